From an optimization exercise on the open Yosys and OpenROAD flow, aimed at small area; shortcuts taken in it are not production practice. At most, simulation tests tie the RTL to the original design; equivalence was not proved. Order is by start time. A run may have started before the one above it ended, and the first run may already hold edits. The series may have gaps, and a smaller design here may also do less where the tests do not look. For run 18, only the layout was checked, not whether the RTL still works. Power is estimated from default activity; no workload was simulated.

## flow/config.mk

```make
export PLATFORM = sky130hd
export DESIGN_NAME = flr_csr_responder
export DESIGN_NICKNAME = flr_csr_responder
export VERILOG_FILES = /design/flow/design.v
export SDC_FILE = /design/flow/constraint.sdc
export NUM_CORES = 4
export LEC_CHECK = 0
export CAP_MARGIN = 20
export CORE_MARGIN = 2
export CORE_UTILIZATION = 40
export PLACE_DENSITY = 0.6
export SLEW_MARGIN = 20
```

## flow/constraint.sdc

```tcl
create_clock -name core_clock -period 5.0 [get_ports {clk}]
set_input_delay 1.0000 -clock core_clock [delete_from_list [all_inputs] [get_ports {clk}]]
set_output_delay 1.0000 -clock core_clock [all_outputs]
set_load 0.01 [all_outputs]
```

## flow/design.v

```verilog
package flr_csr_pkg;
    localparam logic [15:0] DFH_OFS     = 16'h0000;
    localparam logic [15:0] SCRATCH_OFS = 16'h0008;
    localparam logic [15:0] TESTPAD_OFS = 16'h0028;
    localparam logic [63:0] ERR_DATA    = 64'hFFFF_FFFF_FFFF_FFFF;
    localparam int RSP_TAG_MAX_W = 16;
    typedef enum logic [1:0] {
        FLR_IDLE  = 2'd0,
        FLR_DRAIN = 2'd1,
        FLR_CLEAR = 2'd2,
        FLR_ACK   = 2'd3
    } flr_state_e;
    typedef struct packed {
        logic [63:0]              data;
        logic [RSP_TAG_MAX_W-1:0] tag;
        logic                     err;
    } rsp_t;
    function automatic logic is_aligned(input logic [2:0] addr_lsb);
        is_aligned = (addr_lsb == 3'b000);
    endfunction
endpackage
module flr_csr_rsp_fifo
(
    input  logic       clk,
    input  logic       rst_n,
    input  logic       push,
    input  flr_csr_pkg::rsp_t       push_data,
    input  logic       pop,
    output flr_csr_pkg::rsp_t       head,
    output logic [1:0] count
);
    flr_csr_pkg::rsp_t       ent0_q, ent0_d;
    flr_csr_pkg::rsp_t       ent1_q, ent1_d;
    logic [1:0] cnt_q, cnt_d;
    logic       push_s;
    logic       pop_s;
    always_comb begin
        ent0_d = ent0_q;
        ent1_d = ent1_q;
        cnt_d  = cnt_q;
        push_s = push && (cnt_q != 2'd2);
        pop_s  = pop && (cnt_q != 2'd0);
        case ({push_s, pop_s})
            2'b10: begin
                if (cnt_q == 2'd0) begin
                    ent0_d = push_data;
                end else begin
                    ent1_d = push_data;
                end
                cnt_d = cnt_q + 2'd1;
            end
            2'b01: begin
                ent0_d = ent1_q;
                cnt_d  = cnt_q - 2'd1;
            end
            2'b11: begin
                ent0_d = push_data;
            end
            default: begin
                cnt_d = cnt_q;
            end
        endcase
    end
    always_ff @(posedge clk) begin
        if (!rst_n) begin
            ent0_q <= '0;
            ent1_q <= '0;
            cnt_q  <= 2'd0;
        end else begin
            ent0_q <= ent0_d;
            ent1_q <= ent1_d;
            cnt_q  <= cnt_d;
        end
    end
    assign head  = ent0_q;
    assign count = cnt_q;
endmodule
module flr_csr_responder
#(
    parameter int          NUM_FUNCS = 4,
    parameter logic [63:0] DFH_VALUE = 64'h3000000010000020,
    parameter logic [19:0] WIN_BASE  = 20'h10000,
    parameter int          TAG_W     = 10
) (
    input  logic             clk,
    input  logic             rst_n,
    input  logic             req_valid,
    output logic             req_ready,
    input  logic             req_write,
    input  logic [3:0]       req_func,
    input  logic [19:0]      req_addr,
    input  logic [63:0]      req_wdata,
    input  logic [TAG_W-1:0] req_tag,
    output logic             rsp_valid,
    input  logic             rsp_ready,
    output logic [63:0]      rsp_data,
    output logic [TAG_W-1:0] rsp_tag,
    output logic             rsp_err,
    input  logic             flr_req_valid,
    output logic             flr_req_ready,
    input  logic [3:0]       flr_func,
    output logic             flr_ack
);
    flr_csr_pkg::flr_state_e  state_q, state_d;
    logic [3:0]  flr_func_q, flr_func_d;
    logic        flr_ack_q, flr_ack_d;
    logic        flr_req_ready_q, flr_req_ready_d;
    logic        req_ready_q, req_ready_d;
    logic [NUM_FUNCS-1:0][63:0] scratch_q;
    logic [NUM_FUNCS-1:0][63:0] scratch_d;
    logic [NUM_FUNCS-1:0][63:0] testpad_q;
    logic [NUM_FUNCS-1:0][63:0] testpad_d;
    logic        accept_s;
    logic        pop_s;
    logic        push_s;
    logic        req_err_s;
    logic [63:0] rd_data_s;
    logic [63:0] sel_scratch_s;
    logic [63:0] sel_testpad_s;
    logic [15:0] offset_s;
    flr_csr_pkg::rsp_t        push_data_s;
    flr_csr_pkg::rsp_t        fifo_head_s;
    logic [1:0]  fifo_cnt_s;
    logic [1:0]  fifo_cnt_next_s;
    logic        rsp_tag_unused_s;
    assign accept_s = req_valid && req_ready_q;
    assign pop_s    = rsp_valid && rsp_ready;
    assign offset_s = req_addr[15:0];
    always_comb begin
        sel_scratch_s = 64'd0;
        sel_testpad_s = 64'd0;
        for (int i = 0; i < NUM_FUNCS; i++) begin
            if (req_func == 4'(i)) begin
                sel_scratch_s = scratch_q[i];
                sel_testpad_s = testpad_q[i];
            end else begin
                sel_scratch_s = sel_scratch_s;
                sel_testpad_s = sel_testpad_s;
            end
        end
        req_err_s = (req_addr[19:16] != WIN_BASE[19:16])
                 || !flr_csr_pkg::is_aligned(req_addr[2:0])
                 || ({28'd0, req_func} >= 32'(NUM_FUNCS))
                 || (((state_q == flr_csr_pkg::FLR_DRAIN) || (state_q == flr_csr_pkg::FLR_CLEAR)) && (req_func == flr_func_q));
        case (offset_s)
            flr_csr_pkg::DFH_OFS:     rd_data_s = DFH_VALUE;
            flr_csr_pkg::SCRATCH_OFS: rd_data_s = sel_scratch_s;
            flr_csr_pkg::TESTPAD_OFS: rd_data_s = sel_testpad_s;
            default:     rd_data_s = 64'd0;
        endcase
        push_s           = accept_s && (!req_write || req_err_s);
        push_data_s.data = req_err_s ? flr_csr_pkg::ERR_DATA : rd_data_s;
        push_data_s.tag  = flr_csr_pkg::RSP_TAG_MAX_W'(req_tag);
        push_data_s.err  = req_err_s;
    end
    always_comb begin
        case ({push_s, pop_s})
            2'b10:   fifo_cnt_next_s = fifo_cnt_s + 2'd1;
            2'b01:   fifo_cnt_next_s = fifo_cnt_s - 2'd1;
            default: fifo_cnt_next_s = fifo_cnt_s;
        endcase
    end
    always_comb begin
        scratch_d = scratch_q;
        testpad_d = testpad_q;
        for (int i = 0; i < NUM_FUNCS; i++) begin
            if (accept_s && req_write && !req_err_s && (req_func == 4'(i))) begin
                if (offset_s == flr_csr_pkg::SCRATCH_OFS) begin
                    scratch_d[i] = req_wdata;
                end else if (offset_s == flr_csr_pkg::TESTPAD_OFS) begin
                    testpad_d[i] = req_wdata;
                end else begin
                    scratch_d[i] = scratch_d[i];
                end
            end else begin
                scratch_d[i] = scratch_d[i];
            end
            if ((state_q == flr_csr_pkg::FLR_CLEAR) && (flr_func_q == 4'(i))) begin
                scratch_d[i] = 64'd0;
                testpad_d[i] = 64'd0;
            end else begin
                testpad_d[i] = testpad_d[i];
            end
        end
    end
    always_comb begin
        state_d    = state_q;
        flr_func_d = flr_func_q;
        case (state_q)
            flr_csr_pkg::FLR_IDLE: begin
                if (flr_req_valid && flr_req_ready_q) begin
                    flr_func_d = flr_func;
                    if ({28'd0, flr_func} >= 32'(NUM_FUNCS)) begin
                        state_d = flr_csr_pkg::FLR_ACK;
                    end else begin
                        state_d = flr_csr_pkg::FLR_DRAIN;
                    end
                end else begin
                    state_d = flr_csr_pkg::FLR_IDLE;
                end
            end
            flr_csr_pkg::FLR_DRAIN: begin
                if (fifo_cnt_next_s == 2'd0) begin
                    state_d = flr_csr_pkg::FLR_CLEAR;
                end else begin
                    state_d = flr_csr_pkg::FLR_DRAIN;
                end
            end
            flr_csr_pkg::FLR_CLEAR: state_d = flr_csr_pkg::FLR_ACK;
            flr_csr_pkg::FLR_ACK:   state_d = flr_csr_pkg::FLR_IDLE;
            default:   state_d = flr_csr_pkg::FLR_IDLE;
        endcase
        flr_ack_d       = (state_d == flr_csr_pkg::FLR_ACK);
        flr_req_ready_d = (state_d == flr_csr_pkg::FLR_IDLE);
        req_ready_d     = (fifo_cnt_next_s != 2'd2) && (state_d != flr_csr_pkg::FLR_CLEAR);
    end
    always_ff @(posedge clk) begin
        if (!rst_n) begin
            state_q         <= flr_csr_pkg::FLR_IDLE;
            flr_func_q      <= 4'd0;
            flr_ack_q       <= 1'b0;
            flr_req_ready_q <= 1'b1;
            req_ready_q     <= 1'b0;
        end else begin
            state_q         <= state_d;
            flr_func_q      <= flr_func_d;
            flr_ack_q       <= flr_ack_d;
            flr_req_ready_q <= flr_req_ready_d;
            req_ready_q     <= req_ready_d;
        end
    end
    always_ff @(posedge clk) begin
        if (!rst_n) begin
            for (int i = 0; i < NUM_FUNCS; i++) begin
                scratch_q[i] <= 64'd0;
                testpad_q[i] <= 64'd0;
            end
        end else begin
            scratch_q <= scratch_d;
            testpad_q <= testpad_d;
        end
    end
    flr_csr_rsp_fifo u_rsp_fifo (
        .clk       (clk),
        .rst_n     (rst_n),
        .push      (push_s),
        .push_data (push_data_s),
        .pop       (pop_s),
        .head      (fifo_head_s),
        .count     (fifo_cnt_s)
    );
    assign rsp_tag_unused_s = ^fifo_head_s.tag;
    assign rsp_valid     = (fifo_cnt_s != 2'd0);
    assign rsp_data      = fifo_head_s.data;
    assign rsp_tag       = fifo_head_s.tag[TAG_W-1:0];
    assign rsp_err       = fifo_head_s.err;
    assign req_ready     = req_ready_q;
    assign flr_req_ready = flr_req_ready_q;
    assign flr_ack       = flr_ack_q;
endmodule
```

## flow/run.sh

```bash
#!/bin/bash
# synth_recipe.tcl (not shown) runs the flow's synth.tcl, then flattens the netlist and writes it again
# the make line also repeats each setting of config.mk as NAME=value (left out here)
make -C /OpenROAD-flow-scripts/flow DESIGN_CONFIG=/design/flow/config.mk WORK_HOME=/design/flow/orfs CLKGATE_MAP_FILE= SYNTH_SCRIPT=/design/flow/synth_recipe.tcl finish
```

==> qor.txt, run 1 <==
Placement Rows -> 99
pwr dens -> 409 nW/um^2
routed length per placed instance -> 21.0 um
endpoints failing setup -> 0
area grow syn2layout -> 14.9%
CP max FO -> 57
CTS buffer count -> 74
cells along the critical path -> clkdlybuf4s50_1 -> xor2_1 -> o41ai_2 -> o21bai_1 -> inv_1 -> nand2b_1 -> ha_1 -> inv_2 -> nand3_4 -> nor3b_1 -> a211oi_1
clock latency (worst-skew pair) -> 0.63 ns
DR DRC count -> 0
Root Driver -> clkbuf_16
largest net degree at the start of global routing -> 129
most common cell after layout, fill and taps aside -> nand2_1
Worst path max stage delay -> 0.80 ns
IO Pins -> 187
Seq cells post-synth -> 673
CTS Buffer Depth -> 3
ys flop type -> dfxtp_1
WP data arrival -> 4.45 ns
Worst-path clk slew -> 0.06 ns
Yosys cell types -> 58
DIE WIDTH -> 274 um
number of global-route vias before repair -> 24007
synth top area cells -> dfxtp_1 (46%), nand2_1 (14%), mux4_2 (7.1%), a21oi_1 (7.0%), a21oi_2 (4.7%)
commonest non-fill, non-tap cells in the layout -> nand2_1 (1060), dfxtp_1 (673), a21oi_1 (409), clkdlybuf4s50_1 (184), a21oi_2 (158)
CTS tree -> done
dpl cells -> 4234
first-pass GRT wire length -> 143 mm
Post-DP HPWL -> 50.8 mm
H-tree depth -> 3
Final Hold Viols -> 0
crit path time final -> 3.98 ns
RSZ-0062 raised after global routing -> no
Port Buffer Count -> 186
worst slack at placement -> 0.419 ns
vias per std cell -> 5.50
Routed WL -> 91.8 mm
Die Area -> 75100 um^2
Synth area leader -> dfxtp_1
total congestion overflow -> 0
Worst setup SP type -> primary input
drt first pass iters -> 6
Mapped Area -> 29200 um^2
FFs w/ async S/R, synth -> 0
Leak -> 10.7 nW
Slew HR -> 0.279
Core Area -> 72600 um^2
WS Path Type -> primary input to flip-flop
fmax -> 252 MHz
net switching power -> 3.85 mW
share of cells above drive strength 1 -> 0.143
cts hold-fix bufs -> 0
Non-Filler Instances -> 4370
Slew Limit Fails -> 0
Seq/Total Area, Yosys -> 0.462
outcome -> no timing/DRC/antenna violations
final instance area -> 33500 um^2
All-Layer GR Usage -> 0.243
crit end category -> flip-flop
Seq pwr share -> 0.437
Yosys top cell area share -> 0.462
Post-synth EDFFs -> 0
setup ws final -> 1.02 ns
switch share -> 0.280
Hold WC Path Type -> flip-flop to flip-flop
post-layout net count -> 3469
via count -> 24019
Slowest cell on crit path -> nand3_4
CTS resizes -> 0
setup TNS -> 0 ns
setup bufs post-CTS -> 0
max_cap viols -> 0
clock share of power -> 0.392
Die Span Y -> 274 um
Period Utilization, post-route -> 0.795
placed cell areas -> 31200 um^2
Final Skew -> 0.0221 ns
worst endpoint required time -> 5.48 ns
P_int -> 9.88 mW
RD Place Congestion -> 0.772
initial antenna violation count -> 4
combinational group share of total power -> 0.171
Cells after Synth -> 3374
total power -> 13.7 mW
Peak supply drop -> 225 uV
initial core utilization -> 0.402
Mapped Nets -> 3492
DR iter-0 viols -> 1827
Final ANT Viol Nets -> 0
CTS Sinks -> 673
syn avg cell area -> 8.65 um^2
actual slew at the worst max-slew pin -> 1.08 ns
synth warn -> 2
## cell type report
cell class / count / area [um^2]
fill: 7044 / 39100
multi-input combinational: 2349 / 14000
sequential: 673 / 13500
timing repair buffer: 240 / 2430
clock buffer: 111 / 2160
tap: 959 / 1200
clock inverter: 23 / 203
inverter: 13 / 50.0
antenna: 2 / 5.00
## power groups by stage
stage               clock (mW)  combinational (mW)  sequential [mW]
floorplan                    0                1.17             6.17
global placement             0                2.35             6.11
detailed placement           0                2.37             6.11
CTS                       5.49                2.37             6.00
global route              5.71                2.55             6.04
finish                    5.38                2.35             5.99
## layer usage
| layer | up-vias | GRT usage | routed length [um] |
|---|---|---|---|
| met1 | 11692 | 0.318 | 40200 |
| met4 | 4 | 0.0712 | 1960 |
| met2 | 720 | 0.414 | 44400 |
| met3 | 146 | 0.0373 | 5280 |
| met5 | - | 0 | 31 |
| li1 | 11457 | - | - |
## stage by stage
step                utilization  hold WS, ns
floorplan                     -        0.428
global placement          0.429        0.435
detailed placement        0.429        0.440
CTS                       0.462        0.448
global route              0.462        0.463
finish                    0.462        0.446
## synthesized netlist by cell type (4+ instances only)
cell type and number:
buf_2 102, o211ai_1 5, or3_1 10, nor3_4 4, a21oi_2 158, nand3_1 11, nand2_1 1062, inv_1 11
o22ai_1 57, nor3_1 114, dfxtp_1 673, mux2i_1 56, buf_4 21, a211oi_1 14, nor2_1 114, o21ai_0 14
mux2_2 31, nand3b_1 4, o2bb2ai_1 86, ha_1 10, buf_6 43, clkbuf_1 158, a22oi_1 4, a2bb2oi_1 4
nor2b_1 4, a21oi_1 409, mux4_2 92, nor3_2 4, buf_1 15, nand2b_1 8, o221ai_1 4, a22o_1 30
xor2_1 5
## worst max-delay path: cells and delay by family
kind / cells / cell delay, ns
adders and majority gates: 1 / 0.23
xor gates and xnor gates: 1 / 0.18
and+or+nand+nor: 3 / 1.41
buffers and inverters: 3 / 0.97
AOI/OAI and AO/OA: 3 / 0.65
## worst paths after layout
path / from / end / slack (ns) / depth (start not counted)
worst max-delay path: req_func[3] / u_rsp_fifo.ent0_q[45] / 1.02 / 11
worst min-delay path: testpad_q[177] / testpad_q[177] / 0.45 / 2
worst max register to register: flr_func_q[0] / u_rsp_fifo.ent0_q[45] / 1.34 / 10
worst min register to register: testpad_q[177] / testpad_q[177] / 0.45 / 2
## state kept, by name, summed over array words and instances, names as in the netlist
name               count
testpad_q            256
u_rsp_fifo.ent0_q     75
u_rsp_fifo.cnt_q       2
flr_ack_q              1
req_ready_q            1
flr_func_q             4
scratch_q            256
u_rsp_fifo.ent1_q     75
flr_req_ready_q        1
state_q                2
## kinds of logic after synthesis
group           share of synthesized area
compound gates                      0.179
flops                               0.462
mux                                 0.102
xor+xnor                          0.00180
simple gates                        0.188
buf+inv                            0.0634
fa+ha+maj                         0.00429
==> run 2, diff against run 1 <==
==> flow/design.v (replaced) <==
package flr_csr_pkg;
    localparam logic [15:0] DFH_OFS     = 16'h0000;
    localparam logic [15:0] SCRATCH_OFS = 16'h0008;
    localparam logic [15:0] TESTPAD_OFS = 16'h0028;
    localparam logic [1:0] FLR_IDLE  = 2'd0;
    localparam logic [1:0] FLR_DRAIN = 2'd1;
    localparam logic [1:0] FLR_CLEAR = 2'd2;
    localparam logic [1:0] FLR_ACK   = 2'd3;
    localparam logic [1:0] CLS_NONE    = 2'd0;
    localparam logic [1:0] CLS_DFH     = 2'd1;
    localparam logic [1:0] CLS_SCRATCH = 2'd2;
    localparam logic [1:0] CLS_TESTPAD = 2'd3;
endpackage
module flr_csr_responder
#(
    parameter int          NUM_FUNCS = 4,
    parameter logic [63:0] DFH_VALUE = 64'h3000000010000020,
    parameter logic [19:0] WIN_BASE  = 20'h10000,
    parameter int          TAG_W     = 10
) (
    input  logic             clk,
    input  logic             rst_n,
    input  logic             req_valid,
    output logic             req_ready,
    input  logic             req_write,
    input  logic [3:0]       req_func,
    input  logic [19:0]      req_addr,
    input  logic [63:0]      req_wdata,
    input  logic [TAG_W-1:0] req_tag,
    output logic             rsp_valid,
    input  logic             rsp_ready,
    output logic [63:0]      rsp_data,
    output logic [TAG_W-1:0] rsp_tag,
    output logic             rsp_err,
    input  logic             flr_req_valid,
    output logic             flr_req_ready,
    input  logic [3:0]       flr_func,
    output logic             flr_ack
);
    logic [1:0]  state_q, state_d;
    logic [1:0]  flr_func_q;           
    logic        req_ready_q, req_ready_d;
    logic        cnt_ge1_q, cnt_ge1_d;  
    logic        cnt_eq2_q, cnt_eq2_d;
    logic [7:0]       rf_vld_q, rf_vld_d;
    logic [7:0][63:0] rf_q;
    logic [63:0]      hd_data_q, hd_data_d;
    logic [TAG_W-1:0] hd_tag_q;
    logic             hd_err_q;
    logic [TAG_W-1:0] e1_tag_q;
    logic             e1_err_q;
    logic [1:0]       e1_func_q;
    logic [1:0]       e1_cls_q;
    logic        accept_s, pop_s, push_s, req_err_s, cnt_zero_next_s;
    logic [1:0]  req_cls_s;
    logic [1:0]  src_func_s, src_cls_s;
    logic        src_err_s, load_s;
    logic [TAG_W-1:0] src_tag_s;
    logic [7:0]  rd_sel_s;
    logic        dfh_sel_s, err_sel_s;
    assign accept_s = req_valid && req_ready_q;
    assign pop_s    = cnt_ge1_q && rsp_ready;
    always_comb begin
        case (req_addr[15:0])
            flr_csr_pkg::DFH_OFS:     req_cls_s = flr_csr_pkg::CLS_DFH;
            flr_csr_pkg::SCRATCH_OFS: req_cls_s = flr_csr_pkg::CLS_SCRATCH;
            flr_csr_pkg::TESTPAD_OFS: req_cls_s = flr_csr_pkg::CLS_TESTPAD;
            default:                  req_cls_s = flr_csr_pkg::CLS_NONE;
        endcase
        req_err_s = (req_addr[19:16] != WIN_BASE[19:16])
                 || (req_addr[2:0] != 3'b000)
                 || (req_func[3:2] != 2'b00)
                 || (((state_q == flr_csr_pkg::FLR_DRAIN) || (state_q == flr_csr_pkg::FLR_CLEAR))
                     && (req_func[1:0] == flr_func_q));
        push_s = accept_s && (!req_write || req_err_s);
    end
    always_comb begin
        cnt_ge1_d       = push_s || cnt_eq2_q || (cnt_ge1_q && !pop_s);
        cnt_eq2_d       = (push_s && cnt_ge1_q && !pop_s) || (cnt_eq2_q && !pop_s);
        cnt_zero_next_s = !cnt_ge1_d;
    end
    always_comb begin
        state_d = state_q;
        case (state_q)
            flr_csr_pkg::FLR_IDLE:
                if (flr_req_valid)
                    state_d = (flr_func[3:2] != 2'b00) ? flr_csr_pkg::FLR_ACK : flr_csr_pkg::FLR_DRAIN;
            flr_csr_pkg::FLR_DRAIN:
                if (cnt_zero_next_s) state_d = flr_csr_pkg::FLR_CLEAR;
            flr_csr_pkg::FLR_CLEAR: state_d = flr_csr_pkg::FLR_ACK;
            default:                state_d = flr_csr_pkg::FLR_IDLE;
        endcase
        req_ready_d = !cnt_eq2_d && (state_d != flr_csr_pkg::FLR_CLEAR);
    end
    always_comb begin
        rf_vld_d = rf_vld_q;
        for (int i = 0; i < 8; i++) begin
            if (accept_s && req_write && !req_err_s && (req_func[1:0] == 2'(i >> 1))
                && (req_cls_s == ((i & 1) ? flr_csr_pkg::CLS_TESTPAD : flr_csr_pkg::CLS_SCRATCH)))
                rf_vld_d[i] = 1'b1;
            if ((state_q == flr_csr_pkg::FLR_CLEAR) && (flr_func_q == 2'(i >> 1)))
                rf_vld_d[i] = 1'b0;
        end
    end
    always_ff @(posedge clk) begin
        if (!rst_n) begin
            state_q     <= flr_csr_pkg::FLR_IDLE;
            req_ready_q <= 1'b0;
            cnt_ge1_q   <= 1'b0;
            cnt_eq2_q   <= 1'b0;
            rf_vld_q    <= '0;
        end else begin
            state_q     <= state_d;
            req_ready_q <= req_ready_d;
            cnt_ge1_q   <= cnt_ge1_d;
            cnt_eq2_q   <= cnt_eq2_d;
            rf_vld_q    <= rf_vld_d;
        end
    end
    always_ff @(posedge clk) begin
        if (state_q == flr_csr_pkg::FLR_IDLE) flr_func_q <= flr_func[1:0];
    end
    always_ff @(posedge clk) begin
        for (int i = 0; i < 8; i++) begin
            if (rst_n && accept_s && req_write && !req_err_s && (req_func[1:0] == 2'(i >> 1))
                && (req_cls_s == ((i & 1) ? flr_csr_pkg::CLS_TESTPAD : flr_csr_pkg::CLS_SCRATCH)))
                rf_q[i] <= req_wdata;
        end
    end
    always_comb begin
        src_func_s = cnt_eq2_q ? e1_func_q : req_func[1:0];
        src_cls_s  = cnt_eq2_q ? e1_cls_q  : req_cls_s;
        src_err_s  = cnt_eq2_q ? e1_err_q  : req_err_s;
        src_tag_s  = cnt_eq2_q ? e1_tag_q  : req_tag;
        load_s     = !cnt_ge1_q || rsp_ready;
        for (int i = 0; i < 8; i++) begin
            rd_sel_s[i] = load_s && !src_err_s && (src_func_s == 2'(i >> 1)) && rf_vld_q[i]
                       && (src_cls_s == ((i & 1) ? flr_csr_pkg::CLS_TESTPAD : flr_csr_pkg::CLS_SCRATCH));
        end
        dfh_sel_s = load_s && !src_err_s && (src_cls_s == flr_csr_pkg::CLS_DFH);
        err_sel_s = load_s && src_err_s;
        hd_data_d = ({64{!load_s}} & hd_data_q) | {64{err_sel_s}} | ({64{dfh_sel_s}} & DFH_VALUE);
        for (int i = 0; i < 8; i++) begin
            hd_data_d = hd_data_d | ({64{rd_sel_s[i]}} & rf_q[i]);
        end
    end
    always_ff @(posedge clk) begin
        hd_data_q <= hd_data_d;
        if (load_s) begin
            hd_tag_q <= src_tag_s;
            hd_err_q <= src_err_s;
        end
        if (!cnt_eq2_q) begin
            e1_tag_q  <= req_tag;
            e1_err_q  <= req_err_s;
            e1_func_q <= req_func[1:0];
            e1_cls_q  <= req_cls_s;
        end
    end
    assign req_ready     = req_ready_q;
    assign rsp_valid     = cnt_ge1_q;
    assign rsp_data      = hd_data_q;
    assign rsp_tag       = hd_tag_q;
    assign rsp_err       = hd_err_q;
    assign flr_req_ready = (state_q == flr_csr_pkg::FLR_IDLE);
    assign flr_ack       = (state_q == flr_csr_pkg::FLR_ACK);
endmodule
==> run 2 against run 1 <==
Register-to-register slack better by 0.53 ns. Worst hold slack better by 0.0028 ns. Routed wire length is 40% lower. Total power is 18% lower. Sequential share of layout area is 25 points higher. Clock skew is 0.0050 ns higher. Combinational power is 72% lower. Critical endpoint is now rf_q[342].
==> qor.txt, run 2 <==
outcome -> no timing/DRC/antenna violations (unchanged)
commonest cells in the netlist -> edfxtp_1 (525), a221oi_1 (96), dfxtp_1 (92) (was nand2_1 (1062), dfxtp_1 (673), a21oi_1 (409))
Final Util -> 0.501 (was 0.462)
actual slew at the worst max-slew pin -> 1.10 ns (was 1.08 ns)
CTS Sinks -> 617 (was 673)
Slew HR -> 0.266 (was 0.279)
Slew Limit Fails -> 0 (unchanged)
All-Layer GR Usage -> 0.195 (was 0.243)
Synth area leader -> edfxtp_1 (was dfxtp_1)
Yosys cell types -> 54 (was 58)
Root Driver -> clkbuf_16 (unchanged)
number of global-route vias before repair -> 12711 (was 24007)
RD Place Congestion -> 0.775 (was 0.772)
Hold WC Path Type -> flip-flop to flip-flop (unchanged)
Peak supply drop -> 204 uV (was 225 uV)
pwr dens -> 419 nW/um^2 (was 409 nW/um^2)
total congestion overflow -> 0 (unchanged)
H-tree depth -> 3 (unchanged)
Post-synth EDFFs -> 525 (was 0)
switch share -> 0.207 (was 0.280)
initial core utilization -> 0.404 (was 0.402)
net switching power -> 2.34 mW (was 3.85 mW)
total power -> 11.3 mW (was 13.7 mW)
Non-Filler Instances -> 2151 (was 4370)
synth warn -> 1 (was 2)
Die Area -> 56100 um^2 (was 75100 um^2)
final instance area -> 26900 um^2 (was 33500 um^2)
DR iter-0 viols -> 1544 (was 1827)
fmax -> 261 MHz (was 252 MHz)
CTS buffer count -> 66 (was 74)
Mapped Area -> 21700 um^2 (was 29200 um^2)
Seq/Total Area, Yosys -> 0.812 (was 0.462)
P_int -> 8.95 mW (was 9.88 mW)
Seq cells post-synth -> 617 (was 673)
DR DRC count -> 0 (unchanged)
syn avg cell area -> 18.3 um^2 (was 8.65 um^2)
Post-DP HPWL -> 29.1 mm (was 50.8 mm)
Worst-path clk slew -> 0.06 ns (about the same)
Worst setup SP type -> primary input (unchanged)
worst path buffer plus inverter count -> 2 (was 3)
routed length per placed instance -> 25.5 um (was 21.0 um)
first-pass GRT wire length -> 81.5 mm (was 143 mm)
clock share of power -> 0.432 (was 0.392)
Routed WL -> 54.8 mm (was 91.8 mm)
Worst path max stage delay -> 0.75 ns (was 0.80 ns)
area grow syn2layout -> 24.1% (was 14.9%)
Placement Rows -> 85 (was 99)
CP dominant cell by count -> nor3_1
CTS Buffer Depth -> 3 (unchanged)
vias per std cell -> 5.84 (was 5.50)
Cells after Synth -> 1185 (was 3374)
max_cap viols -> 0 (unchanged)
dpl cells -> 2031 (was 4234)
cts hold-fix bufs -> 0 (unchanged)
Mapped Nets -> 1297 (was 3492)
max reg flops -> 512
largest net degree at the start of global routing -> 68 (was 129)
Final ANT Viol Nets -> 0 (unchanged)
drt first pass iters -> 8 (was 6)
Yosys top cell area share -> 0.727 (was 0.462)
WS Path Type -> primary input to flip-flop (unchanged)
CP max FO -> 15 (was 57)
crit path time final -> 3.83 ns (was 3.98 ns)
RSZ-0062 raised after global routing -> no (unchanged)
Final Skew -> 0.0271 ns (was 0.0221 ns)
CTS resizes -> 0 (unchanged)
top flop regs -> rf_q: 512 flops, hd_data_q: 64 flops (was scratch_q: 256 flops, testpad_q: 256 flops)
initial antenna violation count -> 5 (was 4)
Die Span Y -> 237 um (was 274 um)
worst endpoint required time -> 5.28 ns (was 5.48 ns)
count leader, synth -> edfxtp_1 (was nand2_1)
CP delay by family, top -> simple AND/OR/NAND/NOR gates (unchanged)
Slowest cell on crit path -> nor2_4 (was nand3_4)
Top reg by flops -> rf_q
CTS tree -> done (unchanged)
IO Pins -> 187 (unchanged)
DIE WIDTH -> 237 um (was 274 um)
crit end category -> flip-flop (unchanged)
Period Utilization, post-route -> 0.765 (was 0.795)
FFs w/ async S/R, synth -> 0 (unchanged)
via count -> 12552 (was 24019)
endpoints failing setup -> 0 (unchanged)
setup bufs post-CTS -> 0 (unchanged)
commonest non-fill, non-tap cells in the layout -> edfxtp_1 (525), clkdlybuf4s50_1 (186), a221oi_1 (96), dfxtp_1 (92), clkbuf_16 (71) (was nand2_1 (1060), dfxtp_1 (673), a21oi_1 (409), clkdlybuf4s50_1 (184), a21oi_2 (158))
Core Area -> 53700 um^2 (was 72600 um^2)
most common cell after layout, fill and taps aside -> edfxtp_1 (was nand2_1)
post-layout net count -> 1515 (was 3469)
ys flop type -> edfxtp_1 (was dfxtp_1)
placed cell areas -> 24700 um^2 (was 31200 um^2)
Leak -> 8.52 nW (was 10.7 nW)
combinational group share of total power -> 0.057 (was 0.171)
Final Hold Viols -> 0 (unchanged)
share of cells above drive strength 1 -> 0.117 (was 0.143)
cells along the critical path -> clkdlybuf4s50_1 -> nor3_1 -> and4_1 -> nand2_1 -> nor3_1 -> nand3_1 -> nor2_4 -> buf_12 (was clkdlybuf4s50_1 -> xor2_1 -> o41ai_2 -> o21bai_1 -> inv_1 -> nand2b_1 -> ha_1 -> inv_2 -> nand3_4 -> nor3b_1 -> a211oi_1)
Seq pwr share -> 0.510 (was 0.437)
Port Buffer Count -> 186 (unchanged)
WP data arrival -> 4.11 ns (was 4.45 ns)
synth top area cells -> edfxtp_1 (73%), dfxtp_1 (8.5%), a221oi_1 (3.9%), a222oi_1 (2.9%), a22o_1 (2.3%) (was dfxtp_1 (46%), nand2_1 (14%), mux4_2 (7.1%), a21oi_1 (7.0%), a21oi_2 (4.7%))
clock latency (worst-skew pair) -> 0.59 ns (was 0.63 ns)
-- run 2: changes by cell type in the layout (fill, tap and decap cells not counted), moves of 92 or more --
cell      previous run  this run
dfxtp_1            673        92
nand2_1           1060        38
edfxtp_1             0       525
nor3_1             114         4
nor2_1             113        12
a221oi_1             2        96
mux4_2              92         0
a21oi_2            158         0
a21oi_1            409         7
-- run 2: cell type report --
cell class	instances	area [um^2]
inverter	8	30.0
timing repair buffer	223	2360
tap	696	871
antenna	1	2.50
sequential	617	17600
clock buffer	91	1910
multi-input combinational	487	3850
clock inverter	28	275
fill	4325	26800
-- run 2: through the flow --
step                      setup TNS, ns  setup slack [ns]  hold slack [ns]
after floorplan                 -168.79            -0.391            0.418
after global placement                0             0.640            0.425
after detailed placement              0             0.590            0.440
after CTS                             0              1.19            0.451
after global routing                  0             0.928            0.488
final                                 0              1.17            0.449
-- run 2: worst min-delay path, delay by kind of cell, from the launching register on --
| kind | cells | cell delay [ns] |
|---|---|---|
| DFF | 1 | 0.32 |
| and+or+nand+nor | 2 | 0.10 |
-- run 2: cell families (layout without fill, tap and decap cells) --
| group | count (synthesis) | count (layout) | share of synthesized area |
|---|---|---|---|
| buffers and inverters | 81 | 350 | 0.0170 |
| XOR/XNOR | 3 | 3 | 0.00121 |
| flip-flops | 617 | 617 | 0.812 |
| AND/OR/NAND/NOR | 180 | 180 | 0.0451 |
| multiplexers | 11 | 11 | 0.00571 |
| other | 0 | 1 | 0 |
| adder cells (fa/ha/maj) | 4 | 4 | 0.00231 |
| AO/OA/AOI/OAI | 289 | 289 | 0.117 |
-- run 2: metal layers --
layer	GRT usage	part of all wire	vias to the layer above
met5	0	0.00099	-
met4	0.0543	0.020	8
met3	0.0481	0.088	87
met2	0.318	0.48	551
met1	0.262	0.41	6424
li1	-	-	5482
-- run 2: power by group through the flow --
| stage | clock network, mW | logic (mW) | registers (mW) |
|---|---|---|---|
| final | 4.88 | 0.648 | 5.76 |
| after detailed placement | 0 | 0.653 | 5.87 |
| after CTS | 4.98 | 0.656 | 5.76 |
| after global routing | 5.19 | 0.705 | 5.77 |
| after floorplan | 0 | 0.232 | 5.87 |
| after global placement | 0 | 0.643 | 5.87 |
-- run 2: final timing paths --
check	end	depth (start not counted)	startpoint	slack [ns]
worst max register to register	rf_q[342]	8	state_q[0]	1.87
worst max-delay path	rf_q[342]	8	req_addr[1]	1.17
worst min-delay path	hd_data_q[28]	2	rf_q[412]	0.45
worst min register to register	hd_data_q[28]	2	rf_q[412]	0.45
==> run 3, diff against run 2 <==
--- a/flow/config.mk
+++ b/flow/config.mk
@@ -7,6 +7,8 @@
 export LEC_CHECK = 0
-export CAP_MARGIN = 20
+export CAP_MARGIN = 0
 export CORE_MARGIN = 2
-export CORE_UTILIZATION = 40
-export PLACE_DENSITY = 0.6
-export SLEW_MARGIN = 20
+export CORE_UTILIZATION = 60
+export CTS_BUF_LIST = sky130_fd_sc_hd__clkbuf_8
+export CTS_CLUSTER_SIZE = 30
+export PLACE_DENSITY = 0.75
+export SLEW_MARGIN = 0
==> run 3 against run 2 <==
Largest cell class unchanged. Global-route usage is 7.0 points higher. Core utilization is 24 points higher. Routed wire length is 9.6% lower. Sequential share of layout area is 1.6 points higher. Via count is 0.42% higher. First-iteration DRC count is 7.9% lower. Synthesized cell count stayed put. Worst hold slack worse by 0.018 ns. Non-clock buffer count is 1 higher. Clock skew is 0.0032 ns lower.
==> qor.txt, run 3 <==
setup bufs post-CTS -> 0 (unchanged)
Cells after Synth -> 1185 (unchanged)
ys flop type -> edfxtp_1 (unchanged)
Hold WC Path Type -> flip-flop to flip-flop (unchanged)
commonest cells in the netlist -> edfxtp_1 (525), a221oi_1 (96), dfxtp_1 (92) (unchanged)
GRT met1 Usage -> 0.366 (was 0.262)
CTS resizes -> 0 (unchanged)
IO Pins -> 187 (unchanged)
crit path time final -> 3.58 ns (was 3.83 ns)
Peak supply drop -> 246 uV (was 204 uV)
max reg flops -> 512 (unchanged)
Final Skew -> 0.0239 ns (was 0.0271 ns)
CTS Sinks -> 617 (unchanged)
Slew Limit Fails -> 0 (unchanged)
Placement Rows -> 69 (was 85)
Post-synth EDFFs -> 525 (unchanged)
DR iter-0 viols -> 1422 (was 1544)
Yosys top cell area share -> 0.727 (unchanged)
Period Utilization, post-route -> 0.716 (was 0.765)
final instance area -> 26300 um^2 (was 26900 um^2)
Port Buffer Count -> 186 (unchanged)
initial antenna violation count -> 3 (was 5)
count leader, synth -> edfxtp_1 (unchanged)
Synth area leader -> edfxtp_1 (unchanged)
Worst-path clk slew -> 0.06 ns (about the same)
placed cell areas -> 24400 um^2 (was 24700 um^2)
DR DRC count -> 0 (unchanged)
WS Path Type -> primary input to flip-flop (unchanged)
Final Hold Viols -> 0 (unchanged)
cts hold-fix bufs -> 0 (unchanged)
Final Util -> 0.739 (was 0.501)
syn avg cell area -> 18.3 um^2 (unchanged)
Root Driver -> clkbuf_8 (was clkbuf_16)
Slew HR -> 0.351 (was 0.266)
Post-DP HPWL -> 26.1 mm (was 29.1 mm)
met2 usage -> 0.429 (was 0.318)
via count -> 12605 (was 12552)
H-tree depth -> 3 (unchanged)
pwr dens -> 392 nW/um^2 (was 419 nW/um^2)
crit end category -> flip-flop (unchanged)
busiest grt layer -> met2 (unchanged)
Die Area -> 37700 um^2 (was 56100 um^2)
Final ANT Viol Nets -> 0 (unchanged)
synth top area cells -> edfxtp_1 (73%), dfxtp_1 (8.5%), a221oi_1 (3.9%), a222oi_1 (2.9%), a22o_1 (2.3%) (unchanged)
Mapped Area -> 21700 um^2 (unchanged)
Non-Filler Instances -> 1974 (was 2151)
CTS Buffer Depth -> 3 (unchanged)
actual slew at the worst max-slew pin -> 0.971 ns (was 1.10 ns)
Worst setup SP type -> primary input (unchanged)
CP max FO -> 24 (was 15)
synth warn -> 1 (unchanged)
dpl cells -> 1797 (was 2031)
Mapped Nets -> 1297 (unchanged)
WP data arrival -> 3.91 ns (was 4.11 ns)
All-Layer GR Usage -> 0.265 (was 0.195)
initial core utilization -> 0.610 (was 0.404)
endpoints failing setup -> 0 (unchanged)
CTS buffer count -> 93 (was 66)
vias per std cell -> 6.39 (was 5.84)
largest net degree at the start of global routing -> 65 (was 68)
share of cells above drive strength 1 -> 0.132 (was 0.117)
Core Area -> 35600 um^2 (was 53700 um^2)
total power -> 10.3 mW (was 11.3 mW)
fmax -> 279 MHz (was 261 MHz)
Fill cells -> 2132 (was 4325)
Top reg by flops -> rf_q (unchanged)
number of global-route vias before repair -> 12828 (was 12711)
Seq/Total Area, Yosys -> 0.812 (unchanged)
top flop regs -> rf_q: 512 flops, hd_data_q: 64 flops (unchanged)
Leak -> 8.52 nW (about the same)
clock latency (worst-skew pair) -> 0.64 ns (was 0.59 ns)
outcome -> no timing/DRC/antenna violations (unchanged)
FFs w/ async S/R, synth -> 0 (unchanged)
max_cap viols -> 0 (unchanged)
routed length per placed instance -> 25.1 um (was 25.5 um)
commonest non-fill, non-tap cells in the layout -> edfxtp_1 (525), clkdlybuf4s50_1 (186), clkbuf_8 (111), a221oi_1 (96), dfxtp_1 (92) (was edfxtp_1 (525), clkdlybuf4s50_1 (186), a221oi_1 (96), dfxtp_1 (92), clkbuf_16 (71))
first-pass GRT wire length -> 76.0 mm (was 81.5 mm)
Routed WL -> 49.5 mm (was 54.8 mm)
RD Place Congestion -> 0.802 (was 0.775)
total congestion overflow -> 0 (unchanged)
DIE WIDTH -> 194 um (was 237 um)
Seq cells post-synth -> 617 (unchanged)
post-layout net count -> 1543 (was 1515)
Die Span Y -> 194 um (was 237 um)
worst endpoint required time -> 5.33 ns (was 5.28 ns)
area grow syn2layout -> 21.2% (was 24.1%)
most common cell after layout, fill and taps aside -> edfxtp_1 (unchanged)
GR met3 Demand/Resource -> 0.0510 (was 0.0481)
RSZ-0062 raised after global routing -> no (unchanged)
Yosys cell types -> 54 (unchanged)
CTS tree -> done (unchanged)
Hold Slack -> 0.431 ns (was 0.449 ns)
drt first pass iters -> 7 (was 8)
[run 3: critical path, stage by stage]
cell and delay [ns]:
clkdlybuf4s50_1 0.42, nor3_1 0.43, and4_1 0.35, nand2_1 0.08, nor3_1 0.27, nand3_1 0.36, nor3_4 0.68, buf_12 0.28
[run 3: final cells by class]
type	instances	area [um^2]	share of cell area
inverters	8	30.0	0.00114
repair buffers	224	2370	0.0902
well taps	461	577	0.0219
clock inverters	65	319	0.0121
diodes	1	2.50	0.0000952
multi-input cells	487	3850	0.147
clock buffers	111	1530	0.0581
flip-flops and latches	617	17600	0.670
[run 3: final timing paths]
path / startpoint / end / slack (ns) / cells past startpoint
worst max-delay path: req_addr[1] / rf_q[54] / 1.42 / 8
worst max register to register: cnt_eq2_q / hd_data_q[51] / 1.93 / 7
worst min-delay path: rf_q[412] / hd_data_q[28] / 0.43 / 2
worst min register to register: rf_q[412] / hd_data_q[28] / 0.43 / 2
[run 3: kinds of logic (layout without fill, tap and decap cells)]
logic type      after synthesis  count (layout)  share of synthesized area
compound gates              289             289                      0.117
xor+xnor                      3               3                    0.00121
fa+ha+maj                     4               4                    0.00231
buf+inv                      81             408                     0.0170
flops                       617             617                      0.812
mux                          11              11                    0.00571
other cells                   0               1                          0
simple gates                180             180                     0.0451
[run 3: metal layers]
layer / share of wire / up-vias
met4: 0.022 / 4
met2: 0.48 / 675
met3: 0.094 / 76
li1: - / 5555
met5: 0.00046 / -
met1: 0.40 / 6295
[run 3: report_power, final]
part           internal (mW)  switching (mW)
logic                  0.331           0.312
clock network           2.08            1.84
registers               5.68          0.0765
total                   8.09            2.23
[run 3: stage by stage]
step / setup WS [ns] / setup TNS, ns
6_report: 1.42 / 0
5_1_grt: 1.22 / 0
4_1_cts: 1.45 / 0
3_5_place_dp: 0.786 / 0
3_3_place_gp: 0.841 / 0
2_1_floorplan: -0.391 / -168.79
==> run 4, diff against run 3 <==
--- a/flow/config.mk
+++ b/flow/config.mk
@@ -9,6 +9,6 @@
 export CORE_MARGIN = 2
-export CORE_UTILIZATION = 60
-export CTS_BUF_LIST = sky130_fd_sc_hd__clkbuf_8
-export CTS_CLUSTER_SIZE = 30
-export PLACE_DENSITY = 0.75
+export CORE_UTILIZATION = 40
+export CTS_BUF_LIST = sky130_fd_sc_hd__clkbuf_4
+export CTS_CLUSTER_SIZE = 20
+export PLACE_DENSITY = 0.6
 export SLEW_MARGIN = 0
==> run 4 against run 3 <==
Still clean. Critical path depth stayed put. Combinational power is 0.8% higher. Sequential share of layout area is 1.3 points lower. Total power is 4.2% higher. Final area is 2.0% higher. Die area is 49% higher. Core utilization is 24 points lower. Global-route usage is 6.5 points lower. Setup slack better by 0.087 ns. Flip-flop and latch count stayed put. Routed wire length is 12% higher. Critical path type unchanged.
==> qor.txt, run 4 <==
endpoints failing setup -> 0 (unchanged)
FF/Latch Area -> 17600 um^2 (unchanged)
R2R Setup Slk -> 1.86 ns (was 1.93 ns)
footprint of the multi-input gates -> 3850 um^2 (unchanged)
Worst-path clk slew -> 0.07 ns (was 0.06 ns)
outcome -> no timing/DRC/antenna violations (unchanged)
CTS resizes -> 0 (unchanged)
Hold Slack -> 0.436 ns (was 0.431 ns)
total power -> 10.8 mW (was 10.3 mW)
CTS buffer count -> 158 (was 93)
FFs w/ async S/R, synth -> 0 (unchanged)
initial antenna violation count -> 6 (was 3)
first-pass GRT wire length -> 82.8 mm (was 76.0 mm)
Fill cells -> 4472 (was 2132)
WP data arrival -> 4.13 ns (was 3.91 ns)
Non-Filler Instances -> 2322 (was 1974)
Core Area -> 53700 um^2 (was 35600 um^2)
Cells after Synth -> 1185 (unchanged)
synth top area cells -> edfxtp_1 (73%), dfxtp_1 (8.5%), a221oi_1 (3.9%), a222oi_1 (2.9%), a22o_1 (2.3%) (unchanged)
vias per std cell -> 5.63 (was 6.39)
number of global-route vias before repair -> 13498 (was 12828)
Slew Limit Fails -> 0 (unchanged)
DR DRC count -> 0 (unchanged)
Synth area leader -> edfxtp_1 (unchanged)
share of cells above drive strength 1 -> 0.207 (was 0.132)
DIE WIDTH -> 237 um (was 194 um)
RD Place Congestion -> 0.775 (was 0.802)
Yosys cell types -> 54 (unchanged)
commonest non-fill, non-tap cells in the layout -> edfxtp_1 (525), clkbuf_4 (251), clkdlybuf4s50_1 (186), a221oi_1 (96), dfxtp_1 (92) (was edfxtp_1 (525), clkdlybuf4s50_1 (186), clkbuf_8 (111), a221oi_1 (96), dfxtp_1 (92))
clock latency (worst-skew pair) -> 0.95 ns (was 0.64 ns)
drt first pass iters -> 9 (was 7)
H-tree depth -> 4 (was 3)
count leader, synth -> edfxtp_1 (unchanged)
cts hold-fix bufs -> 0 (unchanged)
DR iter-0 viols -> 1465 (was 1422)
max_cap viols -> 0 (unchanged)
CTS Sinks -> 617 (unchanged)
via count -> 13073 (was 12605)
reg2reg start -> state_q[0] (was cnt_eq2_q)
setup bufs post-CTS -> 0 (unchanged)
IO Pins -> 187 (unchanged)
setup ws final -> 1.50 ns (was 1.42 ns)
Hold WC Path Type -> flip-flop to flip-flop (unchanged)
CTS tree -> done (unchanged)
fmax -> 286 MHz (was 279 MHz)
dpl cells -> 2031 (was 1797)
Slew HR -> 0.259 (was 0.351)
Root Driver -> clkbuf_4 (was clkbuf_8)
synth warn -> 1 (unchanged)
Die Area -> 56100 um^2 (was 37700 um^2)
Worst setup SP type -> primary input (unchanged)
Mapped Nets -> 1297 (unchanged)
post-layout net count -> 1607 (was 1543)
worst slack at placement -> 0.590 ns (was 0.786 ns)
crit end category -> flip-flop (unchanged)
Routed WL -> 55.7 mm (was 49.5 mm)
pwr dens -> 401 nW/um^2 (was 392 nW/um^2)
All-Layer GR Usage -> 0.200 (was 0.265)
ys flop type -> edfxtp_1 (unchanged)
crit path time final -> 3.50 ns (was 3.58 ns)
actual slew at the worst max-slew pin -> 1.11 ns (was 0.971 ns)
Die Span Y -> 237 um (was 194 um)
commonest cells in the netlist -> edfxtp_1 (525), a221oi_1 (96), dfxtp_1 (92) (unchanged)
RSZ-0062 raised after global routing -> no (unchanged)
Post-synth EDFFs -> 525 (unchanged)
Reg2Reg Depth -> 8 (was 7)
Peak supply drop -> 181 uV (was 246 uV)
Post-DP HPWL -> 29.1 mm (was 26.1 mm)
Final Skew -> 0.0454 ns (was 0.0239 ns)
area grow syn2layout -> 23.7% (was 21.2%)
Port Buffer Count -> 186 (unchanged)
Placement Rows -> 85 (was 69)
Yosys top cell area share -> 0.727 (unchanged)
Final ANT Viol Nets -> 0 (unchanged)
placed cell areas -> 24700 um^2 (was 24400 um^2)
Seq cells post-synth -> 617 (unchanged)
largest net degree at the start of global routing -> 68 (was 65)
CP max FO -> 15 (was 24)
syn avg cell area -> 18.3 um^2 (unchanged)
WS Path Type -> primary input to flip-flop (unchanged)
max reg flops -> 512 (unchanged)
Leak -> 8.70 nW (was 8.52 nW)
Mapped Area -> 21700 um^2 (unchanged)
CTS Buffer Depth -> 3 (unchanged)
most common cell after layout, fill and taps aside -> edfxtp_1 (unchanged)
total congestion overflow -> 0 (unchanged)
top flop regs -> rf_q: 512 flops, hd_data_q: 64 flops (unchanged)
worst endpoint required time -> 5.64 ns (was 5.33 ns)
CP startpoint -> req_addr[1] (unchanged)
Critical path destination -> rf_q[340] (was rf_q[54])
Period Utilization, post-route -> 0.699 (was 0.716)
Seq/Total Area, Yosys -> 0.812 (unchanged)
routed length per placed instance -> 24.0 um (was 25.1 um)
Final Hold Viols -> 0 (unchanged)
final instance area -> 26800 um^2 (was 26300 um^2)
FF-to-FF End -> rf_q[340] (was hd_data_q[51])
Top reg by flops -> rf_q (unchanged)
initial core utilization -> 0.404 (was 0.610)
run 4: cells by family (layout without fill, tap and decap cells):
family	count (synthesis)	after routing	synth area share
DFF	617	617	0.812
AOI/OAI and AO/OA	289	289	0.117
and+or+nand+nor	180	180	0.0451
buffers and inverters	81	516	0.0170
muxes	11	11	0.00571
adders and majority gates	4	4	0.00231
xor gates and xnor gates	3	3	0.00121
other	0	6	0
run 4: power by group:
group | switching [mW] | internal (mW) | leakage, nW | total, mW
sequential | 0.0807 | 5.68 | 5.49 | 5.76
clock | 1.97 | 2.37 | 1.25 | 4.35
combinational | 0.319 | 0.329 | 1.96 | 0.648
run 4: stage by stage:
stage / util / TNS [ns]
2_1_floorplan: - / -168.79
3_3_place_gp: 0.460 / 0
3_5_place_dp: 0.460 / 0
4_1_cts: 0.499 / 0
5_1_grt: 0.499 / 0
6_report: 0.499 / 0
run 4: worst max-delay path, cell delays in order:
cell and delay (ns):
clkdlybuf4s50_1 0.42, nor3_1 0.46, and4_1 0.37, nand2_1 0.08, nor3_1 0.39, nand3_1 0.40
nor2_4 0.75, buf_12 0.25
run 4: area by class of cell:
class                   instances  share of cell area
flip-flops and latches        617               0.656
multi-input cells             487               0.144
repair buffers                223              0.0882
clock buffers                 251              0.0702
well taps                     696              0.0325
clock inverters                34             0.00746
inverters                       8             0.00112
diodes                          6            0.000560
run 4: how the worst min path moves through the flow:
stage,cells past startpoint,slack (ns),from,endpoint
after floorplan,2,0.42,rf_q[412],hd_data_q[28]
after global placement,2,0.43,rf_q[412],hd_data_q[28]
after detailed placement,2,0.44,rf_q[412],hd_data_q[28]
after CTS,2,0.44,rf_q[412],hd_data_q[28]
after global routing,2,0.48,rf_q[51],hd_data_q[51]
final,2,0.44,rf_q[412],hd_data_q[28]
run 4: metal layers:
| metal | GRT usage | vias to the layer above | routed length [um] |
|---|---|---|---|
| met5 | 0 | - | 24 |
| met4 | 0.0712 | 4 | 929 |
| met3 | 0.0635 | 74 | 4840 |
| li1 | - | 5796 | - |
| met1 | 0.256 | 6612 | 23000 |
| met2 | 0.320 | 587 | 26900 |
==> run 5, diff against run 4 <==
==> flow/flow/run.sh (new file) <==
#!/bin/bash
# Own layout flow: the standard ORFS flow, with each port buffered by the smallest buffer
# and the clock tree built without dummy loads.
set -euo pipefail
export BUFFER_PORTS_ARGS="-buffer_cell sky130_fd_sc_hd__buf_1"
export CTS_ARGS="-sink_clustering_enable -repair_clock_nets -dont_use_dummy_load -buf_list sky130_fd_sc_hd__clkbuf_8"
bash standard.sh > standard_flow.log 2>&1
==> flow/standard.sh (new file) <==
#!/bin/bash
# synth_recipe.tcl (not shown) runs the flow's synth.tcl, then flattens the netlist and writes it again
# the make line also repeats each setting of config.mk as NAME=value (left out here)
make -C /OpenROAD-flow-scripts/flow DESIGN_CONFIG=/design/flow/config.mk WORK_HOME=/design/flow/orfs CLKGATE_MAP_FILE= SYNTH_SCRIPT=/design/flow/synth_recipe.tcl "${@:-finish}"
--- a/flow/config.mk
+++ b/flow/config.mk
@@ -9,6 +9,4 @@
 export CORE_MARGIN = 2
-export CORE_UTILIZATION = 40
-export CTS_BUF_LIST = sky130_fd_sc_hd__clkbuf_4
-export CTS_CLUSTER_SIZE = 20
-export PLACE_DENSITY = 0.6
+export CORE_UTILIZATION = 60
+export PLACE_DENSITY = 0.75
 export SLEW_MARGIN = 0
removed: flow/run.sh
==> run 5 against run 4 <==
Still clean on timing, DRC and antenna. Core utilization increased by 19 points. Die area shrank 33%. Fmax fell by 0.93%. Sequential power about the same. Final area decreased by 8.9%. Non-clock buffer count down 6. Routed wire length fell by 11%. Critical path type unchanged. Largest cell class unchanged. Highest routed layer unchanged.
==> qor.txt, run 5 <==
endpoints failing setup -> 0 (unchanged)
setup bufs post-CTS -> 0 (unchanged)
clock latency (worst-skew pair) -> 0.64 ns (was 0.95 ns)
CTS Buffer Depth -> 3 (unchanged)
Leak -> 7.53 nW (was 8.70 nW)
cts hold-fix bufs -> 0 (unchanged)
synth top area cells -> edfxtp_1 (73%), dfxtp_1 (8.5%), a221oi_1 (3.9%), a222oi_1 (2.9%), a22o_1 (2.3%) (unchanged)
FFs w/ async S/R, synth -> 0 (unchanged)
crit path time final -> 3.53 ns (was 3.50 ns)
fmax -> 283 MHz (was 286 MHz)
setup ws final -> 1.47 ns (was 1.50 ns)
Slew Limit Fails -> 0 (unchanged)
first-pass GRT wire length -> 74.7 mm (was 82.8 mm)
CTS buffer count -> 90 (was 158)
Crit. path cell count -> 8 (unchanged)
Final Hold Viols -> 0 (unchanged)
commonest cells in the netlist -> edfxtp_1 (525), a221oi_1 (96), dfxtp_1 (92) (unchanged)
largest net degree at the start of global routing -> 68 (unchanged)
Top reg by flops -> rf_q (unchanged)
worst endpoint required time -> 5.30 ns (was 5.64 ns)
Yosys top cell area share -> 0.727 (unchanged)
share of cells above drive strength 1 -> 0.110 (was 0.207)
area grow syn2layout -> 12.7% (was 23.7%)
Final Skew -> 0.0467 ns (was 0.0454 ns)
min-delay src -> rf_q[9] (was rf_q[412])
most common cell after layout, fill and taps aside -> edfxtp_1 (unchanged)
Slew HR -> 0.229 (was 0.259)
Post-DP HPWL -> 26.2 mm (was 29.1 mm)
Worst path max stage delay -> 0.63 ns (was 0.75 ns)
Non-Filler Instances -> 1882 (was 2322)
Seq cells post-synth -> 617 (unchanged)
Port Buffer Count -> 186 (unchanged)
Placement Rows -> 69 (was 85)
CP startpoint -> req_addr[17] (was req_addr[1])
Hold Slack -> 0.455 ns (was 0.436 ns)
All-Layer GR Usage -> 0.261 (was 0.200)
busiest grt layer -> met2 (unchanged)
Root Driver -> clkbuf_8 (was clkbuf_4)
WP data arrival -> 3.82 ns (was 4.13 ns)
top flop regs -> rf_q: 512 flops, hd_data_q: 64 flops (unchanged)
CTS resizes -> 0 (unchanged)
count leader, synth -> edfxtp_1 (unchanged)
GR met3 Demand/Resource -> 0.0518 (was 0.0635)
crit end category -> flip-flop (unchanged)
initial core utilization -> 0.610 (was 0.404)
pwr dens -> 387 nW/um^2 (was 401 nW/um^2)
DR iter-0 viols -> 1470 (was 1465)
drt first pass iters -> 6 (was 9)
Worst-path clk slew -> 0.06 ns (was 0.07 ns)
Mapped Nets -> 1297 (unchanged)
routed length per placed instance -> 26.2 um (was 24.0 um)
syn avg cell area -> 18.3 um^2 (unchanged)
Mapped Area -> 21700 um^2 (unchanged)
dpl cells -> 1790 (was 2031)
Final ANT Viol Nets -> 0 (unchanged)
total congestion overflow -> 0 (unchanged)
synth warn -> 1 (unchanged)
ys flop type -> edfxtp_1 (unchanged)
Hold WC Path Type -> flip-flop to flip-flop (unchanged)
RD Place Congestion -> 0.843 (was 0.775)
vias per std cell -> 6.69 (was 5.63)
Yosys cell types -> 54 (unchanged)
commonest non-fill, non-tap cells in the layout -> edfxtp_1 (525), buf_1 (186), a221oi_1 (96), dfxtp_1 (92), clkbuf_8 (90) (was edfxtp_1 (525), clkbuf_4 (251), clkdlybuf4s50_1 (186), a221oi_1 (96), dfxtp_1 (92))
Seq/Total Area, Yosys -> 0.812 (unchanged)
Core Area -> 35600 um^2 (was 53700 um^2)
actual slew at the worst max-slew pin -> 1.16 ns (was 1.11 ns)
max_cap viols -> 0 (unchanged)
RSZ-0062 raised after global routing -> no (unchanged)
DR DRC count -> 0 (unchanged)
Die Area -> 37700 um^2 (was 56100 um^2)
reg2reg start -> state_q[0] (unchanged)
WS Path Type -> primary input to flip-flop (unchanged)
initial antenna violation count -> 3 (was 6)
Cells after Synth -> 1185 (unchanged)
CTS tree -> done (unchanged)
DIE WIDTH -> 194 um (was 237 um)
CP delay by family, top -> simple AND/OR/NAND/NOR gates (unchanged)
max reg flops -> 512 (unchanged)
met2 usage -> 0.412 (was 0.320)
Slowest cell on crit path -> nor2_4 (unchanged)
number of global-route vias before repair -> 12724 (was 13498)
post-layout net count -> 1533 (was 1607)
Routed WL -> 49.3 mm (was 55.7 mm)
Fill cells -> 2274 (was 4472)
Hold Path Depth -> 2 (unchanged)
Peak supply drop -> 266 uV (was 181 uV)
Worst setup SP type -> primary input (unchanged)
outcome -> no timing/DRC/antenna violations (unchanged)
IO Pins -> 187 (unchanged)
Reg2Reg Depth -> 8 (unchanged)
Period Utilization, post-route -> 0.706 (was 0.699)
Post-synth EDFFs -> 525 (unchanged)
GRT met1 Usage -> 0.365 (was 0.256)
H-tree depth -> 3 (was 4)
Die Span Y -> 194 um (was 237 um)
CTS Sinks -> 617 (unchanged)
cells along the critical path -> buf_1 -> or4b_1 -> nor3_2 -> nand4_1 -> nor3_1 -> nand3_1 -> nor2_4 -> buf_4 (was clkdlybuf4s50_1 -> nor3_1 -> and4_1 -> nand2_1 -> nor3_1 -> nand3_1 -> nor2_4 -> buf_12)
via count -> 12589 (was 13073)
CP max FO -> 17 (was 15)
worst slack at placement -> 0.889 ns (was 0.590 ns)
worst path buffer plus inverter count -> 2 (unchanged)
Synth area leader -> edfxtp_1 (unchanged)
## run 5: cell counts after synthesis
Identical to the previous run, type by type.
## run 5: kinds of logic (layout without fill, tap and decap cells)
group,count (synthesis),after routing,share of synthesized area
buffers and inverters,81,315,0.0170
DFF,617,617,0.812
adders and majority gates,4,4,0.00231
muxes,11,11,0.00571
other,0,2,0
AOI/OAI and AO/OA,289,289,0.117
xor gates and xnor gates,3,3,0.00121
and+or+nand+nor,180,180,0.0451
## run 5: path summary, 6_finish.rpt
| check | end | slack (ns) |
|---|---|---|
| setup / recovery | rf_q[408] | 1.47 |
| hold / removal | hd_data_q[9] | 0.46 |
| hold reg to reg | hd_data_q[9] | 0.46 |
| setup reg to reg | rf_q[408] | 1.75 |
## run 5: layout make-up
cell class                 instances  area (um^2)  area share
antenna                            2         5.00    0.000205
clock buffer                      90         1240      0.0507
inverter                           8         30.0     0.00123
multi-input combinational        487         3850       0.158
sequential                       617        17600       0.720
tap                              461          577      0.0236
timing repair buffer             217         1130      0.0463
## run 5: routing by layer
| metal | up-vias | part of all wire |
|---|---|---|
| li1 | 5446 | - |
| met5 | - | 0.00075 |
| met2 | 664 | 0.48 |
| met4 | 6 | 0.021 |
| met3 | 85 | 0.091 |
| met1 | 6388 | 0.41 |
## run 5: power by group
group          internal, mW  switching (mW)  total [mW]
clock network          1.59            1.62        3.20
registers              5.68          0.0769        5.76
logic                 0.177           0.316       0.493
total                  7.44            2.01        9.45
## run 5: stage by stage
stage          area [um^2]   util  power [mW]  TNS (ns)
4_1_cts              24400  0.687        9.50         0
3_5_place_dp         23200  0.652        6.35         0
2_1_floorplan        21700      -        6.10   -168.79
3_3_place_gp         23200  0.652        6.33         0
6_report             24400  0.687        9.45         0
5_1_grt              24400  0.687        9.75         0
## run 5: worst min-delay path, cell delays in order, from the launching register on
cell      delay (ns)
edfxtp_1        0.31
a222oi_1        0.07
nand3_1         0.07
==> run 6, diff against run 5 <==
--- a/flow/config.mk
+++ b/flow/config.mk
@@ -10,2 +10,3 @@
 export CORE_UTILIZATION = 60
+export GPL_TIMING_DRIVEN = 0
 export PLACE_DENSITY = 0.75
==> run 6 against run 5 <==
Via count rose by 4.1%. Total power rose by 1.1%. Clock-buffer cell count grew 5. Combinational power up 1%. Sequential share of layout area fell by 1.2 points. Sequential power hardly changed. Register-to-register slack got worse by 0.35 ns. Routed wire length up 7.9%. Clock power rose by 3%. Core utilization up 1.2 points. Die area unchanged. Fmax is 14% lower. Largest power group unchanged. Highest routed layer unchanged.
==> qor.txt, run 6 <==
min-delay src -> rf_q[494] (was rf_q[9])
endpoints failing setup -> 0 (unchanged)
fmax -> 243 MHz (was 283 MHz)
max reg flops -> 512 (unchanged)
Die Span Y -> 194 um (unchanged)
Worst setup SP type -> primary input (unchanged)
worst slack at placement -> 0.424 ns (was 0.889 ns)
setup ws final -> 0.885 ns (was 1.47 ns)
hold worst-path end -> hd_data_q[46] (was hd_data_q[9])
Mapped Nets -> 1297 (unchanged)
Fill cells -> 2214 (was 2274)
cells along the critical path -> buf_1 -> nor4b_1 -> nand4_1 -> o21ai_0 -> nor3b_2 -> clkbuf_1 -> a221oi_1 -> nand3_1 (was buf_1 -> or4b_1 -> nor3_2 -> nand4_1 -> nor3_1 -> nand3_1 -> nor2_4 -> buf_4)
Hold WC Path Type -> flip-flop to flip-flop (unchanged)
worst path buffer plus inverter count -> 2 (unchanged)
clock share of power -> 0.346 (was 0.339)
setup bufs post-CTS -> 0 (unchanged)
All-Layer GR Usage -> 0.282 (was 0.261)
CTS buffer count -> 95 (was 90)
worst endpoint required time -> 5.52 ns (was 5.30 ns)
DIE WIDTH -> 194 um (unchanged)
max_cap viols -> 0 (unchanged)
Period Utilization, post-route -> 0.823 (was 0.706)
switch share -> 0.213 (about the same)
Root Driver -> clkbuf_8 (unchanged)
outcome -> no timing/DRC/antenna violations (unchanged)
Placement Rows -> 69 (unchanged)
synth top area cells -> edfxtp_1 (73%), dfxtp_1 (8.5%), a221oi_1 (3.9%), a222oi_1 (2.9%), a22o_1 (2.3%) (unchanged)
first-pass GRT wire length -> 78.8 mm (was 74.7 mm)
Seq cells post-synth -> 617 (unchanged)
actual slew at the worst max-slew pin -> 1.12 ns (was 1.16 ns)
most common cell after layout, fill and taps aside -> edfxtp_1 (unchanged)
Reg2Reg Depth -> 9 (was 8)
Worst path max stage delay -> 0.89 ns (was 0.63 ns)
RSZ-0062 raised after global routing -> no (unchanged)
Mapped Area -> 21700 um^2 (unchanged)
Slew HR -> 0.251 (was 0.229)
Die Area -> 37700 um^2 (unchanged)
FF-to-FF End -> hd_data_q[54] (was rf_q[408])
FFs w/ async S/R, synth -> 0 (unchanged)
CP delay by family, top -> simple AND/OR/NAND/NOR gates (unchanged)
vias per std cell -> 6.72 (was 6.69)
P_int -> 7.53 mW (was 7.44 mW)
Slowest cell on crit path -> clkbuf_1 (was nor2_4)
reg2reg start -> cnt_eq2_q (was state_q[0])
RD Place Congestion -> 0.841 (was 0.843)
count leader, synth -> edfxtp_1 (unchanged)
initial antenna violation count -> 6 (was 3)
net switching power -> 2.04 mW (was 2.01 mW)
R2R Setup Slk -> 1.40 ns (was 1.75 ns)
combinational group share of total power -> 0.052 (about the same)
Slew Limit Fails -> 0 (unchanged)
total congestion overflow -> 0 (unchanged)
area grow syn2layout -> 14.6% (was 12.7%)
CTS tree -> done (unchanged)
Worst-path clk slew -> 0.05 ns (was 0.06 ns)
CTS Buffer Depth -> 3 (unchanged)
syn avg cell area -> 18.3 um^2 (unchanged)
commonest non-fill, non-tap cells in the layout -> edfxtp_1 (525), buf_1 (189), a221oi_1 (96), clkbuf_8 (95), dfxtp_1 (92) (was edfxtp_1 (525), buf_1 (186), a221oi_1 (96), dfxtp_1 (92), clkbuf_8 (90))
commonest cells in the netlist -> edfxtp_1 (525), a221oi_1 (96), dfxtp_1 (92) (unchanged)
Post-DP HPWL -> 34.9 mm (was 26.2 mm)
Final Hold Viols -> 0 (unchanged)
dpl cells -> 1854 (was 1790)
initial core utilization -> 0.610 (unchanged)
Seq/Total Area, Yosys -> 0.812 (unchanged)
WP data arrival -> 4.64 ns (was 3.82 ns)
share of cells above drive strength 1 -> 0.117 (was 0.110)
DR DRC count -> 0 (unchanged)
Non-Filler Instances -> 1952 (was 1882)
Leak -> 7.74 nW (was 7.53 nW)
Core Area -> 35600 um^2 (unchanged)
crit path time final -> 4.12 ns (was 3.53 ns)
ys flop type -> edfxtp_1 (unchanged)
clock latency (worst-skew pair) -> 0.66 ns (was 0.64 ns)
Cells after Synth -> 1185 (unchanged)
H-tree depth -> 3 (unchanged)
Port Buffer Count -> 185 (was 186)
post-layout net count -> 1602 (was 1533)
CP max FO -> 10 (was 17)
CTS resizes -> 0 (unchanged)
routed length per placed instance -> 27.3 um (was 26.2 um)
CTS Sinks -> 617 (unchanged)
Post-synth EDFFs -> 525 (unchanged)
via count -> 13108 (was 12589)
Final Skew -> 0.0753 ns (was 0.0467 ns)
Synth area leader -> edfxtp_1 (unchanged)
cts hold-fix bufs -> 0 (unchanged)
DR iter-0 viols -> 1846 (was 1470)
Seq pwr share -> 0.602 (was 0.609)
WS Path Type -> primary input to flip-flop (unchanged)
top flop regs -> rf_q: 512 flops, hd_data_q: 64 flops (unchanged)
Peak supply drop -> 238 uV (was 266 uV)
Hold Path Depth -> 2 (unchanged)
Yosys top cell area share -> 0.727 (unchanged)
synth warn -> 1 (unchanged)
Final ANT Viol Nets -> 0 (unchanged)
crit end category -> flip-flop (unchanged)
number of global-route vias before repair -> 13089 (was 12724)
largest net degree at the start of global routing -> 26 (was 68)
Top reg by flops -> rf_q (unchanged)
Yosys cell types -> 54 (unchanged)
pwr dens -> 385 nW/um^2 (was 387 nW/um^2)
IO Pins -> 187 (unchanged)
Routed WL -> 53.2 mm (was 49.3 mm)
Crit. path cell count -> 8 (unchanged)
drt first pass iters -> 6 (unchanged)
[run 6: cell counts after synthesis]
Identical to the previous run, type by type.
[run 6: worst max path at each step]
stage	from	to	slack (ns)
3_5_place_dp	req_addr[3]	hd_data_q[34]	0.42
3_3_place_gp	req_addr[17]	rf_q[354]	-3.19
2_1_floorplan	req_addr[17]	rf_q[384]	-0.39
5_1_grt	req_addr[1]	hd_data_q[40]	0.77
4_1_cts	req_addr[1]	hd_data_q[54]	1.06
6_report	req_addr[3]	hd_data_q[40]	0.88
[run 6: per-stage QoR]
| step | TNS, ns | power, mW | utilization | cell area (um^2) | hold WS [ns] |
|---|---|---|---|---|---|
| after floorplan | -168.79 | 6.10 | - | 21700 | 0.418 |
| after global placement | -1509.90 | 6.32 | 0.646 | 23000 | 0.429 |
| after detailed placement | 0 | 6.35 | 0.662 | 23500 | 0.449 |
| after CTS | 0 | 9.60 | 0.699 | 24800 | 0.402 |
| after global routing | 0 | 9.86 | 0.699 | 24900 | 0.428 |
| final | 0 | 9.56 | 0.699 | 24900 | 0.411 |
[run 6: area by class of cell]
class | instances | area [um^2] | share of cell area
flip-flops and latches | 617 | 17600 | 0.708
multi-input cells | 487 | 3780 | 0.152
clock buffers | 95 | 1310 | 0.0526
repair buffers | 208 | 1200 | 0.0484
well taps | 461 | 577 | 0.0232
plain buffers | 73 | 338 | 0.0136
inverters | 8 | 30.0 | 0.00121
diodes | 3 | 7.51 | 0.000302
[run 6: cells by family after synthesis]
group,after synthesis,synth area share
AO/OA/AOI/OAI,289,0.117
XOR/XNOR,3,0.00121
adder cells (fa/ha/maj),4,0.00231
buffers and inverters,81,0.0170
flip-flops,617,0.812
multiplexers,11,0.00571
AND/OR/NAND/NOR,180,0.0451
[run 6: worst register-to-register path, stage by stage, from the launching register on]
cell	delay [ns]
dfxtp_1	0.30
clkbuf_1	0.32
clkbuf_1	0.39
nor4bb_1	0.38
nand2_1	0.09
o21ai_0	0.22
nor3b_2	0.80
clkbuf_1	0.72
a222oi_1	0.21
nand3_1	0.13
[run 6: per-layer routing]
layer	global-route usage	wire [um]	vias to the layer above
met2	0.447	25100	881
met5	0	58	-
met3	0.0591	5660	117
met1	0.385	20500	6507
met4	0.123	1850	8
li1	-	-	5595
[run 6: power by group through the flow]
| stage | Clock, mW | Combinational [mW] | Sequential [mW] |
|---|---|---|---|
| 2_1_floorplan | 0 | 0.232 | 5.87 |
| 3_3_place_gp | 0 | 0.470 | 5.85 |
| 3_5_place_dp | 0 | 0.494 | 5.86 |
| 4_1_cts | 3.35 | 0.496 | 5.75 |
| 5_1_grt | 3.56 | 0.542 | 5.76 |
| 6_report | 3.31 | 0.499 | 5.75 |
==> run 7, diff against run 6 <==
==> flow/flow/run.sh (replaced) <==
#!/bin/bash
# Own layout flow: the standard ORFS flow, with each port buffered by the smallest buffer
# and a clock tree of fewer, larger sink clusters built without dummy loads.
set -euo pipefail
export BUFFER_PORTS_ARGS="-buffer_cell sky130_fd_sc_hd__buf_1"
export CTS_ARGS="-sink_clustering_enable -repair_clock_nets -dont_use_dummy_load -sink_buffer_max_cap_derate 1.0 -buf_list sky130_fd_sc_hd__clkbuf_16 -sink_clustering_size 25 -sink_clustering_max_diameter 100"
bash standard.sh > standard_flow.log 2>&1
--- a/flow/config.mk
+++ b/flow/config.mk
@@ -9,5 +9,4 @@
 export CORE_MARGIN = 2
-export CORE_UTILIZATION = 60
-export GPL_TIMING_DRIVEN = 0
-export PLACE_DENSITY = 0.75
+export CORE_UTILIZATION = 70
+export PLACE_DENSITY = 0.8
 export SLEW_MARGIN = 0
==> run 7 against run 6 <==
Worst hold slack gained 0.054 ns. Synthesized cell count is the same. Final area shrank 4.4%. First-iteration DRC count grew 11%. Die area shrank 14%. Via count shrank 2.6%. Register-to-register slack gained 0.08 ns. Critical path type is now flip-flop to flip-flop. Critical endpoint is now hd_data_q[37]. Largest cell class unchanged.
==> qor.txt, run 7 <==
outcome -> no timing/DRC/antenna violations (unchanged)
CTS buffer count -> 28 (was 95)
RD Place Congestion -> 0.783 (was 0.841)
Worst setup SP type -> flip-flop (was primary input)
Core Area -> 30600 um^2 (was 35600 um^2)
crit end category -> flip-flop (unchanged)
Mapped Nets -> 1297 (unchanged)
DR DRC count -> 0 (unchanged)
Final Skew -> 0.0476 ns (was 0.0753 ns)
commonest non-fill, non-tap cells in the layout -> edfxtp_1 (525), buf_1 (186), a221oi_1 (96), dfxtp_1 (92), nand3_1 (67) (was edfxtp_1 (525), buf_1 (189), a221oi_1 (96), clkbuf_8 (95), dfxtp_1 (92))
total power -> 8.65 mW (was 9.56 mW)
Slew Limit Fails -> 0 (unchanged)
Cells after Synth -> 1185 (unchanged)
top flop regs -> rf_q: 512 flops, hd_data_q: 64 flops (unchanged)
Hold Path Depth -> 2 (unchanged)
Post-synth EDFFs -> 525 (unchanged)
largest net degree at the start of global routing -> 68 (was 26)
FFs w/ async S/R, synth -> 0 (unchanged)
min-delay src -> rf_q[412] (was rf_q[494])
max_cap viols -> 0 (unchanged)
fmax -> 284 MHz (was 243 MHz)
max reg flops -> 512 (unchanged)
count leader, synth -> edfxtp_1 (unchanged)
Routed WL -> 50.2 mm (was 53.2 mm)
CTS tree -> done (unchanged)
Hold Slack -> 0.465 ns (was 0.411 ns)
clock latency (worst-skew pair) -> 0.60 ns (was 0.66 ns)
actual slew at the worst max-slew pin -> 1.12 ns (about the same)
DIE WIDTH -> 180 um (was 194 um)
CP max FO -> 37 (was 10)
Hold WC Path Type -> flip-flop to flip-flop (unchanged)
cts hold-fix bufs -> 0 (unchanged)
dpl cells -> 1733 (was 1854)
number of global-route vias before repair -> 12497 (was 13089)
routed length per placed instance -> 28.4 um (was 27.3 um)
endpoints failing setup -> 0 (unchanged)
reg2reg start -> cnt_eq2_q (unchanged)
Seq cells post-synth -> 617 (unchanged)
Top reg by flops -> rf_q (unchanged)
WP data arrival -> 4.02 ns (was 4.64 ns)
initial antenna violation count -> 5 (was 6)
IO Pins -> 187 (unchanged)
FF-to-FF End -> hd_data_q[37] (was hd_data_q[54])
share of cells above drive strength 1 -> 0.0747 (was 0.117)
synth warn -> 1 (unchanged)
H-tree depth -> 1 (was 3)
Yosys top cell area share -> 0.727 (unchanged)
pwr dens -> 364 nW/um^2 (was 385 nW/um^2)
Seq/Total Area, Yosys -> 0.812 (unchanged)
ys flop type -> edfxtp_1 (unchanged)
area grow syn2layout -> 9.51% (was 14.6%)
Final Hold Viols -> 0 (unchanged)
Slew HR -> 0.251 (about the same)
most common cell after layout, fill and taps aside -> edfxtp_1 (unchanged)
Final Util -> 0.777 (was 0.699)
All-Layer GR Usage -> 0.301 (was 0.282)
syn avg cell area -> 18.3 um^2 (unchanged)
Worst-path clk slew -> 0.10 ns (was 0.05 ns)
via count -> 12768 (was 13108)
crit path time final -> 3.52 ns (was 4.12 ns)
Non-Filler Instances -> 1766 (was 1952)
Placement Rows -> 64 (was 69)
Synth area leader -> edfxtp_1 (unchanged)
Leak -> 7.24 nW (was 7.74 nW)
CTS resizes -> 0 (unchanged)
Port Buffer Count -> 186 (was 185)
Mapped Area -> 21700 um^2 (unchanged)
setup TNS -> 0 ns (unchanged)
hold worst-path end -> hd_data_q[28] (was hd_data_q[46])
CTS Sinks -> 617 (unchanged)
CTS Buffer Depth -> 3 (unchanged)
first-pass GRT wire length -> 74.0 mm (was 78.8 mm)
R2R Setup Slk -> 1.48 ns (was 1.40 ns)
drt first pass iters -> 10 (was 6)
worst endpoint required time -> 5.50 ns (was 5.52 ns)
vias per std cell -> 7.23 (was 6.72)
Die Area -> 32400 um^2 (was 37700 um^2)
Post-DP HPWL -> 26.8 mm (was 34.9 mm)
Peak supply drop -> 357 uV (was 238 uV)
setup bufs post-CTS -> 0 (unchanged)
total congestion overflow -> 0 (unchanged)
Final ANT Viol Nets -> 0 (unchanged)
Die Span Y -> 180 um (was 194 um)
RSZ-0062 raised after global routing -> no (unchanged)
DR iter-0 viols -> 2051 (was 1846)
Period Utilization, post-route -> 0.704 (was 0.823)
Root Driver -> clkbuf_16 (was clkbuf_8)
post-layout net count -> 1479 (was 1602)
synth top area cells -> edfxtp_1 (73%), dfxtp_1 (8.5%), a221oi_1 (3.9%), a222oi_1 (2.9%), a22o_1 (2.3%) (unchanged)
initial core utilization -> 0.709 (was 0.610)
commonest cells in the netlist -> edfxtp_1 (525), a221oi_1 (96), dfxtp_1 (92) (unchanged)
Fill cells -> 1647 (was 2214)
Yosys cell types -> 54 (unchanged)
WS Path Type -> flip-flop to flip-flop (was primary input to flip-flop)
Reg2Reg Depth -> 7 (was 9)
[run 7: cell families after synthesis]
kind of cell / after synthesis / share of synthesized area
adders and majority gates: 4 / 0.00231
AOI/OAI and AO/OA: 289 / 0.117
and+or+nand+nor: 180 / 0.0451
buffers and inverters: 81 / 0.0170
DFF: 617 / 0.812
muxes: 11 / 0.00571
xor gates and xnor gates: 3 / 0.00121
[run 7: final cells by class]
type / instances / area [um^2] / share of cell area
multi-input combinational: 487 / 3850 / 0.162
antenna: 5 / 12.5 / 0.000527
sequential: 617 / 17600 / 0.741
clock buffer: 28 / 701 / 0.0295
tap: 396 / 495 / 0.0209
timing repair buffer: 225 / 1050 / 0.0444
inverter: 8 / 30.0 / 0.00126
[run 7: worst max-delay path: stages, from the launching register on]
cell and delay (ns):
dfxtp_1 0.96, mux2_2 0.44, nand2b_1 0.29, nor4b_2 0.52, buf_4 0.58, buf_4 0.36, a222oi_1 0.15, nand3_1 0.13
[run 7: report_power, final]
part / switching [mW] / internal, mW
Combinational: 0.318 / 0.177
Clock: 1.42 / 0.999
Sequential: 0.0719 / 5.67
Total: 1.81 / 6.84
[run 7: worst max-delay path by stage]
stage | from | endpoint | slack [ns]
final | cnt_eq2_q | hd_data_q[37] | 1.48
after CTS | cnt_eq2_q | hd_data_q[37] | 1.52
after floorplan | req_addr[17] | rf_q[384] | -0.39
after global placement | req_addr[17] | hd_data_q[29] | 1.15
after detailed placement | req_addr[17] | hd_data_q[48] | 1.08
after global routing | cnt_eq2_q | hd_data_q[37] | 1.28
[run 7: metrics by stage]
| step | area [um^2] | setup slack [ns] |
|---|---|---|
| final | 23800 | 1.48 |
| after global routing | 23700 | 1.28 |
| after CTS | 23700 | 1.52 |
| after detailed placement | 23000 | 1.08 |
| after global placement | 23000 | 1.15 |
| after floorplan | 21700 | -0.391 |
[run 7: per-layer routing]
layer / routed length (um) / GRT usage
met5: 13 / 0
met4: 1530 / 0.0965
met3: 5790 / 0.0517
met2: 24100 / 0.488
met1: 18800 / 0.429
==> run 8, diff against run 7 <==
==> flow/flow/run.sh (replaced) <==
#!/bin/bash
# Own layout flow: the standard ORFS flow, with each port buffered by the smallest buffer
# and a clock tree of fewer, larger sink clusters built without dummy loads.
set -euo pipefail
export BUFFER_PORTS_ARGS="-buffer_cell sky130_fd_sc_hd__buf_1"
export CTS_ARGS="-sink_clustering_enable -repair_clock_nets -dont_use_dummy_load -sink_buffer_max_cap_derate 1.0 -buf_list sky130_fd_sc_hd__clkbuf_8 -sink_clustering_size 14 -sink_clustering_max_diameter 100"
bash standard.sh > standard_flow.log 2>&1
--- a/flow/config.mk
+++ b/flow/config.mk
@@ -9,4 +9,4 @@
 export CORE_MARGIN = 2
-export CORE_UTILIZATION = 70
-export PLACE_DENSITY = 0.8
+export CORE_UTILIZATION = 60
+export PLACE_DENSITY = 0.75
 export SLEW_MARGIN = 0
==> run 8 against run 7 <==
Still clean. Global-route usage down 4.5 points. Flip-flop and latch count unchanged. Fmax is 0.53% lower. Via count is 2.6% lower. Clock-buffer cell count up 22. Clock power fell by 3%. Routed wire length fell by 2.9%. Critical path depth is 1 higher. Worst hold slack lost 0.056 ns.
==> qor.txt, run 8 <==
most common cell after layout, fill and taps aside -> edfxtp_1 (unchanged)
Post-synth EDFFs -> 525 (unchanged)
FF-to-FF End -> rf_q[429] (was hd_data_q[37])
share of cells above drive strength 1 -> 0.0841 (was 0.0747)
Die Area -> 37700 um^2 (was 32400 um^2)
Final Hold Viols -> 0 (unchanged)
routed length per placed instance -> 26.5 um (was 28.4 um)
FFs w/ async S/R, synth -> 0 (unchanged)
min-delay src -> rf_q[412] (unchanged)
net switching power -> 1.85 mW (was 1.81 mW)
crit path time final -> 3.54 ns (was 3.52 ns)
syn avg cell area -> 18.3 um^2 (unchanged)
clock share of power -> 0.274 (was 0.279)
number of global-route vias before repair -> 12319 (was 12497)
Worst-path clk slew -> 0.09 ns (was 0.10 ns)
commonest cells in the netlist -> edfxtp_1 (525), a221oi_1 (96), dfxtp_1 (92) (unchanged)
CTS Sinks -> 617 (unchanged)
actual slew at the worst max-slew pin -> 1.23 ns (was 1.12 ns)
CTS Buffer Depth -> 3 (unchanged)
worst endpoint required time -> 5.30 ns (was 5.50 ns)
Root Driver -> clkbuf_8 (was clkbuf_16)
Hold WC Path Type -> flip-flop to flip-flop (unchanged)
Reg2Reg Depth -> 8 (was 7)
synth warn -> 1 (unchanged)
Cells after Synth -> 1185 (unchanged)
area grow syn2layout -> 10.1% (was 9.51%)
largest net degree at the start of global routing -> 68 (unchanged)
H-tree depth -> 2 (was 1)
DIE WIDTH -> 194 um (was 180 um)
Placement Rows -> 69 (was 64)
CTS tree -> done (unchanged)
CP delay by family, top -> simple AND/OR/NAND/NOR gates (was flip-flops)
Post-DP HPWL -> 26.2 mm (was 26.8 mm)
All-Layer GR Usage -> 0.256 (was 0.301)
commonest non-fill, non-tap cells in the layout -> edfxtp_1 (525), buf_1 (186), a221oi_1 (96), dfxtp_1 (92), nand3_1 (67) (unchanged)
switch share -> 0.215 (was 0.209)
crit end category -> flip-flop (unchanged)
fmax -> 283 MHz (was 284 MHz)
post-layout net count -> 1493 (was 1479)
Seq pwr share -> 0.669 (was 0.664)
Leak -> 7.24 nW (about the same)
Core Area -> 35600 um^2 (was 30600 um^2)
DR DRC count -> 0 (unchanged)
WS Path Type -> primary input to flip-flop (was flip-flop to flip-flop)
Period Utilization, post-route -> 0.708 (was 0.704)
total congestion overflow -> 0 (unchanged)
Final ANT Viol Nets -> 0 (unchanged)
CP max FO -> 17 (was 37)
setup bufs post-CTS -> 0 (unchanged)
initial antenna violation count -> 4 (was 5)
endpoints failing setup -> 0 (unchanged)
IO Pins -> 187 (unchanged)
Port Buffer Count -> 186 (unchanged)
Synth area leader -> edfxtp_1 (unchanged)
Routed WL -> 48.7 mm (was 50.2 mm)
outcome -> no timing/DRC/antenna violations (unchanged)
Worst path max stage delay -> 0.63 ns (was 0.96 ns)
Yosys top cell area share -> 0.727 (unchanged)
setup TNS -> 0 ns (unchanged)
Top reg by flops -> rf_q (unchanged)
Slowest cell on crit path -> nor2_4 (was dfxtp_1)
synth top area cells -> edfxtp_1 (73%), dfxtp_1 (8.5%), a221oi_1 (3.9%), a222oi_1 (2.9%), a22o_1 (2.3%) (unchanged)
max reg flops -> 512 (unchanged)
cells along the critical path -> buf_1 -> or4b_1 -> nor3_2 -> nand4_1 -> nor3_1 -> nand3_1 -> nor2_4 -> buf_4 (was mux2_2 -> nand2b_1 -> nor4b_2 -> buf_4 -> buf_4 -> a222oi_1 -> nand3_1)
cts hold-fix bufs -> 0 (unchanged)
worst path buffer plus inverter count -> 2 (unchanged)
first-pass GRT wire length -> 74.0 mm (about the same)
top flop regs -> rf_q: 512 flops, hd_data_q: 64 flops (unchanged)
setup ws final -> 1.46 ns (was 1.48 ns)
Slew HR -> 0.177 (was 0.251)
Worst setup SP type -> primary input (was flip-flop)
max_cap viols -> 0 (unchanged)
count leader, synth -> edfxtp_1 (unchanged)
R2R Setup Slk -> 1.76 ns (was 1.48 ns)
reg2reg start -> state_q[0] (was cnt_eq2_q)
CTS buffer count -> 50 (was 28)
Seq cells post-synth -> 617 (unchanged)
WP data arrival -> 3.83 ns (was 4.02 ns)
pwr dens -> 359 nW/um^2 (was 364 nW/um^2)
DR iter-0 viols -> 1605 (was 2051)
Fill cells -> 2349 (was 1647)
Die Span Y -> 194 um (was 180 um)
combinational group share of total power -> 0.057 (about the same)
vias per std cell -> 6.75 (was 7.23)
Mapped Nets -> 1297 (unchanged)
Final Skew -> 0.0579 ns (was 0.0476 ns)
RSZ-0062 raised after global routing -> no (unchanged)
via count -> 12431 (was 12768)
clock latency (worst-skew pair) -> 0.61 ns (was 0.60 ns)
ys flop type -> edfxtp_1 (unchanged)
worst slack at placement -> 0.889 ns (was 1.08 ns)
Hold Path Depth -> 2 (unchanged)
Yosys cell types -> 54 (unchanged)
drt first pass iters -> 8 (was 10)
Peak supply drop -> 206 uV (was 357 uV)
CTS resizes -> 0 (unchanged)
RD Place Congestion -> 0.843 (was 0.783)
Mapped Area -> 21700 um^2 (unchanged)
Slew Limit Fails -> 0 (unchanged)
hold worst-path end -> hd_data_q[28] (unchanged)
P_int -> 6.74 mW (was 6.84 mW)
initial core utilization -> 0.610 (was 0.709)
Seq/Total Area, Yosys -> 0.812 (unchanged)
-- run 8: worst reg2reg max path: cells and delay by family (launching register included) --
kind	cells	cell delay, ns
adder cells (fa/ha/maj)	1	0.29
flip-flops	1	0.42
buffers and inverters	2	0.49
AND/OR/NAND/NOR	5	1.72
-- run 8: power by group through the flow --
stage / logic, mW / registers (mW) / clock network, mW
5_1_grt: 0.540 / 5.76 / 2.57
4_1_cts: 0.493 / 5.74 / 2.39
6_report: 0.491 / 5.74 / 2.35
3_3_place_gp: 0.472 / 5.86 / 0
3_5_place_dp: 0.489 / 5.86 / 0
2_1_floorplan: 0.232 / 5.87 / 0
-- run 8: through the flow --
| step | hold slack (ns) | util | area (um^2) | power [mW] | cells |
|---|---|---|---|---|---|
| floorplan | 0.418 | - | 21700 | 6.10 | 1185 |
| global placement | 0.428 | 0.652 | 23200 | 6.33 | 1790 |
| detailed placement | 0.441 | 0.652 | 23200 | 6.35 | 1790 |
| CTS | 0.419 | 0.672 | 23900 | 8.63 | 1840 |
| global route | 0.467 | 0.672 | 23900 | 8.86 | 1841 |
| finish | 0.409 | 0.672 | 23900 | 8.59 | 1842 |
-- run 8: worst max path at each step --
| stage | startpoint | end | cells past startpoint |
|---|---|---|---|
| floorplan | req_addr[17] | rf_q[384] | 6 |
| global placement | req_addr[17] | rf_q[410] | 8 |
| detailed placement | req_addr[17] | rf_q[410] | 8 |
| CTS | req_addr[17] | rf_q[429] | 8 |
| global route | req_addr[17] | rf_q[424] | 8 |
| finish | req_addr[17] | rf_q[429] | 8 |
-- run 8: kinds of logic after synthesis --
family | Yosys count | synth area share
AOI/OAI and AO/OA | 289 | 0.117
buffers and inverters | 81 | 0.0170
xor gates and xnor gates | 3 | 0.00121
adders and majority gates | 4 | 0.00231
and+or+nand+nor | 180 | 0.0451
DFF | 617 | 0.812
muxes | 11 | 0.00571
-- run 8: cell type report --
| class | instances | area, um^2 | share of cell area |
|---|---|---|---|
| multi-input cells | 487 | 3850 | 0.161 |
| well taps | 461 | 577 | 0.0241 |
| diodes | 2 | 5.00 | 0.000209 |
| clock buffers | 50 | 688 | 0.0288 |
| flip-flops and latches | 617 | 17600 | 0.737 |
| inverters | 8 | 30.0 | 0.00126 |
| repair buffers | 217 | 1130 | 0.0473 |
-- run 8: layer usage --
| metal | part of all wire | wire length [um] | up-vias | track usage |
|---|---|---|---|---|
| met4 | 0.019 | 924 | 6 | 0.0766 |
| met1 | 0.41 | 19800 | 6306 | 0.367 |
| met5 | 0.00076 | 37 | - | 0 |
| met2 | 0.48 | 23400 | 687 | 0.410 |
| li1 | - | - | 5361 | - |
| met3 | 0.093 | 4540 | 71 | 0.0468 |
==> run 9, diff against run 8 <==
==> flow/flow/run.sh (replaced) <==
#!/bin/bash
# Own layout flow: the standard ORFS flow with three changes.
#  1. After the standard synthesis, the combinational logic is mapped again with an
#     area-oriented abc script (remap.sh); the registers keep their cells and names.
#  2. Each port is buffered with the smallest buffer.
#  3. The clock tree uses fewer, larger sink clusters and no dummy loads.
set -euo pipefail
export BUFFER_PORTS_ARGS="-buffer_cell sky130_fd_sc_hd__buf_1"
export CTS_ARGS="-sink_clustering_enable -repair_clock_nets -dont_use_dummy_load -sink_buffer_max_cap_derate 1.0 -buf_list sky130_fd_sc_hd__clkbuf_8 -sink_clustering_size 14 -sink_clustering_max_diameter 100"
R=orfs/results/sky130hd/flr_csr_responder/base
bash standard.sh synth > standard_synth.log 2>&1
cp $R/1_2_yosys.v $R/1_2_yosys.standard.v
bash flow/remap.sh $R/1_2_yosys.standard.v $R/1_2_yosys.remap.v flow/area.abc remap_yosys.log
cp $R/1_2_yosys.remap.v $R/1_2_yosys.v
touch $R/1_2_yosys.v
bash standard.sh > standard_flow.log 2>&1
==> flow/flow/area.abc (new file) <==
&get -n
&st
&syn2
&dch
&nf -a -R 1000
&put
==> flow/flow/gen_map.py (new file) <==
#!/usr/bin/env python3
"""Write a Yosys techmap file that turns each combinational cell of a Liberty library back into
its logic function, so that abc can map the logic again. Sequential cells and tie cells are left
out, so their instances stay as they are. Usage: gen_map.py LIB OUT.v"""
import re
import sys

lib, out = sys.argv[1], sys.argv[2]
text = open(lib).read()
mods = []
for m in re.finditer(r'\n\s*cell\s*\(\s*"?(\w+)"?\s*\)\s*\{', text):
    name = m.group(1)
    # Cell body: up to the next top-level cell.
    start = m.end()
    nxt = re.search(r'\n\s*cell\s*\(', text[start:])
    body = text[start:start + nxt.start()] if nxt else text[start:]
    if re.search(r'\b(ff|latch|statetable|ff_bank|latch_bank)\s*\(', body) or 'conb' in name:
        continue
    ins, outs = [], []
    for pm in re.finditer(r'\n\s*pin\s*\(\s*"?(\w+)"?\s*\)\s*\{(.*?)\n\s*\}', body, re.S):
        pname, pbody = pm.group(1), pm.group(2)
        d = re.search(r'direction\s*:\s*"?(\w+)"?', pbody)
        if not d:
            continue
        f = re.search(r'\bfunction\s*:\s*"([^"]*)"', pbody)
        if d.group(1) == 'input':
            ins.append(pname)
        elif d.group(1) == 'output':
            if not f:
                outs = None
                break
            outs.append((pname, f.group(1)))
    if not outs:
        continue
    assigns = []
    ok = True
    for pname, fn in outs:
        e = fn.replace('!', '~').replace('+', '|').replace('*', '&')
        if not re.fullmatch(r"[\w\s~&|^()]*", e) or re.search(r'\w\s+\w', e):
            ok = False
            break
        assigns.append(f"  assign {pname} = {e};")
    if not ok:
        continue
    ports = ", ".join(ins + [p for p, _ in outs])
    decl = "".join(f"  input {p};\n" for p in ins) + "".join(f"  output {p};\n" for p, _ in outs)
    mods.append(f"module {name}({ports});\n{decl}" + "\n".join(assigns) + "\nendmodule\n")
open(out, "w").write("(* techmap_celltype *)\n" * 0 + "".join(mods))
print(f"{len(mods)} cells")
==> flow/flow/remap.sh (new file) <==
#!/bin/bash
# remap.sh IN.v OUT.v ABC_SCRIPT LOG
# Maps the combinational logic of a mapped netlist again with abc, for area. Each combinational
# cell is turned back into its logic function (gen_map.py), abc maps that logic with the given
# script, and the registers, which abc does not see, keep their cells and names.
set -euo pipefail
HERE=$(cd "$(dirname "$0")" && pwd)
LIB=${LIB:-$FLOW_HOME/platforms/sky130hd/lib/sky130_fd_sc_hd__tt_025C_1v80.lib}
TOP=${FLOW_TOP:-flr_csr_responder}
YOSYS=${YOSYS_EXE:-$(command -v yosys || echo "$FLOW_HOME/../tools/install/yosys/bin/yosys")}
TMP=$PWD/remap_tmp
mkdir -p "$TMP"
python3 "$HERE/gen_map.py" "$LIB" "$TMP/comb_map.v" > /dev/null
DU=$(grep -oE 'cell *\( *"?sky130_fd_sc_hd__(lpflow|probe)[a-z0-9_]*' "$LIB" | sed -E 's/.*(sky130\w*)/-dont_use \1/' | tr '\n' ' ')
cat > "$TMP/remap.ys" <<EOY
read_liberty -lib $LIB
read_verilog $1
hierarchy -top $TOP
techmap -map $TMP/comb_map.v
simplemap
opt -purge
abc -script $3 -liberty $LIB $DU
opt_clean -purge
setundef -zero
hilomap -singleton -hicell sky130_fd_sc_hd__conb_1 HI -locell sky130_fd_sc_hd__conb_1 LO
insbuf -buf sky130_fd_sc_hd__buf_4 A X
splitnets
opt_clean -purge
check -assert -mapped
stat -liberty $LIB
write_verilog -noattr -noexpr -nohex -nodec $2
EOY
"$YOSYS" -l "$4" "$TMP/remap.ys" > /dev/null
==> run 9 against run 8 <==
Still clean on timing, DRC and antenna. Clock-buffer cell count unchanged. Fmax is 1.4% lower. Combinational power shrank about 50%. Synthesized cell count decreased by 9.3%. Setup slack got worse by 0.048 ns. Highest routed layer unchanged.
==> qor.txt, run 9 <==
total power -> 8.23 mW (was 8.59 mW)
initial core utilization -> 0.608 (was 0.610)
combinational group share of total power -> 0.030 (was 0.057)
P_int -> 6.59 mW (was 6.74 mW)
area grow syn2layout -> 12.2% (was 10.1%)
RD Place Congestion -> 0.812 (was 0.843)
setup ws final -> 1.41 ns (was 1.46 ns)
number of global-route vias before repair -> 11912 (was 12319)
switch share -> 0.199 (was 0.215)
total congestion overflow -> 0 (unchanged)
Worst-path clk slew -> 0.08 ns (was 0.09 ns)
synth warn -> 1 (unchanged)
Leak -> 7.11 nW (was 7.24 nW)
top flop regs -> rf_q: 512 flops, hd_data_q: 64 flops (unchanged)
DIE WIDTH -> 191 um (was 194 um)
worst slack at placement -> 0.873 ns (was 0.889 ns)
Port Buffer Count -> 186 (unchanged)
Routed WL -> 48.2 mm (was 48.7 mm)
Root Driver -> clkbuf_8 (unchanged)
Core Area -> 34500 um^2 (was 35600 um^2)
share of cells above drive strength 1 -> 0.0779 (was 0.0841)
CP max FO -> 32 (was 17)
Cells after Synth -> 1075 (was 1185)
Final Hold Viols -> 0 (unchanged)
first-pass GRT wire length -> 70.9 mm (was 74.0 mm)
Post-DP HPWL -> 26.5 mm (was 26.2 mm)
All-Layer GR Usage -> 0.262 (was 0.256)
Mapped Nets -> 1183 (was 1297)
CTS buffer count -> 50 (unchanged)
RSZ-0062 raised after global routing -> no (unchanged)
Slew Limit Fails -> 0 (unchanged)
Placement Rows -> 68 (was 69)
outcome -> no timing/DRC/antenna violations (unchanged)
WP data arrival -> 4.11 ns (was 3.83 ns)
CTS Sinks -> 617 (unchanged)
Fill cells -> 2268 (was 2349)
initial antenna violation count -> 4 (unchanged)
drt first pass iters -> 6 (was 8)
routed length per placed instance -> 26.7 um (was 26.5 um)
clock latency (worst-skew pair) -> 0.60 ns (was 0.61 ns)
CTS resizes -> 0 (unchanged)
Slew HR -> 0.300 (was 0.177)
setup TNS -> 0 ns (unchanged)
Period Utilization, post-route -> 0.717 (was 0.708)
CTS Buffer Depth -> 3 (unchanged)
max_cap viols -> 0 (unchanged)
FF/Latch Area -> 17600 um^2 (unchanged)
Final Skew -> 0.0492 ns (was 0.0579 ns)
Worst setup SP type -> primary input (unchanged)
DR DRC count -> 0 (unchanged)
fmax -> 279 MHz (was 283 MHz)
vias per std cell -> 6.71 (was 6.75)
Top reg by flops -> rf_q (unchanged)
most common cell after layout, fill and taps aside -> edfxtp_1 (unchanged)
H-tree depth -> 2 (unchanged)
footprint of the multi-input gates -> 3450 um^2 (was 3850 um^2)
crit path time final -> 3.59 ns (was 3.54 ns)
pwr dens -> 349 nW/um^2 (was 359 nW/um^2)
via count -> 12115 (was 12431)
IO Pins -> 187 (unchanged)
Die Span Y -> 191 um (was 194 um)
Die Area -> 36500 um^2 (was 37700 um^2)
worst endpoint required time -> 5.52 ns (was 5.30 ns)
cts hold-fix bufs -> 0 (unchanged)
Mapped Area -> 21000 um^2 (was 21700 um^2)
DR iter-0 viols -> 1807 (was 1605)
WS Path Type -> primary input to flip-flop (unchanged)
net switching power -> 1.63 mW (was 1.85 mW)
Peak supply drop -> 303 uV (was 206 uV)
CTS tree -> done (unchanged)
Final ANT Viol Nets -> 0 (unchanged)
largest net degree at the start of global routing -> 66 (was 68)
endpoints failing setup -> 0 (unchanged)
commonest non-fill, non-tap cells in the layout -> edfxtp_1 (525), buf_1 (186), dfxtp_1 (92), a221oi_1 (81), a222oi_1 (66) (was edfxtp_1 (525), buf_1 (186), a221oi_1 (96), dfxtp_1 (92), nand3_1 (67))
clock share of power -> 0.283 (was 0.274)
Seq pwr share -> 0.687 (was 0.669)
post-layout net count -> 1458 (was 1493)
Hold WC Path Type -> flip-flop to flip-flop (unchanged)
syn avg cell area -> 19.5 um^2 (was 18.3 um^2)
setup bufs post-CTS -> 0 (unchanged)
crit end category -> flip-flop (unchanged)
max reg flops -> 512 (unchanged)
actual slew at the worst max-slew pin -> 1.05 ns (was 1.23 ns)
-- run 9: layer usage --
metal,share of wire,vias up,track usage,wire length [um]
li1,-,5226,-,-
met2,0.48,688,0.427,23300
met1,0.40,6122,0.366,19100
met5,0.00027,-,0,13
met3,0.10,77,0.0441,4810
met4,0.020,2,0.0831,968
-- run 9: worst paths after layout --
| kind | end | startpoint | slack (ns) | depth (start not counted) |
|---|---|---|---|---|
| max | hd_data_q[30] | req_func[1] | 1.41 | 13 |
| min reg2reg | hd_data_q[29] | rf_q[477] | 0.46 | 2 |
| max reg2reg | hd_data_q[30] | cnt_eq2_q | 1.64 | 9 |
| min | hd_data_q[29] | rf_q[477] | 0.46 | 2 |
-- run 9: final cells by class --
class	instances	share of cell area
Clock buffer	50	0.0292
Sequential cell	617	0.747
Antenna cell	3	0.000318
Timing Repair Buffer	223	0.0520
Inverter	6	0.000955
Multi-Input combinational cell	452	0.147
Tap cell	455	0.0241
-- run 9: power groups by stage --
stage,Clock (mW),Sequential [mW],Combinational [mW]
6_report,2.33,5.65,0.247
5_1_grt,2.54,5.65,0.273
4_1_cts,2.36,5.65,0.247
3_5_place_dp,0,5.77,0.247
3_3_place_gp,0,5.77,0.237
2_1_floorplan,0,5.78,0.0870
-- run 9: through the flow --
| stage | hold WS (ns) | util | instances | area, um^2 |
|---|---|---|---|---|
| 2_1_floorplan | 0.421 | - | 1075 | 21000 |
| 3_3_place_gp | 0.441 | 0.662 | 1753 | 22900 |
| 3_5_place_dp | 0.448 | 0.662 | 1753 | 22900 |
| 4_1_cts | 0.466 | 0.682 | 1803 | 23600 |
| 5_1_grt | 0.482 | 0.682 | 1805 | 23600 |
| 6_report | 0.465 | 0.682 | 1806 | 23600 |
-- run 9: critical path, stage by stage --
cell	delay (ns)
buf_1	0.37
xor2_1	0.19
nor3_1	0.06
a21oi_1	0.19
nor2_1	0.06
a21oi_1	0.34
clkinv_1	0.17
nor3_1	0.36
and3_2	0.69
buf_12	0.30
a22o_1	0.17
a221oi_1	0.05
nand3_1	0.12
==> run 10, diff against run 9 <==
--- a/flow/config.mk
+++ b/flow/config.mk
@@ -9,4 +9,4 @@
 export CORE_MARGIN = 2
-export CORE_UTILIZATION = 60
-export PLACE_DENSITY = 0.75
+export CORE_UTILIZATION = 70
+export PLACE_DENSITY = 0.8
 export SLEW_MARGIN = 0
==> run 10 against run 9 <==
Still clean. Total power down 0.24%. Worst hold slack lost 0.015 ns. Clock power barely moved. Global-route usage is 4.0 points higher. Register-to-register slack lost 0.12 ns. Synthesized cell count stayed put. Fmax down 2.9%. First-iteration DRC count down 11%. Die area down 14%. Final cell count decreased by 3.7%. Sequential share of layout area grew 0.57 points. Critical path depth did not move. Critical endpoint is now hd_data_q[12].
==> qor.txt, run 10 <==
routed length per placed instance -> 27.2 um (was 26.7 um)
CTS Buffer Depth -> 3 (unchanged)
CTS resizes -> 0 (unchanged)
Final Util -> 0.791 (was 0.682)
Slew HR -> 0.375 (was 0.300)
clock share of power -> 0.282 (was 0.283)
most common cell after layout, fill and taps aside -> edfxtp_1 (unchanged)
commonest non-fill, non-tap cells in the layout -> edfxtp_1 (525), buf_1 (186), dfxtp_1 (92), a221oi_1 (81), a222oi_1 (66) (unchanged)
CTS buffer count -> 50 (unchanged)
synth warn -> 1 (unchanged)
Mapped Nets -> 1183 (unchanged)
largest net degree at the start of global routing -> 65 (was 66)
top flop regs -> rf_q: 512 flops, hd_data_q: 64 flops (unchanged)
hold worst-path end -> hd_data_q[40] (was hd_data_q[29])
DR DRC count -> 0 (unchanged)
min-delay src -> rf_q[360] (was rf_q[477])
RD Place Congestion -> 0.815 (was 0.812)
CP startpoint -> req_func[1] (unchanged)
setup ws final -> 1.31 ns (was 1.41 ns)
post-layout net count -> 1456 (was 1458)
Non-Filler Instances -> 1740 (was 1806)
Top reg by flops -> rf_q (unchanged)
initial antenna violation count -> 4 (unchanged)
CTS Sinks -> 617 (unchanged)
DR iter-0 viols -> 1614 (was 1807)
Mapped Area -> 21000 um^2 (unchanged)
Cells after Synth -> 1075 (unchanged)
drt first pass iters -> 9 (was 6)
FF-to-FF End -> hd_data_q[12] (was hd_data_q[30])
Final Skew -> 0.0467 ns (was 0.0492 ns)
Worst setup SP type -> primary input (unchanged)
crit path time final -> 3.69 ns (was 3.59 ns)
H-tree depth -> 2 (unchanged)
max_cap viols -> 0 (unchanged)
worst slack at placement -> 0.760 ns (was 0.873 ns)
WS Path Type -> primary input to flip-flop (unchanged)
Seq pwr share -> 0.688 (was 0.687)
Die Area -> 31400 um^2 (was 36500 um^2)
R2R Setup Slk -> 1.52 ns (was 1.64 ns)
syn avg cell area -> 19.5 um^2 (unchanged)
Slew Limit Fails -> 0 (unchanged)
area grow syn2layout -> 11.4% (was 12.2%)
first-pass GRT wire length -> 69.9 mm (was 70.9 mm)
crit end category -> flip-flop (unchanged)
Root Driver -> clkbuf_8 (unchanged)
max reg flops -> 512 (unchanged)
Die Span Y -> 177 um (was 191 um)
Final Hold Viols -> 0 (unchanged)
vias per std cell -> 6.99 (was 6.71)
clock latency (worst-skew pair) -> 0.58 ns (was 0.60 ns)
Core Area -> 29600 um^2 (was 34500 um^2)
pwr dens -> 351 nW/um^2 (was 349 nW/um^2)
Hold WC Path Type -> flip-flop to flip-flop (unchanged)
Worst-path clk slew -> 0.09 ns (was 0.08 ns)
reg2reg start -> state_q[0] (was cnt_eq2_q)
combinational group share of total power -> 0.030 (about the same)
Port Buffer Count -> 186 (unchanged)
RSZ-0062 raised after global routing -> no (unchanged)
outcome -> no timing/DRC/antenna violations (unchanged)
total congestion overflow -> 0 (unchanged)
cts hold-fix bufs -> 0 (unchanged)
endpoints failing setup -> 0 (unchanged)
setup TNS -> 0 ns (unchanged)
Hold Path Depth -> 2 (unchanged)
setup bufs post-CTS -> 0 (unchanged)
WP data arrival -> 4.22 ns (was 4.11 ns)
dpl cells -> 1686 (was 1753)
Post-DP HPWL -> 26.1 mm (was 26.5 mm)
All-Layer GR Usage -> 0.302 (was 0.262)
P_int -> 6.59 mW (about the same)
share of cells above drive strength 1 -> 0.0765 (was 0.0779)
Reg2Reg Depth -> 12 (was 9)
Leak -> 7.06 nW (was 7.11 nW)
switch share -> 0.197 (was 0.199)
Period Utilization, post-route -> 0.739 (was 0.717)
actual slew at the worst max-slew pin -> 0.936 ns (was 1.05 ns)
initial core utilization -> 0.711 (was 0.608)
Routed WL -> 47.4 mm (was 48.2 mm)
fmax -> 271 MHz (was 279 MHz)
net switching power -> 1.62 mW (was 1.63 mW)
Placement Rows -> 63 (was 68)
DIE WIDTH -> 177 um (was 191 um)
IO Pins -> 187 (unchanged)
number of global-route vias before repair -> 12252 (was 11912)
CTS tree -> done (unchanged)
worst endpoint required time -> 5.53 ns (was 5.52 ns)
Peak supply drop -> 290 uV (was 303 uV)
via count -> 12161 (was 12115)
CP max FO -> 35 (was 32)
Fill cells -> 1559 (was 2268)
Final ANT Viol Nets -> 0 (unchanged)
## run 10: worst max-delay path: stages
cell and delay (ns):
buf_1 0.33, xor2_1 0.18, nor3_1 0.06, a21oi_1 0.20, nor2_1 0.06, a21oi_1 0.37, clkinv_1 0.19, nor3_1 0.48
and3_4 0.66, buf_4 0.31, a22o_1 0.16, a221oi_1 0.06, nand3_1 0.13
## run 10: area by class of cell
type                    instances  area (um^2)  share of cell area
flip-flops and latches        617        17600               0.753
multi-input cells             452         3470               0.148
repair buffers                221         1110              0.0475
clock buffers                  50          688              0.0294
well taps                     390          488              0.0209
inverters                       6         22.5            0.000963
diodes                          4         10.0            0.000428
## run 10: worst max path at each step
stage | endpoint | cells past startpoint | slack (ns)
after floorplan | hd_data_q[5] | 10 | 0.06
after global placement | hd_data_q[48] | 13 | 0.93
after detailed placement | hd_data_q[12] | 13 | 0.76
after CTS | hd_data_q[12] | 13 | 1.35
after global routing | hd_data_q[12] | 13 | 1.03
final | hd_data_q[12] | 13 | 1.31
## run 10: power groups by stage
stage          combinational, mW  sequential (mW)  clock, mW
2_1_floorplan             0.0870             5.78          0
3_3_place_gp               0.233             5.76          0
3_5_place_dp               0.245             5.77          0
4_1_cts                    0.246             5.65       2.33
5_1_grt                    0.272             5.65       2.49
6_report                   0.248             5.65       2.31
## run 10: routing by layer
metal | share of wire | GRT usage | vias to the layer above
li1 | - | - | 5225
met1 | 0.38 | 0.416 | 6059
met2 | 0.50 | 0.499 | 777
met3 | 0.11 | 0.0528 | 98
met4 | 0.020 | 0.101 | 2
met5 | 0.00027 | 0 | -
## run 10: stage by stage
step,total power [mW],hold WS (ns),area [um^2]
5_1_grt,8.42,0.484,23400
6_report,8.21,0.450,23400
4_1_cts,8.22,0.453,23400
3_5_place_dp,6.01,0.428,22700
2_1_floorplan,5.86,0.421,21000
3_3_place_gp,6.00,0.432,22700
==> run 11, diff against run 10 <==
--- a/flow/design.v
+++ b/flow/design.v
@@ -13,2 +13,13 @@
 endpackage
+module flr_csr_head_bit
+(
+    input  logic       hold,
+    input  logic       q,
+    input  logic [7:0] sel,
+    input  logic [7:0] rd,
+    input  logic       force_n,
+    output logic       d
+);
+    assign d = (hold & q) | (|(sel & rd)) | !force_n;
+endmodule
 module flr_csr_responder
@@ -56,6 +67,6 @@
     logic [1:0]  src_func_s, src_cls_s;
-    logic        src_err_s, load_s;
+    logic        src_err_s, load_s, hold_s;
     logic [TAG_W-1:0] src_tag_s;
     logic [7:0]  rd_sel_s;
-    logic        dfh_sel_s, err_sel_s;
+    logic        dfh_sel_s, err_sel_s, force0_n_s, force1_n_s;
     assign accept_s = req_valid && req_ready_q;
@@ -134,3 +145,4 @@
         src_tag_s  = cnt_eq2_q ? e1_tag_q  : req_tag;
-        load_s     = !cnt_ge1_q || rsp_ready;
+        hold_s     = cnt_ge1_q && !rsp_ready;
+        load_s     = !hold_s;
         for (int i = 0; i < 8; i++) begin
@@ -141,6 +153,18 @@
         err_sel_s = load_s && src_err_s;
-        hd_data_d = ({64{!load_s}} & hd_data_q) | {64{err_sel_s}} | ({64{dfh_sel_s}} & DFH_VALUE);
-        for (int i = 0; i < 8; i++) begin
-            hd_data_d = hd_data_d | ({64{rd_sel_s[i]}} & rf_q[i]);
+        force0_n_s = !err_sel_s;
+        force1_n_s = !(err_sel_s || dfh_sel_s);
+    end
+    for (genvar b = 0; b < 64; b++) begin : g_hd
+        logic [7:0] rd_b;
+        for (genvar i = 0; i < 8; i++) begin : g_rd
+            assign rd_b[i] = rf_q[i][b];
         end
+        flr_csr_head_bit u_bit (
+            .hold    (hold_s),
+            .q       (hd_data_q[b]),
+            .sel     (rd_sel_s),
+            .rd      (rd_b),
+            .force_n (DFH_VALUE[b] ? force1_n_s : force0_n_s),
+            .d       (hd_data_d[b])
+        );
     end
@@ -148,3 +172,3 @@
         hd_data_q <= hd_data_d;
-        if (load_s) begin
+        if (!hold_s) begin
             hd_tag_q <= src_tag_s;
==> flow/flow/run.sh (replaced) <==
#!/bin/bash
# Own layout flow: the standard ORFS flow (standard.sh) with these changes.
#  1. Synthesis (own_synth.tcl) maps the logic with an area-oriented abc script and uses a
#     cell-level netlist for the queue head's per-bit select; registers are as in the standard
#     synthesis (same names and cells).
#  2. Each port is buffered with the smallest buffer.
#  3. The clock tree uses fewer, larger sink clusters and no dummy loads.
set -euo pipefail
W=$PWD
export BUFFER_PORTS_ARGS="-buffer_cell sky130_fd_sc_hd__buf_1"
export CTS_ARGS="-sink_clustering_enable -repair_clock_nets -dont_use_dummy_load -sink_buffer_max_cap_derate 1.0 -buf_list sky130_fd_sc_hd__clkbuf_8 -sink_clustering_size 14 -sink_clustering_max_diameter 100"
export OWN_ABC_SCRIPT=$W/flow/area.abc
export OWN_CELLS_V="flr_csr_head_bit $W/flow/head_bit_cells.v"
sed -E "s#SYNTH_SCRIPT=[^ ]+#SYNTH_SCRIPT=$W/flow/own_synth.tcl#" standard.sh > own_standard.sh
grep -q "SYNTH_SCRIPT=$W/flow/own_synth.tcl" own_standard.sh
bash own_standard.sh > own_flow.log 2>&1
==> flow/flow/head_bit_cells.v (new file) <==
// Cell-level implementation of flr_csr_head_bit:
// d = hold&q | sel[0]&rd[0] | ... | sel[7]&rd[7] | !force_n.
module flr_csr_head_bit (hold, q, sel, rd, force_n, d);
  input hold;
  input q;
  input [7:0] sel;
  input [7:0] rd;
  input force_n;
  output d;
  wire n0, n1, n2;
  sky130_fd_sc_hd__a222oi_1 g0 (.A1(hold), .A2(q), .B1(sel[0]), .B2(rd[0]), .C1(sel[1]), .C2(rd[1]), .Y(n0));
  sky130_fd_sc_hd__a222oi_1 g1 (.A1(sel[2]), .A2(rd[2]), .B1(sel[3]), .B2(rd[3]), .C1(sel[4]), .C2(rd[4]), .Y(n1));
  sky130_fd_sc_hd__a222oi_1 g2 (.A1(sel[5]), .A2(rd[5]), .B1(sel[6]), .B2(rd[6]), .C1(sel[7]), .C2(rd[7]), .Y(n2));
  sky130_fd_sc_hd__nand4_1 g3 (.A(n0), .B(n1), .C(n2), .D(force_n), .Y(d));
endmodule
==> flow/flow/own_synth.tcl (new file) <==
# Synthesis script of this flow: the standard synthesis script (synth_recipe.tcl: ORFS's
# synth.tcl without the fsm and share passes, flattened, function nets renamed), with two changes
# that leave the registers exactly as the standard synthesis makes them:
#  - the liberty-mapping abc call uses OWN_ABC_SCRIPT (an area-oriented script) without -D;
#  - each module named in OWN_CELLS_V is replaced, before synthesis, by the cell-level netlist
#    given for it (the queue head's per-bit select, flr_csr_head_bit).
proc abc {args} {
  set i [lsearch -exact $args -script]
  if { $i >= 0 && [info exists ::env(OWN_ABC_SCRIPT)] } {
    lset args [expr {$i + 1}] $::env(OWN_ABC_SCRIPT)
    set j [lsearch -exact $args -D]
    if { $j >= 0 } { set args [lreplace $args $j [expr {$j + 1}]] }
  }
  yosys abc {*}$args
}
set ::own_cells_done 0
proc synth {args} {
  if { !$::own_cells_done && [info exists ::env(OWN_CELLS_V)] } {
    foreach {m f} $::env(OWN_CELLS_V) {
      yosys delete $m
      yosys read_verilog $f
    }
    set ::own_cells_done 1
  }
  yosys synth -nofsm -noshare {*}$args
}
source $::env(SCRIPTS_DIR)/synth.tcl
# left out here: clear keep_hierarchy, flatten, clean up, hide names made inside functions, write 1_2_yosys.v
removed: flow/flow/gen_map.py
removed: flow/flow/remap.sh
==> run 11 against run 10 <==
Clock power about the same. Fmax increased by 7.8%. Synthesized area increased by 0.65%. Core utilization decreased by 1.8 points. Flip-flop and latch count unchanged. Total power increased by 5.3%. Register-to-register slack improved by 0.21 ns. Non-clock buffer count decreased by 14. First-iteration DRC count increased by 47%. Final area decreased by 1.8%. Clock-buffer cell count unchanged. Critical path type unchanged.
==> qor.txt, run 11 <==
outcome -> no timing/DRC/antenna violations (unchanged)
Peak supply drop -> 315 uV (was 290 uV)
WS Path Type -> primary input to flip-flop (unchanged)
Core Area -> 29700 um^2 (was 29600 um^2)
crit end category -> flip-flop (unchanged)
Reg2Reg Depth -> 7 (was 12)
commonest cells in the netlist -> edfxtp_1 (525), a222oi_1 (192), dfxtp_1 (92)
CTS buffer count -> 50 (unchanged)
FF-to-FF End -> hd_data_q[59] (was hd_data_q[12])
worst slack at placement -> 1.01 ns (was 0.760 ns)
Synth area leader -> edfxtp_1
fmax -> 292 MHz (was 271 MHz)
H-tree depth -> 2 (unchanged)
footprint of the multi-input gates -> 3110 um^2 (was 3470 um^2)
Yosys top cell area share -> 0.746
FF/Latch Area -> 17600 um^2 (unchanged)
crit path time final -> 3.43 ns (was 3.69 ns)
setup bufs post-CTS -> 0 (unchanged)
Seq cells post-synth -> 617
Mapped Nets -> 1173 (was 1183)
Leak -> 6.83 nW (was 7.06 nW)
Root Driver -> clkbuf_8 (unchanged)
min-delay src -> rf_q[290] (was rf_q[360])
area grow syn2layout -> 8.66% (was 11.4%)
endpoints failing setup -> 0 (unchanged)
Die Area -> 31600 um^2 (was 31400 um^2)
DR DRC count -> 0 (unchanged)
Port Buffer Count -> 186 (unchanged)
CTS resizes -> 0 (unchanged)
ys flop type -> edfxtp_1
Period Utilization, post-route -> 0.685 (was 0.739)
Seq/Total Area, Yosys -> 0.833
All-Layer GR Usage -> 0.295 (was 0.302)
Seq pwr share -> 0.671 (was 0.688)
RSZ-0062 raised after global routing -> no (unchanged)
CP max FO -> 37 (was 35)
pwr dens -> 376 nW/um^2 (was 351 nW/um^2)
WP data arrival -> 3.95 ns (was 4.22 ns)
Placement Rows -> 63 (unchanged)
Fill cells -> 1624 (was 1559)
Top reg by flops -> rf_q (unchanged)
post-layout net count -> 1368 (was 1456)
hold worst-path end -> hd_data_q[34] (was hd_data_q[40])
actual slew at the worst max-slew pin -> 0.887 ns (was 0.936 ns)
Cells after Synth -> 1061 (was 1075)
IO Pins -> 187 (unchanged)
setup TNS -> 0 ns (unchanged)
Worst setup SP type -> primary input (unchanged)
CTS Buffer Depth -> 3 (unchanged)
worst endpoint required time -> 5.52 ns (was 5.53 ns)
synth top area cells -> edfxtp_1 (75%), a222oi_1 (9.1%), dfxtp_1 (8.7%), buf_4 (2.3%), nand4_1 (1.9%)
initial core utilization -> 0.711 (about the same)
total power -> 8.64 mW (was 8.21 mW)
share of cells above drive strength 1 -> 0.0710 (was 0.0765)
most common cell after layout, fill and taps aside -> edfxtp_1 (unchanged)
Die Span Y -> 178 um (was 177 um)
CTS tree -> done (unchanged)
number of global-route vias before repair -> 11968 (was 12252)
Slew Limit Fails -> 0 (unchanged)
vias per std cell -> 7.18 (was 6.99)
Final Skew -> 0.0417 ns (was 0.0467 ns)
R2R Setup Slk -> 1.73 ns (was 1.52 ns)
top flop regs -> rf_q: 512 flops, hd_data_q: 64 flops (unchanged)
drt first pass iters -> 12 (was 9)
Yosys cell types -> 27
P_int -> 6.78 mW (was 6.59 mW)
switch share -> 0.215 (was 0.197)
Final Hold Viols -> 0 (unchanged)
cts hold-fix bufs -> 0 (unchanged)
Hold Path Depth -> 2 (unchanged)
total congestion overflow -> 0 (unchanged)
Slew HR -> 0.408 (was 0.375)
count leader, synth -> edfxtp_1
reg2reg start -> cnt_eq2_q (was state_q[0])
largest net degree at the start of global routing -> 65 (unchanged)
syn avg cell area -> 19.9 um^2 (was 19.5 um^2)
CTS Sinks -> 617 (unchanged)
clock latency (worst-skew pair) -> 0.61 ns (was 0.58 ns)
synth warn -> 1 (unchanged)
DR iter-0 viols -> 2372 (was 1614)
initial antenna violation count -> 2 (was 4)
clock share of power -> 0.269 (was 0.282)
commonest non-fill, non-tap cells in the layout -> edfxtp_1 (525), a222oi_1 (192), buf_1 (186), dfxtp_1 (92), nand4_1 (64) (was edfxtp_1 (525), buf_1 (186), dfxtp_1 (92), a221oi_1 (81), a222oi_1 (66))
first-pass GRT wire length -> 68.8 mm (was 69.9 mm)
Mapped Area -> 21100 um^2 (was 21000 um^2)
Hold WC Path Type -> flip-flop to flip-flop (unchanged)
net switching power -> 1.86 mW (was 1.62 mW)
Routed WL -> 46.0 mm (was 47.4 mm)
Post-DP HPWL -> 24.7 mm (was 26.1 mm)
setup ws final -> 1.57 ns (was 1.31 ns)
via count -> 11820 (was 12161)
routed length per placed instance -> 28.0 um (was 27.2 um)
Worst-path clk slew -> 0.09 ns (about the same)
Post-synth EDFFs -> 525
Final ANT Viol Nets -> 0 (unchanged)
combinational group share of total power -> 0.061 (was 0.030)
DIE WIDTH -> 178 um (was 177 um)
max reg flops -> 512 (unchanged)
max_cap viols -> 0 (unchanged)
FFs w/ async S/R, synth -> 0
RD Place Congestion -> 0.795 (was 0.815)
run 11: worst max-delay path: stages:
cell and delay (ns):
buf_1 0.08, nand2b_1 0.57, inv_2 0.48, or3_1 0.46
nor2_1 0.16, and3_4 0.51, buf_12 0.32, a222oi_1 0.15
nand4_1 0.16
run 11: worst max path at each step:
stage / start / end / depth (start not counted)
floorplan: rsp_ready / hd_data_q[0] / 7
global placement: rsp_ready / hd_data_q[6] / 9
detailed placement: rsp_ready / hd_data_q[59] / 9
CTS: rsp_ready / hd_data_q[59] / 9
global route: rsp_ready / hd_data_q[59] / 9
finish: rsp_ready / hd_data_q[59] / 9
run 11: logic make-up (layout without fill, tap and decap cells):
kind of cell,count (synthesis),in the layout,synth area share
xor gates and xnor gates,2,2,0.000829
buffers and inverters,71,264,0.0240
adders and majority gates,4,4,0.00237
AOI/OAI and AO/OA,220,220,0.0981
muxes,12,12,0.00633
DFF,617,617,0.833
other,0,3,0
and+or+nand+nor,135,135,0.0356
run 11: power by group through the flow:
| stage | logic (mW) | clock network [mW] | registers [mW] |
|---|---|---|---|
| finish | 0.523 | 2.32 | 5.79 |
| global placement | 0.498 | 0 | 5.91 |
| floorplan | 0.389 | 0 | 5.89 |
| detailed placement | 0.520 | 0 | 5.91 |
| CTS | 0.523 | 2.34 | 5.79 |
| global route | 0.579 | 2.52 | 5.81 |
run 11: final cells by class:
class	instances	area share
sequential	617	0.766
multi-input combinational	373	0.136
timing repair buffer	207	0.0454
clock buffer	50	0.0300
tap	390	0.0212
inverter	7	0.00114
antenna	3	0.000327
run 11: stage by stage:
stage	util	cell area [um^2]	std cells	hold slack, ns
CTS	0.773	23000	1644	0.457
finish	0.773	23000	1647	0.460
global route	0.773	23000	1646	0.461
detailed placement	0.750	22300	1594	0.454
global placement	0.750	22300	1594	0.441
floorplan	-	21100	1061	0.429
run 11: layer usage:
| layer | vias up | part of all wire | track usage |
|---|---|---|---|
| met1 | 5907 | 0.36 | 0.398 |
| met4 | 0 | 0.029 | 0.125 |
| met3 | 97 | 0.12 | 0.0497 |
| li1 | 5033 | - | - |
| met5 | - | 0 | 0 |
| met2 | 783 | 0.50 | 0.487 |
==> run 12, diff against run 11 <==
--- a/flow/flow/run.sh
+++ b/flow/flow/run.sh
@@ -10,3 +10,3 @@
 export BUFFER_PORTS_ARGS="-buffer_cell sky130_fd_sc_hd__buf_1"
-export CTS_ARGS="-sink_clustering_enable -repair_clock_nets -dont_use_dummy_load -sink_buffer_max_cap_derate 1.0 -buf_list sky130_fd_sc_hd__clkbuf_8 -sink_clustering_size 14 -sink_clustering_max_diameter 100"
+export CTS_ARGS="-sink_clustering_enable -repair_clock_nets -dont_use_dummy_load -sink_buffer_max_cap_derate 1.0 -buf_list sky130_fd_sc_hd__clkbuf_8 -sink_clustering_size 18 -sink_clustering_max_diameter 50"
 export OWN_ABC_SCRIPT=$W/flow/area.abc
--- a/flow/config.mk
+++ b/flow/config.mk
@@ -9,4 +9,4 @@
 export CORE_MARGIN = 2
-export CORE_UTILIZATION = 70
-export PLACE_DENSITY = 0.8
+export CORE_UTILIZATION = 78
+export PLACE_DENSITY = 0.86
 export SLEW_MARGIN = 0
==> run 12 against run 11 <==
Critical endpoint is now hd_data_q[22]. Via count increased by 2.6%. First-iteration DRC count grew 7.0%. Setup slack got worse by 0.15 ns. Largest cell class unchanged. Die area decreased by 10%. Fmax decreased by 4.3%. Routed wire length grew 3.6%. Still clean. Total power shrank 1.8%. Flip-flop and latch count unchanged. Final cell count shrank 2.6%. Synthesized area unchanged. Combinational power grew 3%. Clock power shrank 7%.
==> qor.txt, run 12 <==
All-Layer GR Usage -> 0.337 (was 0.295)
Final Hold Viols -> 0 (unchanged)
Post-DP HPWL -> 26.3 mm (was 24.7 mm)
Seq/Total Area, Yosys -> 0.833 (unchanged)
Routed WL -> 47.7 mm (was 46.0 mm)
Reg2Reg Depth -> 11 (was 7)
DIE WIDTH -> 169 um (was 178 um)
RSZ-0062 raised after global routing -> no (unchanged)
setup TNS -> 0 ns (unchanged)
Post-synth EDFFs -> 525 (unchanged)
actual slew at the worst max-slew pin -> 1.01 ns (was 0.887 ns)
worst endpoint required time -> 5.42 ns (was 5.52 ns)
drt first pass iters -> 12 (unchanged)
Critical path destination -> hd_data_q[22] (was hd_data_q[59])
setup bufs post-CTS -> 0 (unchanged)
Synth area leader -> edfxtp_1 (unchanged)
Leak -> 6.84 nW (was 6.83 nW)
pwr dens -> 371 nW/um^2 (was 376 nW/um^2)
R2R Setup Slk -> 1.49 ns (was 1.73 ns)
most common cell after layout, fill and taps aside -> edfxtp_1 (unchanged)
initial core utilization -> 0.789 (was 0.711)
final instance area -> 22800 um^2 (was 23000 um^2)
max reg flops -> 512 (unchanged)
crit end category -> flip-flop (unchanged)
crit path time final -> 3.58 ns (was 3.43 ns)
CP startpoint -> req_func[0] (was rsp_ready)
Die Span Y -> 169 um (was 178 um)
syn avg cell area -> 19.9 um^2 (unchanged)
routed length per placed instance -> 29.7 um (was 28.0 um)
Seq cells post-synth -> 617 (unchanged)
Cells after Synth -> 1061 (unchanged)
FF/Latch Area -> 17600 um^2 (unchanged)
RD Place Congestion -> 0.823 (was 0.795)
top flop regs -> rf_q: 512 flops, hd_data_q: 64 flops (unchanged)
CTS Buffer Depth -> 3 (unchanged)
Placement Rows -> 60 (was 63)
share of cells above drive strength 1 -> 0.0739 (was 0.0710)
ys flop type -> edfxtp_1 (unchanged)
CTS resizes -> 0 (unchanged)
Top reg by flops -> rf_q (unchanged)
Port Buffer Count -> 186 (unchanged)
IO Pins -> 187 (unchanged)
WS Path Type -> primary input to flip-flop (unchanged)
total power -> 8.49 mW (was 8.64 mW)
endpoints failing setup -> 0 (unchanged)
via count -> 12122 (was 11820)
DR iter-0 viols -> 2539 (was 2372)
Final ANT Viol Nets -> 0 (unchanged)
fmax -> 279 MHz (was 292 MHz)
post-layout net count -> 1372 (was 1368)
largest net degree at the start of global routing -> 65 (unchanged)
FF-to-FF End -> hd_data_q[22] (was hd_data_q[59])
WP data arrival -> 4.00 ns (was 3.95 ns)
Yosys top cell area share -> 0.746 (unchanged)
synth warn -> 1 (unchanged)
clock latency (worst-skew pair) -> 0.61 ns (about the same)
Period Utilization, post-route -> 0.716 (was 0.685)
H-tree depth -> 2 (unchanged)
Fill cells -> 1176 (was 1624)
Worst-path clk slew -> 0.10 ns (was 0.09 ns)
total congestion overflow -> 0 (unchanged)
Hold WC Path Type -> flip-flop to flip-flop (unchanged)
count leader, synth -> edfxtp_1 (unchanged)
placed cell areas -> 22300 um^2 (about the same)
Core Area -> 26800 um^2 (was 29700 um^2)
vias per std cell -> 7.55 (was 7.18)
FFs w/ async S/R, synth -> 0 (unchanged)
reg2reg start -> state_q[1] (was cnt_eq2_q)
Mapped Nets -> 1173 (unchanged)
synth top area cells -> edfxtp_1 (75%), a222oi_1 (9.1%), dfxtp_1 (8.7%), buf_4 (2.3%), nand4_1 (1.9%) (unchanged)
CTS Sinks -> 617 (unchanged)
number of global-route vias before repair -> 12114 (was 11968)
outcome -> no timing/DRC/antenna violations (unchanged)
Non-Filler Instances -> 1605 (was 1647)
initial antenna violation count -> 5 (was 2)
dpl cells -> 1557 (was 1594)
first-pass GRT wire length -> 70.1 mm (was 68.8 mm)
Die Area -> 28400 um^2 (was 31600 um^2)
CTS tree -> done (unchanged)
Slew HR -> 0.323 (was 0.408)
Worst setup SP type -> primary input (unchanged)
commonest cells in the netlist -> edfxtp_1 (525), a222oi_1 (192), dfxtp_1 (92) (unchanged)
Peak supply drop -> 358 uV (was 315 uV)
cts hold-fix bufs -> 0 (unchanged)
Mapped Area -> 21100 um^2 (unchanged)
Final Skew -> 0.0630 ns (was 0.0417 ns)
footprint of the multi-input gates -> 3090 um^2 (was 3110 um^2)
CP max FO -> 40 (was 37)
CTS buffer count -> 42 (was 50)
DR DRC count -> 0 (unchanged)
area grow syn2layout -> 8.07% (was 8.66%)
max_cap viols -> 0 (unchanged)
Yosys cell types -> 27 (unchanged)
Root Driver -> clkbuf_8 (unchanged)
Slew Limit Fails -> 0 (unchanged)
commonest non-fill, non-tap cells in the layout -> edfxtp_1 (525), a222oi_1 (192), buf_1 (186), dfxtp_1 (92), nand4_1 (64) (unchanged)
-- run 12: cell counts after synthesis --
Identical to the previous run, type by type.
-- run 12: layout make-up --
| class | count | share of cell area |
|---|---|---|
| sequential | 617 | 0.771 |
| multi-input combinational | 373 | 0.135 |
| timing repair buffer | 219 | 0.0485 |
| clock buffer | 42 | 0.0253 |
| tap | 341 | 0.0187 |
| inverter | 7 | 0.00115 |
| antenna | 6 | 0.000657 |
-- run 12: logic make-up (layout without fill, tap and decap cells) --
family,after synthesis,count (layout),synth area share
muxes,12,12,0.00633
other,0,6,0
AOI/OAI and AO/OA,220,220,0.0981
buffers and inverters,71,268,0.0240
and+or+nand+nor,135,135,0.0356
DFF,617,617,0.833
xor gates and xnor gates,2,2,0.000829
adders and majority gates,4,4,0.00237
-- run 12: worst min path at each step --
| stage | startpoint | to | slack [ns] | depth (start not counted) |
|---|---|---|---|---|
| 2_1_floorplan | rf_vld_q[6] | rf_vld_q[6] | 0.43 | 2 |
| 3_3_place_gp | e1_tag_q[1] | e1_tag_q[1] | 0.44 | 1 |
| 3_5_place_dp | e1_tag_q[9] | e1_tag_q[9] | 0.45 | 1 |
| 4_1_cts | rf_q[123] | hd_data_q[59] | 0.45 | 2 |
| 5_1_grt | rf_q[123] | hd_data_q[59] | 0.48 | 2 |
| 6_report | rf_q[123] | hd_data_q[59] | 0.46 | 2 |
-- run 12: critical path: stages --
cell and delay, ns:
buf_1 0.29, xnor2_1 0.17, a31oi_1 0.14, o21ai_0 0.46, nor2_1 0.11, nand2_1 0.11
nor2_1 0.06, and3_2 0.55, buf_4 0.38, a222oi_1 0.52, nand4_1 0.17
-- run 12: layer usage --
layer,up-vias,share of wire,track usage
li1,5049,-,-
met5,-,0,0
met3,123,0.12,0.0704
met1,5903,0.34,0.437
met4,0,0.036,0.158
met2,1047,0.50,0.561
-- run 12: power by group --
part           leakage (nW)  total [mW]  internal (mW)  switching [mW]
clock                 0.302        2.15          0.757            1.39
combinational          1.05       0.540          0.188           0.352
sequential             5.49        5.80           5.70          0.0973
-- run 12: stage by stage --
step	util	setup WS, ns	hold slack [ns]
after floorplan	-	0.208	0.429
after global placement	0.830	1.11	0.442
after detailed placement	0.830	0.942	0.452
after CTS	0.852	1.52	0.454
after global routing	0.852	1.26	0.478
final	0.853	1.42	0.460
==> run 13, diff against run 12 <==
--- a/flow/config.mk
+++ b/flow/config.mk
@@ -9,4 +9,4 @@
 export CORE_MARGIN = 2
-export CORE_UTILIZATION = 78
-export PLACE_DENSITY = 0.86
+export CORE_UTILIZATION = 70
+export PLACE_DENSITY = 0.8
 export SLEW_MARGIN = 0
==> run 13 against run 12 <==
Still clean. Clock-buffer cell count is 1 lower. Global-route usage down 4.4 points. Via count decreased by 3.0%. Total power down 0.66%. First-iteration DRC count fell by 10%. Routed wire length shrank 4.3%. Combinational power shrank 3%. Largest power group unchanged. Highest routed layer unchanged.
==> qor.txt, run 13 <==
outcome -> no timing/DRC/antenna violations (unchanged)
DR iter-0 viols -> 2282 (was 2539)
Root Driver -> clkbuf_8 (unchanged)
Final Skew -> 0.0244 ns (was 0.0630 ns)
Mapped Area -> 21100 um^2 (unchanged)
syn avg cell area -> 19.9 um^2 (unchanged)
CTS tree -> done (unchanged)
R2R Setup Slk -> 1.76 ns (was 1.49 ns)
fmax -> 294 MHz (was 279 MHz)
Final ANT Viol Nets -> 0 (unchanged)
via count -> 11761 (was 12122)
WP data arrival -> 3.92 ns (was 4.00 ns)
Worst setup SP type -> primary input (unchanged)
Final Hold Viols -> 0 (unchanged)
Placement Rows -> 63 (was 60)
commonest non-fill, non-tap cells in the layout -> edfxtp_1 (525), a222oi_1 (192), buf_1 (186), dfxtp_1 (92), nand4_1 (64) (unchanged)
most common cell after layout, fill and taps aside -> edfxtp_1 (unchanged)
Slew Limit Fails -> 0 (unchanged)
top flop regs -> rf_q: 512 flops, hd_data_q: 64 flops (unchanged)
Worst-path clk slew -> 0.10 ns (about the same)
ys flop type -> edfxtp_1 (unchanged)
reg2reg start -> state_q[0] (was state_q[1])
Leak -> 6.77 nW (was 6.84 nW)
Mapped Nets -> 1173 (unchanged)
commonest cells in the netlist -> edfxtp_1 (525), a222oi_1 (192), dfxtp_1 (92) (unchanged)
number of global-route vias before repair -> 11801 (was 12114)
vias per std cell -> 7.18 (was 7.55)
initial antenna violation count -> 2 (was 5)
first-pass GRT wire length -> 68.3 mm (was 70.1 mm)
synth top area cells -> edfxtp_1 (75%), a222oi_1 (9.1%), dfxtp_1 (8.7%), buf_4 (2.3%), nand4_1 (1.9%) (unchanged)
CTS Buffer Depth -> 3 (unchanged)
DIE WIDTH -> 178 um (was 169 um)
setup TNS -> 0 ns (unchanged)
share of cells above drive strength 1 -> 0.0643 (was 0.0739)
Seq/Total Area, Yosys -> 0.833 (unchanged)
FF-to-FF End -> hd_data_q[39] (was hd_data_q[22])
endpoints failing setup -> 0 (unchanged)
synth warn -> 1 (unchanged)
H-tree depth -> 2 (unchanged)
CTS resizes -> 0 (unchanged)
routed length per placed instance -> 27.9 um (was 29.7 um)
IO Pins -> 187 (unchanged)
crit path time final -> 3.40 ns (was 3.58 ns)
Hold WC Path Type -> flip-flop to flip-flop (unchanged)
Reg2Reg Depth -> 10 (was 11)
crit end category -> flip-flop (unchanged)
max reg flops -> 512 (unchanged)
DR DRC count -> 0 (unchanged)
max_cap viols -> 0 (unchanged)
worst endpoint required time -> 5.51 ns (was 5.42 ns)
Peak supply drop -> 275 uV (was 358 uV)
clock latency (worst-skew pair) -> 0.58 ns (was 0.61 ns)
actual slew at the worst max-slew pin -> 0.876 ns (was 1.01 ns)
FFs w/ async S/R, synth -> 0 (unchanged)
CP max FO -> 37 (was 40)
Yosys cell types -> 27 (unchanged)
Die Area -> 31600 um^2 (was 28400 um^2)
Core Area -> 29700 um^2 (was 26800 um^2)
total congestion overflow -> 0 (unchanged)
hold worst-path end -> hd_data_q[63] (was hd_data_q[59])
cts hold-fix bufs -> 0 (unchanged)
Yosys top cell area share -> 0.746 (unchanged)
Hold Path Depth -> 2 (unchanged)
CTS Sinks -> 617 (unchanged)
Post-synth EDFFs -> 525 (unchanged)
Synth area leader -> edfxtp_1 (unchanged)
Slew HR -> 0.415 (was 0.323)
RD Place Congestion -> 0.795 (was 0.823)
Port Buffer Count -> 186 (unchanged)
Post-DP HPWL -> 24.7 mm (was 26.3 mm)
count leader, synth -> edfxtp_1 (unchanged)
All-Layer GR Usage -> 0.292 (was 0.337)
pwr dens -> 369 nW/um^2 (was 371 nW/um^2)
setup bufs post-CTS -> 0 (unchanged)
Routed WL -> 45.7 mm (was 47.7 mm)
WS Path Type -> primary input to flip-flop (unchanged)
largest net degree at the start of global routing -> 65 (unchanged)
min-delay src -> rf_q[127] (was rf_q[123])
Top reg by flops -> rf_q (unchanged)
Die Span Y -> 178 um (was 169 um)
Period Utilization, post-route -> 0.681 (was 0.716)
Hold Slack -> 0.472 ns (was 0.460 ns)
area grow syn2layout -> 8.07% (unchanged)
Seq cells post-synth -> 617 (unchanged)
CTS buffer count -> 41 (was 42)
initial core utilization -> 0.711 (was 0.789)
Cells after Synth -> 1061 (unchanged)
drt first pass iters -> 10 (was 12)
RSZ-0062 raised after global routing -> no (unchanged)
post-layout net count -> 1359 (was 1372)
[run 13: changes by cell type in the layout (fill, tap and decap cells not counted)]
cell	previous run	this run
and3_2	8	2
and3_4	6	12
buf_12	13	15
buf_4	20	6
clkbuf_8	42	41
diode_2	6	2
nand2_2	1	0
nand2_4	0	1
[run 13: cell type report]
| class | count | area (um^2) |
|---|---|---|
| diodes | 2 | 5.00 |
| repair buffers | 207 | 1040 |
| fillers | 1644 | 6870 |
| flip-flops and latches | 617 | 17600 |
| clock buffers | 41 | 564 |
| multi-input cells | 373 | 3110 |
| inverters | 7 | 26.3 |
| well taps | 390 | 488 |
[run 13: kinds of logic (layout without fill, tap and decap cells)]
group                      count (synthesis)  after routing  share of synthesized area
DFF                                      617            617                      0.833
AOI/OAI and AO/OA                        220            220                     0.0981
and+or+nand+nor                          135            135                     0.0356
buffers and inverters                     71            255                     0.0240
muxes                                     12             12                    0.00633
adders and majority gates                  4              4                    0.00237
xor gates and xnor gates                   2              2                   0.000829
other                                      0              2                          0
[run 13: power by group]
part	internal, mW	total (mW)	leakage (nW)	switching [mW]
sequential	5.70	5.79	5.49	0.0927
combinational	0.187	0.523	0.984	0.336
clock	0.742	2.11	0.295	1.37
total	6.63	8.43	6.77	1.80
[run 13: metal layers]
| metal | share of wire | track usage | vias to the layer above |
|---|---|---|---|
| met3 | 0.11 | 0.0484 | 84 |
| met2 | 0.50 | 0.486 | 776 |
| met4 | 0.024 | 0.107 | 0 |
| met5 | 0 | 0 | - |
| met1 | 0.36 | 0.398 | 5893 |
| li1 | - | - | 5008 |
[run 13: worst max path at each step]
stage                    endpoint  startpoint  cells after the start
floorplan            hd_data_q[0]   rsp_ready                      7
global route        hd_data_q[46]   rsp_ready                      9
CTS                 hd_data_q[59]   rsp_ready                      9
finish              hd_data_q[59]   rsp_ready                      9
global placement     hd_data_q[6]   rsp_ready                      9
detailed placement  hd_data_q[59]   rsp_ready                      9
[run 13: critical path, stage by stage]
cell and delay, ns:
buf_1 0.08, nand2b_1 0.57, inv_2 0.48, or3_1 0.45, nor2_1 0.16, and3_4 0.51
buf_12 0.32, a222oi_1 0.15, nand4_1 0.15
[run 13: stage by stage]
stage / util / cell area (um^2) / cells / total power [mW] / worst slack [ns]
after floorplan: - / 21100 / 1061 / 6.27 / 0.208
after CTS: 0.769 / 22800 / 1635 / 8.45 / 1.63
after global placement: 0.750 / 22300 / 1594 / 6.41 / 1.12
after global routing: 0.769 / 22800 / 1637 / 8.70 / 1.41
after detailed placement: 0.750 / 22300 / 1594 / 6.43 / 1.01
final: 0.769 / 22800 / 1637 / 8.43 / 1.60
==> run 14, diff against run 13 <==
--- a/flow/design.v
+++ b/flow/design.v
@@ -23,2 +23,12 @@
     assign d = (hold & q) | (|(sel & rd)) | !force_n;
+endmodule
+module flr_csr_rf_bit
+(
+    input  logic we,
+    input  logic wd,
+    input  logic keep,
+    input  logic q,
+    output logic d
+);
+    assign d = (we & wd) | (keep & q);
 endmodule
@@ -56,3 +66,3 @@
     logic [7:0]       rf_vld_q, rf_vld_d;
-    logic [7:0][63:0] rf_q;
+    logic [7:0][63:0] rf_q, rf_d;
     logic [63:0]      hd_data_q, hd_data_d;
@@ -70,2 +80,3 @@
     logic [7:0]  rd_sel_s;
+    logic [7:0]  rf_we_s, rf_keep_s;
     logic        dfh_sel_s, err_sel_s, force0_n_s, force1_n_s;
@@ -133,8 +144,22 @@
     end
-    always_ff @(posedge clk) begin
+    always_comb begin
         for (int i = 0; i < 8; i++) begin
-            if (rst_n && accept_s && req_write && !req_err_s && (req_func[1:0] == 2'(i >> 1))
-                && (req_cls_s == ((i & 1) ? flr_csr_pkg::CLS_TESTPAD : flr_csr_pkg::CLS_SCRATCH)))
-                rf_q[i] <= req_wdata;
-        end
+            rf_we_s[i] = rst_n && accept_s && req_write && !req_err_s && (req_func[1:0] == 2'(i >> 1))
+                && (req_cls_s == ((i & 1) ? flr_csr_pkg::CLS_TESTPAD : flr_csr_pkg::CLS_SCRATCH));
+            rf_keep_s[i] = !rf_we_s[i] && rf_vld_q[i];
+        end
+    end
+    for (genvar i = 0; i < 8; i++) begin : g_rf
+        for (genvar b = 0; b < 64; b++) begin : g_bit
+            flr_csr_rf_bit u_bit (
+                .we   (rf_we_s[i]),
+                .wd   (req_wdata[b]),
+                .keep (rf_keep_s[i]),
+                .q    (rf_q[i][b]),
+                .d    (rf_d[i][b])
+            );
+        end
+    end
+    always_ff @(posedge clk) begin
+        rf_q <= rf_d;
     end
--- a/flow/flow/run.sh
+++ b/flow/flow/run.sh
@@ -3,3 +3,4 @@
 #  1. Synthesis (own_synth.tcl) maps the logic with an area-oriented abc script and uses a
-#     cell-level netlist for the queue head's per-bit select; registers are as in the standard
+#     cell-level netlist for the queue head's per-bit select and for each register-file bit's
+#     select; registers are as in the standard
 #     synthesis (same names and cells).
@@ -12,3 +13,3 @@
 export OWN_ABC_SCRIPT=$W/flow/area.abc
-export OWN_CELLS_V="flr_csr_head_bit $W/flow/head_bit_cells.v"
+export OWN_CELLS_V="flr_csr_head_bit $W/flow/head_bit_cells.v flr_csr_rf_bit $W/flow/rf_bit_cells.v"
 sed -E "s#SYNTH_SCRIPT=[^ ]+#SYNTH_SCRIPT=$W/flow/own_synth.tcl#" standard.sh > own_standard.sh
--- a/flow/flow/own_synth.tcl
+++ b/flow/flow/own_synth.tcl
@@ -5,3 +5,4 @@
 #  - each module named in OWN_CELLS_V is replaced, before synthesis, by the cell-level netlist
-#    given for it (the queue head's per-bit select, flr_csr_head_bit).
+#    given for it (the queue head's per-bit select, flr_csr_head_bit, and the register file's
+#    per-bit select, flr_csr_rf_bit).
 proc abc {args} {
==> flow/flow/rf_bit_cells.v (new file) <==
// Cell-level implementation of flr_csr_rf_bit: d = we&wd | keep&q.
module flr_csr_rf_bit (we, wd, keep, q, d);
  input we;
  input wd;
  input keep;
  input q;
  output d;
  sky130_fd_sc_hd__a22o_1 g0 (.A1(we), .A2(wd), .B1(keep), .B2(q), .X(d));
endmodule
==> run 14 against run 13 <==
Synthesized area shrank 2.8%. Sequential power shrank 12%. Sequential share of layout area shrank 21 points. Total power shrank 6.6%. Clock skew grew 0.022 ns. Critical path depth is the same. Routed wire length grew 33%. Die area shrank 2.7%. Setup slack lost 0.046 ns.
==> qor.txt, run 14 <==
worst endpoint required time -> 5.50 ns (was 5.51 ns)
Fill cells -> 1930 (was 1644)
setup bufs post-CTS -> 0 (unchanged)
largest net degree at the start of global routing -> 65 (unchanged)
count leader, synth -> dfxtp_1 (was edfxtp_1)
CTS Sinks -> 617 (unchanged)
IO Pins -> 187 (unchanged)
clock latency (worst-skew pair) -> 0.60 ns (was 0.58 ns)
Seq cells post-synth -> 617 (unchanged)
synth top area cells -> dfxtp_1 (59%), a22o_1 (22%), a222oi_1 (9.3%), buf_4 (2.3%), nand4_1 (1.9%) (was edfxtp_1 (75%), a222oi_1 (9.1%), dfxtp_1 (8.7%), buf_4 (2.3%), nand4_1 (1.9%))
post-layout net count -> 1891 (was 1359)
Hold WC Path Type -> flip-flop to flip-flop (unchanged)
Die Span Y -> 175 um (was 178 um)
Post-synth EDFFs -> 13 (was 525)
number of global-route vias before repair -> 16645 (was 11801)
Slew HR -> 0.290 (was 0.415)
WP data arrival -> 3.95 ns (was 3.92 ns)
outcome -> no timing/DRC/antenna violations (unchanged)
initial core utilization -> 0.714 (was 0.711)
max reg flops -> 512 (unchanged)
fmax -> 290 MHz (was 294 MHz)
Slowest cell on crit path -> and3_2 (was nand2b_1)
top flop regs -> rf_q: 512 flops, hd_data_q: 64 flops (unchanged)
placed cell areas -> 21600 um^2 (was 22300 um^2)
synth warn -> 1 (unchanged)
Hold Slack -> 0.456 ns (was 0.472 ns)
Synth area leader -> dfxtp_1 (was edfxtp_1)
Cells after Synth -> 1579 (was 1061)
CTS buffer count -> 47 (was 41)
R2R Setup Slk -> 1.75 ns (was 1.76 ns)
total power -> 7.88 mW (was 8.43 mW)
actual slew at the worst max-slew pin -> 1.06 ns (was 0.876 ns)
Mapped Nets -> 1691 (was 1173)
ys flop type -> dfxtp_1 (was edfxtp_1)
FFs w/ async S/R, synth -> 0 (unchanged)
dpl cells -> 2114 (was 1594)
CP delay by family, top -> simple AND/OR/NAND/NOR gates (unchanged)
worst path buffer plus inverter count -> 3 (unchanged)
crit end category -> flip-flop (unchanged)
Final ANT Viol Nets -> 0 (unchanged)
Worst path max stage delay -> 0.59 ns (was 0.57 ns)
area grow syn2layout -> 8.49% (was 8.07%)
Seq pwr share -> 0.647 (was 0.687)
net switching power -> 1.84 mW (was 1.80 mW)
CP max FO -> 43 (was 37)
initial antenna violation count -> 2 (unchanged)
CTS resizes -> 0 (unchanged)
Worst setup SP type -> primary input (unchanged)
Routed WL -> 60.8 mm (was 45.7 mm)
routed length per placed instance -> 28.1 um (was 27.9 um)
DIE WIDTH -> 175 um (was 178 um)
cells along the critical path -> buf_1 -> nand2b_1 -> inv_2 -> or3_1 -> nor2_1 -> and3_2 -> buf_12 -> a222oi_1 -> nand4_1 (was buf_1 -> nand2b_1 -> inv_2 -> or3_1 -> nor2_1 -> and3_4 -> buf_12 -> a222oi_1 -> nand4_1)
first-pass GRT wire length -> 93.9 mm (was 68.3 mm)
Leak -> 7.80 nW (was 6.77 nW)
drt first pass iters -> 10 (unchanged)
switch share -> 0.233 (was 0.214)
commonest cells in the netlist -> dfxtp_1 (604), a22o_1 (512), a222oi_1 (192) (was edfxtp_1 (525), a222oi_1 (192), dfxtp_1 (92))
vias per std cell -> 7.79 (was 7.18)
CTS Buffer Depth -> 3 (unchanged)
clock share of power -> 0.295 (was 0.251)
Die Area -> 30800 um^2 (was 31600 um^2)
Slew Limit Fails -> 0 (unchanged)
All-Layer GR Usage -> 0.383 (was 0.292)
RSZ-0062 raised after global routing -> no (unchanged)
Non-Filler Instances -> 2165 (was 1637)
Seq/Total Area, Yosys -> 0.607 (was 0.833)
Final Skew -> 0.0467 ns (was 0.0244 ns)
Root Driver -> clkbuf_8 (unchanged)
Peak supply drop -> 318 uV (was 275 uV)
commonest non-fill, non-tap cells in the layout -> dfxtp_1 (604), a22o_1 (512), a222oi_1 (192), buf_1 (186), nand4_1 (64) (was edfxtp_1 (525), a222oi_1 (192), buf_1 (186), dfxtp_1 (92), nand4_1 (64))
CTS tree -> done (unchanged)
RD Place Congestion -> 0.805 (was 0.795)
Yosys top cell area share -> 0.588 (was 0.746)
syn avg cell area -> 13.0 um^2 (was 19.9 um^2)
Post-DP HPWL -> 30.3 mm (was 24.7 mm)
Placement Rows -> 62 (was 63)
cts hold-fix bufs -> 0 (unchanged)
Mapped Area -> 20600 um^2 (was 21100 um^2)
setup TNS -> 0 ns (unchanged)
final instance area -> 22300 um^2 (was 22800 um^2)
H-tree depth -> 2 (unchanged)
Worst-path clk slew -> 0.10 ns (about the same)
DR iter-0 viols -> 2786 (was 2282)
pwr dens -> 353 nW/um^2 (was 369 nW/um^2)
via count -> 16864 (was 11761)
max_cap viols -> 0 (unchanged)
DR DRC count -> 0 (unchanged)
Top reg by flops -> rf_q (unchanged)
total congestion overflow -> 0 (unchanged)
most common cell after layout, fill and taps aside -> dfxtp_1 (was edfxtp_1)
endpoints failing setup -> 0 (unchanged)
Yosys cell types -> 31 (was 27)
Core Area -> 28800 um^2 (was 29700 um^2)
share of cells above drive strength 1 -> 0.0574 (was 0.0643)
WS Path Type -> primary input to flip-flop (unchanged)
Final Hold Viols -> 0 (unchanged)
Port Buffer Count -> 186 (unchanged)
P_int -> 6.04 mW (was 6.63 mW)
combinational group share of total power -> 0.058 (was 0.062)
Period Utilization, post-route -> 0.690 (was 0.681)
crit path time final -> 3.45 ns (was 3.40 ns)
run 14: changes by cell type after synthesis, moves of 3 or more:
cell / change
dfxtp_1: +512
nor2b_1: +8
nand2_1: -3
o21ai_0: -3
edfxtp_1: -512
a22o_1: +512
run 14: logic make-up after synthesis:
family / share of synthesized area
multiplexers: 0.00700
AND/OR/NAND/NOR: 0.0383
buffers and inverters: 0.0250
XOR/XNOR: 0.000852
adder cells (fa/ha/maj): 0.00243
flip-flops: 0.607
AO/OA/AOI/OAI: 0.319
run 14: final cells by class:
class	count	area (um^2)	share of cell area
diodes	4	10.0	0.000449
clock buffers	47	647	0.0290
inverters	9	33.8	0.00151
multi-input cells	889	7660	0.343
flip-flops and latches	617	12500	0.560
well taps	384	480	0.0215
repair buffers	215	991	0.0444
run 14: final timing paths:
path                                  from             to  cells after the start
worst max-delay path             rsp_ready  hd_data_q[49]                      9
worst min-delay path             rf_q[100]  hd_data_q[36]                      2
worst max register to register  state_q[0]      rf_q[309]                     10
worst min register to register   rf_q[100]  hd_data_q[36]                      2
run 14: metrics by stage:
stage | setup slack [ns] | util
after global placement | 1.12 | 0.752
after CTS | 1.64 | 0.775
final | 1.55 | 0.775
after floorplan | 0.205 | -
after detailed placement | 1.04 | 0.752
after global routing | 1.38 | 0.775
run 14: routing by layer:
layer | up-vias | part of all wire | GRT usage
met5 | - | 0 | 0
met4 | 0 | 0.027 | 0.127
met3 | 156 | 0.13 | 0.0701
met2 | 1228 | 0.45 | 0.593
met1 | 8337 | 0.40 | 0.546
li1 | 7143 | - | -
run 14: power by group through the flow:
stage	sequential (mW)	clock (mW)	combinational [mW]
floorplan	5.20	0	0.310
global placement	5.21	0	0.435
detailed placement	5.21	0	0.449
CTS	5.10	2.32	0.453
global route	5.11	2.50	0.499
finish	5.10	2.32	0.459
run 14: worst min-delay path, stage by stage, from the launching register on:
cell	delay, ns
dfxtp_1	0.34
a222oi_1	0.07
nand4_1	0.07
==> run 15, diff against run 14 <==
--- a/flow/design.v
+++ b/flow/design.v
@@ -65,3 +65,2 @@
     logic        cnt_eq2_q, cnt_eq2_d;
-    logic [7:0]       rf_vld_q, rf_vld_d;
     logic [7:0][63:0] rf_q, rf_d;
@@ -116,12 +115,2 @@
     end
-    always_comb begin
-        rf_vld_d = rf_vld_q;
-        for (int i = 0; i < 8; i++) begin
-            if (accept_s && req_write && !req_err_s && (req_func[1:0] == 2'(i >> 1))
-                && (req_cls_s == ((i & 1) ? flr_csr_pkg::CLS_TESTPAD : flr_csr_pkg::CLS_SCRATCH)))
-                rf_vld_d[i] = 1'b1;
-            if ((state_q == flr_csr_pkg::FLR_CLEAR) && (flr_func_q == 2'(i >> 1)))
-                rf_vld_d[i] = 1'b0;
-        end
-    end
     always_ff @(posedge clk) begin
@@ -132,3 +121,2 @@
             cnt_eq2_q   <= 1'b0;
-            rf_vld_q    <= '0;
         end else begin
@@ -138,3 +126,2 @@
             cnt_eq2_q   <= cnt_eq2_d;
-            rf_vld_q    <= rf_vld_d;
         end
@@ -148,3 +135,4 @@
                 && (req_cls_s == ((i & 1) ? flr_csr_pkg::CLS_TESTPAD : flr_csr_pkg::CLS_SCRATCH));
-            rf_keep_s[i] = !rf_we_s[i] && rf_vld_q[i];
+            rf_keep_s[i] = !rf_we_s[i] && rst_n
+                && !((state_q == flr_csr_pkg::FLR_CLEAR) && (flr_func_q == 2'(i >> 1)));
         end
@@ -173,3 +161,3 @@
         for (int i = 0; i < 8; i++) begin
-            rd_sel_s[i] = load_s && !src_err_s && (src_func_s == 2'(i >> 1)) && rf_vld_q[i]
+            rd_sel_s[i] = load_s && !src_err_s && (src_func_s == 2'(i >> 1))
                        && (src_cls_s == ((i & 1) ? flr_csr_pkg::CLS_TESTPAD : flr_csr_pkg::CLS_SCRATCH));
==> run 15 against run 14 <==
Still clean on timing, DRC and antenna. Flip-flop and latch count down 8. Critical path depth up 3. Die area down 1.3%. Sequential power down 1%. Non-clock buffer count up 8. Largest cell class unchanged.
==> qor.txt, run 15 <==
outcome -> no timing/DRC/antenna violations (unchanged)
Worst-path clk slew -> 0.10 ns (about the same)
worst slack at placement -> 0.844 ns (was 1.04 ns)
initial core utilization -> 0.709 (was 0.714)
CP startpoint -> req_addr[19] (was rsp_ready)
All-Layer GR Usage -> 0.385 (was 0.383)
max reg flops -> 512 (unchanged)
Post-synth EDFFs -> 13 (unchanged)
syn avg cell area -> 13.0 um^2 (about the same)
Yosys top cell area share -> 0.588 (about the same)
Period Utilization, post-route -> 0.740 (was 0.690)
Final ANT Viol Nets -> 0 (unchanged)
Seq/Total Area, Yosys -> 0.607 (about the same)
DIE WIDTH -> 174 um (was 175 um)
reg2reg start -> state_q[0] (unchanged)
Critical path destination -> hd_data_q[52] (was hd_data_q[49])
first-pass GRT wire length -> 93.1 mm (was 93.9 mm)
Reg2Reg Depth -> 11 (was 10)
Final Skew -> 0.0601 ns (was 0.0467 ns)
CTS Buffer Depth -> 3 (unchanged)
most common cell after layout, fill and taps aside -> dfxtp_1 (unchanged)
post-layout net count -> 1877 (was 1891)
drt first pass iters -> 11 (was 10)
Post-DP HPWL -> 29.9 mm (was 30.3 mm)
Non-Filler Instances -> 2148 (was 2165)
IO Pins -> 187 (unchanged)
crit end category -> flip-flop (unchanged)
Die Span Y -> 174 um (was 175 um)
max_cap viols -> 0 (unchanged)
FFs w/ async S/R, synth -> 0 (unchanged)
Mapped Area -> 20300 um^2 (was 20600 um^2)
endpoints failing setup -> 0 (unchanged)
Synth area leader -> dfxtp_1 (unchanged)
CTS buffer count -> 44 (was 47)
pwr dens -> 363 nW/um^2 (was 353 nW/um^2)
Core Area -> 28600 um^2 (was 28800 um^2)
RD Place Congestion -> 0.805 (unchanged)
Hold WC Path Type -> flip-flop to flip-flop (unchanged)
routed length per placed instance -> 28.2 um (was 28.1 um)
ys flop type -> dfxtp_1 (unchanged)
Hold Slack -> 0.466 ns (was 0.456 ns)
WS Path Type -> primary input to flip-flop (unchanged)
vias per std cell -> 7.78 (was 7.79)
placed cell areas -> 21600 um^2 (about the same)
Top reg by flops -> rf_q (unchanged)
dpl cells -> 2103 (was 2114)
Port Buffer Count -> 186 (unchanged)
CTS tree -> done (unchanged)
DR iter-0 viols -> 3015 (was 2786)
WP data arrival -> 4.21 ns (was 3.95 ns)
Slew Limit Fails -> 0 (unchanged)
Leak -> 7.74 nW (was 7.80 nW)
share of cells above drive strength 1 -> 0.0607 (was 0.0574)
FF-to-FF End -> hd_data_q[52] (was rf_q[309])
Slowest cell on crit path -> nor2_4 (was and3_2)
commonest non-fill, non-tap cells in the layout -> dfxtp_1 (596), a22o_1 (512), a222oi_1 (192), buf_1 (186), nand4_1 (65) (was dfxtp_1 (604), a22o_1 (512), a222oi_1 (192), buf_1 (186), nand4_1 (64))
DR DRC count -> 0 (unchanged)
Yosys cell types -> 29 (was 31)
total congestion overflow -> 0 (unchanged)
Placement Rows -> 62 (unchanged)
Routed WL -> 60.6 mm (was 60.8 mm)
CTS resizes -> 0 (unchanged)
worst endpoint required time -> 5.51 ns (was 5.50 ns)
actual slew at the worst max-slew pin -> 1.19 ns (was 1.06 ns)
Hold Path Depth -> 1 (was 2)
top flop regs -> rf_q: 512 flops, hd_data_q: 64 flops (unchanged)
H-tree depth -> 2 (unchanged)
CP max FO -> 38 (was 43)
Mapped Nets -> 1672 (was 1691)
initial antenna violation count -> 2 (unchanged)
Worst path max stage delay -> 0.91 ns (was 0.59 ns)
commonest cells in the netlist -> dfxtp_1 (596), a22o_1 (512), a222oi_1 (192) (was dfxtp_1 (604), a22o_1 (512), a222oi_1 (192))
Final Hold Viols -> 0 (unchanged)
setup ws final -> 1.30 ns (was 1.55 ns)
Cells after Synth -> 1560 (was 1579)
count leader, synth -> dfxtp_1 (unchanged)
number of global-route vias before repair -> 16753 (was 16645)
Root Driver -> clkbuf_8 (unchanged)
via count -> 16706 (was 16864)
RSZ-0062 raised after global routing -> no (unchanged)
Seq cells post-synth -> 609 (was 617)
Slew HR -> 0.202 (was 0.290)
crit path time final -> 3.70 ns (was 3.45 ns)
largest net degree at the start of global routing -> 66 (was 65)
Final Util -> 0.775 (about the same)
synth warn -> 1 (unchanged)
fmax -> 270 MHz (was 290 MHz)
Peak supply drop -> 329 uV (was 318 uV)
Worst setup SP type -> primary input (unchanged)
final instance area -> 22200 um^2 (was 22300 um^2)
synth top area cells -> dfxtp_1 (59%), a22o_1 (22%), a222oi_1 (9.5%), buf_4 (2.4%), nand4_1 (2.0%) (was dfxtp_1 (59%), a22o_1 (22%), a222oi_1 (9.3%), buf_4 (2.3%), nand4_1 (1.9%))
CTS Sinks -> 609 (was 617)
setup bufs post-CTS -> 0 (unchanged)
R2R Setup Slk -> 1.34 ns (was 1.75 ns)
cts hold-fix bufs -> 0 (unchanged)
clock latency (worst-skew pair) -> 0.60 ns (about the same)
cells along the critical path -> buf_1 -> nor4_1 -> nand4b_1 -> a31oi_1 -> clkinv_1 -> mux2i_1 -> and3_1 -> nand2_1 -> nor2_4 -> buf_4 -> a222oi_1 -> nand4_1 (was buf_1 -> nand2b_1 -> inv_2 -> or3_1 -> nor2_1 -> and3_2 -> buf_12 -> a222oi_1 -> nand4_1)
Die Area -> 30400 um^2 (was 30800 um^2)
area grow syn2layout -> 9.34% (was 8.49%)
[run 15: logic make-up after synthesis]
logic type                 synth area share
and+or+nand+nor                      0.0356
adders and majority gates           0.00247
AOI/OAI and AO/OA                     0.321
xor gates and xnor gates           0.000863
buffers and inverters                0.0257
muxes                               0.00709
DFF                                   0.607
[run 15: metal layers]
metal | GRT usage | up-vias | share of wire
li1 | - | 7062 | -
met1 | 0.518 | 8144 | 0.38
met2 | 0.614 | 1315 | 0.46
met3 | 0.0766 | 183 | 0.13
met4 | 0.152 | 2 | 0.032
met5 | 0 | - | 0.00026
[run 15: critical path: cells and delay by family]
family | cells | cell delay, ns
AO/OA/AOI/OAI | 2 | 0.47
multiplexers | 1 | 0.24
AND/OR/NAND/NOR | 6 | 1.80
buffers and inverters | 3 | 0.64
[run 15: layout make-up]
| class | count | area (um^2) |
|---|---|---|
| inverters | 11 | 41.3 |
| repair buffers | 223 | 1090 |
| fillers | 1863 | 6440 |
| multi-input cells | 876 | 7650 |
| diodes | 1 | 2.50 |
| flip-flops and latches | 609 | 12300 |
| clock buffers | 44 | 606 |
| well taps | 384 | 480 |
[run 15: power breakdown]
group	switching [mW]	internal, mW	total (mW)
clock	1.43	0.793	2.22
combinational	0.585	0.209	0.795
sequential	0.0677	4.97	5.04
total	2.08	5.97	8.05
[run 15: per-stage QoR]
stage	total power [mW]	TNS, ns
3_3_place_gp	5.90	0
6_report	8.05	0
4_1_cts	8.04	0
3_5_place_dp	5.91	0
5_1_grt	8.28	0
2_1_floorplan	5.58	-398.60
[run 15: worst min-delay path by stage]
stage	from	endpoint	slack, ns
after floorplan	e1_tag_q[0]	e1_tag_q[0]	0.43
after global placement	e1_tag_q[9]	e1_tag_q[9]	0.44
after detailed placement	e1_tag_q[8]	e1_tag_q[8]	0.45
after CTS	rf_q[112]	hd_data_q[48]	0.46
after global routing	e1_tag_q[9]	e1_tag_q[9]	0.48
final	e1_tag_q[9]	e1_tag_q[9]	0.47
==> run 16, diff against run 15 <==
--- a/flow/config.mk
+++ b/flow/config.mk
@@ -9,4 +9,4 @@
 export CORE_MARGIN = 2
-export CORE_UTILIZATION = 70
-export PLACE_DENSITY = 0.8
+export CORE_UTILIZATION = 60
+export PLACE_DENSITY = 0.75
 export SLEW_MARGIN = 0
==> run 16 against run 15 <==
Combinational power is 2% lower. Still clean. Clock-buffer cell count rose by 3. Global-route usage decreased by 4.5 points. Total power grew 0.98%. Sequential share of layout area fell by 0.20 points. Largest power group unchanged. Critical path depth rose by 1. Critical endpoint is now hd_data_q[15]. Routed wire length rose by 1.9%. Critical path type unchanged. Highest routed layer unchanged. Synthesized cell count stayed put. Final cell count rose by 3.2%.
==> qor.txt, run 16 <==
outcome -> no timing/DRC/antenna violations (unchanged)
syn avg cell area -> 13.0 um^2 (unchanged)
DR DRC count -> 0 (unchanged)
crit end category -> flip-flop (unchanged)
most common cell after layout, fill and taps aside -> dfxtp_1 (unchanged)
DIE WIDTH -> 188 um (was 174 um)
WP data arrival -> 4.19 ns (was 4.21 ns)
CTS buffer count -> 47 (was 44)
total congestion overflow -> 0 (unchanged)
max reg flops -> 512 (unchanged)
Non-Filler Instances -> 2217 (was 2148)
initial antenna violation count -> 2 (unchanged)
endpoints failing setup -> 0 (unchanged)
ys flop type -> dfxtp_1 (unchanged)
hold worst-path end -> e1_tag_q[7] (was e1_tag_q[9])
Synth area leader -> dfxtp_1 (unchanged)
DR iter-0 viols -> 2431 (was 3015)
Routed WL -> 61.7 mm (was 60.6 mm)
pwr dens -> 365 nW/um^2 (was 363 nW/um^2)
FFs w/ async S/R, synth -> 0 (unchanged)
Period Utilization, post-route -> 0.740 (about the same)
Yosys top cell area share -> 0.588 (unchanged)
RD Place Congestion -> 0.801 (was 0.805)
routed length per placed instance -> 27.9 um (was 28.2 um)
CTS tree -> done (unchanged)
Seq cells post-synth -> 609 (unchanged)
crit path time final -> 3.70 ns (about the same)
clock latency (worst-skew pair) -> 0.62 ns (was 0.60 ns)
number of global-route vias before repair -> 16167 (was 16753)
vias per std cell -> 7.38 (was 7.78)
H-tree depth -> 2 (unchanged)
Post-DP HPWL -> 29.7 mm (was 29.9 mm)
initial core utilization -> 0.607 (was 0.709)
first-pass GRT wire length -> 94.9 mm (was 93.1 mm)
Reg2Reg Depth -> 12 (was 11)
RSZ-0062 raised after global routing -> no (unchanged)
Seq/Total Area, Yosys -> 0.607 (unchanged)
Worst-path clk slew -> 0.07 ns (was 0.10 ns)
top flop regs -> rf_q: 512 flops, hd_data_q: 64 flops (unchanged)
commonest non-fill, non-tap cells in the layout -> dfxtp_1 (596), a22o_1 (512), a222oi_1 (192), buf_1 (186), nand4_1 (65) (unchanged)
CTS resizes -> 0 (unchanged)
max_cap viols -> 0 (unchanged)
Mapped Area -> 20300 um^2 (unchanged)
largest net degree at the start of global routing -> 66 (unchanged)
Slew Limit Fails -> 0 (unchanged)
synth top area cells -> dfxtp_1 (59%), a22o_1 (22%), a222oi_1 (9.5%), buf_4 (2.4%), nand4_1 (2.0%) (unchanged)
Die Area -> 35300 um^2 (was 30400 um^2)
post-layout net count -> 1881 (was 1877)
fmax -> 270 MHz (about the same)
commonest cells in the netlist -> dfxtp_1 (596), a22o_1 (512), a222oi_1 (192) (unchanged)
Top reg by flops -> rf_q (unchanged)
FF-to-FF End -> hd_data_q[15] (was hd_data_q[52])
Core Area -> 33400 um^2 (was 28600 um^2)
count leader, synth -> dfxtp_1 (unchanged)
Peak supply drop -> 227 uV (was 329 uV)
CTS Sinks -> 609 (unchanged)
R2R Setup Slk -> 1.47 ns (was 1.34 ns)
Hold WC Path Type -> flip-flop to flip-flop (unchanged)
min-delay src -> e1_tag_q[7] (was e1_tag_q[9])
setup TNS -> 0 ns (unchanged)
total power -> 8.13 mW (was 8.05 mW)
Port Buffer Count -> 186 (unchanged)
dpl cells -> 2168 (was 2103)
cts hold-fix bufs -> 0 (unchanged)
Mapped Nets -> 1672 (unchanged)
share of cells above drive strength 1 -> 0.0628 (was 0.0607)
synth warn -> 1 (unchanged)
Placement Rows -> 67 (was 62)
Final ANT Viol Nets -> 0 (unchanged)
Post-synth EDFFs -> 13 (unchanged)
IO Pins -> 187 (unchanged)
Yosys cell types -> 29 (unchanged)
actual slew at the worst max-slew pin -> 1.22 ns (was 1.19 ns)
CP max FO -> 64 (was 38)
CTS Buffer Depth -> 3 (unchanged)
Hold Path Depth -> 1 (unchanged)
drt first pass iters -> 8 (was 11)
WS Path Type -> primary input to flip-flop (unchanged)
setup bufs post-CTS -> 0 (unchanged)
Final Skew -> 0.0729 ns (was 0.0601 ns)
Final Hold Viols -> 0 (unchanged)
Worst setup SP type -> primary input (unchanged)
worst endpoint required time -> 5.49 ns (was 5.51 ns)
All-Layer GR Usage -> 0.340 (was 0.385)
via count -> 16365 (was 16706)
area grow syn2layout -> 9.74% (was 9.34%)
Die Span Y -> 188 um (was 174 um)
Cells after Synth -> 1560 (unchanged)
reg2reg start -> state_q[0] (unchanged)
Slew HR -> 0.185 (was 0.202)
Leak -> 7.75 nW (was 7.74 nW)
Root Driver -> clkbuf_8 (unchanged)
==> run 16: cell counts after synthesis <==
Identical to the previous run, type by type.
==> run 16: stage by stage <==
step | utilization | area (um^2) | setup slack [ns] | hold WS (ns)
3_5_place_dp | 0.646 | 21600 | 0.816 | 0.453
6_report | 0.666 | 22300 | 1.30 | 0.464
2_1_floorplan | - | 20300 | -1.19 | 0.435
5_1_grt | 0.666 | 22300 | 1.01 | 0.480
4_1_cts | 0.666 | 22300 | 1.42 | 0.467
3_3_place_gp | 0.646 | 21600 | 0.978 | 0.441
==> run 16: report_power, final <==
group	total, mW	leakage [nW]	internal [mW]	switching, mW
clock network	2.31	0.338	0.843	1.47
registers	5.04	4.94	4.97	0.0727
logic	0.781	2.47	0.204	0.577
total	8.13	7.75	6.01	2.12
==> run 16: worst max-delay path by stage <==
stage,slack [ns],startpoint,cells past startpoint,end
2_1_floorplan,-1.19,req_addr[13],8,rf_q[128]
3_3_place_gp,0.98,req_addr[19],13,hd_data_q[34]
3_5_place_dp,0.82,req_addr[2],13,hd_data_q[62]
4_1_cts,1.42,req_addr[2],13,hd_data_q[26]
5_1_grt,1.01,req_addr[19],13,hd_data_q[15]
6_report,1.30,req_addr[2],13,hd_data_q[15]
==> run 16: layout make-up <==
| type | instances | area [um^2] |
|---|---|---|
| tap | 448 | 561 |
| timing repair buffer | 224 | 1050 |
| antenna | 2 | 5.00 |
| inverter | 11 | 41.3 |
| fill | 2527 | 11200 |
| clock buffer | 47 | 647 |
| multi-input combinational | 876 | 7650 |
| sequential | 609 | 12300 |
==> run 16: worst max-delay path, cell delays in order <==
cell	delay, ns
buf_1	0.07
nor3_1	0.27
nand4b_1	0.17
a31oi_1	0.31
clkinv_1	0.14
mux2i_1	0.23
clkinv_1	0.18
nor3_1	0.23
nand2_1	0.19
nor2_4	0.11
buf_4	0.82
a222oi_1	0.29
nand4_1	0.17
==> run 16: per-layer routing <==
layer,global-route usage,vias up,wire (um)
met5,0,-,8
met2,0.512,1124,27300
met4,0.124,2,1840
met1,0.483,8007,25100
met3,0.0711,170,7510
li1,-,7062,-
==> run 16: cell families (layout without fill, tap and decap cells) <==
group,after synthesis,after routing,share of synthesized area
flip-flops,609,609,0.607
buffers and inverters,75,282,0.0257
XOR/XNOR,2,2,0.000863
other,0,2,0
AO/OA/AOI/OAI,723,723,0.321
multiplexers,13,13,0.00709
AND/OR/NAND/NOR,134,134,0.0356
adder cells (fa/ha/maj),4,4,0.00247
==> run 17, diff against run 16 <==
--- a/flow/flow/run.sh
+++ b/flow/flow/run.sh
@@ -12,2 +12,3 @@
 export CTS_ARGS="-sink_clustering_enable -repair_clock_nets -dont_use_dummy_load -sink_buffer_max_cap_derate 1.0 -buf_list sky130_fd_sc_hd__clkbuf_8 -sink_clustering_size 18 -sink_clustering_max_diameter 50"
+export RECOVER_POWER=100
 export OWN_ABC_SCRIPT=$W/flow/area.abc
--- a/flow/config.mk
+++ b/flow/config.mk
@@ -9,4 +9,4 @@
 export CORE_MARGIN = 2
-export CORE_UTILIZATION = 60
-export PLACE_DENSITY = 0.75
+export CORE_UTILIZATION = 70
+export PLACE_DENSITY = 0.8
 export SLEW_MARGIN = 0
==> run 17 against run 16 <==
The layout now fails its checks (max-capacitance violations, max-slew violations). Core utilization increased by 11 points. Fmax decreased by 11%. Routed wire length decreased by 2.3%. Via count increased by 1.9%. Final area decreased by 0.80%. First-iteration DRC count increased by 30%. Worst hold slack improved by 0.0021 ns. Setup slack got worse by 0.47 ns. Clock-buffer cell count decreased by 3. Clock power decreased by 4%. Flip-flop and latch count unchanged. Critical path type unchanged. Largest cell class unchanged. Largest power group unchanged.
==> qor.txt, run 17 <==
outcome -> failed layout checks (was no timing/DRC/antenna violations)
Layout Check Fails -> max-capacitance violations, max-slew violations
worst path buffer plus inverter count -> 4 (unchanged)
Hold WC Path Type -> flip-flop to flip-flop (unchanged)
Synth area leader -> dfxtp_1 (unchanged)
Seq cells post-synth -> 609 (unchanged)
most common cell after layout, fill and taps aside -> dfxtp_1 (unchanged)
Final Skew -> 0.0617 ns (was 0.0729 ns)
Slew Limit Fails -> 538 (was 0)
vias per std cell -> 7.76 (was 7.38)
syn avg cell area -> 13.0 um^2 (unchanged)
total power -> 8.05 mW (was 8.13 mW)
Seq/Total Area, Yosys -> 0.607 (unchanged)
worst endpoint required time -> 5.40 ns (was 5.49 ns)
actual slew at the worst max-slew pin -> 2.08 ns (was 1.22 ns)
Mapped Nets -> 1672 (unchanged)
CTS Buffer Depth -> 3 (unchanged)
commonest non-fill, non-tap cells in the layout -> dfxtp_1 (596), a22o_1 (512), a222oi_1 (192), buf_1 (185), nand4_1 (65) (was dfxtp_1 (596), a22o_1 (512), a222oi_1 (192), buf_1 (186), nand4_1 (65))
Die Area -> 30400 um^2 (was 35300 um^2)
CP delay by family, top -> buffers and inverters (unchanged)
total congestion overflow -> 0 (unchanged)
Leak -> 7.69 nW (was 7.75 nW)
FFs w/ async S/R, synth -> 0 (unchanged)
post-layout net count -> 1877 (was 1881)
Placement Rows -> 62 (was 67)
clock latency (worst-skew pair) -> 0.60 ns (was 0.62 ns)
Routed WL -> 60.3 mm (was 61.7 mm)
Worst setup SP type -> primary input (unchanged)
largest net degree at the start of global routing -> 66 (unchanged)
Yosys cell types -> 29 (unchanged)
RD Place Congestion -> 0.805 (was 0.801)
setup TNS -> 0 ns (unchanged)
Mapped Area -> 20300 um^2 (unchanged)
routed length per placed instance -> 28.1 um (was 27.9 um)
footprint of the multi-input gates -> 7570 um^2 (was 7650 um^2)
initial core utilization -> 0.709 (was 0.607)
WP data arrival -> 4.57 ns (was 4.19 ns)
fmax -> 240 MHz (was 270 MHz)
Slowest cell on crit path -> clkbuf_2 (was buf_4)
cts hold-fix bufs -> 0 (unchanged)
setup bufs post-CTS -> 0 (unchanged)
crit end category -> flip-flop (unchanged)
Root Driver -> clkbuf_8 (unchanged)
CTS buffer count -> 44 (was 47)
Port Buffer Count -> 186 (unchanged)
H-tree depth -> 2 (unchanged)
commonest cells in the netlist -> dfxtp_1 (596), a22o_1 (512), a222oi_1 (192) (unchanged)
RSZ-0062 raised after global routing -> no (unchanged)
Non-Filler Instances -> 2149 (was 2217)
Period Utilization, post-route -> 0.833 (was 0.740)
IO Pins -> 187 (unchanged)
FF/Latch Area -> 12300 um^2 (unchanged)
share of cells above drive strength 1 -> 0.0550 (was 0.0628)
synth warn -> 1 (unchanged)
pwr dens -> 364 nW/um^2 (was 365 nW/um^2)
final instance area -> 22100 um^2 (was 22300 um^2)
Cells after Synth -> 1560 (unchanged)
Fill cells -> 1882 (was 2527)
Core Area -> 28600 um^2 (was 33400 um^2)
DIE WIDTH -> 174 um (was 188 um)
CTS tree -> done (unchanged)
Post-DP HPWL -> 29.9 mm (was 29.7 mm)
number of global-route vias before repair -> 16753 (was 16167)
placed cell areas -> 21600 um^2 (about the same)
CTS resizes -> 0 (unchanged)
crit path time final -> 4.17 ns (was 3.70 ns)
CP max FO -> 65 (was 64)
Final Util -> 0.772 (was 0.666)
DR DRC count -> 0 (unchanged)
first-pass GRT wire length -> 93.1 mm (was 94.9 mm)
cells along the critical path -> buf_1 -> nand2b_1 -> clkbuf_1 -> clkinv_1 -> clkbuf_2 -> or3_1 -> a311oi_1 -> a21oi_1 (was buf_1 -> nor3_1 -> nand4b_1 -> a31oi_1 -> clkinv_1 -> mux2i_1 -> clkinv_1 -> nor3_1 -> nand2_1 -> nor2_4 -> buf_4 -> a222oi_1 -> nand4_1)
initial antenna violation count -> 2 (unchanged)
max_cap viols -> 9 (was 0)
DR iter-0 viols -> 3172 (was 2431)
Worst-path clk slew -> 0.08 ns (was 0.07 ns)
Top reg by flops -> rf_q (unchanged)
Final ANT Viol Nets -> 0 (unchanged)
dpl cells -> 2103 (was 2168)
Slew HR -> -0.388 (was 0.185)
Post-synth EDFFs -> 13 (unchanged)
synth top area cells -> dfxtp_1 (59%), a22o_1 (22%), a222oi_1 (9.5%), buf_4 (2.4%), nand4_1 (2.0%) (unchanged)
endpoints failing setup -> 0 (unchanged)
top flop regs -> rf_q: 512 flops, hd_data_q: 64 flops (unchanged)
Peak supply drop -> 325 uV (was 227 uV)
area grow syn2layout -> 8.86% (was 9.74%)
WS Path Type -> primary input to flip-flop (unchanged)
via count -> 16679 (was 16365)
count leader, synth -> dfxtp_1 (unchanged)
Final Hold Viols -> 0 (unchanged)
Worst path max stage delay -> 1.12 ns (was 0.82 ns)
max reg flops -> 512 (unchanged)
drt first pass iters -> 13 (was 8)
Die Span Y -> 174 um (was 188 um)
CTS Sinks -> 609 (unchanged)
ys flop type -> dfxtp_1 (unchanged)
Yosys top cell area share -> 0.588 (unchanged)
All-Layer GR Usage -> 0.385 (was 0.340)
==> run 17: path summary, 6_finish.rpt <==
path	slack, ns	start	end	depth (start not counted)
worst min register to register	0.47	e1_tag_q[9]	e1_tag_q[9]	1
worst max register to register	1.04	state_q[0]	rf_q[52]	7
worst min-delay path	0.47	e1_tag_q[9]	e1_tag_q[9]	1
worst max-delay path	0.83	rsp_ready	req_ready_q	8
==> run 17: final cells by class <==
class | count | share of cell area
flip-flops and latches | 609 | 0.558
multi-input cells | 876 | 0.343
repair buffers | 223 | 0.0482
clock buffers | 44 | 0.0274
well taps | 384 | 0.0218
inverters | 11 | 0.00187
diodes | 2 | 0.000227
==> run 17: logic make-up after synthesis <==
kind of cell / count (synthesis) / synth area share
buffers and inverters: 75 / 0.0257
xor gates and xnor gates: 2 / 0.000863
and+or+nand+nor: 134 / 0.0356
DFF: 609 / 0.607
adders and majority gates: 4 / 0.00247
AOI/OAI and AO/OA: 723 / 0.321
muxes: 13 / 0.00709
==> run 17: metal layers <==
metal  routed length [um]  GRT usage  vias up
li1                     -          -     7066
met1                23300      0.518     8174
met2                27700      0.614     1259
met3                 7440     0.0766      180
met4                 1900      0.152        0
met5                    0          0        -
==> run 17: power breakdown <==
group	internal [mW]	switching, mW	total (mW)
Sequential	4.97	0.0672	5.04
Clock	0.793	1.43	2.22
Combinational	0.210	0.582	0.792
Total	5.97	2.08	8.05
==> run 17: metrics by stage <==
stage	hold WS [ns]	setup slack, ns
final	0.466	0.834
after global routing	0.484	0.630
after CTS	0.455	1.42
after detailed placement	0.452	0.844
after global placement	0.441	0.864
after floorplan	0.435	-1.19
==> run 17: worst register-to-register path, stage by stage (launching register included) <==
cell,delay [ns]
dfxtp_1,0.43
clkinv_1,0.13
ha_1,0.32
a31oi_1,0.30
nand4b_1,0.28
nor3_1,0.45
clkbuf_2,1.57
a22o_1,0.41
==> run 18, diff against run 17 <==
--- a/flow/design.v
+++ b/flow/design.v
@@ -13,22 +13,36 @@
 endpackage
-module flr_csr_head_bit
+module flr_csr_head_grp
 (
-    input  logic       hold,
-    input  logic       q,
-    input  logic [7:0] sel,
-    input  logic [7:0] rd,
-    input  logic       force_n,
-    output logic       d
+    input  logic         hold_n,
+    input  logic         ldv_n,
+    input  logic [7:0]   fc_n,
+    input  logic [15:0]  force_n,
+    input  logic [15:0]  q,
+    input  logic [127:0] rd,       
+    output logic [15:0]  d
 );
-    assign d = (hold & q) | (|(sel & rd)) | !force_n;
+    logic       hold;
+    logic [7:0] sel;
+    assign hold = !hold_n;
+    assign sel  = ~(fc_n | {8{ldv_n}});
+    always_comb begin
+        for (int b = 0; b < 16; b++) begin
+            d[b] = (hold & q[b]) | !force_n[b];
+            for (int i = 0; i < 8; i++) d[b] = d[b] | (sel[i] & rd[16 * i + b]);
+        end
+    end
 endmodule
-module flr_csr_rf_bit
+module flr_csr_rf_grp
 (
-    input  logic we,
-    input  logic wd,
-    input  logic keep,
-    input  logic q,
-    output logic d
+    input  logic        wen,
+    input  logic        cls,
+    input  logic        kpn,
+    input  logic [15:0] wd,
+    input  logic [15:0] q,
+    output logic [15:0] d
 );
-    assign d = (we & wd) | (keep & q);
+    logic we, keep;
+    assign we   = wen & cls;
+    assign keep = !(we | kpn);
+    assign d    = ({16{we}} & wd) | ({16{keep}} & q);
 endmodule
@@ -78,4 +92,7 @@
     logic [TAG_W-1:0] src_tag_s;
-    logic [7:0]  rd_sel_s;
-    logic [7:0]  rf_we_s, rf_keep_s;
+    logic [7:0]  fc_n_s;
+    logic        ldv_n_s;
+    logic [63:0] force_n_s;
+    logic        cls_scr_s, cls_tp_s;
+    logic [3:0]  wen_f_s, kpn_f_s;
     logic        dfh_sel_s, err_sel_s, force0_n_s, force1_n_s;
@@ -132,7 +149,7 @@
     always_comb begin
-        for (int i = 0; i < 8; i++) begin
-            rf_we_s[i] = rst_n && accept_s && req_write && !req_err_s && (req_func[1:0] == 2'(i >> 1))
-                && (req_cls_s == ((i & 1) ? flr_csr_pkg::CLS_TESTPAD : flr_csr_pkg::CLS_SCRATCH));
-            rf_keep_s[i] = !rf_we_s[i] && rst_n
-                && !((state_q == flr_csr_pkg::FLR_CLEAR) && (flr_func_q == 2'(i >> 1)));
+        cls_scr_s = (req_cls_s == flr_csr_pkg::CLS_SCRATCH);
+        cls_tp_s  = (req_cls_s == flr_csr_pkg::CLS_TESTPAD);
+        for (int f = 0; f < 4; f++) begin
+            wen_f_s[f] = rst_n && accept_s && req_write && !req_err_s && (req_func[1:0] == 2'(f));
+            kpn_f_s[f] = !rst_n || ((state_q == flr_csr_pkg::FLR_CLEAR) && (flr_func_q == 2'(f)));
         end
@@ -140,9 +157,13 @@
     for (genvar i = 0; i < 8; i++) begin : g_rf
-        for (genvar b = 0; b < 64; b++) begin : g_bit
-            flr_csr_rf_bit u_bit (
-                .we   (rf_we_s[i]),
-                .wd   (req_wdata[b]),
-                .keep (rf_keep_s[i]),
-                .q    (rf_q[i][b]),
-                .d    (rf_d[i][b])
+        localparam int F = i / 2;
+        logic cls_i;
+        assign cls_i = (i % 2 == 1) ? cls_tp_s : cls_scr_s;
+        for (genvar g = 0; g < 4; g++) begin : g_grp
+            flr_csr_rf_grp u_grp (
+                .wen (wen_f_s[F]),
+                .cls (cls_i),
+                .kpn (kpn_f_s[F]),
+                .wd  (req_wdata[16 * g +: 16]),
+                .q   (rf_q[i][16 * g +: 16]),
+                .d   (rf_d[i][16 * g +: 16])
             );
@@ -160,5 +181,6 @@
         load_s     = !hold_s;
+        ldv_n_s    = !(load_s && !src_err_s);
         for (int i = 0; i < 8; i++) begin
-            rd_sel_s[i] = load_s && !src_err_s && (src_func_s == 2'(i >> 1))
-                       && (src_cls_s == ((i & 1) ? flr_csr_pkg::CLS_TESTPAD : flr_csr_pkg::CLS_SCRATCH));
+            fc_n_s[i] = !((src_func_s == 2'(i >> 1))
+                       && (src_cls_s == ((i & 1) ? flr_csr_pkg::CLS_TESTPAD : flr_csr_pkg::CLS_SCRATCH)));
         end
@@ -169,14 +191,18 @@
     end
-    for (genvar b = 0; b < 64; b++) begin : g_hd
-        logic [7:0] rd_b;
+    for (genvar b = 0; b < 64; b++) begin : g_fn
+        assign force_n_s[b] = DFH_VALUE[b] ? force1_n_s : force0_n_s;
+    end
+    for (genvar g = 0; g < 4; g++) begin : g_hd
+        logic [127:0] rd_g;
         for (genvar i = 0; i < 8; i++) begin : g_rd
-            assign rd_b[i] = rf_q[i][b];
-        end
-        flr_csr_head_bit u_bit (
-            .hold    (hold_s),
-            .q       (hd_data_q[b]),
-            .sel     (rd_sel_s),
-            .rd      (rd_b),
-            .force_n (DFH_VALUE[b] ? force1_n_s : force0_n_s),
-            .d       (hd_data_d[b])
+            assign rd_g[16 * i +: 16] = rf_q[i][16 * g +: 16];
+        end
+        flr_csr_head_grp u_grp (
+            .hold_n  (load_s),
+            .ldv_n   (ldv_n_s),
+            .fc_n    (fc_n_s),
+            .force_n (force_n_s[16 * g +: 16]),
+            .q       (hd_data_q[16 * g +: 16]),
+            .rd      (rd_g),
+            .d       (hd_data_d[16 * g +: 16])
         );
==> flow/flow/run.sh (replaced) <==
#!/bin/bash
# Own layout flow: the standard ORFS flow (standard.sh) with these changes.
#  1. Synthesis (own_synth.tcl) maps the logic with an area-oriented abc script and uses
#     cell-level netlists for the 16-bit groups of the queue head's data select and of the
#     register file's selects; registers are as in the standard synthesis (same names and cells).
#  2. Each port is buffered with the smallest buffer.
#  3. The clock tree uses fewer, larger sink clusters and no dummy loads.
set -euo pipefail
W=$PWD
export BUFFER_PORTS_ARGS="-buffer_cell sky130_fd_sc_hd__buf_1"
export CTS_ARGS="-sink_clustering_enable -repair_clock_nets -dont_use_dummy_load -sink_buffer_max_cap_derate 1.0 -buf_list sky130_fd_sc_hd__clkbuf_8 -sink_clustering_size 18 -sink_clustering_max_diameter 50"
export OWN_ABC_SCRIPT=$W/flow/area.abc
export OWN_CELLS_V="flr_csr_head_grp $W/flow/head_grp_cells.v flr_csr_rf_grp $W/flow/rf_grp_cells.v"
sed -E "s#SYNTH_SCRIPT=[^ ]+#SYNTH_SCRIPT=$W/flow/own_synth.tcl#" standard.sh > own_standard.sh
grep -q "SYNTH_SCRIPT=$W/flow/own_synth.tcl" own_standard.sh
bash own_standard.sh > own_flow.log 2>&1
==> flow/flow/head_grp_cells.v (new file) <==
// Cell-level implementation of flr_csr_head_grp (16 bits of the queue head's next data):
// hold = !hold_n, sel[i] = !(ldv_n | fc_n[i]),
// d[b] = hold&q[b] | sel[0]&rd[b] | ... | sel[7]&rd[112+b] | !force_n[b].
module flr_csr_head_grp (hold_n, ldv_n, fc_n, force_n, q, rd, d);
  input hold_n;
  input ldv_n;
  input [7:0] fc_n;
  input [15:0] force_n;
  input [15:0] q;
  input [127:0] rd;
  output [15:0] d;
  wire hold;
  wire [7:0] sel;
  sky130_fd_sc_hd__inv_1 gh (.A(hold_n), .Y(hold));
  genvar i, b;
  generate
    for (i = 0; i < 8; i = i + 1) begin : g_sel
      sky130_fd_sc_hd__nor2_1 gs (.A(ldv_n), .B(fc_n[i]), .Y(sel[i]));
    end
    for (b = 0; b < 16; b = b + 1) begin : g_bit
      wire n0, n1, n2;
      sky130_fd_sc_hd__a222oi_1 g0 (.A1(hold), .A2(q[b]), .B1(sel[0]), .B2(rd[b]), .C1(sel[1]), .C2(rd[16+b]), .Y(n0));
      sky130_fd_sc_hd__a222oi_1 g1 (.A1(sel[2]), .A2(rd[32+b]), .B1(sel[3]), .B2(rd[48+b]), .C1(sel[4]), .C2(rd[64+b]), .Y(n1));
      sky130_fd_sc_hd__a222oi_1 g2 (.A1(sel[5]), .A2(rd[80+b]), .B1(sel[6]), .B2(rd[96+b]), .C1(sel[7]), .C2(rd[112+b]), .Y(n2));
      sky130_fd_sc_hd__nand4_1 g3 (.A(n0), .B(n1), .C(n2), .D(force_n[b]), .Y(d[b]));
    end
  endgenerate
endmodule
--- a/flow/flow/own_synth.tcl
+++ b/flow/flow/own_synth.tcl
@@ -5,4 +5,4 @@
 #  - each module named in OWN_CELLS_V is replaced, before synthesis, by the cell-level netlist
-#    given for it (the queue head's per-bit select, flr_csr_head_bit, and the register file's
-#    per-bit select, flr_csr_rf_bit).
+#    given for it (flr_csr_head_grp and flr_csr_rf_grp, the 16-bit groups of the queue head's
+#    data select and of the register file's selects).
 proc abc {args} {
==> flow/flow/rf_grp_cells.v (new file) <==
// Cell-level implementation of flr_csr_rf_grp (16 bits of one register's next value):
// we = wen & cls, keep = !(we | kpn), d[b] = we&wd[b] | keep&q[b].
module flr_csr_rf_grp (wen, cls, kpn, wd, q, d);
  input wen;
  input cls;
  input kpn;
  input [15:0] wd;
  input [15:0] q;
  output [15:0] d;
  wire we, keep;
  sky130_fd_sc_hd__and2_1 ga (.A(wen), .B(cls), .X(we));
  sky130_fd_sc_hd__nor2_1 gk (.A(we), .B(kpn), .Y(keep));
  genvar b;
  generate
    for (b = 0; b < 16; b = b + 1) begin : g_bit
      sky130_fd_sc_hd__a22o_1 gm (.A1(we), .A2(wd[b]), .B1(keep), .B2(q[b]), .X(d[b]));
    end
  endgenerate
endmodule
removed: flow/flow/head_bit_cells.v
removed: flow/flow/rf_bit_cells.v
==> run 18 against run 17 <==
The run now finishes clean. Routed wire length fell by 0.84%. Final area up 2.6%. Clock skew is 0.011 ns lower. Final cell count up 6.4%. Setup slack improved by 0.60 ns. Fmax increased by 17%. Die area fell by 0.55%. First-iteration DRC count down 20%. Sequential power is 1% higher. Flip-flop and latch count unchanged. Synthesized cell count increased by 1.1%. Register-to-register slack improved by 0.65 ns.
==> qor.txt, run 18 <==
outcome -> no timing/DRC/antenna violations (was failed layout checks)
Routed WL -> 59.8 mm (was 60.3 mm)
DIE WIDTH -> 174 um (about the same)
share of cells above drive strength 1 -> 0.0732 (was 0.0550)
vias per std cell -> 7.58 (was 7.76)
post-layout net count -> 2014 (was 1877)
Core Area -> 28500 um^2 (was 28600 um^2)
Period Utilization, post-route -> 0.713 (was 0.833)
placed cell areas -> 22000 um^2 (was 21600 um^2)
Peak supply drop -> 250 uV (was 325 uV)
ys flop type -> dfxtp_1 (unchanged)
top flop regs -> rf_q: 512 flops, hd_data_q: 64 flops (unchanged)
fmax -> 281 MHz (was 240 MHz)
Final Hold Viols -> 0 (unchanged)
Placement Rows -> 62 (unchanged)
Final Util -> 0.794 (was 0.772)
Root Driver -> clkbuf_8 (unchanged)
worst slack at placement -> 0.925 ns (was 0.844 ns)
synth warn -> 2 (was 1)
Post-synth EDFFs -> 13 (unchanged)
FFs w/ async S/R, synth -> 0 (unchanged)
CTS Sinks -> 609 (unchanged)
Synth area leader -> dfxtp_1 (unchanged)
Mapped Nets -> 1689 (was 1672)
Die Area -> 30200 um^2 (was 30400 um^2)
area grow syn2layout -> 12.4% (was 8.86%)
Top reg by flops -> rf_q (unchanged)
min-delay src -> e1_tag_q[8] (was e1_tag_q[9])
pwr dens -> 361 nW/um^2 (was 364 nW/um^2)
Slew HR -> 0.0553 (was -0.388)
routed length per placed instance -> 26.2 um (was 28.1 um)
Final Skew -> 0.0510 ns (was 0.0617 ns)
drt first pass iters -> 9 (was 13)
most common cell after layout, fill and taps aside -> dfxtp_1 (unchanged)
Non-Filler Instances -> 2286 (was 2149)
number of global-route vias before repair -> 16999 (was 16753)
initial antenna violation count -> 1 (was 2)
endpoints failing setup -> 0 (unchanged)
max_cap viols -> 0 (was 9)
reg2reg start -> state_q[1] (was state_q[0])
total power -> 8.18 mW (was 8.05 mW)
CTS buffer count -> 44 (unchanged)
setup ws final -> 1.44 ns (was 0.834 ns)
actual slew at the worst max-slew pin -> 1.40 ns (was 2.08 ns)
via count -> 17333 (was 16679)
Worst-path clk slew -> 0.09 ns (was 0.08 ns)
Leak -> 8.17 nW (was 7.69 nW)
DR DRC count -> 0 (unchanged)
commonest cells in the netlist -> dfxtp_1 (596), a22o_1 (512), a222oi_1 (192) (unchanged)
synth top area cells -> dfxtp_1 (59%), a22o_1 (22%), a222oi_1 (9.5%), nand4_1 (2.0%), edfxtp_1 (1.9%) (was dfxtp_1 (59%), a22o_1 (22%), a222oi_1 (9.5%), buf_4 (2.4%), nand4_1 (2.0%))
syn avg cell area -> 12.8 um^2 (was 13.0 um^2)
clock latency (worst-skew pair) -> 0.61 ns (was 0.60 ns)
Hold Slack -> 0.467 ns (was 0.466 ns)
CP max FO -> 17 (was 65)
setup TNS -> 0 ns (unchanged)
setup bufs post-CTS -> 0 (unchanged)
Seq cells post-synth -> 609 (unchanged)
All-Layer GR Usage -> 0.384 (was 0.385)
cts hold-fix bufs -> 0 (unchanged)
crit path time final -> 3.56 ns (was 4.17 ns)
DR iter-0 viols -> 2547 (was 3172)
Yosys cell types -> 28 (was 29)
Seq/Total Area, Yosys -> 0.611 (was 0.607)
Post-DP HPWL -> 36.0 mm (was 29.9 mm)
Port Buffer Count -> 186 (unchanged)
Slew Limit Fails -> 0 (was 538)
Hold WC Path Type -> flip-flop to flip-flop (unchanged)
CP startpoint -> req_addr[2] (was rsp_ready)
first-pass GRT wire length -> 93.7 mm (was 93.1 mm)
count leader, synth -> dfxtp_1 (unchanged)
Cells after Synth -> 1577 (was 1560)
dpl cells -> 2239 (was 2103)
final instance area -> 22700 um^2 (was 22100 um^2)
initial core utilization -> 0.707 (was 0.709)
max reg flops -> 512 (unchanged)
Die Span Y -> 174 um (about the same)
Worst setup SP type -> primary input (unchanged)
CTS resizes -> 0 (unchanged)
total congestion overflow -> 0 (unchanged)
IO Pins -> 187 (unchanged)
WS Path Type -> primary input to flip-flop (unchanged)
worst endpoint required time -> 5.49 ns (was 5.40 ns)
Yosys top cell area share -> 0.591 (was 0.588)
H-tree depth -> 2 (unchanged)
Mapped Area -> 20200 um^2 (was 20300 um^2)
RD Place Congestion -> 0.862 (was 0.805)
CTS Buffer Depth -> 3 (unchanged)
RSZ-0062 raised after global routing -> no (unchanged)
crit end category -> flip-flop (unchanged)
Final ANT Viol Nets -> 0 (unchanged)
commonest non-fill, non-tap cells in the layout -> dfxtp_1 (596), a22o_1 (512), a222oi_1 (192), buf_1 (186), buf_4 (92) (was dfxtp_1 (596), a22o_1 (512), a222oi_1 (192), buf_1 (185), nand4_1 (65))
CTS tree -> done (unchanged)
WP data arrival -> 4.06 ns (was 4.57 ns)
largest net degree at the start of global routing -> 30 (was 66)
-- run 18: cell count changes after synthesis, moves of 3 or more --
cell	previous run	this run
buf_4	64	0
nor2_1	28	76
and2_1	0	32
nor3_1	9	3
o21ai_0	7	12
inv_1	0	4
nand2_1	16	20
a21oi_1	7	4
clkinv_1	11	8
-- run 18: cell families after synthesis --
group	count (synthesis)	share of synthesized area
compound gates	723	0.322
flops	609	0.611
simple gates	214	0.0543
buf+inv	12	0.00223
mux	12	0.00657
fa+ha+maj	4	0.00248
xor+xnor	3	0.00130
-- run 18: critical path: stages --
cell and delay [ns]:
buf_1 0.07, nor3_1 0.32, nand4b_1 0.27, a31oi_1 0.27
nand2_1 0.15, nor2_1 0.15, and3_1 0.34, and2_1 0.68
nor2_1 0.50, a22o_1 0.31
-- run 18: path summary, 6_finish.rpt --
path / depth (start not counted) / slack, ns / end
setup / recovery: 10 / 1.44 / rf_q[486]
hold / removal: 1 / 0.47 / e1_tag_q[8]
setup reg to reg: 9 / 1.69 / rf_q[486]
hold reg to reg: 1 / 0.47 / e1_tag_q[8]
-- run 18: final cells by class --
class | instances | area (um^2)
Sequential cell | 609 | 12300
Multi-Input combinational cell | 956 | 7820
Fill cell | 1906 | 5870
Timing Repair Buffer | 279 | 1400
Clock buffer | 44 | 606
Tap cell | 384 | 480
Inverter | 12 | 45.0
Antenna cell | 2 | 5.00
-- run 18: per-layer routing --
metal | track usage | share of wire | vias to the layer above
li1 | - | - | 7399
met1 | 0.521 | 0.39 | 8506
met3 | 0.0774 | 0.11 | 189
met5 | 0 | 0 | -
met2 | 0.590 | 0.46 | 1239
met4 | 0.188 | 0.040 | 0
-- run 18: where the power goes --
part | internal [mW] | switching, mW
Sequential | 5.00 | 0.0917
Clock | 0.793 | 1.43
Combinational | 0.244 | 0.621
==> run 19, diff against run 18 <==
==> flow/design.v: back to that of run 15 <==
==> flow/flow/run.sh (replaced) <==
#!/bin/bash
# Own layout flow: the standard ORFS flow (standard.sh) with these changes.
#  1. Synthesis (own_synth.tcl) maps the logic with an area-oriented abc script and uses a
#     cell-level netlist for the queue head's per-bit select and for each register-file bit's
#     select; registers are as in the standard
#     synthesis (same names and cells).
#  2. Each port is buffered with the smallest buffer.
#  3. The clock tree uses fewer, larger sink clusters and no dummy loads.
set -euo pipefail
W=$PWD
export BUFFER_PORTS_ARGS="-buffer_cell sky130_fd_sc_hd__buf_1"
export CTS_ARGS="-sink_clustering_enable -repair_clock_nets -dont_use_dummy_load -sink_buffer_max_cap_derate 1.0 -buf_list sky130_fd_sc_hd__clkbuf_8 -sink_clustering_size 18 -sink_clustering_max_diameter 50"
export DONT_USE_CELLS="sky130_fd_sc_hd__buf_8 sky130_fd_sc_hd__buf_12 sky130_fd_sc_hd__buf_16"
export OWN_ABC_SCRIPT=$W/flow/area.abc
export OWN_CELLS_V="flr_csr_head_bit $W/flow/head_bit_cells.v flr_csr_rf_bit $W/flow/rf_bit_cells.v"
sed -E "s#SYNTH_SCRIPT=[^ ]+#SYNTH_SCRIPT=$W/flow/own_synth.tcl#" standard.sh > own_standard.sh
grep -q "SYNTH_SCRIPT=$W/flow/own_synth.tcl" own_standard.sh
bash own_standard.sh > own_flow.log 2>&1
==> flow/flow/head_bit_cells.v (new file) <==
// Cell-level implementation of flr_csr_head_bit:
// d = hold&q | sel[0]&rd[0] | ... | sel[7]&rd[7] | !force_n.
module flr_csr_head_bit (hold, q, sel, rd, force_n, d);
  input hold;
  input q;
  input [7:0] sel;
  input [7:0] rd;
  input force_n;
  output d;
  wire n0, n1, n2;
  sky130_fd_sc_hd__a222oi_1 g0 (.A1(hold), .A2(q), .B1(sel[0]), .B2(rd[0]), .C1(sel[1]), .C2(rd[1]), .Y(n0));
  sky130_fd_sc_hd__a222oi_1 g1 (.A1(sel[2]), .A2(rd[2]), .B1(sel[3]), .B2(rd[3]), .C1(sel[4]), .C2(rd[4]), .Y(n1));
  sky130_fd_sc_hd__a222oi_1 g2 (.A1(sel[5]), .A2(rd[5]), .B1(sel[6]), .B2(rd[6]), .C1(sel[7]), .C2(rd[7]), .Y(n2));
  sky130_fd_sc_hd__nand4_1 g3 (.A(n0), .B(n1), .C(n2), .D(force_n), .Y(d));
endmodule
--- a/flow/flow/own_synth.tcl
+++ b/flow/flow/own_synth.tcl
@@ -5,4 +5,4 @@
 #  - each module named in OWN_CELLS_V is replaced, before synthesis, by the cell-level netlist
-#    given for it (flr_csr_head_grp and flr_csr_rf_grp, the 16-bit groups of the queue head's
-#    data select and of the register file's selects).
+#    given for it (the queue head's per-bit select, flr_csr_head_bit, and the register file's
+#    per-bit select, flr_csr_rf_bit).
 proc abc {args} {
==> flow/flow/rf_bit_cells.v (new file) <==
// Cell-level implementation of flr_csr_rf_bit: d = we&wd | keep&q.
module flr_csr_rf_bit (we, wd, keep, q, d);
  input we;
  input wd;
  input keep;
  input q;
  output d;
  sky130_fd_sc_hd__a22o_1 g0 (.A1(we), .A2(wd), .B1(keep), .B2(q), .X(d));
endmodule
removed: flow/flow/head_grp_cells.v
removed: flow/flow/rf_grp_cells.v
==> run 19 against run 18 <==
Non-clock buffer count decreased by 56. Core utilization decreased by 1.9 points. Sequential share of layout area increased by 1.2 points. Via count decreased by 3.6%. Synthesized cell count decreased by 1.1%. Critical endpoint is now hd_data_q[52].
==> qor.txt, run 19 <==
CTS resizes -> 0 (unchanged)
Placement Rows -> 62 (unchanged)
total power -> 8.05 mW (was 8.18 mW)
R2R Setup Slk -> 1.34 ns (was 1.69 ns)
All-Layer GR Usage -> 0.385 (was 0.384)
cts hold-fix bufs -> 0 (unchanged)
Top reg by flops -> rf_q (unchanged)
initial core utilization -> 0.709 (was 0.707)
Reg2Reg Depth -> 11 (was 9)
share of cells above drive strength 1 -> 0.0607 (was 0.0732)
drt first pass iters -> 11 (was 9)
fmax -> 270 MHz (was 281 MHz)
IO Pins -> 187 (unchanged)
CP max FO -> 38 (was 17)
worst endpoint required time -> 5.51 ns (was 5.49 ns)
Seq pwr share -> 0.625 (was 0.622)
setup bufs post-CTS -> 0 (unchanged)
number of global-route vias before repair -> 16753 (was 16999)
synth warn -> 1 (was 2)
vias per std cell -> 7.78 (was 7.58)
Period Utilization, post-route -> 0.740 (was 0.713)
crit path time final -> 3.70 ns (was 3.56 ns)
Hold WC Path Type -> flip-flop to flip-flop (unchanged)
most common cell after layout, fill and taps aside -> dfxtp_1 (unchanged)
net switching power -> 2.08 mW (was 2.15 mW)
CTS Sinks -> 609 (unchanged)
Core Area -> 28600 um^2 (was 28500 um^2)
Hold Path Depth -> 1 (unchanged)
reg2reg start -> state_q[0] (was state_q[1])
CTS tree -> done (unchanged)
Synth area leader -> dfxtp_1 (unchanged)
P_int -> 5.97 mW (was 6.04 mW)
largest net degree at the start of global routing -> 66 (was 30)
combinational group share of total power -> 0.099 (was 0.106)
final instance area -> 22200 um^2 (was 22700 um^2)
RSZ-0062 raised after global routing -> no (unchanged)
pwr dens -> 363 nW/um^2 (was 361 nW/um^2)
actual slew at the worst max-slew pin -> 1.19 ns (was 1.40 ns)
first-pass GRT wire length -> 93.1 mm (was 93.7 mm)
Seq cells post-synth -> 609 (unchanged)
clock share of power -> 0.276 (was 0.272)
DIE WIDTH -> 174 um (about the same)
placed cell areas -> 21600 um^2 (was 22000 um^2)
Final ANT Viol Nets -> 0 (unchanged)
setup ws final -> 1.30 ns (was 1.44 ns)
Mapped Area -> 20300 um^2 (was 20200 um^2)
count leader, synth -> dfxtp_1 (unchanged)
CTS buffer count -> 44 (unchanged)
Post-DP HPWL -> 29.9 mm (was 36.0 mm)
max_cap viols -> 0 (unchanged)
Final Hold Viols -> 0 (unchanged)
FF-to-FF End -> hd_data_q[52] (was rf_q[486])
commonest cells in the netlist -> dfxtp_1 (596), a22o_1 (512), a222oi_1 (192) (unchanged)
Mapped Nets -> 1672 (was 1689)
crit end category -> flip-flop (unchanged)
Die Area -> 30400 um^2 (was 30200 um^2)
Seq/Total Area, Yosys -> 0.607 (was 0.611)
CTS Buffer Depth -> 3 (unchanged)
Routed WL -> 60.6 mm (was 59.8 mm)
outcome -> no timing/DRC/antenna violations (unchanged)
syn avg cell area -> 13.0 um^2 (was 12.8 um^2)
Peak supply drop -> 329 uV (was 250 uV)
Die Span Y -> 174 um (about the same)
H-tree depth -> 2 (unchanged)
Leak -> 7.74 nW (was 8.17 nW)
ys flop type -> dfxtp_1 (unchanged)
total congestion overflow -> 0 (unchanged)
WS Path Type -> primary input to flip-flop (unchanged)
commonest non-fill, non-tap cells in the layout -> dfxtp_1 (596), a22o_1 (512), a222oi_1 (192), buf_1 (186), nand4_1 (65) (was dfxtp_1 (596), a22o_1 (512), a222oi_1 (192), buf_1 (186), buf_4 (92))
WP data arrival -> 4.21 ns (was 4.06 ns)
Yosys cell types -> 29 (was 28)
initial antenna violation count -> 2 (was 1)
top flop regs -> rf_q: 512 flops, hd_data_q: 64 flops (unchanged)
Slew Limit Fails -> 0 (unchanged)
DR DRC count -> 0 (unchanged)
Worst setup SP type -> primary input (unchanged)
Slew HR -> 0.202 (was 0.0553)
routed length per placed instance -> 28.2 um (was 26.2 um)
Yosys top cell area share -> 0.588 (was 0.591)
Port Buffer Count -> 186 (unchanged)
DR iter-0 viols -> 3015 (was 2547)
switch share -> 0.259 (was 0.262)
clock latency (worst-skew pair) -> 0.60 ns (was 0.61 ns)
Worst-path clk slew -> 0.10 ns (was 0.09 ns)
Critical path destination -> hd_data_q[52] (was rf_q[486])
endpoints failing setup -> 0 (unchanged)
area grow syn2layout -> 9.34% (was 12.4%)
Root Driver -> clkbuf_8 (unchanged)
worst slack at placement -> 0.844 ns (was 0.925 ns)
synth top area cells -> dfxtp_1 (59%), a22o_1 (22%), a222oi_1 (9.5%), buf_4 (2.4%), nand4_1 (2.0%) (was dfxtp_1 (59%), a22o_1 (22%), a222oi_1 (9.5%), nand4_1 (2.0%), edfxtp_1 (1.9%))
via count -> 16706 (was 17333)
Post-synth EDFFs -> 13 (unchanged)
FFs w/ async S/R, synth -> 0 (unchanged)
setup TNS -> 0 ns (unchanged)
post-layout net count -> 1877 (was 2014)
Final Skew -> 0.0601 ns (was 0.0510 ns)
CP startpoint -> req_addr[19] (was req_addr[2])
Cells after Synth -> 1560 (was 1577)
max reg flops -> 512 (unchanged)
RD Place Congestion -> 0.805 (was 0.862)
==> run 19: cell count changes after synthesis, sizes merged, moves of 3 or more <==
| cell | previous run | this run |
|---|---|---|
| nor3 | 3 | 9 |
| and2 | 33 | 2 |
| inv | 4 | 0 |
| nand2 | 20 | 16 |
| buf | 0 | 64 |
| a21oi | 4 | 7 |
| clkinv | 8 | 11 |
| o21ai | 12 | 7 |
| nor2 | 76 | 28 |
==> run 19: per-layer routing <==
layer | part of all wire | routed length [um] | track usage | up-vias
li1 | - | - | - | 7062
met1 | 0.38 | 22900 | 0.518 | 8144
met2 | 0.46 | 27900 | 0.614 | 1315
met3 | 0.13 | 7770 | 0.0766 | 183
met4 | 0.032 | 1930 | 0.152 | 2
met5 | 0.00026 | 16 | 0 | -
==> run 19: per-stage QoR <==
step / instances / hold slack [ns] / util
detailed placement: 2103 / 0.452 / 0.754
CTS: 2147 / 0.455 / 0.775
global route: 2147 / 0.484 / 0.775
floorplan: 1560 / 0.435 / -
finish: 2148 / 0.466 / 0.775
global placement: 2103 / 0.441 / 0.754
==> run 19: critical path, cell delays in order <==
cell	delay [ns]
buf_1	0.07
nor4_1	0.26
nand4b_1	0.13
a31oi_1	0.32
clkinv_1	0.11
mux2i_1	0.24
and3_1	0.22
nand2_1	0.13
nor2_4	0.91
buf_4	0.46
a222oi_1	0.15
nand4_1	0.15
==> run 19: worst min path at each step <==
stage | startpoint | end
finish | e1_tag_q[9] | e1_tag_q[9]
global placement | e1_tag_q[9] | e1_tag_q[9]
detailed placement | e1_tag_q[8] | e1_tag_q[8]
floorplan | e1_tag_q[0] | e1_tag_q[0]
CTS | rf_q[112] | hd_data_q[48]
global route | e1_tag_q[9] | e1_tag_q[9]
==> run 19: kinds of logic after synthesis <==
kind of cell,Yosys count,synth area share
adders and majority gates,4,0.00247
and+or+nand+nor,134,0.0356
AOI/OAI and AO/OA,723,0.321
DFF,609,0.607
muxes,13,0.00709
buffers and inverters,75,0.0257
xor gates and xnor gates,2,0.000863
==> run 19: cell type report <==
| class | count | area (um^2) |
|---|---|---|
| flip-flops and latches | 609 | 12300 |
| multi-input cells | 876 | 7650 |
| fillers | 1863 | 6440 |
| repair buffers | 223 | 1090 |
| clock buffers | 44 | 606 |
| well taps | 384 | 480 |
| inverters | 11 | 41.3 |
| diodes | 1 | 2.50 |
==> run 19: power groups by stage <==
| stage | sequential (mW) | clock (mW) | combinational (mW) |
|---|---|---|---|
| floorplan | 5.13 | 0 | 0.442 |
| global placement | 5.14 | 0 | 0.752 |
| detailed placement | 5.15 | 0 | 0.768 |
| CTS | 5.03 | 2.23 | 0.772 |
| global route | 5.05 | 2.40 | 0.831 |
| finish | 5.04 | 2.22 | 0.795 |

## port drivers added, routing unchanged
Ports are ideal in the flow. The routed layouts listed here were re-timed in OpenROAD. Step 1, drivers: a clkbuf_16 drives clk and a buf_2 each remaining input, both assumed. Step 2 moves the port delays by t, midway between the first and last clock arrival at a register: inputs arrive t later, outputs are due t later. That takes back most of the time a late clock gives input paths. a / b / c = ideal / step 1 / step 2; a / b = the first two.
run	t (ns)	slack for setup (ns)	worst slew at a driven data input, ns
run 1	0.683	1.024 / 1.061 / 0.378	0.12
run 2	0.627	1.173 / 1.205 / 0.579	0.10
run 3	0.672	1.418 / 1.435 / 0.763	0.08
run 4	0.981	1.505 / 1.536 / 0.555	0.11
run 5	0.664	1.472 / 1.500 / 0.836	0.09
run 6	0.666	0.885 / 0.903 / 0.236	0.09
run 7	0.631	1.480 / 1.480 / 0.896	0.10
run 8	0.649	1.461 / 1.492 / 0.843	0.09
run 9	0.625	1.413 / 1.441 / 0.816	0.09
run 10	0.613	1.307 / 1.332 / 0.719	0.09
run 11	0.637	1.574 / 1.590 / 0.953	0.10
run 12	0.629	1.420 / 1.448 / 0.819	0.11
run 13	0.615	1.596 / 1.610 / 0.995	0.10
run 14	0.635	1.550 / 1.573 / 0.938	0.09
run 15	0.620	1.302 / 1.326 / 0.706	0.08
run 16	0.635	1.301 / 1.332 / 0.697	0.11
run 17	0.619	0.834 / 0.861 / 0.242	0.09
run 18	0.631	1.436 / 1.443 / 0.812	0.10
run 19	0.620	1.302 / 1.326 / 0.706	0.08
The setup slack of run 4, which loses most, moves by +0.031 ns with the drivers and by -0.950 ns with both steps.
